Background: an optimization exercise with open tools, aiming at small area and few clock cycles. Do not read the settings as production practice.
RTL that was checked went through simulation tests only; none was proved equivalent to the original.
Runs are listed by start time; runs that overlapped did not see each other's results, and the first one shown may already differ from the original design.
Some runs may be left out. An edit can pass the tests and still lose a function that they never use.
For runs 1, 2, 4 to 6, 12 and 22, only the layout was checked, not whether the RTL still works.

### run.sh
#!/bin/bash
# synth_recipe.tcl (not shown) runs the flow's synth.tcl, then flattens the netlist and writes it again
# the make line also repeats each setting of config.mk as NAME=value (left out here)
make -C /OpenROAD-flow-scripts/flow DESIGN_CONFIG=/design/flow/config.mk WORK_HOME=/design/flow/orfs CLKGATE_MAP_FILE= SYNTH_SCRIPT=/design/flow/synth_recipe.tcl finish
### config.mk
export PLATFORM = sky130hd
export DESIGN_NAME = rgb_to_hsv_converter_unit
export DESIGN_NICKNAME = rgb_to_hsv_converter_unit
export VERILOG_FILES = /design/flow/design.v
export SDC_FILE = /design/flow/constraint.sdc
export NUM_CORES = 4
export LEC_CHECK = 0
export CAP_MARGIN = 20
export CORE_MARGIN = 2
export CORE_UTILIZATION = 40
export SLEW_MARGIN = 20
### constraint.sdc
create_clock -name core_clock -period 5.0 [get_ports {aclk}]
set_input_delay 1.0000 -clock core_clock [delete_from_list [all_inputs] [get_ports {aclk}]]
set_output_delay 1.0000 -clock core_clock [all_outputs]
set_load 0.01 [all_outputs]
### design.v
package hsv_pkg;
    localparam int CHAN_W = 8;
    typedef struct packed {
        logic        v;     
        logic [7:0]  hi;    
        logic [7:0]  d;     
        logic [7:0]  rs;    
        logic [7:0]  rh;    
        logic [1:0]  r3;    
        logic [15:0] qs;    
        logic [15:0] qh;    
    } step_t;
endpackage
module hsv_prep (
    input  logic                in_valid,
    input  logic [7:0]          red,
    input  logic [7:0]          green,
    input  logic [7:0]          blue,
    output hsv_pkg::step_t      out
);
    logic [7:0] hi, lo, d, x;
    logic [8:0] delta;      
    logic [2:0] base, k;
    logic       tie;        
    always_comb begin
        if (red >= green && red >= blue) begin
            hi    = red;
            base  = 3'd0;
            delta = {1'b0, green} - {1'b0, blue};
            tie   = (green == red);
        end else if (green >= blue) begin
            hi    = green;
            base  = 3'd2;
            delta = {1'b0, blue} - {1'b0, red};
            tie   = (blue == green);
        end else begin
            hi    = blue;
            base  = 3'd4;
            delta = {1'b0, red} - {1'b0, green};
            tie   = 1'b0;
        end
        lo = (red <= green) ? red : green;
        if (blue < lo) lo = blue;
        d = hi - lo;
        if (delta[8]) begin
            k = (base == 3'd0) ? 3'd5 : base - 3'd1;
            x = d + delta[7:0];
        end else if (tie) begin
            k = base + 3'd1;
            x = 8'd0;
        end else begin
            k = base;
            x = delta[7:0];
        end
        out.v  = in_valid;
        out.hi = hi;
        out.d  = d;
        out.rs = d - 8'd1;
        out.qs = '0;
        out.rh = x;
        out.r3 = (k >= 3'd3) ? 2'(k - 3'd3) : k[1:0];
        out.qh = {15'd0, (k >= 3'd3)};
    end
endmodule
module hsv_div #(
    parameter int STEP = 0
) (
    input  hsv_pkg::step_t in,
    output hsv_pkg::step_t out
);
    logic [7:0] negd;
    logic       sbit;
    logic [8:0] st, ht;
    logic       sfit, hfit;
    logic [2:0] t3;
    logic       hb;
    always_comb begin
        negd = 8'd0 - in.d;
        sbit = (STEP < 8) ? 1'b1 : negd[15 - STEP];
        out  = in;
        st   = {in.rs, sbit};
        sfit = (st >= {1'b0, in.hi});
        out.rs = sfit ? 8'(st - {1'b0, in.hi}) : st[7:0];
        out.qs = {in.qs[14:0], sfit};
        if (STEP < 15) begin
            ht   = {in.rh, 1'b0};
            hfit = (ht >= {1'b0, in.d});
            out.rh = hfit ? 8'(ht - {1'b0, in.d}) : ht[7:0];
            t3   = {in.r3, hfit};
            hb   = (t3 >= 3'd3);
            out.r3 = hb ? 2'(t3 - 3'd3) : t3[1:0];
            out.qh = {in.qh[14:0], hb};
        end
    end
endmodule
module rgb_to_hsv_converter_unit #(
    parameter logic [16:0] REG_AT = 17'b0_0010_0100_1001_0001
) (
    input  logic        aclk,
    input  logic        aresetn,
    input  logic        s_tvalid,
    output logic        s_tready,
    input  logic [23:0] s_tdata,    
    output logic        m_tvalid,
    input  logic        m_tready,
    output logic [39:0] m_tdata     
);
    hsv_pkg::step_t pos [0:16];    
    hsv_pkg::step_t src [0:16];    
    logic           en;
    hsv_prep u_prep (
        .in_valid (s_tvalid),
        .red      (s_tdata[7:0]),
        .green    (s_tdata[15:8]),
        .blue     (s_tdata[23:16]),
        .out      (pos[0])
    );
    for (genvar p = 0; p <= 16; p++) begin : g_pos
        if (p > 0) begin : g_step
            hsv_div #(.STEP(p - 1)) u_step (.in(src[p-1]), .out(pos[p]));
        end
        if (REG_AT[p]) begin : g_reg
            hsv_pkg::step_t r;
            always_ff @(posedge aclk) begin
                if (!aresetn) begin
                    r.v <= 1'b0;
                end else if (en) begin
                    r.v <= pos[p].v;
                end
            end
            always_ff @(posedge aclk) begin
                if (en) begin
                    r.hi <= pos[p].hi;
                    r.d  <= pos[p].d;
                    r.rs <= pos[p].rs;
                    r.rh <= pos[p].rh;
                    r.r3 <= pos[p].r3;
                    r.qs <= pos[p].qs;
                    r.qh <= pos[p].qh;
                end
            end
            assign src[p] = r;
        end else begin : g_wire
            assign src[p] = pos[p];
        end
    end
    logic grey;
    assign grey     = (src[16].d == 8'd0);
    assign m_tvalid = src[16].v;
    assign en       = m_tready || !m_tvalid;
    assign s_tready = en;
    assign m_tdata  = {src[16].hi,
                       grey ? 16'd0 : src[16].qs,
                       grey ? 16'd0 : src[16].qh};
endmodule
==> impl_metrics.json, run 1 <==
{
  "run_status": "stopped before the end",
  "haltStage": "2_4_floorplan_pdn",
  "stop_error": "[ERROR PDN-0185] Insufficient width (28.06 um) to add straps on layer met4 in grid \"grid\" with total strap width 15.2 um and offset 13.6 um.",
  "start_util": 0.423,
  "syn_area_um2": 323,
  "fp.dieH_um": 32.4,
  "syn-instance-count": 44,
  "synth_seq_area_share": 0,
  "yosys_warnings": 101,
  "ys_top_cells_by_count": "buf_4, conb_1",
  "synth_top_area_cell": "buf_4",
  "synth_top_area_frac": 0.977,
  "rows": 10,
  "syn_area_per_cell_um2": 7.34,
  "synth.distinct_cells": 2,
  "synth_most_common_cell": "buf_4",
  "fp.dieW_um": 32.4,
  "ys_top_cells_by_area": "buf_4, conb_1"
}
==> cells by family after synthesis <==
group	after synthesis	synth area share
buffers and inverters	42	0.977
other	2	0.0233
==> inputs of run 2 (changes only) <==
--- a/design.v
+++ b/design.v
@@ -2,2 +2,3 @@
     localparam int CHAN_W = 8;
+    localparam int STEP_W = 67;    
     typedef struct packed {
@@ -18,4 +19,6 @@
     input  logic [7:0]          blue,
-    output hsv_pkg::step_t      out
+    output logic [hsv_pkg::STEP_W-1:0] out_bits
 );
+    hsv_pkg::step_t out;
+    assign out_bits = out;
     logic [7:0] hi, lo, d, x;
@@ -67,5 +70,8 @@
 ) (
-    input  hsv_pkg::step_t in,
-    output hsv_pkg::step_t out
+    input  logic [hsv_pkg::STEP_W-1:0] in_bits,
+    output logic [hsv_pkg::STEP_W-1:0] out_bits
 );
+    hsv_pkg::step_t in, out;
+    assign in       = in_bits;
+    assign out_bits = out;
     logic [7:0] negd;
@@ -107,4 +113,5 @@
 );
-    hsv_pkg::step_t pos [0:16];    
-    hsv_pkg::step_t src [0:16];    
+    logic [16:0][hsv_pkg::STEP_W-1:0] pos;   
+    logic [16:0][hsv_pkg::STEP_W-1:0] src;   
+    hsv_pkg::step_t        last;
     logic           en;
@@ -115,3 +122,3 @@
         .blue     (s_tdata[23:16]),
-        .out      (pos[0])
+        .out_bits (pos[0])
     );
@@ -119,11 +126,14 @@
         if (p > 0) begin : g_step
-            hsv_div #(.STEP(p - 1)) u_step (.in(src[p-1]), .out(pos[p]));
+            hsv_div #(.STEP(p - 1)) u_step (.in_bits(src[p-1]), .out_bits(pos[p]));
         end
         if (REG_AT[p]) begin : g_reg
-            hsv_pkg::step_t r;
+            hsv_pkg::step_t nxt;
+            logic           v_reg;
+            logic [hsv_pkg::STEP_W-2:0] data_reg;
+            assign nxt = pos[p];
             always_ff @(posedge aclk) begin
                 if (!aresetn) begin
-                    r.v <= 1'b0;
+                    v_reg <= 1'b0;
                 end else if (en) begin
-                    r.v <= pos[p].v;
+                    v_reg <= nxt.v;
                 end
@@ -132,12 +142,6 @@
                 if (en) begin
-                    r.hi <= pos[p].hi;
-                    r.d  <= pos[p].d;
-                    r.rs <= pos[p].rs;
-                    r.rh <= pos[p].rh;
-                    r.r3 <= pos[p].r3;
-                    r.qs <= pos[p].qs;
-                    r.qh <= pos[p].qh;
+                    data_reg <= nxt[hsv_pkg::STEP_W-2:0];
                 end
             end
-            assign src[p] = r;
+            assign src[p] = {v_reg, data_reg};
         end else begin : g_wire
@@ -147,9 +151,10 @@
     logic grey;
-    assign grey     = (src[16].d == 8'd0);
-    assign m_tvalid = src[16].v;
+    assign last     = src[16];
+    assign grey     = (last.d == 8'd0);
+    assign m_tvalid = last.v;
     assign en       = m_tready || !m_tvalid;
     assign s_tready = en;
-    assign m_tdata  = {src[16].hi,
-                       grey ? 16'd0 : src[16].qs,
-                       grey ? 16'd0 : src[16].qh};
+    assign m_tdata  = {last.hi,
+                       grey ? 16'd0 : last.qs,
+                       grey ? 16'd0 : last.qh};
 endmodule
==> run 2 against run 1 <==
The layout now fails its checks (negative setup slack); synthesized cell count rose to 54 times the previous value; area after synthesis rose to 70 times the previous value.
==> impl_metrics.json, run 2 <==
{
  "antenna_found_initial": 1,
  "root_buffer": "clkbuf_16",
  "ios": 70,
  "ys_top_cells_by_area": "edfxtp_1, ha_1, mux2_2",
  "fin_ws_ps": -2740,
  "core_area_mm2": 0.0562,
  "finalWirelength_mm": 70.3,
  "start_util": 0.403,
  "cts-hold-fix-buffers": 0,
  "seqCellArea_mm2": 0.00740,
  "cap_violations": 0,
  "clockBufferDepth": 3,
  "synth_most_common_cell": "ha_1",
  "numCtsBuffers": 29,
  "relSlewSlack": 0.340,
  "setup-violations-final": 95,
  "crit_type": "register to register",
  "utilization": 0.660,
  "clk_pin_slew_worst_paths_ps": 70,
  "fp.dieH_um": 242,
  "grt_pass1_wl_mm": 113,
  "dp.final_hpwl_mm": 52.5,
  "synth_xor_area_frac": 0.0618,
  "synth_top_area_cell": "edfxtp_1",
  "multi_input_area_mm2": 0.0168,
  "finalCriticalPeriod_ps": 7740,
  "max_stage_delay_ps": 530,
  "hold-worst-slack_ps": 416,
  "wl_per_cell_um": 15.9,
  "syn_area_per_cell_um2": 9.52,
  "synth_comb_area_leader": "compound AO/OA/AOI/OAI gates",
  "place_congestion": 0.904,
  "muxShareOfSynthArea": 0.0611,
  "largest_register_ffs": 243,
  "synth_top_area_frac": 0.322,
  "place_ws_ps": -2860,
  "synth-seq-cells": 248,
  "yosys_warnings": 18,
  "grt_max_degree": 139,
  "syn_to_final_growth_pct": 63.7,
  "skew_ps": 14.7,
  "maxSlewViolCount": 0,
  "synth.distinct_cells": 95,
  "antenna_left": 0,
  "final_common_cell": "buf_4",
  "crit_path_end_kind": "register",
  "crit_path_start_kind": "register",
  "nets": 3982,
  "arrival_ps": 8090,
  "cts.sinks": 248,
  "syn-instance-count": 2381,
  "async_flop_share": 0,
  "drt_iter0_markers": 985,
  "rows": 87,
  "grt_pass1_vias": 23500,
  "gr-total-overflow": 0,
  "synth_seq_area_share": 0.326,
  "run_status": "finished with violations",
  "ys_top_cells_by_count": "ha_1, edfxtp_1, inv_1",
  "numPortBuffers": 69,
  "synth_compound_area_frac": 0.186,
  "rsz0062_at_grt": "yes",
  "htree_num_levels": 1,
  "synth_fa_ha_area_frac": 0.184,
  "cp_top_family": "compound AO/OA/AOI/OAI gates",
  "die_area_mm2": 0.0586,
  "fillCellCount": 4323,
  "vias": 22300,
  "clk_latency_ps": 590,
  "final_hold_viol_count": 0,
  "crit_slowest_cell": "or4_4",
  "synth_top_flop_cell": "edfxtp_1",
  "worstMarginPinSlew_ps": 988,
  "fin_setup_tns_ps": -116060,
  "critPathMaxFanout": 8,
  "path_buf_inv": 2,
  "final_cell_mix": "buf_4, edfxtp_1, ha_1",
  "track_usage": 0.232,
  "violatedChecks": "negative setup slack",
  "fin_crit_sh": 1.55,
  "clock.fmax_mhz": 129,
  "synth-simple-area-share": 0.131,
  "fp.dieW_um": 242,
  "synth-edff-count": 243,
  "post_drt_via_cell_ratio": 5.05,
  "syn_area_mm2": 0.0227,
  "drive_gt1_frac": 0.494,
  "cts_tree": "done",
  "drcViolationCount": 0,
  "hold_path_class": "register to register",
  "drtPass1Iterations": 5,
  "required_ps": 5340
}
-- run 2: cell count changes after synthesis, sizes merged, moves of 168 or more --
| cell | change |
|---|---|
| a21oi | +168 |
| edfxtp | +243 |
| ha | +293 |
| inv | +244 |
| nor2 | +176 |
| o21ai | +179 |
-- run 2: path summary, 6_finish.rpt --
path / to / slack [ps] / from / cells past startpoint
max: g_pos[4].g_reg.data_reg[32] / -2740 / g_pos[0].g_reg.data_reg[37] / 36
min: g_pos[4].g_reg.data_reg[4] / 420 / g_pos[0].g_reg.data_reg[0] / 0
max reg2reg: g_pos[4].g_reg.data_reg[32] / -2740 / g_pos[0].g_reg.data_reg[37] / 36
min reg2reg: g_pos[4].g_reg.data_reg[4] / 420 / g_pos[0].g_reg.data_reg[0] / 0
-- run 2: cells by family (layout without fill, tap and decap cells) --
family,count (synthesis),in the layout
AOI/OAI and AO/OA,638,638
and+or+nand+nor,604,604
adders and majority gates,318,318
buffers and inverters,286,1564
DFF,248,248
xor gates and xnor gates,160,160
muxes,127,127
other,0,1
-- run 2: final cells by class --
class,count,area share
multi-input cells,1847,0.452
repair buffers,1265,0.270
flip-flops and latches,248,0.199
inverters,245,0.0265
well taps,756,0.0255
clock buffers,29,0.0196
clock inverters,25,0.00725
diodes,1,0.0000675
-- run 2: through the flow --
stage	instances	instance area [um^2]
final	4416	37100
after global routing	4416	37100
after CTS	4357	35800
after detailed placement	4053	31900
after global placement	4053	31900
after floorplan	2381	23800
-- run 2: repair_timing --
item                       4_1_cts  5_1_grt
resized for setup              337      207
setup endpoints to repair      105      104
gates cloned                     1        0
pin swaps                      234      187
setup buffers                  259       83
-- run 2: metal layers --
layer / vias up / global-route usage / wire length, um
met3: 148 / 0.0171 / 1900
met2: 395 / 0.439 / 36400
met4: 0 / 0.0828 / 2540
met5: - / 0 / 0
met1: 10600 / 0.273 / 29500
li1: 11200 / - / -
Power of run 2 is left out: the tool's default activity adds up to more than one toggle a clock period on the data nets, which glitch-free logic cannot reach.
==> inputs of run 3 (changes only) <==
--- a/design.v
+++ b/design.v
@@ -23,35 +23,48 @@
     assign out_bits = out;
-    logic [7:0] hi, lo, d, x;
-    logic [8:0] delta;      
-    logic [2:0] base, k;
-    logic       tie;        
+    logic [8:0] rg, gr, gb, bg, br, rb;    
+    logic       r_ge_g, g_ge_r, g_ge_b, b_ge_g, b_ge_r, r_ge_b;
+    logic       sec_r, sec_g, sec_b;
+    logic [7:0] hi, d, x;
+    logic [2:0] k;
     always_comb begin
-        if (red >= green && red >= blue) begin
-            hi    = red;
-            base  = 3'd0;
-            delta = {1'b0, green} - {1'b0, blue};
-            tie   = (green == red);
-        end else if (green >= blue) begin
-            hi    = green;
-            base  = 3'd2;
-            delta = {1'b0, blue} - {1'b0, red};
-            tie   = (blue == green);
+        rg = {1'b0, red}   - {1'b0, green};
+        gr = {1'b0, green} - {1'b0, red};
+        gb = {1'b0, green} - {1'b0, blue};
+        bg = {1'b0, blue}  - {1'b0, green};
+        br = {1'b0, blue}  - {1'b0, red};
+        rb = {1'b0, red}   - {1'b0, blue};
+        r_ge_g = !rg[8];
+        g_ge_r = !gr[8];
+        g_ge_b = !gb[8];
+        b_ge_g = !bg[8];
+        b_ge_r = !br[8];
+        r_ge_b = !rb[8];
+        sec_r = r_ge_g && r_ge_b;
+        sec_g = !sec_r && g_ge_b;
+        sec_b = !sec_r && !sec_g;
+        if (sec_r) begin
+            hi = red;
+            if (g_ge_b) begin
+                d = rb[7:0];
+                if (g_ge_r) begin k = 3'd1; x = 8'd0;     end
+                else        begin k = 3'd0; x = gb[7:0];  end
+            end else begin
+                d = rg[7:0]; k = 3'd5; x = rb[7:0];
+            end
+        end else if (sec_g) begin
+            hi = green;
+            if (b_ge_r) begin
+                d = gr[7:0];
+                if (b_ge_g) begin k = 3'd3; x = 8'd0;     end
+                else        begin k = 3'd2; x = br[7:0];  end
+            end else begin
+                d = gb[7:0]; k = 3'd1; x = gr[7:0];
+            end
         end else begin
-            hi    = blue;
-            base  = 3'd4;
-            delta = {1'b0, red} - {1'b0, green};
-            tie   = 1'b0;
-        end
-        lo = (red <= green) ? red : green;
-        if (blue < lo) lo = blue;
-        d = hi - lo;
-        if (delta[8]) begin
-            k = (base == 3'd0) ? 3'd5 : base - 3'd1;
-            x = d + delta[7:0];
-        end else if (tie) begin
-            k = base + 3'd1;
-            x = 8'd0;
-        end else begin
-            k = base;
-            x = delta[7:0];
+            hi = blue;
+            if (r_ge_g) begin
+                d = bg[7:0]; k = 3'd4; x = rg[7:0];
+            end else begin
+                d = br[7:0]; k = 3'd3; x = bg[7:0];
+            end
         end
@@ -102,3 +115,3 @@
 module rgb_to_hsv_converter_unit #(
-    parameter logic [16:0] REG_AT = 17'b0_0010_0100_1001_0001
+    parameter logic [16:0] REG_AT = 17'b0_0101_0101_0101_0101
 ) (
--- a/config.mk
+++ b/config.mk
@@ -7,2 +7,3 @@
 export LEC_CHECK = 0
+export ABC_AREA = 1
 export CAP_MARGIN = 20
==> run 3 against run 2 <==
Now clean on timing, DRC and antenna; final area is 14% lower; critical path depth fell by 15; cell count is 0.70% lower; die area increased by 26%; area after synthesis increased by 26%; register-to-register slack better by 3200 ps; largest cell class unchanged; non-clock buffer count down 1167; first-iteration DRC count up 35%.
==> impl_metrics.json, run 3 <==
{
  "clk_pin_slew_worst_paths_ps": 60,
  "placed_area_mm2": 0.0304,
  "diodes": 0,
  "finalWirelength_mm": 62.7,
  "r2r_end": "g_pos[10].g_reg.data_reg[48]",
  "syn_area_per_cell_um2": 8.63,
  "required_ps": 4000,
  "synth-seq-cells": 400,
  "hold-worst-slack_ps": 408,
  "cap_violations": 0,
  "synth_most_common_cell": "nand2_1",
  "synth_fa_ha_area_frac": 0.150,
  "wl_per_cell_um": 14.3,
  "nets": 3760,
  "gr-total-overflow": 0,
  "numPortBuffers": 69,
  "drcViolationCount": 0,
  "ios": 70,
  "crit_path_start_kind": "register",
  "final_common_cell": "nand2_1",
  "synth-edff-count": 392,
  "synth_top_area_frac": 0.412,
  "htree_num_levels": 2,
  "synth_top_flop_cell": "edfxtp_1",
  "place_congestion": 0.930,
  "numCtsBuffers": 46,
  "run_status": "finished clean",
  "holdPathStages": 0,
  "start_util": 0.406,
  "final_area_mm2": 0.0319,
  "cts_tree": "done",
  "drtPass1Iterations": 5,
  "finalCriticalPeriod_ps": 4670,
  "postCtsSetupBuffers": 0,
  "syn_to_final_growth_pct": 11.8,
  "die_area_mm2": 0.0736,
  "rows": 97,
  "cts.sinks": 400,
  "largest_register_ffs": 392,
  "fp.dieW_um": 271,
  "clk_latency_ps": 590,
  "core_area_mm2": 0.0704,
  "hold_path_class": "register to register",
  "crit_path_end_kind": "primary output",
  "final_cell_mix": "nand2_1, inv_1, edfxtp_1",
  "synth.distinct_cells": 55,
  "async_flop_share": 0,
  "vias": 21700,
  "worst-r2r-cell-count": 23,
  "setup-violations-final": 0,
  "antenna_left": 0,
  "synth_seq_area_share": 0.418,
  "maxSlewViolCount": 0,
  "ys_top_cells_by_area": "edfxtp_1, ha_1, nand2_1",
  "worstMarginPinSlew_ps": 1000,
  "fp.dieH_um": 271,
  "synth_compound_area_frac": 0.101,
  "skew_ps": 22.2,
  "track_usage": 0.170,
  "drive_gt1_frac": 0.0491,
  "grt_pass1_wl_mm": 103,
  "muxShareOfSynthArea": 0,
  "critical_path.startpoint": "g_pos[14].g_reg.data_reg[50]",
  "critPathMaxFanout": 3,
  "clock.fmax_mhz": 214,
  "syn-instance-count": 3310,
  "dp.final_hpwl_mm": 49.1,
  "synth_xor_area_frac": 0.0515,
  "crit_type": "register to primary output",
  "drt_iter0_markers": 1331,
  "synth_top_area_cell": "edfxtp_1",
  "worstHoldEndpoint": "g_pos[10].g_reg.data_reg[3]",
  "root_buffer": "clkbuf_16",
  "fin_crit_sh": 0.933,
  "synth-simple-area-share": 0.207,
  "post_drt_via_cell_ratio": 4.95,
  "fin_ws_ps": 335,
  "antenna_found_initial": 1,
  "grt_pass1_vias": 21000,
  "clockBufferDepth": 3,
  "grt_max_degree": 135,
  "hp-start": "g_pos[8].g_reg.data_reg[1]",
  "r2r_start": "g_pos[8].g_reg.data_reg[50]",
  "relSlewSlack": 0.332,
  "final_hold_viol_count": 0,
  "synth_comb_area_leader": "simple AND/OR/NAND/NOR gates",
  "ys_top_cells_by_count": "nand2_1, inv_1, edfxtp_1",
  "syn_area_mm2": 0.0286,
  "arrival_ps": 3670,
  "place_ws_ps": 206,
  "rrSetupSlack_ps": 450,
  "yosys_warnings": 18
}
==> run 3: critical path, cell delays in order, from the launching register on <==
cell and delay, ps:
edfxtp_1 380, inv_2 80, ha_1 240, inv_1 60, ha_1 160, inv_1 80, fa_2 370, a21oi_2 150
o21bai_1 100, a21oi_1 160, nor2_1 60, nor2_1 110, xor2_1 150, nand2_1 60, o21ai_0 70, inv_1 60
ha_1 300, nand4_1 90, o21ai_1 130, nor2_1 50, nor2_1 80, clkbuf_2 130
==> run 3: stage by stage <==
step	TNS, ps	cells	util
detailed placement	0	4299	0.432
global placement	0	4299	0.432
finish	0	4385	0.454
CTS	0	4385	0.453
global route	-20.6	4385	0.454
floorplan	0	3310	-
==> run 3: layout make-up <==
class,instances,area [um^2]
multi-input combinational,2373,14600
inverter,488,1860
clock inverter,31,278
timing repair buffer,98,916
clock buffer,55,1210
tap,940,1180
fill,6844,38400
sequential,400,11900
==> run 3: how the worst max path moves through the flow <==
stage / end / slack [ps] / depth (start not counted)
final: m_tdata[16] / 330 / 21
after global routing: m_tdata[16] / -20 / 21
after CTS: m_tdata[16] / 130 / 21
after detailed placement: g_pos[10].g_reg.data_reg[42] / 210 / 23
after global placement: g_pos[10].g_reg.data_reg[46] / 320 / 23
after floorplan: s_tready / 700 / 2
==> run 3: what timing repair did <==
| action | in CTS | in global routing |
|---|---|---|
| pin swaps | 0 | 2 |
| hold buffers | 0 | 0 |
| gates resized for setup | 3 | 15 |
| setup endpoints to repair | 1 | 10 |
==> run 3: logic make-up (layout without fill, tap and decap cells) <==
family | Yosys count | in the layout
compound gates | 514 | 514
buf+inv | 537 | 672
xor+xnor | 168 | 168
fa+ha+maj | 325 | 325
simple gates | 1366 | 1366
flops | 400 | 400
==> run 3: layer usage <==
metal | vias to the layer above | part of all wire | GRT usage | wire [um]
met1 | 9853 | 0.46 | 0.217 | 28600
met4 | 0 | 0.032 | 0.0586 | 2000
met2 | 350 | 0.47 | 0.295 | 29700
met3 | 104 | 0.037 | 0.0256 | 2320
met5 | - | 0 | 0 | 0
li1 | 11400 | - | - | -
Testbench counts for the RTL of run 3, summed over its fixed seeds: cycles 32,832.
Power of run 3 is left out for the same reason.
==> inputs of run 4 (changes only) <==
--- a/design.v
+++ b/design.v
@@ -2,3 +2,3 @@
     localparam int CHAN_W = 8;
-    localparam int STEP_W = 67;    
+    localparam int STEP_W = 68;    
     typedef struct packed {
@@ -6,5 +6,6 @@
         logic [7:0]  hi;    
-        logic [7:0]  d;     
+        logic [7:0]  dm;    
         logic [7:0]  rs;    
         logic [7:0]  rh;    
+        logic        hp;    
         logic [1:0]  r3;    
@@ -72,6 +73,7 @@
         out.hi = hi;
-        out.d  = d;
-        out.rs = d - 8'd1;
+        out.dm = d - 8'd1;
+        out.rs = out.dm;
         out.qs = '0;
         out.rh = x;
+        out.hp = 1'b0;
         out.r3 = (k >= 3'd3) ? 2'(k - 3'd3) : k[1:0];
@@ -89,5 +91,5 @@
     assign out_bits = out;
-    logic [7:0] negd;
     logic       sbit;
     logic [8:0] st, ht;
+    logic [9:0] sdf, hdf;
     logic       sfit, hfit;
@@ -96,8 +98,8 @@
     always_comb begin
-        negd = 8'd0 - in.d;
-        sbit = (STEP < 8) ? 1'b1 : negd[15 - STEP];
+        sbit = (STEP < 8) ? 1'b1 : !in.dm[15 - STEP];
         out  = in;
         st   = {in.rs, sbit};
-        sfit = (st >= {1'b0, in.hi});
-        out.rs = sfit ? 8'(st - {1'b0, in.hi}) : st[7:0];
+        sdf  = {1'b0, st} - {2'b0, in.hi};
+        sfit = !sdf[9];
+        out.rs = sfit ? sdf[7:0] : st[7:0];
         out.qs = {in.qs[14:0], sfit};
@@ -105,5 +107,9 @@
             ht   = {in.rh, 1'b0};
-            hfit = (ht >= {1'b0, in.d});
-            out.rh = hfit ? 8'(ht - {1'b0, in.d}) : ht[7:0];
-            t3   = {in.r3, hfit};
+            hdf  = {1'b0, ht} + {2'b11, ~in.dm};
+            hfit = !hdf[9];
+            out.rh = hfit ? hdf[7:0] : ht[7:0];
+            out.hp = hfit;
+        end
+        if (STEP > 0) begin
+            t3   = {in.r3, in.hp};
             hb   = (t3 >= 3'd3);
@@ -115,3 +121,3 @@
 module rgb_to_hsv_converter_unit #(
-    parameter logic [16:0] REG_AT = 17'b0_0101_0101_0101_0101
+    parameter logic [16:0] REG_AT = 17'b00101001001001001
 ) (
@@ -165,3 +171,3 @@
     assign last     = src[16];
-    assign grey     = (last.d == 8'd0);
+    assign grey     = (last.dm == 8'hFF);
     assign m_tvalid = last.v;
==> run 4 against run 3 <==
Still clean; non-clock buffer count grew 188; global-route usage grew 1.7 points; final area down 8.8%; hold slack worse by 10 ps; register-to-register slack lost 280 ps; sequential share of layout area fell by 7.0 points; die area decreased by 15%; flip-flop and latch count decreased by 104; routed wire length shrank 4.3%; cell count down 9.4%; fmax fell by 3.4%; setup slack got worse by 170 ps; critical endpoint is now g_pos[9].g_reg.data_reg[42].
==> impl_metrics.json, run 4 <==
{
  "antenna_left": 0,
  "placed_area_mm2": 0.0267,
  "max_stage_delay_ps": 460,
  "syn-instance-count": 2887,
  "clk_pin_slew_worst_paths_ps": 60,
  "final_common_cell": "nand2_1",
  "syn_area_mm2": 0.0241,
  "synth-edff-count": 290,
  "gr-total-overflow": 0,
  "diodes": 0,
  "clk_latency_ps": 570,
  "wl_per_cell_um": 15.1,
  "synth_most_common_cell": "nand2_1",
  "root_buffer": "clkbuf_16",
  "crit_type": "register to register",
  "antenna_found_initial": 0,
  "maxSlewViolCount": 0,
  "grt_max_degree": 147,
  "synth.distinct_cells": 59,
  "run_status": "finished clean",
  "synth_top_area_frac": 0.361,
  "rows": 89,
  "fillCellCount": 5531,
  "synth-seq-cells": 296,
  "cts-hold-fix-buffers": 0,
  "cts_tree": "done",
  "worst-r2r-cell-count": 31,
  "final_area_mm2": 0.0291,
  "syn_to_final_growth_pct": 20.9,
  "worstMarginPinSlew_ps": 778,
  "skew_ps": 32.3,
  "fin_crit_sh": 0.966,
  "core_area_mm2": 0.0592,
  "drcViolationCount": 0,
  "critPathMostFrequentCell": "nand2_1",
  "syn_area_per_cell_um2": 8.35,
  "met3_usage": 0.0202,
  "post_drt_via_cell_ratio": 5.05,
  "start_util": 0.407,
  "finalWirelength_mm": 60.0,
  "synth_seq_area_share": 0.366,
  "grt_pass1_vias": 19600,
  "grt_use_met2": 0.355,
  "drive_gt1_frac": 0.171,
  "ys_top_cells_by_count": "nand2_1, inv_1, edfxtp_1",
  "place_congestion": 0.972,
  "yosys_warnings": 18,
  "clock.fmax_mhz": 207,
  "vias": 20100,
  "relSlewSlack": 0.481,
  "drtPass1Iterations": 6,
  "clockBufferDepth": 3,
  "busiest_layer": "met2",
  "holdPathStages": 0,
  "synth_top_flop_cell": "edfxtp_1",
  "track_usage": 0.188,
  "async_flop_share": 0,
  "setup-violations-final": 0,
  "dp.final_hpwl_mm": 46.5,
  "critPathMaxFanout": 7,
  "crit_slowest_cell": "edfxtp_1",
  "nets": 3522,
  "finalCriticalPeriod_ps": 4830,
  "numCtsBuffers": 37,
  "hold_path_class": "register to register",
  "synth_top_area_cell": "edfxtp_1",
  "crit_path_end_kind": "register",
  "utilization": 0.492,
  "cts.sinks": 296,
  "htree_num_levels": 2,
  "ios": 70,
  "ys_top_cells_by_area": "edfxtp_1, ha_1, nand2_1",
  "final_hold_viol_count": 0,
  "cap_violations": 0,
  "crit_path_start_kind": "register",
  "drt_iter0_markers": 938,
  "fp.dieW_um": 249,
  "grt_pass1_wl_mm": 96.2,
  "largest_register_ffs": 290,
  "required_ps": 5320,
  "numPortBuffers": 69,
  "fp.dieH_um": 249,
  "die_area_mm2": 0.0622,
  "met1_usage": 0.221,
  "arrival_ps": 5150,
  "final_cell_mix": "nand2_1, inv_1, edfxtp_1"
}
## run 4: cells by family after synthesis
family	share of synthesized area
AO/OA/AOI/OAI	0.105
XOR/XNOR	0.0571
adder cells (fa/ha/maj)	0.178
buffers and inverters	0.0803
flip-flops	0.366
multiplexers	0.000883
AND/OR/NAND/NOR	0.212
## run 4: worst paths after layout
kind	endpoint	slack (ps)	startpoint
worst max-delay path	g_pos[9].g_reg.data_reg[42]	170	g_pos[6].g_reg.data_reg[52]
worst min-delay path	g_pos[14].g_reg.data_reg[28]	400	g_pos[12].g_reg.data_reg[26]
worst max register to register	g_pos[9].g_reg.data_reg[42]	170	g_pos[6].g_reg.data_reg[52]
worst min register to register	g_pos[14].g_reg.data_reg[28]	400	g_pos[12].g_reg.data_reg[26]
## run 4: repair_timing
action / CTS / global route
resized for setup: 36 / 191
endpoints found under the setup margin: 43 / 73
setup buffers: 5 / 54
pin swaps: 2 / 79
gates cloned: 2 / 3
## run 4: metrics by stage
step | setup TNS [ps] | std cells | worst slack, ps | hold slack, ps
2_1_floorplan | -286270 | 2887 | -979 | 400
3_3_place_gp | -233 | 3842 | -40.7 | 401
3_5_place_dp | -4360 | 3842 | -229 | 405
4_1_cts | 0 | 3916 | 5.72 | 405
5_1_grt | -3210 | 3973 | -200 | 405
6_report | 0 | 3973 | 169 | 398
## run 4: critical path: cells and delay by family (launching register included)
family,cells,cell delay (ps)
adders and majority gates,6,1530
and+or+nand+nor,11,970
AOI/OAI and AO/OA,6,890
buffers and inverters,7,700
DFF,1,460
xor gates and xnor gates,1,50
## run 4: layer usage
layer / routed length [um] / vias to the layer above / share of wire
met5: 0 / - / 0
met4: 1750 / 0 / 0.029
met2: 31300 / 327 / 0.52
li1: - / 10200 / -
met3: 1650 / 97 / 0.028
met1: 25300 / 9446 / 0.42
## run 4: cell type report
class / count / area, um^2 / area share
timing repair buffer: 286 / 2380 / 0.0816
multi-input combinational: 2105 / 14000 / 0.481
sequential: 296 / 8830 / 0.303
clock inverter: 22 / 285 / 0.00979
inverter: 446 / 1700 / 0.0582
clock buffer: 45 / 966 / 0.0332
tap: 773 / 967 / 0.0332
Power of run 4 is left out for the same reason.
==> inputs of run 5 (changes only) <==
--- a/design.v
+++ b/design.v
@@ -24,40 +24,29 @@
     assign out_bits = out;
-    logic [8:0] rg, gr, gb, bg, br, rb;    
-    logic       r_ge_g, g_ge_r, g_ge_b, b_ge_g, b_ge_r, r_ge_b;
-    logic       sec_r, sec_g, sec_b;
-    logic [7:0] hi, d, x;
+    logic       ge_rg, ge_gb, ge_br, eq_rg, eq_gb, eq_br, ge_rb;
+    logic       sec_r, sec_g;
+    logic       down;           
+    logic [7:0] hi, mid, lo, xa, xb;
     logic [2:0] k;
     always_comb begin
-        rg = {1'b0, red}   - {1'b0, green};
-        gr = {1'b0, green} - {1'b0, red};
-        gb = {1'b0, green} - {1'b0, blue};
-        bg = {1'b0, blue}  - {1'b0, green};
-        br = {1'b0, blue}  - {1'b0, red};
-        rb = {1'b0, red}   - {1'b0, blue};
-        r_ge_g = !rg[8];
-        g_ge_r = !gr[8];
-        g_ge_b = !gb[8];
-        b_ge_g = !bg[8];
-        b_ge_r = !br[8];
-        r_ge_b = !rb[8];
-        sec_r = r_ge_g && r_ge_b;
-        sec_g = !sec_r && g_ge_b;
-        sec_b = !sec_r && !sec_g;
+        ge_rg = (red >= green);
+        ge_gb = (green >= blue);
+        ge_br = (blue >= red);
+        eq_rg = (red == green);
+        eq_gb = (green == blue);
+        eq_br = (blue == red);
+        ge_rb = !ge_br || eq_br;
+        sec_r = ge_rg && ge_rb;
+        sec_g = !sec_r && ge_gb;
         if (sec_r) begin
             hi = red;
-            if (g_ge_b) begin
-                d = rb[7:0];
-                if (g_ge_r) begin k = 3'd1; x = 8'd0;     end
-                else        begin k = 3'd0; x = gb[7:0];  end
-            end else begin
-                d = rg[7:0]; k = 3'd5; x = rb[7:0];
-            end
+            if (ge_gb) begin mid = green; lo = blue;  down = 1'b0; k = 3'd0; end
+            else       begin mid = blue;  lo = green; down = 1'b1; k = 3'd5; end
         end else if (sec_g) begin
             hi = green;
-            if (b_ge_r) begin
-                d = gr[7:0];
-                if (b_ge_g) begin k = 3'd3; x = 8'd0;     end
-                else        begin k = 3'd2; x = br[7:0];  end
+            if (ge_br) begin
+                mid = blue; lo = red;
+                down = eq_gb;
+                k    = eq_gb ? 3'd3 : 3'd2;
             end else begin
-                d = gb[7:0]; k = 3'd1; x = gr[7:0];
+                mid = red; lo = blue; down = 1'b1; k = 3'd1;
             end
@@ -65,14 +54,13 @@
             hi = blue;
-            if (r_ge_g) begin
-                d = bg[7:0]; k = 3'd4; x = rg[7:0];
-            end else begin
-                d = br[7:0]; k = 3'd3; x = bg[7:0];
-            end
+            if (ge_rg) begin mid = red;   lo = green; down = 1'b0; k = 3'd4; end
+            else       begin mid = green; lo = red;   down = 1'b1; k = 3'd3; end
         end
+        xa = down ? hi  : mid;
+        xb = down ? mid : lo;
         out.v  = in_valid;
         out.hi = hi;
-        out.dm = d - 8'd1;
+        out.dm = hi + ~lo;
         out.rs = out.dm;
         out.qs = '0;
-        out.rh = x;
+        out.rh = xa - xb;
         out.hp = 1'b0;
==> run 5 against run 4 <==
Still clean on timing, DRC and antenna; highest routed layer unchanged; setup slack better by 29 ps; fmax up 0.60%; routed wire length down 8.8%; synthesized cell count down 6.0%.
==> impl_metrics.json, run 5 <==
{
  "synth.distinct_cells": 58,
  "clock.fmax_mhz": 208,
  "rows": 88,
  "drcViolationCount": 0,
  "final_hold_viol_count": 0,
  "synth_top_area_cell": "edfxtp_1",
  "crit_slowest_cell": "fa_1",
  "critPathMostFrequentCell": "nand2_1",
  "finalCriticalPeriod_ps": 4800,
  "cts.sinks": 296,
  "place_inst": 3719,
  "ys_top_cells_by_area": "edfxtp_1, ha_1, nand2_1",
  "drtPass1Iterations": 5,
  "hold-worst-slack_ps": 408,
  "syn_area_mm2": 0.0233,
  "synth-edff-count": 290,
  "final_common_cell": "nand2_1",
  "clk_pin_slew_worst_paths_ps": 60,
  "antenna_found_initial": 0,
  "crit_type": "register to register",
  "cap_violations": 0,
  "start_util": 0.404,
  "finalWirelength_mm": 54.7,
  "rrSetupSlack_ps": 200,
  "diodes": 0,
  "setup-violations-final": 0,
  "async_flop_share": 0,
  "cts-hold-fix-buffers": 0,
  "fin_ws_ps": 198,
  "drive_gt1_frac": 0.201,
  "wl_per_cell_um": 14.3,
  "run_status": "finished clean",
  "r2r_end": "g_pos[3].g_reg.data_reg[46]",
  "final_cells": 3840,
  "vias": 19100,
  "rsz0062_at_grt": "yes",
  "track_usage": 0.177,
  "synth_most_common_cell": "nand2_1",
  "crit_path_start_kind": "register",
  "numPortBuffers": 69,
  "fp.dieW_um": 245,
  "cp_top_family": "simple AND/OR/NAND/NOR gates",
  "hold_path_class": "register to register",
  "required_ps": 5300,
  "syn-instance-count": 2714,
  "ys_top_cells_by_count": "nand2_1, inv_1, edfxtp_1",
  "place_congestion": 0.927,
  "grt_max_degree": 151,
  "critPathMaxFanout": 7,
  "root_buffer": "clkbuf_16",
  "synth-seq-cells": 296,
  "crit_path_end_kind": "register",
  "synth_top_flop_cell": "edfxtp_1",
  "synth_seq_area_share": 0.380,
  "nets": 3386,
  "place_ws_ps": -190,
  "syn_area_per_cell_um2": 8.57,
  "post_drt_via_cell_ratio": 4.97,
  "arrival_ps": 5110,
  "max_stage_delay_ps": 430,
  "skew_ps": 27.9,
  "grt_pass1_vias": 18700,
  "cp-endpoint": "g_pos[3].g_reg.data_reg[46]",
  "worstMarginPinSlew_ps": 848,
  "worst-r2r-cell-count": 27,
  "final_area_mm2": 0.0289,
  "synth_top_area_frac": 0.374,
  "clk_latency_ps": 550,
  "fp.dieH_um": 245,
  "relSlewSlack": 0.435,
  "final_cell_mix": "nand2_1, inv_1, edfxtp_1",
  "largest_register_ffs": 290,
  "numCtsBuffers": 36,
  "gr-total-overflow": 0,
  "core_area_mm2": 0.0576,
  "drt_iter0_markers": 802,
  "dp.final_hpwl_mm": 42.0,
  "critical_path.startpoint": "g_pos[0].g_reg.data_reg[55]",
  "fin_crit_sh": 0.960,
  "clockBufferDepth": 3,
  "ios": 70,
  "syn_to_final_growth_pct": 24.1,
  "r2r_start": "g_pos[0].g_reg.data_reg[55]",
  "die_area_mm2": 0.0601,
  "path_buf_inv": 4,
  "worst-path-stages": 27,
  "cts_tree": "done",
  "htree_num_levels": 2,
  "placed_area_mm2": 0.0263,
  "grt_pass1_wl_mm": 87.9,
  "antenna_left": 0,
  "yosys_warnings": 18,
  "maxSlewViolCount": 0
}
[run 5: cell count changes after synthesis, moves of 7 or more]
cell	change
a21oi_1	-21
buf_6	+7
o21ai_0	+12
a31oi_1	+8
xnor2_1	-12
o21ai_2	+25
nand2_1	-7
buf_2	-12
nand3_1	-57
inv_1	-40
ha_1	-11
nor2_1	-46
[run 5: final cells by class]
type	instances	area [um^2]
repair buffers	334	2770
inverters	407	1570
fillers	5276	28700
flip-flops and latches	296	8830
clock inverters	17	145
clock buffers	45	987
well taps	765	957
multi-input cells	1976	13600
[run 5: metrics by stage]
stage,TNS (ps),util
2_1_floorplan,-286270,-
3_3_place_gp,-916,0.457
3_5_place_dp,-4750,0.457
4_1_cts,0,0.479
5_1_grt,-2330,0.501
6_report,0,0.501
[run 5: worst min path at each step]
stage	start	cells after the start	to
2_1_floorplan	g_pos[9].g_reg.data_reg[7]	0	g_pos[12].g_reg.data_reg[10]
3_3_place_gp	g_pos[9].g_reg.data_reg[4]	0	g_pos[12].g_reg.data_reg[7]
3_5_place_dp	g_pos[9].g_reg.data_reg[8]	0	g_pos[12].g_reg.data_reg[11]
4_1_cts	g_pos[9].g_reg.data_reg[3]	0	g_pos[12].g_reg.data_reg[6]
5_1_grt	g_pos[9].g_reg.data_reg[3]	0	g_pos[12].g_reg.data_reg[6]
6_report	g_pos[9].g_reg.data_reg[3]	0	g_pos[12].g_reg.data_reg[6]
[run 5: what timing repair did]
action                                  CTS  global route
gates cloned                              2             4
setup buffers                             7            46
endpoints found under the setup margin   51            73
resized for setup                        28           220
pin swaps                                 2            66
[run 5: layer usage]
metal | global-route usage | share of wire
met1 | 0.202 | 0.41
met4 | 0.0572 | 0.028
met2 | 0.336 | 0.53
met5 | 0 | 0
met3 | 0.0221 | 0.031
[run 5: cells by family after synthesis]
| logic type | share of synthesized area |
|---|---|
| flops | 0.380 |
| xor+xnor | 0.0557 |
| compound gates | 0.108 |
| simple gates | 0.202 |
| buf+inv | 0.0783 |
| fa+ha+maj | 0.175 |
| mux | 0.000914 |
Power of run 5 is left out for the same reason.
==> inputs of run 6 (changes only) <==
--- a/design.v
+++ b/design.v
@@ -109,3 +109,3 @@
 module rgb_to_hsv_converter_unit #(
-    parameter logic [16:0] REG_AT = 17'b00101001001001001
+    parameter logic [16:0] REG_AT = 17'b00100100100100101
 ) (
==> run 6 against run 5 <==
Critical path depth shrank 6; fmax decreased by 1.7%; critical endpoint is now m_tdata[16]; synthesized cell count decreased by 0.11%; clock skew down 6.7 ps; routed wire length up 1.4%; sequential share of layout area is 0.85 points lower.
==> impl_metrics.json, run 6 <==
{
  "run_status": "finished clean",
  "hold_path_class": "register to register",
  "worst-r2r-cell-count": 29,
  "final_cell_mix": "nand2_1, inv_1, edfxtp_1",
  "skew_ps": 21.2,
  "yosys_warnings": 18,
  "fp.dieW_um": 244,
  "multi_input_area_mm2": 0.0137,
  "place_congestion": 0.874,
  "synth-edff-count": 282,
  "path_buf_inv": 4,
  "ys_top_cells_by_area": "edfxtp_1, ha_1, nand2_1",
  "core_area_mm2": 0.0574,
  "cts.sinks": 288,
  "largest_register_ffs": 282,
  "start_util": 0.402,
  "htree_num_levels": 2,
  "antenna_left": 0,
  "diodes": 0,
  "syn_to_final_growth_pct": 25.1,
  "drt_iter0_markers": 950,
  "arrival_ps": 3890,
  "setup-violations-final": 0,
  "grt_pass1_vias": 18700,
  "finalWirelength_mm": 55.5,
  "holdPathStages": 0,
  "synth_top_area_cell": "edfxtp_1",
  "root_buffer": "clkbuf_16",
  "crit_chain": "inv_2 > ha_4 > inv_1 > nor3_2 > a21oi_2 > o21ai_2 > nand2_2 > nand2_4 > mux2_4 > ha_4 > a21oi_1 > nor2_1 > nor2_1 > nand3_1 > nand3_1 > nand3b_1 > a21oi_2 > nand2_1 > o21ai_2 > inv_1 > dlygate4sd2_1",
  "vias": 18900,
  "cp_top_family": "simple AND/OR/NAND/NOR gates",
  "syn_area_per_cell_um2": 8.51,
  "synth_most_common_cell": "nand2_1",
  "cts_tree": "done",
  "synth_top_flop_cell": "edfxtp_1",
  "fin_ws_ps": 115,
  "crit_path_end_kind": "primary output",
  "gr-total-overflow": 0,
  "seqCellArea_mm2": 0.00859,
  "numCtsBuffers": 36,
  "drive_gt1_frac": 0.215,
  "numPortBuffers": 69,
  "drtPass1Iterations": 5,
  "rsz0062_at_grt": "yes",
  "ys_top_cells_by_count": "nand2_1, inv_1, edfxtp_1",
  "critPathMaxFanout": 4,
  "fp.dieH_um": 244,
  "ios": 70,
  "post_drt_via_cell_ratio": 4.93,
  "synth_seq_area_share": 0.372,
  "rows": 88,
  "grt_pass1_wl_mm": 88.9,
  "crit_path_start_kind": "register",
  "async_flop_share": 0,
  "relSlewSlack": 0.368,
  "synth.distinct_cells": 56,
  "cap_violations": 0,
  "synth-seq-cells": 288,
  "syn-instance-count": 2711,
  "max_stage_delay_ps": 390,
  "clockBufferDepth": 3,
  "maxSlewViolCount": 0,
  "wl_per_cell_um": 14.5,
  "final_hold_viol_count": 0,
  "final_common_cell": "nand2_1",
  "syn_area_mm2": 0.0231,
  "worstMarginPinSlew_ps": 947,
  "grt_max_degree": 165,
  "crit_slowest_cell": "edfxtp_1",
  "clk_pin_slew_worst_paths_ps": 60,
  "clock.fmax_mhz": 205,
  "nets": 3377,
  "clk_latency_ps": 560,
  "fillCellCount": 5168,
  "track_usage": 0.180,
  "drcViolationCount": 0,
  "required_ps": 4000,
  "die_area_mm2": 0.0596,
  "crit_type": "register to primary output",
  "fin_crit_sh": 0.977,
  "antenna_found_initial": 0,
  "finalCriticalPeriod_ps": 4890,
  "dp.final_hpwl_mm": 42.2,
  "worst-path-stages": 21,
  "synth_top_area_frac": 0.367,
  "place_ws_ps": -330
}
==> run 6: cell count changes after synthesis, sizes merged, moves of 15 or more <==
cell and delta:
nand2 -25, nand3 +63, nand4 -26, nor2 +15
o21ai -28
==> run 6: worst reg2reg max path: cells and delay by family (launching register included) <==
family	cells	cell delay, ps
AOI/OAI and AO/OA	7	1200
adders and majority gates	5	1430
buffers and inverters	8	860
DFF	1	370
and+or+nand+nor	9	790
==> run 6: final cells by class <==
type / instances / share of cell area
Tap cell: 765 / 0.0331
Multi-Input combinational cell: 1979 / 0.476
Clock buffer: 40 / 0.0335
Sequential cell: 288 / 0.297
Clock inverter: 24 / 0.0120
Inverter: 406 / 0.0533
Timing Repair Buffer: 331 / 0.0946
==> run 6: final timing paths <==
kind,slack (ps),end,from
min,410,g_pos[14].g_reg.data_reg[7],g_pos[11].g_reg.data_reg[4]
min reg2reg,410,g_pos[14].g_reg.data_reg[7],g_pos[11].g_reg.data_reg[4]
max reg2reg,140,g_pos[8].g_reg.data_reg[46],g_pos[5].g_reg.data_reg[43]
max,110,m_tdata[16],g_pos[14].g_reg.data_reg[61]
==> run 6: metal layers <==
layer  wire length [um]  track usage  up-vias
met1              23600        0.210     8853
met5                  0            0        -
met2              28800        0.338      253
met4               1720       0.0671        0
li1                   -            -     9692
met3               1320       0.0196      102
==> run 6: cells by family (layout without fill, tap and decap cells) <==
| family | after synthesis | after routing | synth area share |
|---|---|---|---|
| and+or+nand+nor | 1109 | 1111 | 0.209 |
| buffers and inverters | 446 | 801 | 0.0793 |
| AOI/OAI and AO/OA | 403 | 403 | 0.103 |
| adders and majority gates | 307 | 307 | 0.177 |
| DFF | 288 | 288 | 0.372 |
| xor gates and xnor gates | 156 | 156 | 0.0592 |
| muxes | 2 | 2 | 0.000922 |
==> run 6: timing repair <==
action | 4_1_cts | 5_1_grt
pin swaps | 6 | 118
setup endpoints to repair | 59 | 73
hold buffers | 0 | 0
hold endpoints to repair | 0 | 0
setup buffers | 6 | 80
cloned | 0 | 2
resized for setup | 35 | 247
==> run 6: metrics by stage <==
step	TNS (ps)	hold WS, ps	instance area [um^2]	instances	util
final	0	405	28900	3833	0.503
after global placement	-2690	402	25800	3681	0.450
after detailed placement	-5820	405	25800	3681	0.450
after CTS	0	411	27200	3751	0.475
after global routing	-3110	415	28900	3833	0.503
after floorplan	-243810	400	23100	2711	-
Power of run 6 is left out for the same reason.
==> inputs of run 7 (changes only) <==
--- a/design.v
+++ b/design.v
@@ -165,3 +165,3 @@
                        grey ? 16'd0 : last.qs,
-                       grey ? 16'd0 : last.qh};
+                       last.qh};
 endmodule
==> run 7 against run 6 <==
Still clean on timing, DRC and antenna; cell count down 2.4%; first-iteration DRC count down 6.1%; synthesized cell count down 0.96%; setup slack better by 100 ps; register-to-register slack better by 80 ps; clock-buffer cell count up 2; flip-flop and latch count unchanged; clock skew up 1.3 ps; critical endpoint is now g_pos[8].g_reg.data_reg[44]; largest cell class unchanged.
==> impl_metrics.json, run 7 <==
{
  "run_status": "finished clean",
  "nets": 3295,
  "drtPass1Iterations": 7,
  "cts.sinks": 288,
  "htree_num_levels": 2,
  "grt_pass1_vias": 18300,
  "core_area_mm2": 0.0567,
  "synth_most_common_cell": "nand2_1",
  "hold_path_class": "register to register",
  "synth_top_area_frac": 0.368,
  "ys_top_cells_by_area": "edfxtp_1, ha_1, nand2_1",
  "grt_pass1_wl_mm": 85.0,
  "final_hold_viol_count": 0,
  "antenna_left": 0,
  "antenna_found_initial": 0,
  "cp-endpoint": "g_pos[8].g_reg.data_reg[44]",
  "relSlewSlack": 0.339,
  "async_flop_share": 0,
  "crit_slowest_cell": "fa_2",
  "crit_path_end_kind": "register",
  "yosys_warnings": 18,
  "largest_register_ffs": 282,
  "cts_tree": "done",
  "syn_area_per_cell_um2": 8.58,
  "setup-violations-final": 0,
  "maxSlewViolCount": 0,
  "root_buffer": "clkbuf_16",
  "drcViolationCount": 0,
  "required_ps": 5300,
  "place_inst": 3618,
  "ys_top_cells_by_count": "nand2_1, inv_1, edfxtp_1",
  "final_common_cell": "nand2_1",
  "cap_violations": 0,
  "clk_latency_ps": 550,
  "fin_ws_ps": 217,
  "final_cell_mix": "nand2_1, inv_1, edfxtp_1",
  "fin_crit_sh": 0.957,
  "skew_ps": 22.4,
  "crit_path_start_kind": "register",
  "finalWirelength_mm": 52.5,
  "max_stage_delay_ps": 400,
  "synth_top_area_cell": "edfxtp_1",
  "drive_gt1_frac": 0.206,
  "path_buf_inv": 4,
  "place_ws_ps": -175,
  "numCtsBuffers": 34,
  "r2r_start": "g_pos[5].g_reg.data_reg[43]",
  "dp.final_hpwl_mm": 40.2,
  "clk_pin_slew_worst_paths_ps": 60,
  "syn_area_mm2": 0.0230,
  "synth.distinct_cells": 54,
  "rows": 87,
  "hold-worst-slack_ps": 416,
  "clockBufferDepth": 3,
  "die_area_mm2": 0.0595,
  "grt_max_degree": 79,
  "gr-total-overflow": 0,
  "diodes": 0,
  "vias": 18600,
  "fp.dieW_um": 244,
  "wl_per_cell_um": 14.0,
  "worst-r2r-cell-count": 33,
  "synth-edff-count": 282,
  "critical_path.startpoint": "g_pos[5].g_reg.data_reg[43]",
  "synth_seq_area_share": 0.373,
  "critPathMaxFanout": 8,
  "drt_iter0_markers": 892,
  "worstMarginPinSlew_ps": 991,
  "syn_to_final_growth_pct": 22.3,
  "r2r_end": "g_pos[8].g_reg.data_reg[44]",
  "track_usage": 0.171,
  "critPathMostFrequentCell": "nand2_1",
  "arrival_ps": 5090,
  "syn-instance-count": 2685,
  "post_drt_via_cell_ratio": 4.97,
  "start_util": 0.406,
  "synth-seq-cells": 288,
  "finalCriticalPeriod_ps": 4780,
  "clock.fmax_mhz": 209,
  "numPortBuffers": 69,
  "fp.dieH_um": 244,
  "cts-hold-fix-buffers": 0,
  "crit_type": "register to register",
  "final_cells": 3742,
  "worst-path-stages": 33,
  "place_congestion": 0.897,
  "cp_top_family": "simple AND/OR/NAND/NOR gates",
  "rrSetupSlack_ps": 220,
  "synth_top_flop_cell": "edfxtp_1",
  "ios": 70
}
==> run 7: final cells by class <==
cell class	count	area, um^2
fillers	5248	28500
multi-input cells	1972	13700
flip-flops and latches	288	8590
repair buffers	284	2330
inverters	380	1450
well taps	756	946
clock buffers	42	881
clock inverters	20	251
==> run 7: repair_timing <==
item	CTS	global route
setup buffers	6	47
gates resized for setup	34	211
gates cloned	1	8
endpoints found under the setup margin	42	73
pin swaps	6	77
==> run 7: worst min-delay path by stage <==
stage,cells past startpoint,endpoint,start
after global placement,0,g_pos[11].g_reg.data_reg[7],g_pos[8].g_reg.data_reg[4]
final,0,g_pos[14].g_reg.data_reg[9],g_pos[11].g_reg.data_reg[6]
after detailed placement,0,g_pos[14].g_reg.data_reg[9],g_pos[11].g_reg.data_reg[6]
after floorplan,0,g_pos[11].g_reg.data_reg[10],g_pos[8].g_reg.data_reg[7]
after CTS,0,g_pos[14].g_reg.data_reg[9],g_pos[11].g_reg.data_reg[6]
after global routing,0,g_pos[11].g_reg.data_reg[8],g_pos[8].g_reg.data_reg[5]
==> run 7: worst register-to-register path, delay by kind of cell, from the launching register on <==
kind                     cells  cell delay (ps)
AO/OA/AOI/OAI                7             1090
adder cells (fa/ha/maj)      5             1330
buffers and inverters        4              250
flip-flops                   1              370
AND/OR/NAND/NOR             17             1500
==> run 7: kinds of logic (layout without fill, tap and decap cells) <==
group	after synthesis	after routing	synth area share
xor+xnor	140	140	0.0545
mux	3	3	0.00147
buf+inv	434	726	0.0799
fa+ha+maj	307	307	0.177
compound gates	405	410	0.105
simple gates	1108	1112	0.209
flops	288	288	0.373
==> run 7: per-layer routing <==
layer  part of all wire  GRT usage  wire, um
met1               0.42      0.198     22200
met2               0.52      0.322     27400
met3              0.029     0.0233      1550
met4              0.027     0.0531      1420
met5                  0          0         0
==> run 7: per-stage QoR <==
step / setup TNS (ps) / util / instance area, um^2
finish: 0 / 0.497 / 28200
global route: -2250 / 0.497 / 28200
CTS: 0 / 0.473 / 26800
detailed placement: -3540 / 0.450 / 25500
global placement: -768 / 0.450 / 25500
floorplan: -243810 / - / 23000
Testbench counts for the RTL of run 7, summed over its fixed seeds: cycles 32,816.
Power of run 7 is left out for the same reason.
==> inputs of run 8 (changes only) <==
--- a/config.mk
+++ b/config.mk
@@ -10,3 +10,5 @@
 export CORE_MARGIN = 2
-export CORE_UTILIZATION = 40
+export CORE_UTILIZATION = 50
+export CTS_BUF_LIST = sky130_fd_sc_hd__clkbuf_8
+export CTS_CLUSTER_SIZE = 30
 export SLEW_MARGIN = 20
==> run 8 against run 7 <==
Flip-flop and latch count is the same; core utilization grew 12 points; final area barely moved; setup slack worse by 37 ps; non-clock buffer count is 10 higher; first-iteration DRC count down 2.0%; clock-buffer cell count rose by 10; fmax shrank 0.76%; global-route usage grew 4.7 points; area after synthesis unchanged; critical path depth is 2 lower; sequential share of layout area about the same; largest cell class unchanged.
==> impl_metrics.json, run 8 <==
{
  "syn_area_per_cell_um2": 8.58,
  "track_usage": 0.217,
  "synth_seq_area_share": 0.373,
  "synth_top_area_frac": 0.368,
  "die_area_mm2": 0.0478,
  "worstHoldEndpoint": "g_pos[8].g_reg.data_reg[3]",
  "numCtsBuffers": 51,
  "synth_top_area_cell": "edfxtp_1",
  "yosys_warnings": 18,
  "largest_register_ffs": 282,
  "wl_per_cell_um": 14.6,
  "cts-hold-fix-buffers": 0,
  "synth_top_flop_cell": "edfxtp_1",
  "diodes": 0,
  "relSlewSlack": 0.460,
  "post_drt_via_cell_ratio": 5.16,
  "hp-start": "g_pos[5].g_reg.data_reg[0]",
  "start_util": 0.508,
  "clock.fmax_mhz": 207,
  "synth.distinct_cells": 54,
  "finalWirelength_mm": 53.1,
  "skew_ps": 34.8,
  "synth-edff-count": 282,
  "syn_to_final_growth_pct": 22.3,
  "final_cells": 3630,
  "grt_max_degree": 64,
  "worst-r2r-cell-count": 31,
  "syn_area_mm2": 0.0230,
  "r2r_end": "g_pos[11].g_reg.data_reg[42]",
  "clk_pin_slew_worst_paths_ps": 60,
  "ios": 70,
  "fp.dieW_um": 219,
  "worstMarginPinSlew_ps": 809,
  "dp.final_hpwl_mm": 40.6,
  "required_ps": 5370,
  "ys_top_cells_by_area": "edfxtp_1, ha_1, nand2_1",
  "root_buffer": "clkbuf_8",
  "cts_tree": "done",
  "synth_most_common_cell": "nand2_1",
  "maxSlewViolCount": 0,
  "final_cell_mix": "nand2_1, inv_1, edfxtp_1",
  "r2r_start": "g_pos[8].g_reg.data_reg[39]",
  "final_common_cell": "nand2_1",
  "gr-total-overflow": 0,
  "setup-violations-final": 0,
  "holdPathStages": 0,
  "ys_top_cells_by_count": "nand2_1, inv_1, edfxtp_1",
  "path_buf_inv": 5,
  "cts.sinks": 288,
  "drcViolationCount": 0,
  "antenna_left": 0,
  "place_inst": 3464,
  "core_area_mm2": 0.0454,
  "vias": 18700,
  "utilization": 0.621,
  "clk_latency_ps": 630,
  "crit_slowest_cell": "edfxtp_1",
  "fin_setup_tns_ps": 0,
  "crit_type": "register to register",
  "synth-seq-cells": 288,
  "nets": 3324,
  "fp.dieH_um": 219,
  "grt_pass1_wl_mm": 84.9,
  "critPathMostFrequentCell": "nand2_2",
  "arrival_ps": 5190,
  "rows": 78,
  "cap_violations": 0,
  "antenna_found_initial": 0,
  "finalCriticalPeriod_ps": 4820,
  "run_status": "finished clean",
  "rrSetupSlack_ps": 180,
  "drtPass1Iterations": 5,
  "htree_num_levels": 2,
  "hold_path_class": "register to register",
  "critPathMaxFanout": 7,
  "hold-worst-slack_ps": 406,
  "clockBufferDepth": 3,
  "drt_iter0_markers": 874,
  "final_hold_viol_count": 0,
  "cp_top_family": "adder cells",
  "max_stage_delay_ps": 500,
  "place_congestion": 0.880,
  "fin_crit_sh": 0.964,
  "numPortBuffers": 69,
  "critical_path.startpoint": "g_pos[8].g_reg.data_reg[39]",
  "grt_pass1_vias": 18200,
  "drive_gt1_frac": 0.226,
  "crit_path_start_kind": "register",
  "async_flop_share": 0,
  "crit_path_end_kind": "register",
  "syn-instance-count": 2685
}
==> run 8: per-layer routing <==
metal | up-vias | part of all wire | GRT usage
li1 | 9614 | - | -
met1 | 8677 | 0.44 | 0.266
met2 | 320 | 0.50 | 0.389
met3 | 115 | 0.033 | 0.0316
met4 | 0 | 0.033 | 0.0773
met5 | - | 0 | 0
==> run 8: worst max-delay path by stage <==
stage                                              end  slack (ps)  cells after the start
after floorplan             g_pos[0].g_reg.data_reg[0]        -860                      2
after global placement    g_pos[14].g_reg.data_reg[36]         -60                     32
after detailed placement  g_pos[14].g_reg.data_reg[42]        -180                     32
after CTS                                  m_tdata[16]          -4                     21
after global routing      g_pos[14].g_reg.data_reg[49]        -150                     32
final                     g_pos[11].g_reg.data_reg[42]         180                     31
==> run 8: kinds of logic (layout without fill, tap and decap cells) <==
| logic type | count (synthesis) | in the layout | share of synthesized area |
|---|---|---|---|
| muxes | 3 | 3 | 0.00147 |
| buffers and inverters | 434 | 768 | 0.0799 |
| and+or+nand+nor | 1108 | 1113 | 0.209 |
| adders and majority gates | 307 | 307 | 0.177 |
| DFF | 288 | 288 | 0.373 |
| AOI/OAI and AO/OA | 405 | 411 | 0.105 |
| xor gates and xnor gates | 140 | 140 | 0.0545 |
==> run 8: repair_timing <==
item,CTS,global route
setup buffers,3,57
resized for setup,25,272
cloned,2,10
pin swaps,2,94
endpoints found under the setup margin,43,73
==> run 8: through the flow <==
stage / setup WS, ps / instance area (um^2)
final: 180 / 28200
after global routing: -152 / 28200
after CTS: -4.01 / 26500
after detailed placement: -180 / 25300
after global placement: -56.4 / 25300
after floorplan: -858 / 23000
==> run 8: layout make-up <==
| class | instances | area (um^2) |
|---|---|---|
| fill | 3893 | 17200 |
| inverter | 380 | 1450 |
| clock inverter | 42 | 317 |
| sequential | 288 | 8590 |
| clock buffer | 52 | 716 |
| tap | 600 | 751 |
| multi-input combinational | 1974 | 13900 |
| timing repair buffer | 294 | 2430 |
Power of run 8 is left out for the same reason.
==> inputs of run 9 (changes only) <==
--- a/config.mk
+++ b/config.mk
@@ -7,8 +7,5 @@
 export LEC_CHECK = 0
-export ABC_AREA = 1
 export CAP_MARGIN = 20
 export CORE_MARGIN = 2
-export CORE_UTILIZATION = 50
-export CTS_BUF_LIST = sky130_fd_sc_hd__clkbuf_8
-export CTS_CLUSTER_SIZE = 30
+export CORE_UTILIZATION = 40
 export SLEW_MARGIN = 20
==> run 9 against run 8 <==
Now fails the layout checks on negative setup slack; register-to-register slack lost 710 ps; core utilization shrank 4.1 points; flip-flop and latch count unchanged; largest cell class unchanged; highest routed layer unchanged.
==> impl_metrics.json, run 9 <==
{
  "fin_ws_ps": -533,
  "syn_area_per_cell_um2": 10.4,
  "setup-violations-final": 72,
  "final_cell_mix": "buf_4, edfxtp_1, ha_1",
  "met1_usage": 0.219,
  "antenna_left": 0,
  "clk_latency_ps": 560,
  "final_common_cell": "buf_4",
  "synth_xor_area_frac": 0.0487,
  "ios": 70,
  "met3_usage": 0.0279,
  "largest_register_ffs": 282,
  "post_drt_via_cell_ratio": 5.04,
  "drcViolationCount": 0,
  "muxShareOfSynthArea": 0.0832,
  "final_hold_viol_count": 0,
  "synth_comb_area_leader": "adder cells",
  "violatedChecks": "negative setup slack",
  "nets": 3250,
  "htree_num_levels": 2,
  "syn-instance-count": 2139,
  "synth_compound_area_frac": 0.151,
  "diodes": 0,
  "grt_use_met2": 0.381,
  "cts.sinks": 288,
  "dp.final_hpwl_mm": 42.9,
  "cap_violations": 0,
  "relSlewSlack": 0.385,
  "run_status": "finished with violations",
  "numCtsBuffers": 35,
  "arrival_ps": 5840,
  "synth_seq_area_share": 0.385,
  "grt_pass1_vias": 19300,
  "rsz0062_at_grt": "yes",
  "final_area_mm2": 0.0319,
  "busiest_layer": "met2",
  "max_stage_delay_ps": 390,
  "maxSlewViolCount": 0,
  "syn_to_final_growth_pct": 43.2,
  "placed_area_mm2": 0.0286,
  "final_cells": 3684,
  "hold_path_class": "register to register",
  "wl_per_cell_um": 15.3,
  "yosys_warnings": 18,
  "synth-edff-count": 282,
  "core_area_mm2": 0.0551,
  "drt_iter0_markers": 870,
  "required_ps": 5310,
  "fin_crit_sh": 1.11,
  "skew_ps": 15.8,
  "clock.fmax_mhz": 181,
  "synth.distinct_cells": 79,
  "numPortBuffers": 69,
  "start_util": 0.405,
  "synth_fa_ha_area_frac": 0.183,
  "crit_slowest_cell": "edfxtp_1",
  "drive_gt1_frac": 0.391,
  "crit_path_start_kind": "register",
  "track_usage": 0.196,
  "fp.dieW_um": 240,
  "synth_most_common_cell": "edfxtp_1",
  "synth_top_area_frac": 0.380,
  "worstMarginPinSlew_ps": 923,
  "finalWirelength_mm": 56.5,
  "syn_area_mm2": 0.0223,
  "async_flop_share": 0,
  "clk_pin_slew_worst_paths_ps": 60,
  "crit_path_end_kind": "register",
  "crit_type": "register to register",
  "gr-total-overflow": 0,
  "vias": 18600,
  "synth-simple-area-share": 0.0984,
  "root_buffer": "clkbuf_16",
  "rows": 86,
  "critPathMaxFanout": 8,
  "synth-seq-cells": 288,
  "clockBufferDepth": 3,
  "fp.dieH_um": 240,
  "antenna_found_initial": 1,
  "grt_max_degree": 179,
  "drtPass1Iterations": 5,
  "die_area_mm2": 0.0577,
  "synth_top_area_cell": "edfxtp_1",
  "ys_top_cells_by_count": "edfxtp_1, ha_1, inv_1",
  "ys_top_cells_by_area": "edfxtp_1, ha_1, mux2_2",
  "place_congestion": 0.879,
  "place_inst": 3484,
  "grt_pass1_wl_mm": 91.5,
  "finalCriticalPeriod_ps": 5530,
  "cts_tree": "done",
  "synth_top_flop_cell": "edfxtp_1"
}
==> run 9: path summary, 6_finish.rpt <==
kind / endpoint / from / cells after the start / slack [ps]
max: g_pos[8].g_reg.data_reg[48] / g_pos[5].g_reg.data_reg[43] / 26 / -530
min: g_pos[14].g_reg.data_reg[21] / g_pos[11].g_reg.data_reg[18] / 0 / 400
max reg2reg: g_pos[8].g_reg.data_reg[48] / g_pos[5].g_reg.data_reg[43] / 26 / -530
min reg2reg: g_pos[14].g_reg.data_reg[21] / g_pos[11].g_reg.data_reg[18] / 0 / 400
==> run 9: through the flow <==
step	setup WS, ps	setup TNS, ps	util	hold WS (ps)
after floorplan	-897	-272230	-	400
after global placement	-624	-33280	0.519	401
after detailed placement	-743	-40430	0.519	405
after CTS	-589	-25680	0.563	401
after global routing	-783	-40980	0.580	422
final	-533	-23500	0.580	403
==> run 9: layer usage <==
metal  vias to the layer above  part of all wire
met3                        98             0.030
met1                      8891              0.41
met2                       278              0.54
met4                         0             0.025
met5                         -                 0
li1                       9310                 -
==> run 9: critical path: cells and delay by family, from the launching register on <==
kind	cells	cell delay, ps
compound gates	12	1940
fa+ha+maj	4	1120
mux	3	1010
simple gates	4	510
flops	1	390
buf+inv	3	320
==> run 9: final cells by class <==
| type | count | area [um^2] |
|---|---|---|
| Timing Repair Buffer | 794 | 6270 |
| Fill cell | 4594 | 23100 |
| Tap cell | 748 | 936 |
| Inverter | 219 | 826 |
| Multi-Input combinational cell | 1577 | 14100 |
| Clock buffer | 36 | 880 |
| Clock inverter | 22 | 325 |
| Sequential cell | 288 | 8590 |
==> run 9: cell families (layout without fill, tap and decap cells) <==
| family | after synthesis | after routing |
|---|---|---|
| compound gates | 514 | 515 |
| simple gates | 461 | 461 |
| fa+ha+maj | 307 | 307 |
| flops | 288 | 288 |
| buf+inv | 275 | 1071 |
| mux | 170 | 170 |
| xor+xnor | 124 | 124 |
==> run 9: repair_timing <==
item / 4_1_cts / 5_1_grt
pin swaps: 62 / 70
gates resized for setup: 119 / 135
hold buffers: 0 / 0
cloned: 1 / 0
endpoints found under the setup margin: 74 / 92
setup buffers: 98 / 49
Power of run 9 is left out for the same reason.
==> inputs of run 10 (changes only) <==
--- a/config.mk
+++ b/config.mk
@@ -7,5 +7,6 @@
 export LEC_CHECK = 0
-export CAP_MARGIN = 20
+export ABC_AREA = 1
+export CAP_MARGIN = 5
 export CORE_MARGIN = 2
 export CORE_UTILIZATION = 40
-export SLEW_MARGIN = 20
+export SLEW_MARGIN = 5
==> run 10 against run 9 <==
The run now finishes clean; critical path depth is 7 higher; register-to-register slack better by 750 ps; sequential share of layout area is 3.6 points higher; flip-flop and latch count stayed put; highest routed layer unchanged; fmax is 16% higher; routed wire length is 7.1% lower; cell count is 1.6% higher; critical endpoint is now g_pos[8].g_reg.data_reg[44].
==> impl_metrics.json, run 10 <==
{
  "required_ps": 5300,
  "worstMarginPinSlew_ps": 991,
  "cts.sinks": 288,
  "path_buf_inv": 4,
  "clk_pin_slew_worst_paths_ps": 60,
  "relSlewSlack": 0.339,
  "place_congestion": 0.897,
  "antenna_left": 0,
  "worst-path-stages": 33,
  "fin_crit_sh": 0.957,
  "synth_top_area_cell": "edfxtp_1",
  "skew_ps": 22.4,
  "worst-r2r-cell-count": 33,
  "root_buffer": "clkbuf_16",
  "max_stage_delay_ps": 400,
  "core_area_mm2": 0.0567,
  "die_area_mm2": 0.0595,
  "synth-edff-count": 282,
  "syn_area_mm2": 0.0230,
  "hold_path_class": "register to register",
  "finalCriticalPeriod_ps": 4780,
  "drcViolationCount": 0,
  "ys_top_cells_by_count": "nand2_1, inv_1, edfxtp_1",
  "syn-instance-count": 2685,
  "syn_to_final_growth_pct": 22.3,
  "grt_max_degree": 79,
  "fin_setup_tns_ps": 0,
  "clockBufferDepth": 3,
  "cp_top_family": "simple AND/OR/NAND/NOR gates",
  "grt_pass1_wl_mm": 85.0,
  "numCtsBuffers": 34,
  "numPortBuffers": 69,
  "vias": 18600,
  "final_hold_viol_count": 0,
  "synth.distinct_cells": 54,
  "hold-worst-slack_ps": 416,
  "antenna_found_initial": 0,
  "rrSetupSlack_ps": 220,
  "synth_top_flop_cell": "edfxtp_1",
  "largest_register_ffs": 282,
  "synth-seq-cells": 288,
  "drive_gt1_frac": 0.206,
  "async_flop_share": 0,
  "fp.dieW_um": 244,
  "place_inst": 3618,
  "arrival_ps": 5090,
  "track_usage": 0.171,
  "r2r_start": "g_pos[5].g_reg.data_reg[43]",
  "drtPass1Iterations": 7,
  "critical_path.startpoint": "g_pos[5].g_reg.data_reg[43]",
  "final_cells": 3742,
  "crit_slowest_cell": "fa_2",
  "yosys_warnings": 18,
  "maxSlewViolCount": 0,
  "setup-violations-final": 0,
  "post_drt_via_cell_ratio": 4.97,
  "synth_most_common_cell": "nand2_1",
  "wirelength_met1_mm": 22.2,
  "drt_iter0_markers": 892,
  "wl_met2_mm": 27.4,
  "rows": 87,
  "clock.fmax_mhz": 209,
  "critPathMostFrequentCell": "nand2_1",
  "critPathMaxFanout": 8,
  "met3_length_mm": 1.55,
  "start_util": 0.406,
  "finalWirelength_mm": 52.5,
  "nets": 3295,
  "htree_num_levels": 2,
  "final_cell_mix": "nand2_1, inv_1, edfxtp_1",
  "ys_top_cells_by_area": "edfxtp_1, ha_1, nand2_1",
  "gr-total-overflow": 0,
  "cp-endpoint": "g_pos[8].g_reg.data_reg[44]",
  "wl_per_cell_um": 14.0,
  "synth_top_area_frac": 0.368,
  "ios": 70,
  "synth_seq_area_share": 0.373,
  "diodes": 0,
  "syn_area_per_cell_um2": 8.58,
  "clk_latency_ps": 550,
  "final_common_cell": "nand2_1",
  "r2r_end": "g_pos[8].g_reg.data_reg[44]",
  "top_layer": "met4",
  "crit_path_end_kind": "register",
  "crit_path_start_kind": "register",
  "fp.dieH_um": 244,
  "crit_type": "register to register",
  "cts_tree": "done",
  "run_status": "finished clean",
  "dp.final_hpwl_mm": 40.2,
  "cap_violations": 0,
  "grt_pass1_vias": 18300
}
[run 10: changes by cell type in the layout (fill, tap and decap cells not counted), sizes merged, moves of 66 or more]
cell / change
mux2: -120
nor2b: -66
nand2: +633
buf: -510
inv: +159
nand3: +155
[run 10: layout make-up]
| cell class | count | area (um^2) |
|---|---|---|
| Clock buffer | 42 | 881 |
| Multi-Input combinational cell | 1972 | 13700 |
| Clock inverter | 20 | 251 |
| Tap cell | 756 | 946 |
| Inverter | 380 | 1450 |
| Fill cell | 5248 | 28500 |
| Sequential cell | 288 | 8590 |
| Timing Repair Buffer | 284 | 2330 |
[run 10: repair_timing]
item / CTS / global route
cloned: 1 / 8
setup buffers: 6 / 47
gates resized for setup: 34 / 211
hold buffers: 0 / 0
pin swaps: 6 / 77
endpoints found under the setup margin: 42 / 73
hold endpoints to repair: 0 / 0
[run 10: worst reg2reg max path, delay by kind of cell (launching register included)]
kind / cells / cell delay (ps)
AND/OR/NAND/NOR: 17 / 1500
adder cells (fa/ha/maj): 5 / 1330
flip-flops: 1 / 370
AO/OA/AOI/OAI: 7 / 1090
buffers and inverters: 4 / 250
[run 10: worst min path at each step]
stage,from,endpoint,slack (ps),cells past startpoint
final,g_pos[11].g_reg.data_reg[6],g_pos[14].g_reg.data_reg[9],420,0
after global routing,g_pos[8].g_reg.data_reg[5],g_pos[11].g_reg.data_reg[8],420,0
after CTS,g_pos[11].g_reg.data_reg[6],g_pos[14].g_reg.data_reg[9],420,0
after detailed placement,g_pos[11].g_reg.data_reg[6],g_pos[14].g_reg.data_reg[9],400,0
after global placement,g_pos[8].g_reg.data_reg[4],g_pos[11].g_reg.data_reg[7],400,0
after floorplan,g_pos[8].g_reg.data_reg[7],g_pos[11].g_reg.data_reg[10],400,0
[run 10: per-layer routing]
layer	up-vias	global-route usage
li1	9548	-
met5	-	0
met1	8666	0.198
met2	306	0.322
met4	0	0.0531
met3	96	0.0233
[run 10: metrics by stage]
stage          setup slack, ps  utilization  area [um^2]
6_report                   217        0.497        28200
5_1_grt                   -127        0.497        28200
4_1_cts                   11.9        0.473        26800
3_5_place_dp              -175        0.450        25500
3_3_place_gp              -108        0.450        25500
2_1_floorplan             -858            -        23000
[run 10: cells by family (layout without fill, tap and decap cells)]
group	after synthesis	count (layout)	share of synthesized area
AOI/OAI and AO/OA	405	410	0.105
buffers and inverters	434	726	0.0799
and+or+nand+nor	1108	1112	0.209
DFF	288	288	0.373
muxes	3	3	0.00147
xor gates and xnor gates	140	140	0.0545
adders and majority gates	307	307	0.177
Power of run 10 is left out for the same reason.
==> inputs of run 11 (changes only) <==
--- a/config.mk
+++ b/config.mk
@@ -8,5 +8,6 @@
 export ABC_AREA = 1
-export CAP_MARGIN = 5
+export CAP_MARGIN = 20
 export CORE_MARGIN = 2
 export CORE_UTILIZATION = 40
-export SLEW_MARGIN = 5
+export PLACE_DENSITY = 0.75
+export SLEW_MARGIN = 20
==> run 11 against run 10 <==
Now fails the layout checks on negative setup slack; clock skew is essentially flat; critical path depth unchanged; clock-buffer cell count shrank 1; core utilization grew 0.17 points; flip-flop and latch count unchanged; via count increased by 0.43%; fmax down 4.8%; final area increased by 0.35%; hold slack got worse by 7.4 ps; register-to-register slack worse by 240 ps; sequential share of layout area fell by 0.11 points; setup slack worse by 240 ps.
==> impl_metrics.json, run 11 <==
{
  "hold_path_class": "register to register",
  "fp.dieH_um": 244,
  "arrival_ps": 5330,
  "syn_area_per_cell_um2": 8.58,
  "root_buffer": "clkbuf_16",
  "multi_input_area_mm2": 0.0137,
  "track_usage": 0.161,
  "r2r_start": "g_pos[8].g_reg.data_reg[54]",
  "rows": 87,
  "post_drt_via_cell_ratio": 4.99,
  "ios": 70,
  "drcViolationCount": 0,
  "hold-worst-slack_ps": 409,
  "final_hold_viol_count": 0,
  "nets": 3305,
  "final_cells": 3749,
  "start_util": 0.406,
  "violatedChecks": "negative setup slack",
  "crit_path_start_kind": "register",
  "synth-edff-count": 282,
  "largest_register_ffs": 282,
  "syn-instance-count": 2685,
  "synth_top_area_frac": 0.368,
  "synth_most_common_cell": "nand2_1",
  "diodes": 0,
  "final_cell_mix": "nand2_1, inv_1, edfxtp_1",
  "drtPass1Iterations": 6,
  "cts-hold-fix-buffers": 0,
  "wl_per_cell_um": 13.7,
  "grt_max_degree": 102,
  "ys_top_cells_by_count": "nand2_1, inv_1, edfxtp_1",
  "core_area_mm2": 0.0567,
  "gr-total-overflow": 0,
  "setup-violations-final": 1,
  "fin_crit_sh": 1.01,
  "worst-r2r-cell-count": 33,
  "antenna_found_initial": 0,
  "critPathMostFrequentCell": "nand2_1",
  "r2r_end": "g_pos[11].g_reg.data_reg[41]",
  "clk_pin_slew_worst_paths_ps": 60,
  "drive_gt1_frac": 0.211,
  "rrSetupSlack_ps": -30,
  "crit_path_end_kind": "register",
  "required_ps": 5310,
  "clock.fmax_mhz": 199,
  "numPortBuffers": 69,
  "seqCellArea_mm2": 0.00859,
  "cts_tree": "done",
  "synth_top_flop_cell": "edfxtp_1",
  "die_area_mm2": 0.0595,
  "htree_num_levels": 2,
  "hp-start": "g_pos[11].g_reg.data_reg[5]",
  "clockBufferDepth": 3,
  "cap_violations": 0,
  "ys_top_cells_by_area": "edfxtp_1, ha_1, nand2_1",
  "clk_latency_ps": 550,
  "grt_pass1_wl_mm": 81.1,
  "finalCriticalPeriod_ps": 5030,
  "yosys_warnings": 18,
  "synth_top_area_cell": "edfxtp_1",
  "antenna_left": 0,
  "max_stage_delay_ps": 390,
  "syn_to_final_growth_pct": 22.7,
  "dp.final_hpwl_mm": 37.2,
  "relSlewSlack": 0.411,
  "fillCellCount": 5080,
  "run_status": "finished with violations",
  "fp.dieW_um": 244,
  "finalWirelength_mm": 51.4,
  "maxSlewViolCount": 0,
  "syn_area_mm2": 0.0230,
  "crit_type": "register to register",
  "cts.sinks": 288,
  "worstMarginPinSlew_ps": 884,
  "fin_ws_ps": -25.5,
  "critical_path.startpoint": "g_pos[8].g_reg.data_reg[54]",
  "cp-endpoint": "g_pos[11].g_reg.data_reg[41]",
  "rsz0062_at_grt": "yes",
  "skew_ps": 22.6,
  "fin_setup_tns_ps": -25.5,
  "place_congestion": 0.897,
  "vias": 18700,
  "place_inst": 3611,
  "crit_slowest_cell": "fa_2",
  "drt_iter0_markers": 950,
  "synth-seq-cells": 288,
  "async_flop_share": 0,
  "synth.distinct_cells": 54,
  "synth_seq_area_share": 0.373,
  "final_common_cell": "nand2_1",
  "numCtsBuffers": 34,
  "grt_pass1_vias": 18000,
  "critPathMaxFanout": 8
}
[run 11: cell count changes in the layout (fill, tap and decap cells not counted), moves of 5 or more]
cell,before,now
buf_4,210,221
o21ai_2,38,45
nand2_2,46,52
clkinv_2,1,6
nand2_4,23,18
[run 11: worst max-delay path: cells and delay by family, from the launching register on]
kind,cells,cell delay [ps]
AOI/OAI and AO/OA,8,1190
DFF,1,380
and+or+nand+nor,17,1580
adders and majority gates,4,1010
buffers and inverters,4,600
[run 11: how the worst min path moves through the flow]
stage,to,slack (ps),cells past startpoint
4_1_cts,g_pos[5].g_reg.data_reg[3],410,0
2_1_floorplan,g_pos[11].g_reg.data_reg[10],400,0
3_3_place_gp,g_pos[8].g_reg.data_reg[4],400,0
5_1_grt,g_pos[8].g_reg.data_reg[3],420,0
3_5_place_dp,g_pos[11].g_reg.data_reg[23],400,0
6_report,g_pos[14].g_reg.data_reg[8],410,0
[run 11: metrics by stage]
| stage | setup WS (ps) | cell area, um^2 | utilization |
|---|---|---|---|
| finish | -25.5 | 28300 | 0.499 |
| global route | -213 | 28300 | 0.499 |
| CTS | 3.43 | 26800 | 0.473 |
| detailed placement | -308 | 25500 | 0.449 |
| global placement | -113 | 25500 | 0.449 |
| floorplan | -858 | 23000 | - |
[run 11: per-layer routing]
metal  up-vias  GRT usage  share of wire
met5         -          0              0
met4         0     0.0656          0.032
met3       120     0.0216          0.035
met2       367      0.307           0.53
met1      8652      0.179           0.40
li1       9557          -              -
[run 11: cell type report]
| class | instances | area share |
|---|---|---|
| inverters | 380 | 0.0512 |
| flip-flops and latches | 288 | 0.304 |
| multi-input cells | 1968 | 0.484 |
| repair buffers | 298 | 0.0876 |
| well taps | 756 | 0.0335 |
| clock buffers | 41 | 0.0318 |
| clock inverters | 18 | 0.00788 |
[run 11: kinds of logic after synthesis]
| kind of cell | Yosys count | synth area share |
|---|---|---|
| fa+ha+maj | 307 | 0.177 |
| xor+xnor | 140 | 0.0545 |
| buf+inv | 434 | 0.0799 |
| mux | 3 | 0.00147 |
| simple gates | 1108 | 0.209 |
| flops | 288 | 0.373 |
| compound gates | 405 | 0.105 |
[run 11: timing repair]
item	in CTS	in global routing
pin swaps	7	76
hold endpoints to repair	0	0
gates resized for setup	31	211
gates cloned	3	2
setup buffers	12	62
setup endpoints to repair	34	73
Power of run 11 is left out for the same reason.
==> inputs of run 12 (changes only) <==
--- a/design.v
+++ b/design.v
@@ -26,4 +26,3 @@
     logic       sec_r, sec_g;
-    logic       down;           
-    logic [7:0] hi, mid, lo, xa, xb;
+    logic [7:0] hi, lo, xa, xb;
     logic [2:0] k;
@@ -41,12 +40,13 @@
             hi = red;
-            if (ge_gb) begin mid = green; lo = blue;  down = 1'b0; k = 3'd0; end
-            else       begin mid = blue;  lo = green; down = 1'b1; k = 3'd5; end
+            xb = blue;
+            if (ge_gb) begin lo = blue;  xa = green; k = 3'd0; end
+            else       begin lo = green; xa = red;   k = 3'd5; end
         end else if (sec_g) begin
             hi = green;
-            if (ge_br) begin
-                mid = blue; lo = red;
-                down = eq_gb;
-                k    = eq_gb ? 3'd3 : 3'd2;
+            if (!ge_br) begin
+                lo = blue; xa = green; xb = red;  k = 3'd1;
+            end else if (eq_gb) begin
+                lo = red;  xa = green; xb = blue; k = 3'd3;
             end else begin
-                mid = red; lo = blue; down = 1'b1; k = 3'd1;
+                lo = red;  xa = blue;  xb = red;  k = 3'd2;
             end
@@ -54,7 +54,6 @@
             hi = blue;
-            if (ge_rg) begin mid = red;   lo = green; down = 1'b0; k = 3'd4; end
-            else       begin mid = green; lo = red;   down = 1'b1; k = 3'd3; end
+            xb = green;
+            if (ge_rg) begin lo = green; xa = red;  k = 3'd4; end
+            else       begin lo = red;   xa = blue; k = 3'd3; end
         end
-        xa = down ? hi  : mid;
-        xb = down ? mid : lo;
         out.v  = in_valid;
--- a/config.mk
+++ b/config.mk
@@ -11,3 +11,2 @@
 export CORE_UTILIZATION = 40
-export PLACE_DENSITY = 0.75
 export SLEW_MARGIN = 20
==> run 12 against run 11 <==
The run now finishes clean; fmax up 6.3%; die area up 3.4%; cell count increased by 4.6%; final area about the same; first-iteration DRC count rose by 24%; routed wire length increased by 11%.
==> impl_metrics.json, run 12 <==
{
  "run_status": "finished clean",
  "final_hold_viol_count": 0,
  "finalWirelength_mm": 57.1,
  "grt_pass1_wl_mm": 93.1,
  "worst-r2r-cell-count": 31,
  "numCtsBuffers": 35,
  "met3_usage": 0.0246,
  "crit_path_end_kind": "register",
  "skew_ps": 34.1,
  "ios": 70,
  "final_area_mm2": 0.0283,
  "critPathMaxFanout": 9,
  "ys_top_cells_by_count": "nand2_1, inv_1, edfxtp_1",
  "grt_max_degree": 174,
  "diodes": 0,
  "fillCellCount": 5464,
  "synth_comb_area_leader": "simple AND/OR/NAND/NOR gates",
  "syn_to_final_growth_pct": 18.6,
  "grt_use_met2": 0.334,
  "clockBufferDepth": 3,
  "gr-total-overflow": 0,
  "crit_path_start_kind": "register",
  "cap_violations": 0,
  "placed_area_mm2": 0.0263,
  "largest_register_ffs": 282,
  "syn_area_per_cell_um2": 8.27,
  "antenna_found_initial": 0,
  "dp.final_hpwl_mm": 44.9,
  "synth_most_common_cell": "nand2_1",
  "grt_pass1_vias": 19300,
  "synth_top_area_frac": 0.355,
  "ys_top_cells_by_area": "edfxtp_1, ha_1, nand2_1",
  "clk_pin_slew_worst_paths_ps": 60,
  "synth_fa_ha_area_frac": 0.171,
  "muxShareOfSynthArea": 0.000473,
  "relSlewSlack": 0.354,
  "synth_top_area_cell": "edfxtp_1",
  "synth_xor_area_frac": 0.0518,
  "async_flop_share": 0,
  "fp.dieH_um": 248,
  "nets": 3456,
  "syn_area_mm2": 0.0238,
  "fp.dieW_um": 248,
  "place_congestion": 0.922,
  "met1_usage": 0.229,
  "post_drt_via_cell_ratio": 5.03,
  "yosys_warnings": 18,
  "busiest_layer": "met2",
  "finalCriticalPeriod_ps": 4730,
  "wl_per_cell_um": 14.6,
  "drt_iter0_markers": 1177,
  "clk_latency_ps": 570,
  "rows": 89,
  "synth_top_flop_cell": "edfxtp_1",
  "critPathMostFrequentCell": "nand2_1",
  "start_util": 0.405,
  "track_usage": 0.185,
  "max_stage_delay_ps": 410,
  "hold_path_class": "register to register",
  "htree_num_levels": 2,
  "core_area_mm2": 0.0589,
  "cts-hold-fix-buffers": 0,
  "crit_type": "register to register",
  "setup-violations-final": 0,
  "drcViolationCount": 0,
  "final_cell_mix": "nand2_1, inv_1, edfxtp_1",
  "synth_seq_area_share": 0.360,
  "drtPass1Iterations": 6,
  "vias": 19700,
  "clock.fmax_mhz": 211,
  "synth-simple-area-share": 0.232,
  "arrival_ps": 5030,
  "fin_crit_sh": 0.946,
  "synth-edff-count": 282,
  "synth-seq-cells": 288,
  "die_area_mm2": 0.0615,
  "drive_gt1_frac": 0.145,
  "antenna_left": 0,
  "synth.distinct_cells": 53,
  "syn-instance-count": 2881,
  "root_buffer": "clkbuf_16",
  "crit_slowest_cell": "fa_1",
  "cts_tree": "done",
  "holdPathStages": 0,
  "synth_compound_area_frac": 0.0971,
  "numPortBuffers": 69,
  "maxSlewViolCount": 0,
  "final_common_cell": "nand2_1",
  "cts.sinks": 288,
  "worstMarginPinSlew_ps": 969,
  "required_ps": 5300
}
run 12: changes by cell type after synthesis, sizes merged, moves of 5 or more:
| cell | delta |
|---|---|
| nand3 | +55 |
| nand4 | +28 |
| inv | +72 |
| nor2 | +13 |
| nand2 | +74 |
| nor3 | -7 |
| o21bai | +5 |
| o22ai | +11 |
| or2 | -25 |
| o21ai | -15 |
| a21o | -5 |
run 12: final cells by class:
cell class / instances / area (um^2) / area share
clock buffers: 39 / 891 / 0.0315
clock inverters: 25 / 325 / 0.0115
inverters: 452 / 1710 / 0.0604
multi-input cells: 2091 / 13700 / 0.484
flip-flops and latches: 288 / 8590 / 0.304
well taps: 773 / 967 / 0.0342
repair buffers: 253 / 2110 / 0.0746
run 12: final timing paths:
check,from,to,slack [ps]
worst min register to register,g_pos[11].g_reg.data_reg[24],g_pos[14].g_reg.data_reg[27],410
worst max-delay path,g_pos[2].g_reg.data_reg[43],g_pos[5].g_reg.data_reg[48],270
worst min-delay path,g_pos[11].g_reg.data_reg[24],g_pos[14].g_reg.data_reg[27],410
worst max register to register,g_pos[2].g_reg.data_reg[43],g_pos[5].g_reg.data_reg[48],270
run 12: cells by family (layout without fill, tap and decap cells):
| family | count (synthesis) | in the layout |
|---|---|---|
| AND/OR/NAND/NOR | 1243 | 1245 |
| buffers and inverters | 504 | 769 |
| AO/OA/AOI/OAI | 397 | 397 |
| adder cells (fa/ha/maj) | 307 | 307 |
| flip-flops | 288 | 288 |
| XOR/XNOR | 141 | 141 |
| multiplexers | 1 | 1 |
run 12: timing repair:
item / CTS / global route
pin swaps: 0 / 27
gates cloned: 0 / 2
endpoints found under the setup margin: 11 / 73
gates resized for setup: 7 / 112
setup buffers: 0 / 32
run 12: stage by stage:
| stage | hold slack (ps) | utilization | setup slack, ps | setup TNS, ps | std cells |
|---|---|---|---|---|---|
| floorplan | 400 | - | -858 | -243810 | 2881 |
| global placement | 400 | 0.447 | -2.84 | -2.84 | 3823 |
| detailed placement | 405 | 0.447 | -3.51 | -8.13 | 3823 |
| CTS | 413 | 0.468 | 9.16 | 0 | 3887 |
| global route | 424 | 0.480 | -45.5 | -663 | 3921 |
| finish | 408 | 0.480 | 271 | 0 | 3921 |
run 12: worst max-delay path, delay by kind of cell (launching register included):
family	cells	cell delay, ps
buffers and inverters	6	570
and+or+nand+nor	15	1530
adders and majority gates	5	1410
DFF	1	390
AOI/OAI and AO/OA	5	580
run 12: metal layers:
metal,up-vias,wire (um)
li1,10100,-
met1,9190,25300
met2,352,28400
met3,102,1970
met4,0,1470
met5,-,0
Power of run 12 is left out for the same reason.
==> inputs of run 13 (changes only) <==
--- a/design.v
+++ b/design.v
@@ -26,3 +26,4 @@
     logic       sec_r, sec_g;
-    logic [7:0] hi, lo, xa, xb;
+    logic       down;           
+    logic [7:0] hi, mid, lo, xa, xb;
     logic [2:0] k;
@@ -40,13 +41,12 @@
             hi = red;
-            xb = blue;
-            if (ge_gb) begin lo = blue;  xa = green; k = 3'd0; end
-            else       begin lo = green; xa = red;   k = 3'd5; end
+            if (ge_gb) begin mid = green; lo = blue;  down = 1'b0; k = 3'd0; end
+            else       begin mid = blue;  lo = green; down = 1'b1; k = 3'd5; end
         end else if (sec_g) begin
             hi = green;
-            if (!ge_br) begin
-                lo = blue; xa = green; xb = red;  k = 3'd1;
-            end else if (eq_gb) begin
-                lo = red;  xa = green; xb = blue; k = 3'd3;
+            if (ge_br) begin
+                mid = blue; lo = red;
+                down = eq_gb;
+                k    = eq_gb ? 3'd3 : 3'd2;
             end else begin
-                lo = red;  xa = blue;  xb = red;  k = 3'd2;
+                mid = red; lo = blue; down = 1'b1; k = 3'd1;
             end
@@ -54,6 +54,7 @@
             hi = blue;
-            xb = green;
-            if (ge_rg) begin lo = green; xa = red;  k = 3'd4; end
-            else       begin lo = red;   xa = blue; k = 3'd3; end
+            if (ge_rg) begin mid = red;   lo = green; down = 1'b0; k = 3'd4; end
+            else       begin mid = green; lo = red;   down = 1'b1; k = 3'd3; end
         end
+        xa = down ? hi  : mid;
+        xb = down ? mid : lo;
         out.v  = in_valid;
--- a/config.mk
+++ b/config.mk
@@ -12 +12,2 @@
 export SLEW_MARGIN = 20
+export TNS_END_PERCENT = 5
==> run 13 against run 12 <==
Clock-buffer cell count stayed put; fmax is 4.3% lower; synthesized cell count is 6.8% lower; setup slack worse by 210 ps; register-to-register slack worse by 130 ps; critical path type is now register to primary output; core utilization is 1.7 points higher; routed wire length is 7.7% lower; hold slack better by 5.9 ps; non-clock buffer count is 42 higher.
==> impl_metrics.json, run 13 <==
{
  "fin_ws_ps": 58.4,
  "crit_path_end_kind": "primary output",
  "synth.distinct_cells": 54,
  "relSlewSlack": 0.387,
  "numCtsBuffers": 35,
  "rsz0062_at_grt": "yes",
  "required_ps": 4000,
  "die_area_mm2": 0.0595,
  "ys_top_cells_by_area": "edfxtp_1, ha_1, nand2_1",
  "clock.fmax_mhz": 202,
  "dp.final_hpwl_mm": 40.1,
  "crit_slowest_cell": "edfxtp_1",
  "arrival_ps": 3940,
  "setup-violations-final": 0,
  "place_ws_ps": -347,
  "grt_pass1_vias": 18100,
  "place_congestion": 0.915,
  "synth_most_common_cell": "nand2_1",
  "fin_setup_tns_ps": 0,
  "max_stage_delay_ps": 430,
  "gr-total-overflow": 0,
  "drt_iter0_markers": 848,
  "synth_top_area_frac": 0.368,
  "syn-instance-count": 2685,
  "cts_tree": "done",
  "drcViolationCount": 0,
  "ys_top_cells_by_count": "nand2_1, inv_1, edfxtp_1",
  "syn_to_final_growth_pct": 22.2,
  "final_hold_viol_count": 0,
  "core_area_mm2": 0.0567,
  "clk_pin_slew_worst_paths_ps": 60,
  "syn_area_mm2": 0.0230,
  "syn_area_per_cell_um2": 8.58,
  "final_cell_mix": "nand2_1, inv_1, edfxtp_1",
  "ios": 70,
  "rows": 87,
  "cap_violations": 0,
  "run_status": "finished clean",
  "synth-seq-cells": 288,
  "antenna_left": 0,
  "wl_per_cell_um": 14.0,
  "multi_input_area_mm2": 0.0136,
  "cts-hold-fix-buffers": 0,
  "root_buffer": "clkbuf_16",
  "grt_pass1_wl_mm": 84.8,
  "clockBufferDepth": 3,
  "synth-edff-count": 282,
  "async_flop_share": 0,
  "worstMarginPinSlew_ps": 919,
  "final_common_cell": "nand2_1",
  "vias": 18500,
  "cts.sinks": 288,
  "hold_path_class": "register to register",
  "seqCellArea_mm2": 0.00859,
  "clk_latency_ps": 540,
  "diodes": 0,
  "finalWirelength_mm": 52.7,
  "track_usage": 0.170,
  "crit_type": "register to primary output",
  "crit_path_start_kind": "register",
  "fin_crit_sh": 0.988,
  "antenna_found_initial": 0,
  "yosys_warnings": 18,
  "htree_num_levels": 2,
  "drtPass1Iterations": 5,
  "synth_top_flop_cell": "edfxtp_1",
  "finalCriticalPeriod_ps": 4940,
  "largest_register_ffs": 282,
  "grt_max_degree": 149,
  "numPortBuffers": 69,
  "fp.dieW_um": 244,
  "critPathMaxFanout": 4,
  "crit_chain": "ha_4 > nand2_1 > nor3_2 > a21oi_2 > o21ai_2 > nand2_2 > nand2_4 > mux2_2 > ha_1 > a21oi_1 > nor2_1 > nor2_1 > nand3_1 > nand3_1 > nand3b_1 > a21oi_2 > nand2_1 > o21ai_1 > inv_1 > dlygate4sd2_1",
  "synth_top_area_cell": "edfxtp_1",
  "drive_gt1_frac": 0.211,
  "skew_ps": 17.6,
  "fillCellCount": 5248,
  "post_drt_via_cell_ratio": 4.94,
  "synth_seq_area_share": 0.373,
  "nets": 3305,
  "maxSlewViolCount": 0,
  "start_util": 0.406,
  "fp.dieH_um": 244
}
## run 13: cell types whose count changed after synthesis, sizes merged, moves of 15 or more
| cell | change |
|---|---|
| nand2 | -74 |
| o21ai | +15 |
| or2 | +25 |
| nand4 | -28 |
| nand3 | -55 |
| inv | -72 |
## run 13: layout make-up
type | count | area share
Sequential cell | 288 | 0.305
Multi-Input combinational cell | 1970 | 0.484
Clock buffer | 39 | 0.0320
Clock inverter | 24 | 0.00724
Tap cell | 756 | 0.0336
Timing Repair Buffer | 295 | 0.0872
Inverter | 380 | 0.0513
## run 13: cells by family after synthesis
group | after synthesis | share of synthesized area
mux | 3 | 0.00147
compound gates | 405 | 0.105
flops | 288 | 0.373
buf+inv | 434 | 0.0799
fa+ha+maj | 307 | 0.177
simple gates | 1108 | 0.209
xor+xnor | 140 | 0.0545
## run 13: repair_timing
action                                  in CTS  in global routing
gates cloned                                 1                  6
setup buffers                                6                 57
pin swaps                                    3                 58
gates resized for setup                     26                209
endpoints found under the setup margin      45                 80
## run 13: worst paths after layout
check / from / endpoint / slack [ps] / cells past startpoint
worst max-delay path: g_pos[14].g_reg.data_reg[46] / m_tdata[16] / 60 / 20
worst min-delay path: g_pos[11].g_reg.data_reg[1] / g_pos[14].g_reg.data_reg[4] / 410 / 0
worst max register to register: g_pos[2].g_reg.data_reg[52] / g_pos[5].g_reg.data_reg[41] / 140 / 33
worst min register to register: g_pos[11].g_reg.data_reg[1] / g_pos[14].g_reg.data_reg[4] / 410 / 0
## run 13: metal layers
layer  routed length, um  track usage  part of all wire
met2               27500        0.320              0.52
met5                   0            0                 0
met1               22100        0.198              0.42
met3                1450       0.0192             0.027
met4                1620       0.0604             0.031
## run 13: through the flow
step	utilization	cell area [um^2]	hold WS [ps]	instances
3_3_place_gp	0.450	25500	400	3619
5_1_grt	0.496	28200	418	3752
2_1_floorplan	-	23000	400	2685
6_report	0.496	28200	414	3752
4_1_cts	0.472	26800	418	3689
3_5_place_dp	0.450	25500	405	3619
## run 13: critical path: cells and delay by family (launching register included)
| kind | cells | cell delay [ps] |
|---|---|---|
| compound gates | 5 | 710 |
| fa+ha+maj | 2 | 620 |
| buf+inv | 2 | 320 |
| flops | 1 | 430 |
| mux | 1 | 340 |
| simple gates | 10 | 1000 |
Testbench counts for the RTL of run 13, summed over its fixed seeds: cycles 32,816.
Power of run 13 is left out for the same reason.
==> inputs of run 14 (changes only) <==
==> flow/run.sh (new file) <==
#!/bin/bash
set -euo pipefail
export SYNTH_OPERATIONS_ARGS="-nofsm"
bash standard.sh finish > standard.log 2>&1
==> standard.sh (new file) <==
#!/bin/bash
# synth_recipe.tcl (not shown) runs the flow's synth.tcl, then flattens the netlist and writes it again
# the make line also repeats each setting of config.mk as NAME=value (left out here)
make -C /OpenROAD-flow-scripts/flow DESIGN_CONFIG=/design/flow/config.mk WORK_HOME=/design/flow/orfs CLKGATE_MAP_FILE= SYNTH_SCRIPT=/design/flow/synth_recipe.tcl "${@:-finish}"
--- a/config.mk
+++ b/config.mk
@@ -12,2 +12 @@
 export SLEW_MARGIN = 20
-export TNS_END_PERCENT = 5
removed: run.sh
==> run 14 against run 13 <==
Still clean on timing, DRC and antenna; cell count shrank 8.0%; fmax grew 4.2%; area after synthesis shrank 4.7%; sequential share of layout area grew 0.76 points; hold slack lost 6.5 ps; final area shrank 2.4%; die area shrank 4.6%; non-clock buffer count grew 107; via count shrank 11%; setup slack gained 200 ps; flip-flop and latch count is the same; clock skew shrank 6.8 ps; critical endpoint is now g_pos[5].g_reg.data_reg[36].
==> impl_metrics.json, run 14 <==
{
  "run_status": "finished clean",
  "final_hold_viol_count": 0,
  "syn_area_per_cell_um2": 9.36,
  "rrSetupSlack_ps": 260,
  "grt_pass1_wl_mm": 79.5,
  "cp_top_family": "adder cells",
  "crit_path_end_kind": "register",
  "synth_seq_area_share": 0.391,
  "critPathMaxFanout": 7,
  "worstMarginPinSlew_ps": 883,
  "drcViolationCount": 0,
  "hp-start": "g_pos[8].g_reg.data_reg[16]",
  "clk_latency_ps": 540,
  "vias": 16600,
  "crit_path_start_kind": "register",
  "drive_gt1_frac": 0.220,
  "skew_ps": 10.8,
  "clk_pin_slew_worst_paths_ps": 60,
  "syn_area_mm2": 0.0220,
  "fin_setup_tns_ps": 0,
  "cap_violations": 0,
  "finalCriticalPeriod_ps": 4740,
  "required_ps": 5290,
  "ys_top_cells_by_count": "nand2_1, inv_1, edfxtp_1",
  "numPortBuffers": 69,
  "relSlewSlack": 0.411,
  "post_drt_via_cell_ratio": 4.81,
  "setup-violations-final": 0,
  "synth_most_common_cell": "nand2_1",
  "utilization": 0.508,
  "numCtsBuffers": 34,
  "synth.distinct_cells": 54,
  "fp.dieH_um": 238,
  "synth-edff-count": 282,
  "place_congestion": 0.862,
  "die_area_mm2": 0.0568,
  "hold-worst-slack_ps": 408,
  "maxSlewViolCount": 0,
  "synth_xor_area_frac": 0.0395,
  "yosys_warnings": 18,
  "gr-total-overflow": 0,
  "max_stage_delay_ps": 420,
  "wl_per_cell_um": 13.8,
  "root_buffer": "clkbuf_16",
  "rows": 85,
  "r2r_start": "g_pos[2].g_reg.data_reg[35]",
  "worstHoldEndpoint": "g_pos[11].g_reg.data_reg[19]",
  "drt_iter0_markers": 672,
  "synth_top_area_frac": 0.386,
  "antenna_left": 0,
  "crit_type": "register to register",
  "fp.dieW_um": 238,
  "synth_compound_area_frac": 0.0885,
  "arrival_ps": 5030,
  "final_cell_mix": "nand2_1, inv_1, buf_4",
  "drtPass1Iterations": 5,
  "fin_crit_sh": 0.949,
  "syn_to_final_growth_pct": 25.1,
  "clock.fmax_mhz": 211,
  "largest_register_ffs": 282,
  "track_usage": 0.171,
  "synth_fa_ha_area_frac": 0.231,
  "antenna_found_initial": 0,
  "holdPathStages": 0,
  "place_inst": 3352,
  "final_common_cell": "nand2_1",
  "syn-instance-count": 2346,
  "dp.final_hpwl_mm": 37.6,
  "crit_slowest_cell": "edfxtp_1",
  "clockBufferDepth": 3,
  "grt_pass1_vias": 17000,
  "hold_path_class": "register to register",
  "synth_top_area_cell": "edfxtp_1",
  "start_util": 0.406,
  "cts.sinks": 288,
  "ios": 70,
  "async_flop_share": 0,
  "muxShareOfSynthArea": 0.000513,
  "worst-r2r-cell-count": 29,
  "synth-seq-cells": 288,
  "r2r_end": "g_pos[5].g_reg.data_reg[36]",
  "core_area_mm2": 0.0540,
  "finalWirelength_mm": 47.7,
  "cts-hold-fix-buffers": 0,
  "diodes": 0,
  "path_buf_inv": 2,
  "nets": 3103,
  "synth_comb_area_leader": "adder cells",
  "rsz0062_at_grt": "yes",
  "synth-simple-area-share": 0.166,
  "htree_num_levels": 2,
  "critPathMostFrequentCell": "nand2_2",
  "grt_max_degree": 100,
  "synth_top_flop_cell": "edfxtp_1",
  "cts_tree": "done",
  "ys_top_cells_by_area": "edfxtp_1, ha_1, nand2_1",
  "final_cells": 3450
}
[run 14: timing repair]
action	in CTS	in global routing
setup endpoints to repair	19	76
pin swaps	3	43
gates cloned	1	5
endpoints found under the hold margin	0	0
setup buffers	4	28
resized for setup	16	159
[run 14: final cells by class]
cell class                 count  area, um^2
timing repair buffer         402        3240
multi-input combinational   1632       12200
fill                        4894       26600
clock inverter                21         264
sequential                   288        8590
inverter                     372        1410
tap                          696         871
clock buffer                  39         891
[run 14: through the flow]
step / setup WS, ps / area [um^2]
detailed placement: -342 / 25400
global route: -94.1 / 27500
floorplan: -858 / 22000
finish: 257 / 27500
global placement: -206 / 25400
CTS: -15.9 / 26600
[run 14: worst register-to-register path: cells and delay by family, from the launching register on]
family                     cells  cell delay, ps
AOI/OAI and AO/OA              8            1260
adders and majority gates      5            1370
buffers and inverters          2             160
DFF                            1             420
and+or+nand+nor               14            1280
[run 14: kinds of logic (layout without fill, tap and decap cells)]
kind of cell	after synthesis	after routing
AOI/OAI and AO/OA	318	319
xor gates and xnor gates	99	99
adders and majority gates	345	345
buffers and inverters	432	834
DFF	288	288
muxes	1	1
and+or+nand+nor	863	868
[run 14: worst max path at each step]
| stage | end | slack, ps | depth (start not counted) | startpoint |
|---|---|---|---|---|
| 6_report | g_pos[5].g_reg.data_reg[36] | 260 | 29 | g_pos[2].g_reg.data_reg[35] |
| 5_1_grt | g_pos[5].g_reg.data_reg[36] | -90 | 30 | g_pos[2].g_reg.data_reg[52] |
| 4_1_cts | m_tdata[16] | -20 | 20 | g_pos[14].g_reg.data_reg[64] |
| 3_5_place_dp | g_pos[0].g_reg.data_reg[58] | -340 | 24 | s_tdata[5] |
| 3_3_place_gp | g_pos[0].g_reg.data_reg[58] | -210 | 24 | s_tdata[5] |
| 2_1_floorplan | g_pos[0].g_reg.data_reg[0] | -860 | 2 | m_tready |
[run 14: routing by layer]
metal	vias up	GRT usage	wire, um
met5	-	0	0
met4	0	0.0667	1660
met3	100	0.0211	1430
met2	238	0.326	25300
met1	7741	0.192	19300
li1	8509	-	-
Power of run 14 is left out for the same reason.
==> inputs of run 15 (changes only) <==
==> flow/run.sh (replaced) <==
#!/bin/bash
set -euo pipefail
export SYNTH_OPERATIONS_ARGS="-nofsm"
export BUFFER_PORTS_ARGS="-buffer_cell sky130_fd_sc_hd__buf_2"
bash standard.sh finish > standard.log 2>&1
--- a/config.mk
+++ b/config.mk
@@ -11,2 +11,3 @@
 export CORE_UTILIZATION = 40
+export CTS_BUF_LIST = sky130_fd_sc_hd__clkbuf_4 sky130_fd_sc_hd__clkbuf_8
 export SLEW_MARGIN = 20
==> run 15 against run 14 <==
Hold slack improved by 2.8 ps; final area decreased by 2.1%; area after synthesis unchanged; cell count decreased by 1.2%; clock-buffer cell count increased by 36; still clean; register-to-register slack got worse by 60 ps; fmax decreased by 1.2%; global-route usage decreased by 0.45 points; highest routed layer unchanged; first-iteration DRC count decreased by 7.6%; core utilization decreased by 1.1 points.
==> impl_metrics.json, run 15 <==
{
  "run_status": "finished clean",
  "numPortBuffers": 69,
  "antenna_left": 0,
  "crit_type": "register to register",
  "grt_pass1_wl_mm": 77.7,
  "final_common_cell": "nand2_1",
  "final_cells": 3409,
  "seqCellArea_mm2": 0.00859,
  "final_cell_mix": "nand2_1, inv_1, edfxtp_1",
  "fp.dieH_um": 238,
  "track_usage": 0.166,
  "dp.final_hpwl_mm": 36.1,
  "max_stage_delay_ps": 410,
  "post_drt_via_cell_ratio": 4.84,
  "largest_register_ffs": 282,
  "clockBufferDepth": 3,
  "gr-total-overflow": 0,
  "vias": 16500,
  "relSlewSlack": 0.384,
  "place_congestion": 0.888,
  "utilization": 0.498,
  "clk_latency_ps": 620,
  "start_util": 0.406,
  "cts_tree": "done",
  "synth_top_area_cell": "edfxtp_1",
  "final_hold_viol_count": 0,
  "synth.distinct_cells": 54,
  "maxSlewViolCount": 0,
  "yosys_warnings": 18,
  "wl_per_cell_um": 14.0,
  "fp.dieW_um": 238,
  "critPathMaxFanout": 6,
  "setup-violations-final": 0,
  "finalCriticalPeriod_ps": 4800,
  "syn_area_mm2": 0.0220,
  "cap_violations": 0,
  "fin_crit_sh": 0.960,
  "ios": 70,
  "cts.sinks": 288,
  "drt_iter0_markers": 621,
  "place_inst": 3244,
  "synth_seq_area_share": 0.391,
  "grt_max_degree": 162,
  "crit_path_start_kind": "register",
  "synth-edff-count": 282,
  "htree_num_levels": 2,
  "clock.fmax_mhz": 208,
  "crit_path_end_kind": "register",
  "worstMarginPinSlew_ps": 923,
  "synth_most_common_cell": "nand2_1",
  "synth_top_area_frac": 0.386,
  "rows": 85,
  "fillCellCount": 4963,
  "grt_pass1_vias": 16700,
  "critPathMostFrequentCell": "nand2_2",
  "crit_slowest_cell": "fa_2",
  "numCtsBuffers": 50,
  "arrival_ps": 5170,
  "cts-hold-fix-buffers": 0,
  "skew_ps": 30.2,
  "finalWirelength_mm": 47.7,
  "root_buffer": "clkbuf_8",
  "ys_top_cells_by_count": "nand2_1, inv_1, edfxtp_1",
  "drive_gt1_frac": 0.258,
  "hold_path_class": "register to register",
  "drtPass1Iterations": 4,
  "clk_pin_slew_worst_paths_ps": 60,
  "synth-seq-cells": 288,
  "antenna_found_initial": 1,
  "required_ps": 5370,
  "multi_input_area_mm2": 0.0126,
  "ys_top_cells_by_area": "edfxtp_1, ha_1, nand2_1",
  "fin_setup_tns_ps": 0,
  "die_area_mm2": 0.0568,
  "async_flop_share": 0,
  "drcViolationCount": 0,
  "syn-instance-count": 2346,
  "synth_top_flop_cell": "edfxtp_1",
  "syn_area_per_cell_um2": 9.36,
  "syn_to_final_growth_pct": 22.5,
  "nets": 3047,
  "core_area_mm2": 0.0540
}
-- run 15: cell counts after synthesis --
Identical to the previous run, type by type.
-- run 15: metal layers --
layer  share of wire  track usage  routed length (um)  up-vias
li1                -            -                   -     8407
met1            0.41        0.186               19400     7753
met2            0.53        0.318               25300      247
met3           0.030       0.0256                1450      106
met4           0.032       0.0576                1540        0
met5               0            0                   0        -
-- run 15: final cells by class --
cell class                 instances  share of cell area
timing repair buffer             329              0.0880
antenna                            1           0.0000930
clock inverter                    15             0.00586
inverter                         372              0.0525
tap                              696              0.0324
sequential                       288               0.319
clock buffer                      75              0.0349
multi-input combinational       1633               0.467
-- run 15: final timing paths --
| check | startpoint | depth (start not counted) | endpoint | slack, ps |
|---|---|---|---|---|
| max | g_pos[5].g_reg.data_reg[43] | 35 | g_pos[8].g_reg.data_reg[44] | 200 |
| min | g_pos[11].g_reg.data_reg[1] | 0 | g_pos[14].g_reg.data_reg[4] | 410 |
| max reg2reg | g_pos[5].g_reg.data_reg[43] | 35 | g_pos[8].g_reg.data_reg[44] | 200 |
| min reg2reg | g_pos[11].g_reg.data_reg[1] | 0 | g_pos[14].g_reg.data_reg[4] | 410 |
-- run 15: critical path: cells and delay by family, from the launching register on --
family          cells  cell delay [ps]
fa+ha+maj           6             1660
compound gates      3              360
simple gates       20             1790
flops               1              380
buf+inv             6              350
-- run 15: stage by stage --
step                setup slack, ps  cell area [um^2]  hold slack (ps)
floorplan                      -858             22000              400
global placement               -337             24300              401
detailed placement             -450             24300              405
CTS                            3.63             25500              414
global route                  -91.7             26900              423
finish                          198             26900              411
-- run 15: logic make-up after synthesis --
family / share of synthesized area
multiplexers: 0.000513
XOR/XNOR: 0.0395
adder cells (fa/ha/maj): 0.231
flip-flops: 0.391
AO/OA/AOI/OAI: 0.0885
buffers and inverters: 0.0832
AND/OR/NAND/NOR: 0.166
-- run 15: repair_timing --
action / CTS / global route
pin swaps: 7 / 74
setup buffers: 6 / 60
endpoints found under the hold margin: 0 / 0
gates cloned: 3 / 5
gates resized for setup: 32 / 241
setup endpoints to repair: 53 / 73
Power of run 15 is left out for the same reason.
==> inputs of run 16 (changes only) <==
--- a/config.mk
+++ b/config.mk
@@ -11,3 +11,2 @@
 export CORE_UTILIZATION = 40
-export CTS_BUF_LIST = sky130_fd_sc_hd__clkbuf_4 sky130_fd_sc_hd__clkbuf_8
 export SLEW_MARGIN = 20
==> run 16 against run 15 <==
Still clean; hold slack improved by 7.0 ps; final area decreased by 0.61%; non-clock buffer count increased by 1; clock skew decreased by 21 ps; register-to-register slack improved by 20 ps; area after synthesis unchanged; synthesized cell count unchanged; flip-flop and latch count unchanged; global-route usage decreased by 0.18 points; critical path type unchanged; largest cell class unchanged.
==> impl_metrics.json, run 16 <==
{
  "final_hold_viol_count": 0,
  "clock.fmax_mhz": 209,
  "fin_ws_ps": 221,
  "cap_violations": 0,
  "clk_latency_ps": 570,
  "setup-violations-final": 0,
  "arrival_ps": 5100,
  "numCtsBuffers": 31,
  "grt_pass1_wl_mm": 77.5,
  "crit_path_start_kind": "register",
  "critPathMostFrequentCell": "nand2_2",
  "skew_ps": 8.84,
  "cts-hold-fix-buffers": 0,
  "antenna_found_initial": 0,
  "cts.sinks": 288,
  "synth_top_area_cell": "edfxtp_1",
  "maxSlewViolCount": 0,
  "required_ps": 5320,
  "ys_top_cells_by_count": "nand2_1, inv_1, edfxtp_1",
  "utilization": 0.495,
  "die_area_mm2": 0.0568,
  "syn_area_per_cell_um2": 9.36,
  "htree_num_levels": 1,
  "crit_path_end_kind": "register",
  "drt_iter0_markers": 557,
  "grt_max_degree": 162,
  "hold-worst-slack_ps": 418,
  "vias": 16400,
  "max_stage_delay_ps": 400,
  "gr-total-overflow": 0,
  "synth-edff-count": 282,
  "largest_register_ffs": 282,
  "clockBufferDepth": 3,
  "place_ws_ps": -450,
  "run_status": "finished clean",
  "async_flop_share": 0,
  "fin_crit_sh": 0.956,
  "finalCriticalPeriod_ps": 4780,
  "diodes": 0,
  "dp.final_hpwl_mm": 36.1,
  "finalWirelength_mm": 47.3,
  "core_area_mm2": 0.0540,
  "fin_setup_tns_ps": 0,
  "crit_type": "register to register",
  "wl_per_cell_um": 14.0,
  "drcViolationCount": 0,
  "synth_seq_area_share": 0.391,
  "crit_slowest_cell": "fa_2",
  "critPathMaxFanout": 6,
  "numPortBuffers": 69,
  "syn-instance-count": 2346,
  "busiest_layer": "met2",
  "yosys_warnings": 18,
  "met3_usage": 0.0155,
  "synth_most_common_cell": "nand2_1",
  "grt_use_met2": 0.318,
  "nets": 3030,
  "syn_area_mm2": 0.0220,
  "ios": 70,
  "syn_to_final_growth_pct": 21.8,
  "start_util": 0.406,
  "final_common_cell": "nand2_1",
  "place_congestion": 0.888,
  "fp.dieW_um": 238,
  "clk_pin_slew_worst_paths_ps": 60,
  "rows": 85,
  "drtPass1Iterations": 5,
  "hold_path_class": "register to register",
  "root_buffer": "clkbuf_16",
  "relSlewSlack": 0.287,
  "post_drt_via_cell_ratio": 4.86,
  "met1_usage": 0.188,
  "drive_gt1_frac": 0.242,
  "ys_top_cells_by_area": "edfxtp_1, ha_1, nand2_1",
  "worstMarginPinSlew_ps": 1070,
  "synth-seq-cells": 288,
  "antenna_left": 0,
  "final_cell_mix": "nand2_1, inv_1, edfxtp_1",
  "synth_top_flop_cell": "edfxtp_1",
  "synth_top_area_frac": 0.386,
  "cts_tree": "done",
  "track_usage": 0.164,
  "grt_pass1_vias": 16600,
  "synth.distinct_cells": 54,
  "fp.dieH_um": 238
}
run 16: layout make-up:
class	count	area (um^2)
multi-input cells	1634	12500
well taps	696	871
repair buffers	330	2370
clock inverters	23	214
clock buffers	34	787
flip-flops and latches	288	8590
inverters	372	1410
fillers	4968	27300
run 16: cells by family (layout without fill, tap and decap cells):
| family | after synthesis | count (layout) | synth area share |
|---|---|---|---|
| adders and majority gates | 345 | 345 | 0.231 |
| xor gates and xnor gates | 99 | 99 | 0.0395 |
| and+or+nand+nor | 863 | 871 | 0.166 |
| DFF | 288 | 288 | 0.391 |
| buffers and inverters | 432 | 759 | 0.0832 |
| AOI/OAI and AO/OA | 318 | 318 | 0.0885 |
| muxes | 1 | 1 | 0.000513 |
run 16: critical path, delay by kind of cell (launching register included):
kind	cells	cell delay [ps]
AOI/OAI and AO/OA	3	340
adders and majority gates	6	1690
and+or+nand+nor	20	1760
buffers and inverters	6	330
DFF	1	380
run 16: per-stage QoR:
step | area, um^2 | instances
3_3_place_gp | 24300 | 3244
3_5_place_dp | 24300 | 3244
2_1_floorplan | 22000 | 2346
6_report | 26700 | 3377
5_1_grt | 26700 | 3377
4_1_cts | 25400 | 3308
run 16: metal layers:
metal	vias up	part of all wire
li1	8377	-
met4	0	0.032
met3	86	0.027
met1	7703	0.41
met2	238	0.53
met5	-	0
run 16: timing repair:
item,CTS,global route
pin swaps,7,75
setup endpoints to repair,61,73
setup buffers,4,63
resized for setup,31,220
gates cloned,3,6
run 16: worst paths after layout:
check                                   start                           to  slack (ps)  cells past startpoint
setup / recovery  g_pos[5].g_reg.data_reg[43]  g_pos[8].g_reg.data_reg[44]         220                     35
hold / removal     g_pos[5].g_reg.data_reg[0]   g_pos[8].g_reg.data_reg[3]         420                      0
setup reg to reg  g_pos[5].g_reg.data_reg[43]  g_pos[8].g_reg.data_reg[44]         220                     35
hold reg to reg    g_pos[5].g_reg.data_reg[0]   g_pos[8].g_reg.data_reg[3]         420                      0
Power of run 16 is left out for the same reason.
==> inputs of run 17 (changes only) <==
==> flow/run.sh (replaced) <==
#!/bin/bash
set -euo pipefail
export SYNTH_OPERATIONS_ARGS="-nofsm"
export BUFFER_PORTS_ARGS="-buffer_cell sky130_fd_sc_hd__buf_2"
bash standard.sh ABC_DRIVER_CELL=sky130_fd_sc_hd__buf_4 finish > standard.log 2>&1
==> run 17 against run 16 <==
Via count down 0.91%; clock skew increased by 14 ps; hold slack got worse by 6.1 ps; core utilization is 0.63 points lower; final area is 1.3% lower; register-to-register slack lost 30 ps; global-route usage fell by 0.46 points; routed wire length decreased by 1.9%; critical path depth fell by 10; clock-buffer cell count is 8 higher; highest routed layer unchanged.
==> impl_metrics.json, run 17 <==
{
  "clk_latency_ps": 520,
  "synth-edff-count": 282,
  "largest_register_ffs": 282,
  "place_congestion": 0.926,
  "final_common_cell": "nand2_1",
  "finalCriticalPeriod_ps": 4810,
  "synth_top_area_frac": 0.386,
  "track_usage": 0.160,
  "async_flop_share": 0,
  "crit_path_start_kind": "register",
  "vias": 16300,
  "fp.dieH_um": 238,
  "rows": 85,
  "fin_crit_sh": 0.962,
  "die_area_mm2": 0.0567,
  "relSlewSlack": 0.440,
  "synth_comb_area_leader": "adder cells",
  "grt_pass1_wl_mm": 75.4,
  "start_util": 0.406,
  "dp.final_hpwl_mm": 35.3,
  "grt_pass1_vias": 16200,
  "run_status": "finished clean",
  "crit_type": "register to register",
  "cts_tree": "done",
  "setup-violations-final": 0,
  "clock.fmax_mhz": 208,
  "required_ps": 5360,
  "seqCellArea_mm2": 0.00859,
  "final_hold_viol_count": 0,
  "drt_iter0_markers": 791,
  "htree_num_levels": 2,
  "cts-hold-fix-buffers": 0,
  "arrival_ps": 5170,
  "hold_path_class": "register to register",
  "synth_fa_ha_area_frac": 0.232,
  "ys_top_cells_by_count": "nand2_1, inv_1, edfxtp_1",
  "grt_max_degree": 157,
  "synth_xor_area_frac": 0.0395,
  "top_layer": "met4",
  "wirelength_met1_mm": 18.9,
  "muxShareOfSynthArea": 0.000513,
  "syn_area_mm2": 0.0219,
  "post_drt_via_cell_ratio": 4.86,
  "synth_compound_area_frac": 0.0874,
  "met3_length_mm": 1.23,
  "place_ws_ps": -273,
  "synth.distinct_cells": 54,
  "syn_area_per_cell_um2": 9.35,
  "syn_to_final_growth_pct": 20.4,
  "syn-instance-count": 2346,
  "diodes": 0,
  "cts.sinks": 288,
  "fp.dieW_um": 238,
  "skew_ps": 22.8,
  "maxSlewViolCount": 0,
  "synth_seq_area_share": 0.392,
  "utilization": 0.489,
  "synth_most_common_cell": "nand2_1",
  "fin_ws_ps": 188,
  "clk_pin_slew_worst_paths_ps": 60,
  "final_cell_mix": "nand2_1, inv_1, edfxtp_1",
  "synth-simple-area-share": 0.166,
  "gr-total-overflow": 0,
  "numCtsBuffers": 34,
  "drtPass1Iterations": 7,
  "wl_per_cell_um": 13.9,
  "crit_path_end_kind": "register",
  "root_buffer": "clkbuf_16",
  "critPathMaxFanout": 7,
  "wl_met2_mm": 24.9,
  "synth_top_flop_cell": "edfxtp_1",
  "yosys_warnings": 18,
  "synth-seq-cells": 288,
  "antenna_found_initial": 0,
  "fillCellCount": 4911,
  "synth_top_area_cell": "edfxtp_1",
  "drcViolationCount": 0,
  "multi_input_area_mm2": 0.0122,
  "ios": 70,
  "clockBufferDepth": 3,
  "antenna_left": 0,
  "rsz0062_at_grt": "yes",
  "ys_top_cells_by_area": "edfxtp_1, ha_1, nand2_1",
  "finalWirelength_mm": 46.4,
  "worstMarginPinSlew_ps": 840,
  "core_area_mm2": 0.0540,
  "drive_gt1_frac": 0.221,
  "numPortBuffers": 69,
  "nets": 2999,
  "cap_violations": 0
}
[run 17: what timing repair did]
item | 4_1_cts | 5_1_grt
setup buffers | 5 | 60
gates cloned | 2 | 4
pin swaps | 6 | 68
endpoints found under the setup margin | 42 | 73
gates resized for setup | 22 | 167
[run 17: logic make-up (layout without fill, tap and decap cells)]
family	after synthesis	in the layout
multiplexers	1	1
buffers and inverters	432	731
flip-flops	288	288
adder cells (fa/ha/maj)	345	345
AND/OR/NAND/NOR	863	869
XOR/XNOR	99	99
AO/OA/AOI/OAI	318	318
[run 17: worst max-delay path: stages (launching register included)]
cell      delay [ps]
edfxtp_1         390
ha_2             190
inv_2             40
fa_2             340
nand3_2           90
nand3_4           90
a31oi_4          210
fa_1             450
a21oi_2          220
ha_4             240
a21oi_2          110
o21ai_1           70
a21oi_1          140
nand2_2          160
buf_6            180
o21ai_4          150
ha_1             240
nand2_1           90
nor2_2            40
a211oi_2         230
o21a_1           180
o21bai_1          90
a21oi_2          280
nand2_2          160
buf_4            180
o21ai_2           90
[run 17: worst paths after layout]
| path | cells past startpoint | slack, ps | end | start |
|---|---|---|---|---|
| worst min register to register | 0 | 410 | g_pos[14].g_reg.data_reg[27] | g_pos[11].g_reg.data_reg[24] |
| worst max register to register | 25 | 190 | g_pos[14].g_reg.data_reg[45] | g_pos[11].g_reg.data_reg[55] |
| worst min-delay path | 0 | 410 | g_pos[14].g_reg.data_reg[27] | g_pos[11].g_reg.data_reg[24] |
| worst max-delay path | 25 | 190 | g_pos[14].g_reg.data_reg[45] | g_pos[11].g_reg.data_reg[55] |
[run 17: stage by stage]
step / cells / hold slack, ps / cell area, um^2 / TNS (ps)
after floorplan: 2346 / 400 / 21900 / -243810
after global placement: 3216 / 401 / 24000 / -1840
after detailed placement: 3216 / 405 / 24000 / -5230
after CTS: 3284 / 412 / 25300 / 0
after global routing: 3347 / 419 / 26400 / -4360
final: 3347 / 411 / 26400 / 0
[run 17: final cells by class]
class / count / share of cell area
timing repair buffer: 298 / 0.0808
clock buffer: 42 / 0.0349
multi-input combinational: 1632 / 0.464
sequential: 288 / 0.325
tap: 696 / 0.0330
inverter: 372 / 0.0533
clock inverter: 19 / 0.00886
[run 17: layer usage]
layer / global-route usage / vias up
li1: - / 8310
met1: 0.183 / 7623
met2: 0.306 / 232
met3: 0.0189 / 89
met4: 0.0545 / 0
met5: 0 / -
Power of run 17 is left out for the same reason.
==> inputs of run 18 (changes only) <==
--- a/flow/run.sh
+++ b/flow/run.sh
@@ -4,2 +4,3 @@
 export BUFFER_PORTS_ARGS="-buffer_cell sky130_fd_sc_hd__buf_2"
+export SKIP_INCREMENTAL_REPAIR=1
 bash standard.sh ABC_DRIVER_CELL=sky130_fd_sc_hd__buf_4 finish > standard.log 2>&1
==> run 18 against run 17 <==
Die area unchanged; setup slack worse by 200 ps; cell count fell by 1.9%; core utilization decreased by 2.0 points; largest cell class unchanged; hold slack better by 1.1 ps; now fails the layout checks on negative setup slack; sequential share of layout area increased by 1.4 points; final area down 4.2%; critical path depth is 3 higher; first-iteration DRC count down 12%.
==> impl_metrics.json, run 18 <==
{
  "run_status": "finished with violations",
  "violatedChecks": "negative setup slack",
  "synth-seq-cells": 288,
  "seqCellArea_mm2": 0.00859,
  "cts-resized-gates": 22,
  "crit_path_start_kind": "register",
  "async_flop_share": 0,
  "final_area_mm2": 0.0253,
  "fp.dieW_um": 238,
  "drt_iter0_markers": 696,
  "finalCriticalPeriod_ps": 5010,
  "die_area_mm2": 0.0567,
  "syn_area_mm2": 0.0219,
  "required_ps": 5260,
  "synth_top_area_frac": 0.386,
  "drive_gt1_frac": 0.153,
  "crit_type": "register to register",
  "drtPass1Iterations": 5,
  "cts_tree": "done",
  "critPathMaxFanout": 10,
  "synth_most_common_cell": "nand2_1",
  "met3_usage": 0.0189,
  "arrival_ps": 5280,
  "final_cells": 3284,
  "placed_area_mm2": 0.0240,
  "worstMarginPinSlew_ps": 850,
  "rows": 85,
  "vias": 15900,
  "met1_usage": 0.183,
  "syn-instance-count": 2346,
  "postCtsSetupBuffers": 5,
  "post_drt_via_cell_ratio": 4.83,
  "clock.fmax_mhz": 200,
  "numPortBuffers": 69,
  "fin_crit_sh": 1.00,
  "synth_top_area_cell": "edfxtp_1",
  "numCtsBuffers": 34,
  "busiest_layer": "met2",
  "cap_violations": 0,
  "ys_top_cells_by_count": "nand2_1, inv_1, edfxtp_1",
  "relSlewSlack": 0.433,
  "core_area_mm2": 0.0540,
  "maxSlewViolCount": 0,
  "grt_pass1_wl_mm": 75.4,
  "syn_to_final_growth_pct": 15.4,
  "syn_area_per_cell_um2": 9.35,
  "cts-hold-fix-buffers": 0,
  "synth_top_flop_cell": "edfxtp_1",
  "grt_max_degree": 157,
  "clk_latency_ps": 520,
  "setup-violations-final": 2,
  "final_hold_viol_count": 0,
  "max_stage_delay_ps": 450,
  "hold-worst-slack_ps": 413,
  "place_inst": 3216,
  "place_congestion": 0.926,
  "grt_use_met2": 0.306,
  "htree_num_levels": 2,
  "finalWirelength_mm": 44.3,
  "final_cell_mix": "nand2_1, inv_1, edfxtp_1",
  "fin_ws_ps": -12.3,
  "fillCellCount": 5019,
  "synth_seq_area_share": 0.392,
  "antenna_found_initial": 0,
  "grt_pass1_vias": 16200,
  "critPathMostFrequentCell": "nand2_1",
  "ios": 70,
  "dp.final_hpwl_mm": 35.3,
  "largest_register_ffs": 282,
  "clk_pin_slew_worst_paths_ps": 60,
  "multi_input_area_mm2": 0.0116,
  "clockBufferDepth": 3,
  "ys_top_cells_by_area": "edfxtp_1, ha_1, nand2_1",
  "hold_path_class": "register to register",
  "drcViolationCount": 0,
  "diodes": 0,
  "yosys_warnings": 18,
  "crit_slowest_cell": "fa_1",
  "crit_path_end_kind": "register",
  "root_buffer": "clkbuf_16",
  "wl_per_cell_um": 13.5,
  "fp.dieH_um": 238,
  "gr-total-overflow": 0,
  "final_common_cell": "nand2_1",
  "antenna_left": 0,
  "nets": 2936,
  "synth-edff-count": 282,
  "skew_ps": 22.6,
  "synth.distinct_cells": 54,
  "cts.sinks": 288,
  "start_util": 0.406,
  "track_usage": 0.160
}
-- run 18: worst max-delay path: cells and delay by family, from the launching register on --
| family | cells | cell delay (ps) |
|---|---|---|
| adder cells (fa/ha/maj) | 5 | 1430 |
| buffers and inverters | 3 | 330 |
| AND/OR/NAND/NOR | 13 | 1490 |
| AO/OA/AOI/OAI | 7 | 1060 |
| flip-flops | 1 | 420 |
-- run 18: logic make-up (layout without fill, tap and decap cells) --
group	count (synthesis)	in the layout	share of synthesized area
flip-flops	288	288	0.392
AND/OR/NAND/NOR	863	865	0.166
AO/OA/AOI/OAI	318	318	0.0874
multiplexers	1	1	0.000513
adder cells (fa/ha/maj)	345	345	0.232
XOR/XNOR	99	99	0.0395
buffers and inverters	432	672	0.0830
-- run 18: layout make-up --
class / count / share of cell area
Clock buffer: 42 / 0.0364
Sequential cell: 288 / 0.339
Multi-Input combinational cell: 1628 / 0.460
Tap cell: 696 / 0.0344
Timing Repair Buffer: 239 / 0.0657
Clock inverter: 19 / 0.00925
Inverter: 372 / 0.0553
-- run 18: path summary, 6_finish.rpt --
check	endpoint	from	cells after the start	slack, ps
hold reg to reg	g_pos[14].g_reg.data_reg[27]	g_pos[11].g_reg.data_reg[24]	0	410
setup reg to reg	g_pos[14].g_reg.data_reg[36]	g_pos[11].g_reg.data_reg[52]	28	-10
hold / removal	g_pos[14].g_reg.data_reg[27]	g_pos[11].g_reg.data_reg[24]	0	410
setup / recovery	g_pos[14].g_reg.data_reg[36]	g_pos[11].g_reg.data_reg[52]	28	-10
-- run 18: layer usage --
layer | wire length [um] | share of wire
met3 | 1350 | 0.031
met4 | 1270 | 0.029
met1 | 18300 | 0.41
met2 | 23300 | 0.53
met5 | 0 | 0
-- run 18: stage by stage --
stage                     setup slack, ps  setup TNS [ps]  utilization
after CTS                            1.01               0        0.468
after detailed placement             -273           -5230        0.445
after global routing                 -496          -26340        0.468
after global placement               -180           -1840        0.445
final                               -12.3           -14.7        0.468
after floorplan                      -858         -243810            -
Power of run 18 is left out for the same reason.
==> inputs of run 19 (changes only) <==
==> flow/run.sh (replaced) <==
#!/bin/bash
set -euo pipefail
export SYNTH_OPERATIONS_ARGS="-nofsm"
export BUFFER_PORTS_ARGS="-buffer_cell sky130_fd_sc_hd__buf_2"
bash standard.sh ABC_DRIVER_CELL=sky130_fd_sc_hd__buf_8 finish > standard.log 2>&1
==> run 19 against run 18 <==
Now clean on timing, DRC and antenna; global-route usage grew 0.62 points; flip-flop and latch count is the same; hold slack lost 2.4 ps; critical path type unchanged; largest cell class unchanged.
==> impl_metrics.json, run 19 <==
{
  "finalWirelength_mm": 47.4,
  "final_cell_mix": "nand2_1, inv_1, edfxtp_1",
  "yosys_warnings": 18,
  "setup-violations-final": 0,
  "numCtsBuffers": 34,
  "antenna_left": 0,
  "synth_top_flop_cell": "edfxtp_1",
  "run_status": "finished clean",
  "drive_gt1_frac": 0.226,
  "fp.dieW_um": 238,
  "maxSlewViolCount": 0,
  "critical_path.startpoint": "g_pos[8].g_reg.data_reg[52]",
  "die_area_mm2": 0.0568,
  "cts.sinks": 288,
  "grt_pass1_vias": 16700,
  "crit_slowest_cell": "fa_1",
  "skew_ps": 16.7,
  "fin_setup_tns_ps": 0,
  "wl_per_cell_um": 14.1,
  "cts_tree": "done",
  "start_util": 0.406,
  "synth_most_common_cell": "nand2_1",
  "fp.dieH_um": 238,
  "synth-seq-cells": 288,
  "final_common_cell": "nand2_1",
  "finalCriticalPeriod_ps": 4820,
  "grt_max_degree": 143,
  "nets": 3011,
  "drcViolationCount": 0,
  "critPathMaxFanout": 5,
  "seqCellArea_mm2": 0.00859,
  "vias": 16500,
  "fillCellCount": 5012,
  "synth_seq_area_share": 0.391,
  "track_usage": 0.166,
  "grt_pass1_wl_mm": 77.9,
  "cap_violations": 0,
  "ys_top_cells_by_count": "nand2_1, inv_1, edfxtp_1",
  "utilization": 0.490,
  "gr-total-overflow": 0,
  "synth_top_area_frac": 0.386,
  "crit_path_start_kind": "register",
  "syn_area_mm2": 0.0220,
  "clock.fmax_mhz": 208,
  "post_drt_via_cell_ratio": 4.90,
  "syn_to_final_growth_pct": 20.5,
  "dp.final_hpwl_mm": 36.4,
  "place_congestion": 0.889,
  "largest_register_ffs": 282,
  "worstMarginPinSlew_ps": 835,
  "syn_area_per_cell_um2": 9.36,
  "rsz0062_at_grt": "yes",
  "critPathMostFrequentCell": "nand2_1",
  "rows": 85,
  "root_buffer": "clkbuf_16",
  "place_inst": 3238,
  "hp-start": "g_pos[5].g_reg.data_reg[20]",
  "crit_path_end_kind": "register",
  "arrival_ps": 5090,
  "synth_top_area_cell": "edfxtp_1",
  "clk_latency_ps": 530,
  "ios": 70,
  "synth-edff-count": 282,
  "max_stage_delay_ps": 430,
  "antenna_found_initial": 0,
  "syn-instance-count": 2346,
  "multi_input_area_mm2": 0.0122,
  "required_ps": 5280,
  "synth.distinct_cells": 55,
  "drt_iter0_markers": 664,
  "clk_pin_slew_worst_paths_ps": 60,
  "hold_path_class": "register to register",
  "ys_top_cells_by_area": "edfxtp_1, ha_1, nand2_1",
  "fin_crit_sh": 0.964,
  "core_area_mm2": 0.0540,
  "clockBufferDepth": 3,
  "numPortBuffers": 69,
  "async_flop_share": 0,
  "r2r_start": "g_pos[8].g_reg.data_reg[52]",
  "crit_type": "register to register",
  "relSlewSlack": 0.443,
  "drtPass1Iterations": 5,
  "final_cells": 3358,
  "htree_num_levels": 2,
  "final_hold_viol_count": 0,
  "diodes": 0
}
[run 19: cell count changes in the layout (fill, tap and decap cells not counted), sizes merged]
cell | previous run | this run
clkinvlp | 3 | 1
nand3 | 136 | 135
buf | 239 | 312
nand2 | 583 | 586
clkbuf | 42 | 43
[run 19: cell type report]
cell class / count / area share
Tap cell: 696 / 0.0329
Sequential cell: 288 / 0.325
Clock buffer: 43 / 0.0357
Multi-Input combinational cell: 1630 / 0.462
Timing Repair Buffer: 312 / 0.0836
Clock inverter: 17 / 0.00818
Inverter: 372 / 0.0533
[run 19: routing by layer]
layer	GRT usage	wire, um	vias to the layer above
met1	0.187	18900	7731
li1	-	-	8331
met4	0.0697	1820	0
met5	0	0	-
met3	0.0217	1500	118
met2	0.313	25200	272
[run 19: critical path: cells and delay by family, from the launching register on]
kind | cells | cell delay, ps
AOI/OAI and AO/OA | 5 | 900
adders and majority gates | 6 | 1860
buffers and inverters | 3 | 250
and+or+nand+nor | 13 | 1190
DFF | 1 | 360
[run 19: what timing repair did]
action,in CTS,in global routing
setup endpoints to repair,44,73
setup buffers,7,49
hold buffers,0,0
cloned,1,4
gates resized for setup,26,184
pin swaps,7,54
[run 19: stage by stage]
step                      hold slack, ps  setup WS [ps]  instance area (um^2)
after detailed placement             405           -296                 24200
final                                410            182                 26500
after global routing                 424           -115                 26500
after global placement               400           -228                 24200
after CTS                            414          -31.0                 25500
after floorplan                      400           -858                 22000
[run 19: worst paths after layout]
check | endpoint | slack, ps | cells after the start
setup / recovery | g_pos[11].g_reg.data_reg[38] | 180 | 27
hold / removal | g_pos[8].g_reg.data_reg[23] | 410 | 0
setup reg to reg | g_pos[11].g_reg.data_reg[38] | 180 | 27
hold reg to reg | g_pos[8].g_reg.data_reg[23] | 410 | 0
[run 19: cells by family after synthesis]
logic type	count (synthesis)	share of synthesized area
simple gates	863	0.165
xor+xnor	99	0.0395
buf+inv	432	0.0836
mux	1	0.000513
flops	288	0.391
fa+ha+maj	345	0.231
compound gates	318	0.0883
Power of run 19 is left out for the same reason.
==> inputs of run 20 (changes only) <==
==> flow/run.sh (replaced) <==
#!/bin/bash
set -euo pipefail
export SYNTH_OPERATIONS_ARGS="-nofsm"
export BUFFER_PORTS_ARGS="-buffer_cell sky130_fd_sc_hd__buf_2"
bash standard.sh ADDER_MAP_FILE= ABC_DRIVER_CELL=sky130_fd_sc_hd__buf_4 finish > standard.log 2>&1
==> run 20 against run 19 <==
Critical path depth decreased by 6; cell count increased by 25%; sequential share of layout area increased by 0.85 points; hold slack better by 4.3 ps; clock-buffer cell count is 4 lower; synthesized cell count increased by 43%; area after synthesis grew 8.5%; setup slack improved by 300 ps; routed wire length is 4.8% higher; global-route usage barely moved; largest cell class unchanged.
==> impl_metrics.json, run 20 <==
{
  "run_status": "finished clean",
  "grt_pass1_wl_mm": 85.5,
  "crit_type": "register to primary output",
  "crit_path_start_kind": "register",
  "grt_pass1_vias": 18700,
  "relSlewSlack": 0.516,
  "place_congestion": 0.860,
  "synth-edff-count": 282,
  "finalCriticalPeriod_ps": 4520,
  "dp.final_hpwl_mm": 39.6,
  "syn_area_per_cell_um2": 7.10,
  "ys_top_cells_by_count": "nand2_1, inv_1, nand3_1",
  "rsz0062_at_grt": "no",
  "crit_path_end_kind": "primary output",
  "diodes": 0,
  "numCtsBuffers": 34,
  "rows": 89,
  "track_usage": 0.166,
  "final_cell_mix": "nand2_1, inv_1, nand3_1",
  "cts-hold-fix-buffers": 0,
  "nets": 3437,
  "fp.dieH_um": 248,
  "cts_tree": "done",
  "vias": 20100,
  "ys_top_cells_by_area": "edfxtp_1, nand2_1, nand3_1",
  "antenna_left": 0,
  "synth.distinct_cells": 64,
  "maxSlewViolCount": 0,
  "drt_iter0_markers": 989,
  "syn_to_final_growth_pct": 8.29,
  "clk_pin_slew_worst_paths_ps": 50,
  "gr-total-overflow": 0,
  "critPathMaxFanout": 7,
  "wl_per_cell_um": 11.8,
  "clock.fmax_mhz": 221,
  "die_area_mm2": 0.0615,
  "syn-instance-count": 3354,
  "async_flop_share": 0,
  "skew_ps": 15.9,
  "final_hold_viol_count": 0,
  "fillCellCount": 5969,
  "antenna_found_initial": 0,
  "synth_top_area_frac": 0.356,
  "start_util": 0.404,
  "final_common_cell": "nand2_1",
  "drcViolationCount": 0,
  "worstMarginPinSlew_ps": 726,
  "synth_most_common_cell": "nand2_1",
  "fp.dieW_um": 248,
  "synth-seq-cells": 288,
  "drive_gt1_frac": 0.157,
  "ios": 70,
  "finalWirelength_mm": 49.6,
  "hold_path_class": "register to register",
  "required_ps": 4000,
  "syn_area_mm2": 0.0238,
  "core_area_mm2": 0.0589,
  "fin_crit_sh": 0.904,
  "synth_top_flop_cell": "edfxtp_1",
  "htree_num_levels": 2,
  "grt_max_degree": 122,
  "clockBufferDepth": 3,
  "synth_top_area_cell": "edfxtp_1",
  "post_drt_via_cell_ratio": 4.79,
  "seqCellArea_mm2": 0.00859,
  "cts.sinks": 288,
  "placed_area_mm2": 0.0247,
  "root_buffer": "clkbuf_16",
  "synth_seq_area_share": 0.361,
  "hold-worst-slack_ps": 415,
  "cap_violations": 0,
  "clk_latency_ps": 540,
  "setup-violations-final": 0,
  "numPortBuffers": 69,
  "rrSetupSlack_ps": 890,
  "largest_register_ffs": 282,
  "yosys_warnings": 18,
  "final_area_mm2": 0.0258,
  "arrival_ps": 3520,
  "drtPass1Iterations": 6,
  "multi_input_area_mm2": 0.0129
}
-- run 20: cell types whose count changed after synthesis, moves of 34 or more --
cell     previous run  this run
nor2_2              3        38
inv_2               9        70
nand2_1           560      1131
ha_1              243         0
nand3_2             4        54
xor2_1             59        93
fa_1              102         0
nand2_2            20       108
nor2_1            104       264
nand2_4             2        36
nand3_1           129       345
a21oi_1           106        63
-- run 20: repair_timing --
| action | 4_1_cts | 5_1_grt |
|---|---|---|
| setup buffers | 0 | 3 |
| endpoints found under the setup margin | 0 | 1 |
| gates resized for setup | 0 | 1 |
-- run 20: metal layers --
metal | global-route usage | wire length, um | vias to the layer above
met4 | 0.0409 | 896 | 0
met3 | 0.0236 | 1580 | 59
met2 | 0.308 | 24700 | 229
met5 | 0 | 0 | -
li1 | - | - | 10900
met1 | 0.201 | 22500 | 8907
-- run 20: stage by stage --
step	setup TNS (ps)	utilization	std cells	worst slack [ps]
floorplan	-243810	-	3354	-858
global placement	0	0.419	4143	602
detailed placement	0	0.419	4143	486
CTS	0	0.437	4200	190
global route	0	0.438	4203	16.3
finish	0	0.438	4203	479
-- run 20: layout make-up --
cell class / count / share of cell area
Clock buffer: 39 / 0.0337
Sequential cell: 288 / 0.333
Timing Repair Buffer: 86 / 0.0188
Tap cell: 773 / 0.0375
Clock inverter: 18 / 0.00907
Inverter: 454 / 0.0671
Multi-Input combinational cell: 2545 / 0.501
-- run 20: final timing paths --
| kind | start | end | cells after the start |
|---|---|---|---|
| setup / recovery | g_pos[14].g_reg.data_reg[60] | m_tdata[16] | 21 |
| hold / removal | g_pos[11].g_reg.data_reg[0] | g_pos[14].g_reg.data_reg[3] | 0 |
| setup reg to reg | g_pos[0].g_reg.data_reg[53] | g_pos[2].g_reg.data_reg[41] | 25 |
| hold reg to reg | g_pos[11].g_reg.data_reg[0] | g_pos[14].g_reg.data_reg[3] | 0 |
-- run 20: kinds of logic (layout without fill, tap and decap cells) --
kind of cell    count (synthesis)  after routing  synth area share
fa+ha+maj                       1              1          0.000420
compound gates                323            323            0.0828
simple gates                 2086           2086             0.408
flops                         288            288             0.361
buf+inv                       521            597            0.0974
xor+xnor                      135            135            0.0512
-- run 20: worst max-delay path: stages (launching register included) --
cell and delay [ps]:
edfxtp_1 450, xnor2_1 210, nand2_1 80, o21ai_0 90
nand2_1 90, o21ai_0 100, nand2_1 90, o21ai_1 210
nand3_1 120, nand3b_1 150, buf_4 160, nand3_1 60
o21ai_0 70, inv_1 60, or2_2 280, maj3_1 320
nand2_1 70, nand2_1 60, o2111ai_1 80, nand2_1 70
inv_1 50, buf_2 110
Power of run 20 is left out for the same reason.
==> inputs of run 21 (changes only) <==
--- a/design.v
+++ b/design.v
@@ -109,3 +109,3 @@
 module rgb_to_hsv_converter_unit #(
-    parameter logic [16:0] REG_AT = 17'b00100100100100101
+    parameter logic [16:0] REG_AT = 17'b00100010001000101
 ) (
==> run 21 against run 20 <==
Critical path depth is 16 higher; clock-buffer cell count shrank 6; critical path type is now register to register; fmax fell by 1.1%; setup slack worse by 49 ps; sequential share of layout area decreased by 5.5 points.
==> impl_metrics.json, run 21 <==
{
  "run_status": "finished clean",
  "wirelength_met1_mm": 22.9,
  "synth-seq-cells": 236,
  "track_usage": 0.179,
  "utilization": 0.461,
  "final_cells": 4262,
  "syn_area_mm2": 0.0221,
  "top_layer": "met4",
  "synth_top_area_cell": "edfxtp_1",
  "die_area_mm2": 0.0573,
  "drt_iter0_markers": 990,
  "async_flop_share": 0,
  "finalWirelength_mm": 51.4,
  "cts_tree": "done",
  "drcViolationCount": 0,
  "numCtsBuffers": 30,
  "clockBufferDepth": 3,
  "dp.final_hpwl_mm": 41.2,
  "r2r_start": "g_pos[2].g_reg.data_reg[53]",
  "place_congestion": 0.851,
  "arrival_ps": 4890,
  "worstHoldEndpoint": "g_pos[10].g_reg.data_reg[9]",
  "r2r_end": "g_pos[6].g_reg.data_reg[41]",
  "crit_slowest_cell": "edfxtp_1",
  "crit_path_end_kind": "register",
  "largest_register_ffs": 231,
  "synth_seq_area_share": 0.318,
  "clock.fmax_mhz": 219,
  "final_hold_viol_count": 0,
  "synth-edff-count": 231,
  "skew_ps": 14.5,
  "finalCriticalPeriod_ps": 4570,
  "critPathMaxFanout": 11,
  "drive_gt1_frac": 0.198,
  "wl_met2_mm": 26.1,
  "met3_length_mm": 1.37,
  "fp.dieW_um": 239,
  "ios": 70,
  "synth_most_common_cell": "nand2_1",
  "antenna_left": 0,
  "final_common_cell": "nand2_1",
  "grt_pass1_wl_mm": 86.8,
  "rows": 86,
  "clk_latency_ps": 580,
  "fp.dieH_um": 239,
  "antenna_found_initial": 0,
  "gr-total-overflow": 0,
  "post_drt_via_cell_ratio": 4.81,
  "htree_num_levels": 1,
  "drtPass1Iterations": 7,
  "maxSlewViolCount": 0,
  "relSlewSlack": 0.502,
  "yosys_warnings": 18,
  "hold_path_class": "register to register",
  "grt_max_degree": 60,
  "ys_top_cells_by_count": "nand2_1, inv_1, nand3_1",
  "synth.distinct_cells": 66,
  "numPortBuffers": 69,
  "hp-start": "g_pos[6].g_reg.data_reg[5]",
  "cap_violations": 0,
  "rrSetupSlack_ps": 430,
  "root_buffer": "clkbuf_16",
  "core_area_mm2": 0.0549,
  "setup-violations-final": 0,
  "cts.sinks": 236,
  "ys_top_cells_by_area": "edfxtp_1, nand2_1, nand3_1",
  "nets": 3564,
  "syn_to_final_growth_pct": 14.2,
  "max_stage_delay_ps": 480,
  "synth_top_area_frac": 0.313,
  "start_util": 0.404,
  "syn-instance-count": 3342,
  "vias": 20500,
  "final_cell_mix": "nand2_1, inv_1, nand3_1",
  "fin_crit_sh": 0.914,
  "critPathMostFrequentCell": "nand2_1",
  "place_inst": 4147,
  "crit_type": "register to register",
  "worstMarginPinSlew_ps": 747,
  "grt_pass1_vias": 18800,
  "holdPathStages": 0,
  "clk_pin_slew_worst_paths_ps": 60,
  "synth_top_flop_cell": "edfxtp_1",
  "syn_area_per_cell_um2": 6.63,
  "required_ps": 5320,
  "crit_path_start_kind": "register",
  "diodes": 0,
  "wl_per_cell_um": 12.1,
  "worst-r2r-cell-count": 37
}
run 21: cell types whose count changed after synthesis, sizes merged, moves of 10 or more:
cell    delta
clkbuf    +10
xor2      -33
nand2    +102
a21boi    -11
nor2      -40
o21ai     -27
nand3     +38
edfxtp    -51
run 21: area by class of cell:
class / count / area [um^2]
fill: 5650 / 29600
multi-input combinational: 2580 / 13100
sequential: 236 / 7040
inverter: 460 / 1760
timing repair buffer: 228 / 1580
tap: 704 / 881
clock buffer: 33 / 762
clock inverter: 21 / 185
run 21: kinds of logic after synthesis:
kind of cell             after synthesis  share of synthesized area
AO/OA/AOI/OAI                        292                     0.0806
XOR/XNOR                              94                     0.0378
adder cells (fa/ha/maj)                1                   0.000452
buffers and inverters                529                      0.104
flip-flops                           236                      0.318
multiplexers                           2                   0.000960
AND/OR/NAND/NOR                     2188                      0.458
run 21: how the worst max path moves through the flow:
stage / from / endpoint / slack (ps) / cells after the start
floorplan: m_tready / g_pos[0].g_reg.data_reg[0] / -70 / 2
global placement: g_pos[6].g_reg.data_reg[66] / g_pos[10].g_reg.data_reg[48] / -90 / 33
detailed placement: g_pos[6].g_reg.data_reg[66] / g_pos[10].g_reg.data_reg[48] / -110 / 36
CTS: g_pos[6].g_reg.data_reg[66] / g_pos[10].g_reg.data_reg[48] / 20 / 36
global route: g_pos[6].g_reg.data_reg[53] / g_pos[10].g_reg.data_reg[41] / -40 / 38
finish: g_pos[2].g_reg.data_reg[53] / g_pos[6].g_reg.data_reg[41] / 430 / 37
run 21: per-stage QoR:
| step | setup WS [ps] | cell area, um^2 | TNS, ps | hold slack (ps) |
|---|---|---|---|---|
| 2_1_floorplan | -65.6 | 22200 | -15160 | 400 |
| 3_3_place_gp | -88.6 | 23600 | -442 | 401 |
| 3_5_place_dp | -110 | 23600 | -579 | 405 |
| 4_1_cts | 19.8 | 24500 | 0 | 417 |
| 5_1_grt | -36.7 | 25300 | -58.8 | 420 |
| 6_report | 430 | 25300 | 0 | 409 |
run 21: routing by layer:
layer  global-route usage  up-vias
met1                0.216     9040
li1                     -    11200
met3               0.0166       61
met4               0.0392        0
met5                    0        -
met2                0.341      223
run 21: what timing repair did:
action / in CTS / in global routing
pin swaps: 0 / 13
cloned: 0 / 3
hold buffers: 0 / 0
endpoints found under the setup margin: 7 / 54
resized for setup: 1 / 62
setup buffers: 0 / 58
run 21: critical path, delay by kind of cell (launching register included):
family / cells / cell delay, ps
buffers and inverters: 6 / 750
flip-flops: 1 / 480
AND/OR/NAND/NOR: 31 / 3070
Testbench counts for the RTL of run 21, summed over its fixed seeds: cycles 32,808.
Power of run 21 is left out for the same reason.
==> inputs of run 22 (changes only) <==
--- a/design.v
+++ b/design.v
@@ -109,3 +109,3 @@
 module rgb_to_hsv_converter_unit #(
-    parameter logic [16:0] REG_AT = 17'b00100010001000101
+    parameter logic [16:0] REG_AT = 17'b00100001000010001
 ) (
==> run 22 against run 21 <==
Now fails the layout checks on negative setup slack; critical endpoint is now g_pos[14].g_reg.data_reg[39]; clock skew decreased by 0.97 ps; core utilization increased by 21 points; via count increased by 23%; highest routed layer unchanged; setup slack got worse by 970 ps.
==> impl_metrics.json, run 22 <==
{
  "run_status": "finished with violations",
  "violatedChecks": "negative setup slack",
  "core_area_mm2": 0.0514,
  "cts-hold-fix-buffers": 0,
  "critPathMostFrequentCell": "nand2_2",
  "ys_top_cells_by_count": "nand2_1, inv_1, nand3_1",
  "drive_gt1_frac": 0.537,
  "synth-seq-cells": 190,
  "synth_top_flop_cell": "edfxtp_1",
  "fillCellCount": 3829,
  "drt_iter0_markers": 1432,
  "clk_latency_ps": 480,
  "yosys_warnings": 18,
  "hold_path_class": "register to register",
  "final_common_cell": "buf_4",
  "required_ps": 5240,
  "cp-endpoint": "g_pos[14].g_reg.data_reg[39]",
  "critPathMaxFanout": 8,
  "fp.dieW_um": 232,
  "syn_area_mm2": 0.0208,
  "synth_seq_area_share": 0.272,
  "grt_use_met2": 0.432,
  "rsz0062_at_grt": "yes",
  "ys_top_cells_by_area": "edfxtp_1, nand2_1, nand3_1",
  "clock.fmax_mhz": 180,
  "numPortBuffers": 69,
  "rrSetupSlack_ps": -540,
  "synth.distinct_cells": 71,
  "syn-instance-count": 3226,
  "busiest_layer": "met2",
  "crit_type": "register to register",
  "fin_crit_sh": 1.11,
  "skew_ps": 13.5,
  "placed_area_mm2": 0.0268,
  "clk_pin_slew_worst_paths_ps": 80,
  "synth_most_common_cell": "nand2_1",
  "diodes": 0,
  "vias": 25100,
  "critical_path.startpoint": "g_pos[9].g_reg.data_reg[57]",
  "maxSlewViolCount": 0,
  "crit_path_end_kind": "register",
  "crit_path_start_kind": "register",
  "met1_usage": 0.246,
  "drcViolationCount": 0,
  "die_area_mm2": 0.0539,
  "antenna_left": 0,
  "final_cell_mix": "buf_4, nand2_1, nand2_2",
  "r2r_end": "g_pos[14].g_reg.data_reg[39]",
  "worst-r2r-cell-count": 46,
  "cap_violations": 0,
  "finalCriticalPeriod_ps": 5540,
  "worstMarginPinSlew_ps": 902,
  "place_ws_ps": -682,
  "fp.dieH_um": 232,
  "place_inst": 4616,
  "nets": 4315,
  "crit_slowest_cell": "edfxtp_1",
  "numCtsBuffers": 17,
  "grt_max_degree": 151,
  "final_area_mm2": 0.0347,
  "synth-edff-count": 186,
  "fin_ws_ps": -545,
  "gr-total-overflow": 0,
  "clockBufferDepth": 2,
  "arrival_ps": 5780,
  "start_util": 0.405,
  "max_stage_delay_ps": 420,
  "final_cells": 4980,
  "largest_register_ffs": 186,
  "grt_pass1_vias": 22300,
  "drtPass1Iterations": 5,
  "async_flop_share": 0,
  "syn_area_per_cell_um2": 6.46,
  "antenna_found_initial": 0,
  "syn_to_final_growth_pct": 66.4,
  "post_drt_via_cell_ratio": 5.04,
  "dp.final_hpwl_mm": 43.3,
  "relSlewSlack": 0.398,
  "met3_usage": 0.0215,
  "synth_top_area_frac": 0.268,
  "final_hold_viol_count": 0,
  "finalWirelength_mm": 72.4,
  "setup-violations-final": 42,
  "place_congestion": 0.923,
  "synth_top_area_cell": "edfxtp_1",
  "track_usage": 0.223,
  "grt_pass1_wl_mm": 99.9,
  "cts_tree": "done",
  "cts.sinks": 190,
  "utilization": 0.674,
  "ios": 70,
  "rows": 83,
  "htree_num_levels": 4,
  "wl_per_cell_um": 14.5,
  "root_buffer": "clkbuf_16",
  "r2r_start": "g_pos[9].g_reg.data_reg[57]"
}
-- run 22: cell count changes after synthesis, sizes merged, moves of 6 or more --
cell    before   now
clkinv       4    10
xor2        60    70
o21ai      153   166
buf         49    61
inv        456   437
clkbuf      20    13
nand3b      23    34
a21oi       65    83
nand2     1378  1290
xnor2       34    40
nand3      442   376
a21boi       5    11
nor2       276   292
edfxtp     231   186
-- run 22: area by class of cell --
type	count	area [um^2]	share of cell area
Multi-Input combinational cell	2527	17000	0.491
Timing Repair Buffer	1104	8670	0.250
Sequential cell	190	5670	0.163
Inverter	447	1850	0.0533
Tap cell	680	851	0.0245
Clock buffer	18	439	0.0127
Clock inverter	14	149	0.00430
-- run 22: routing by layer --
metal,share of wire,up-vias
met5,0,-
met1,0.38,11600
met3,0.038,290
met2,0.54,682
met4,0.049,0
li1,-,12500
-- run 22: how the worst min path moves through the flow --
stage | from | to | slack, ps | cells after the start
6_report | g_pos[9].g_reg.data_reg[2] | g_pos[14].g_reg.data_reg[7] | 420 | 0
5_1_grt | g_pos[9].g_reg.data_reg[3] | g_pos[14].g_reg.data_reg[8] | 430 | 0
4_1_cts | g_pos[9].g_reg.data_reg[16] | g_pos[14].g_reg.data_reg[21] | 420 | 0
3_5_place_dp | g_pos[9].g_reg.data_reg[24] | g_pos[14].g_reg.data_reg[29] | 400 | 0
3_3_place_gp | g_pos[9].g_reg.data_reg[3] | g_pos[14].g_reg.data_reg[8] | 400 | 0
2_1_floorplan | g_pos[9].g_reg.data_reg[5] | g_pos[14].g_reg.data_reg[10] | 400 | 0
-- run 22: repair_timing --
item                                    4_1_cts  5_1_grt
endpoints found under the hold margin         0        0
resized for setup                           406      836
endpoints found under the setup margin       58       59
pin swaps                                   206      381
cloned                                       12        1
setup buffers                               174      151
-- run 22: kinds of logic after synthesis --
kind of cell,share of synthesized area
compound gates,0.0962
xor+xnor,0.0471
simple gates,0.468
fa+ha+maj,0.00240
mux,0.000480
flops,0.272
buf+inv,0.114
-- run 22: critical path, delay by kind of cell (launching register included) --
kind	cells	cell delay, ps
and+or+nand+nor	34	3430
DFF	1	420
AOI/OAI and AO/OA	3	380
buffers and inverters	8	890
xor gates and xnor gates	1	150
-- run 22: metrics by stage --
step | setup TNS (ps) | hold slack [ps]
2_1_floorplan | 0 | 400
3_3_place_gp | -13820 | 400
3_5_place_dp | -15300 | 405
4_1_cts | -993 | 422
5_1_grt | -25150 | 428
6_report | -11400 | 420
Power of run 22 is left out for the same reason.
==> inputs of run 23 (changes only) <==
--- a/design.v
+++ b/design.v
@@ -109,3 +109,3 @@
 module rgb_to_hsv_converter_unit #(
-    parameter logic [16:0] REG_AT = 17'b00100001000010001
+    parameter logic [16:0] REG_AT = 17'b00100100010001001
 ) (
==> run 23 against run 22 <==
The run now finishes clean; setup slack improved by 910 ps; final area fell by 29%; non-clock buffer count fell by 855; critical path depth fell by 25; area after synthesis rose by 2.5%; via count fell by 21%; fmax rose by 20%; routed wire length fell by 32%; register-to-register slack improved by 960 ps; clock skew rose by 6.6 ps; largest cell class unchanged.
==> impl_metrics.json, run 23 <==
{
  "rrSetupSlack_ps": 420,
  "antenna_found_initial": 0,
  "synth_top_area_frac": 0.333,
  "final_common_cell": "nand2_1",
  "syn-instance-count": 3229,
  "numPortBuffers": 69,
  "ys_top_cells_by_count": "nand2_1, inv_1, nand3_1",
  "required_ps": 4000,
  "ios": 70,
  "clock.fmax_mhz": 216,
  "fp.dieW_um": 235,
  "synth_top_area_cell": "edfxtp_1",
  "antenna_left": 0,
  "hold-worst-slack_ps": 410,
  "syn_to_final_growth_pct": 15.6,
  "start_util": 0.405,
  "track_usage": 0.176,
  "vias": 20000,
  "clockBufferDepth": 3,
  "fin_setup_tns_ps": 0,
  "numCtsBuffers": 30,
  "place_congestion": 0.855,
  "final_hold_viol_count": 0,
  "critPathMaxFanout": 4,
  "path_buf_inv": 2,
  "root_buffer": "clkbuf_16",
  "critPathMostFrequentCell": "nand2_1",
  "worstMarginPinSlew_ps": 887,
  "largest_register_ffs": 237,
  "finalWirelength_mm": 48.9,
  "fillCellCount": 5393,
  "synth-edff-count": 237,
  "grt_pass1_vias": 18400,
  "synth_seq_area_share": 0.338,
  "htree_num_levels": 1,
  "synth_top_flop_cell": "edfxtp_1",
  "cts_tree": "done",
  "diodes": 0,
  "drt_iter0_markers": 944,
  "drtPass1Iterations": 5,
  "arrival_ps": 3640,
  "skew_ps": 20.2,
  "finalCriticalPeriod_ps": 4640,
  "drcViolationCount": 0,
  "rows": 84,
  "fin_crit_sh": 0.928,
  "syn_area_per_cell_um2": 6.61,
  "cts.sinks": 242,
  "max_stage_delay_ps": 390,
  "final_cell_mix": "nand2_1, inv_1, nand3_1",
  "hp-start": "g_pos[11].g_reg.data_reg[5]",
  "post_drt_via_cell_ratio": 4.81,
  "nets": 3468,
  "cap_violations": 0,
  "synth-seq-cells": 242,
  "core_area_mm2": 0.0527,
  "syn_area_mm2": 0.0213,
  "setup-violations-final": 0,
  "r2r_start": "g_pos[3].g_reg.data_reg[55]",
  "maxSlewViolCount": 0,
  "gr-total-overflow": 0,
  "clk_latency_ps": 590,
  "fin_ws_ps": 361,
  "relSlewSlack": 0.409,
  "synth.distinct_cells": 64,
  "grt_pass1_wl_mm": 84.2,
  "ys_top_cells_by_area": "edfxtp_1, nand2_1, nand3_1",
  "drive_gt1_frac": 0.166,
  "hold_path_class": "register to register",
  "crit_slowest_cell": "edfxtp_1",
  "crit_type": "register to primary output",
  "fp.dieH_um": 235,
  "die_area_mm2": 0.0552,
  "crit_path_end_kind": "primary output",
  "grt_max_degree": 149,
  "async_flop_share": 0,
  "cts-hold-fix-buffers": 0,
  "synth_most_common_cell": "nand2_1",
  "yosys_warnings": 18,
  "dp.final_hpwl_mm": 38.9,
  "crit_chain": "xnor2_1 > nand2_1 > o21ai_0 > nand2_1 > o21ai_0 > nand2_1 > o21ai_2 > nand3_1 > nand3b_1 > nand2_1 > xor2_1 > maj3_1 > nand2_1 > o211ai_1 > a22oi_1 > nor2_1 > a221oi_1 > o211ai_1 > nand2_1 > inv_1 > buf_2",
  "place_ws_ps": 92.0,
  "crit_path_start_kind": "register",
  "utilization": 0.469,
  "critical_path.startpoint": "g_pos[14].g_reg.data_reg[60]",
  "clk_pin_slew_worst_paths_ps": 60,
  "run_status": "finished clean",
  "wl_per_cell_um": 11.8,
  "cp_top_family": "compound AO/OA/AOI/OAI gates"
}
run 23: layer usage:
layer,wire [um],GRT usage
met1,21900,0.215
met2,24300,0.327
met3,1540,0.0179
met4,1160,0.0479
met5,0,0
run 23: cell families (layout without fill, tap and decap cells):
group                      count (synthesis)  in the layout  synth area share
DFF                                      242            242             0.338
buffers and inverters                    500            734             0.101
and+or+nand+nor                         2030           2030             0.421
muxes                                      1              1          0.000469
xor gates and xnor gates                 110            110            0.0458
AOI/OAI and AO/OA                        345            345            0.0929
adders and majority gates                  1              1          0.000469
run 23: layout make-up:
cell class	instances	area [um^2]	share of cell area
tap	688	861	0.0349
clock buffer	36	795	0.0322
timing repair buffer	249	1720	0.0698
sequential	242	7220	0.292
inverter	430	1630	0.0661
multi-input combinational	2487	12200	0.496
clock inverter	19	211	0.00857
run 23: what timing repair did:
action,CTS,global route
setup buffers,0,34
resized for setup,0,63
setup endpoints to repair,0,64
run 23: worst paths after layout:
path | end | depth (start not counted)
min reg2reg | g_pos[14].g_reg.data_reg[8] | 0
max | m_tdata[16] | 21
max reg2reg | g_pos[7].g_reg.data_reg[42] | 37
min | g_pos[14].g_reg.data_reg[8] | 0
run 23: stage by stage:
step / cells / instance area [um^2]
2_1_floorplan: 3229 / 21400
3_3_place_gp: 4062 / 23100
3_5_place_dp: 4062 / 23100
4_1_cts: 4117 / 24200
5_1_grt: 4151 / 24700
6_report: 4151 / 24700
run 23: worst register-to-register path, delay by kind of cell (launching register included):
family        cells  cell delay [ps]
simple gates     30             2990
buf+inv           7              810
flops             1              510
Testbench counts for the RTL of run 23, summed over its fixed seeds: cycles 32,808.
Power of run 23 is left out for the same reason.
==> inputs of run 24 (changes only) <==
--- a/flow/run.sh
+++ b/flow/run.sh
@@ -4,2 +4,3 @@
 export BUFFER_PORTS_ARGS="-buffer_cell sky130_fd_sc_hd__buf_2"
+export RECOVER_POWER=100
 bash standard.sh ADDER_MAP_FILE= ABC_DRIVER_CELL=sky130_fd_sc_hd__buf_4 finish > standard.log 2>&1
==> run 24 against run 23 <==
Highest routed layer unchanged; critical path depth did not move; fmax is 0.24% higher; first-iteration DRC count grew 8.3%; via count about the same; setup slack gained 11 ps; flip-flop and latch count did not move; sequential share of layout area rose by 0.11 points; area after synthesis did not move; final area fell by 0.37%; core utilization down 0.17 points; hold slack unchanged; critical endpoint unchanged; clock-buffer cell count unchanged.
==> impl_metrics.json, run 24 <==
{
  "critPathMostFrequentCell": "nand2_1",
  "cts_tree": "done",
  "worstMarginPinSlew_ps": 882,
  "clockBufferDepth": 3,
  "cap_violations": 0,
  "clk_latency_ps": 590,
  "syn_to_final_growth_pct": 15.2,
  "synth_top_area_frac": 0.333,
  "gr-total-overflow": 0,
  "clk_pin_slew_worst_paths_ps": 60,
  "diodes": 0,
  "crit_path_start_kind": "register",
  "finalCriticalPeriod_ps": 4630,
  "final_cell_mix": "nand2_1, inv_1, nand3_1",
  "ys_top_cells_by_area": "edfxtp_1, nand2_1, nand3_1",
  "yosys_warnings": 18,
  "core_area_mm2": 0.0527,
  "syn_area_mm2": 0.0213,
  "place_congestion": 0.855,
  "relSlewSlack": 0.412,
  "dp.final_hpwl_mm": 38.9,
  "fin_ws_ps": 372,
  "crit_path_end_kind": "primary output",
  "ios": 70,
  "synth_top_area_cell": "edfxtp_1",
  "syn-instance-count": 3229,
  "finalWirelength_mm": 49.0,
  "ys_top_cells_by_count": "nand2_1, inv_1, nand3_1",
  "synth_seq_area_share": 0.338,
  "fin_setup_tns_ps": 0,
  "fin_crit_sh": 0.926,
  "grt_pass1_vias": 18400,
  "drive_gt1_frac": 0.160,
  "die_area_mm2": 0.0552,
  "crit_chain": "xnor2_1 > nand2_1 > o21ai_0 > nand2_1 > o21ai_0 > nand2_1 > o21ai_2 > nand3_1 > nand3b_1 > nand2_1 > xor2_1 > maj3_1 > nand2_1 > o211ai_1 > a22oi_1 > nor2_1 > a221oi_1 > o211ai_1 > nand2_1 > inv_1 > buf_2",
  "antenna_left": 0,
  "arrival_ps": 3630,
  "fp.dieH_um": 235,
  "clock.fmax_mhz": 216,
  "cts.sinks": 242,
  "async_flop_share": 0,
  "syn_area_per_cell_um2": 6.61,
  "start_util": 0.405,
  "synth-seq-cells": 242,
  "final_hold_viol_count": 0,
  "crit_slowest_cell": "edfxtp_1",
  "numCtsBuffers": 30,
  "crit_type": "register to primary output",
  "drcViolationCount": 0,
  "place_ws_ps": 92.0,
  "path_buf_inv": 2,
  "final_area_mm2": 0.0246,
  "wl_per_cell_um": 11.8,
  "final_common_cell": "nand2_1",
  "root_buffer": "clkbuf_16",
  "run_status": "finished clean",
  "placed_area_mm2": 0.0231,
  "drtPass1Iterations": 5,
  "maxSlewViolCount": 0,
  "cp_top_family": "compound AO/OA/AOI/OAI gates",
  "vias": 20000,
  "rrSetupSlack_ps": 440,
  "grt_max_degree": 149,
  "critPathMaxFanout": 4,
  "antenna_found_initial": 0,
  "hold_path_class": "register to register",
  "largest_register_ffs": 237,
  "track_usage": 0.176,
  "fillCellCount": 5417,
  "synth.distinct_cells": 64,
  "rows": 84,
  "numPortBuffers": 69,
  "synth_top_flop_cell": "edfxtp_1",
  "nets": 3468,
  "cts-hold-fix-buffers": 0,
  "required_ps": 4000,
  "skew_ps": 20.0,
  "post_drt_via_cell_ratio": 4.81,
  "grt_pass1_wl_mm": 84.2,
  "hold-worst-slack_ps": 410,
  "fp.dieW_um": 235,
  "synth_most_common_cell": "nand2_1",
  "setup-violations-final": 0,
  "synth-edff-count": 237,
  "drt_iter0_markers": 1022,
  "htree_num_levels": 1,
  "max_stage_delay_ps": 390
}
run 24: cell counts after synthesis:
No cell type changed its count.
run 24: worst register-to-register path, delay by kind of cell, from the launching register on:
family	cells	cell delay (ps)
simple gates	30	2980
buf+inv	7	810
flops	1	510
run 24: through the flow:
| stage | std cells | util |
|---|---|---|
| after floorplan | 3229 | - |
| after global placement | 4062 | 0.440 |
| after detailed placement | 4062 | 0.440 |
| after CTS | 4117 | 0.459 |
| after global routing | 4151 | 0.467 |
| final | 4151 | 0.467 |
run 24: cell families after synthesis:
family,after synthesis,synth area share
adders and majority gates,1,0.000469
AOI/OAI and AO/OA,345,0.0929
xor gates and xnor gates,110,0.0458
buffers and inverters,500,0.101
DFF,242,0.338
muxes,1,0.000469
and+or+nand+nor,2030,0.421
run 24: area by class of cell:
type / instances / area (um^2) / share of cell area
clock buffers: 36 / 795 / 0.0323
clock inverters: 19 / 211 / 0.00860
inverters: 430 / 1630 / 0.0663
multi-input cells: 2487 / 12200 / 0.498
flip-flops and latches: 242 / 7220 / 0.294
well taps: 688 / 861 / 0.0350
repair buffers: 249 / 1640 / 0.0667
run 24: what timing repair did:
item,in CTS,in global routing
endpoints found under the hold margin,0,0
setup buffers,0,34
resized for setup,0,63
endpoints found under the setup margin,0,64
run 24: final timing paths:
check	start	to	cells after the start
worst min register to register	g_pos[11].g_reg.data_reg[5]	g_pos[14].g_reg.data_reg[8]	0
worst max-delay path	g_pos[14].g_reg.data_reg[60]	m_tdata[16]	21
worst min-delay path	g_pos[11].g_reg.data_reg[5]	g_pos[14].g_reg.data_reg[8]	0
worst max register to register	g_pos[3].g_reg.data_reg[55]	g_pos[7].g_reg.data_reg[42]	37
run 24: layer usage:
metal | global-route usage | wire length (um)
met1 | 0.215 | 22000
met2 | 0.327 | 24300
met3 | 0.0179 | 1530
met4 | 0.0479 | 1160
met5 | 0 | 0
Power of run 24 is left out for the same reason.
==> inputs of run 25 (changes only) <==
==> flow/run.sh (replaced) <==
#!/bin/bash
set -euo pipefail
export SYNTH_OPERATIONS_ARGS="-nofsm"
export BUFFER_PORTS_ARGS="-buffer_cell sky130_fd_sc_hd__buf_2"
bash standard.sh ADDER_MAP_FILE= ABC_DRIVER_CELL=sky130_fd_sc_hd__buf_4 finish > standard.log 2>&1
--- a/config.mk
+++ b/config.mk
@@ -11,2 +11,3 @@
 export CORE_UTILIZATION = 40
+export SETUP_SLACK_MARGIN = -0.2
 export SLEW_MARGIN = 20
==> run 25 against run 24 <==
Cell count fell by 0.99%; still clean on timing, DRC and antenna; flip-flop and latch count unchanged; die area is the same; via count decreased by 0.27%; non-clock buffer count is 40 lower; core utilization is 0.87 points lower; area after synthesis unchanged; synthesized cell count did not move; highest routed layer unchanged; global-route usage rose by 0.094 points; largest cell class unchanged; critical path type unchanged; register-to-register slack worse by 50 ps.
==> impl_metrics.json, run 25 <==
{
  "synth_top_area_cell": "edfxtp_1",
  "path_buf_inv": 2,
  "syn_area_per_cell_um2": 6.61,
  "dp.final_hpwl_mm": 38.9,
  "synth_seq_area_share": 0.338,
  "gr-total-overflow": 0,
  "synth-edff-count": 237,
  "crit_path_end_kind": "primary output",
  "crit_slowest_cell": "edfxtp_1",
  "diodes": 0,
  "synth_compound_area_frac": 0.0929,
  "synth-simple-area-share": 0.421,
  "clk_pin_slew_worst_paths_ps": 60,
  "worstMarginPinSlew_ps": 887,
  "htree_num_levels": 1,
  "ys_top_cells_by_count": "nand2_1, inv_1, nand3_1",
  "r2r_start": "g_pos[3].g_reg.data_reg[63]",
  "hp-start": "g_pos[3].g_reg.data_reg[0]",
  "track_usage": 0.177,
  "yosys_warnings": 18,
  "syn-instance-count": 3229,
  "fin_setup_tns_ps": 0,
  "final_cells": 4110,
  "cts_tree": "done",
  "syn_area_mm2": 0.0213,
  "setup-violations-final": 0,
  "critPathMostFrequentCell": "nand2_1",
  "clk_latency_ps": 590,
  "relSlewSlack": 0.409,
  "numPortBuffers": 69,
  "arrival_ps": 3620,
  "max_stage_delay_ps": 440,
  "synth.distinct_cells": 64,
  "utilization": 0.458,
  "grt_max_degree": 136,
  "drt_iter0_markers": 1126,
  "crit_path_start_kind": "register",
  "die_area_mm2": 0.0552,
  "numCtsBuffers": 29,
  "synth_fa_ha_area_frac": 0.000469,
  "cts.sinks": 242,
  "fp.dieW_um": 235,
  "finalWirelength_mm": 48.9,
  "cap_violations": 0,
  "crit_type": "register to primary output",
  "crit_chain": "xnor2_1 > nand2_1 > o21ai_0 > nand2_1 > o21ai_0 > nand2_1 > o21ai_0 > nand3_1 > nand3b_1 > nand2_1 > xor2_1 > maj3_1 > nand2_1 > o211ai_1 > a22oi_1 > nor2_1 > a221oi_1 > o211ai_1 > nand2_1 > inv_1 > buf_2",
  "maxSlewViolCount": 0,
  "ios": 70,
  "drive_gt1_frac": 0.148,
  "core_area_mm2": 0.0527,
  "post_drt_via_cell_ratio": 4.84,
  "synth_most_common_cell": "nand2_1",
  "hold_path_class": "register to register",
  "critPathMaxFanout": 4,
  "clockBufferDepth": 3,
  "rows": 84,
  "ys_top_cells_by_area": "edfxtp_1, nand2_1, nand3_1",
  "drcViolationCount": 0,
  "fp.dieH_um": 235,
  "place_congestion": 0.862,
  "nets": 3428,
  "muxShareOfSynthArea": 0.000469,
  "start_util": 0.405,
  "place_inst": 4042,
  "synth-seq-cells": 242,
  "run_status": "finished clean",
  "rrSetupSlack_ps": 390,
  "largest_register_ffs": 237,
  "synth_xor_area_frac": 0.0458,
  "antenna_left": 0,
  "synth_comb_area_leader": "simple AND/OR/NAND/NOR gates",
  "root_buffer": "clkbuf_16",
  "finalCriticalPeriod_ps": 4620,
  "grt_pass1_wl_mm": 84.3,
  "fin_crit_sh": 0.924,
  "skew_ps": 30.8,
  "synth_top_flop_cell": "edfxtp_1",
  "async_flop_share": 0,
  "clock.fmax_mhz": 216,
  "cts-hold-fix-buffers": 0,
  "wl_per_cell_um": 11.9,
  "required_ps": 4000,
  "syn_to_final_growth_pct": 13.1,
  "final_hold_viol_count": 0,
  "synth_top_area_frac": 0.333,
  "final_cell_mix": "nand2_1, inv_1, nand3_1",
  "final_common_cell": "nand2_1",
  "antenna_found_initial": 0,
  "grt_pass1_vias": 18300,
  "cp_top_family": "compound AO/OA/AOI/OAI gates",
  "drtPass1Iterations": 5,
  "critical_path.startpoint": "g_pos[14].g_reg.data_reg[60]",
  "vias": 19900
}
-- run 25: cell counts after synthesis --
No cell type changed its count.
-- run 25: timing repair --
action                     4_1_cts  5_1_grt
setup buffers                    0       14
resized for setup                0       24
setup endpoints to repair        0       47
-- run 25: kinds of logic (layout without fill, tap and decap cells) --
group / after synthesis / after routing
xor+xnor: 110 / 110
flops: 242 / 242
mux: 1 / 1
compound gates: 345 / 345
fa+ha+maj: 1 / 1
simple gates: 2030 / 2031
buf+inv: 500 / 692
-- run 25: area by class of cell --
type	instances	area (um^2)
multi-input cells	2488	12100
repair buffers	209	1410
well taps	688	861
fillers	5460	28500
clock buffers	41	781
flip-flops and latches	242	7220
clock inverters	12	136
inverters	430	1620
-- run 25: worst paths after layout --
check / end / cells after the start
setup / recovery: m_tdata[16] / 21
hold / removal: g_pos[7].g_reg.data_reg[4] / 0
setup reg to reg: g_pos[7].g_reg.data_reg[49] / 35
hold reg to reg: g_pos[7].g_reg.data_reg[4] / 0
-- run 25: per-layer routing --
metal  vias up  track usage  routed length [um]
met2       263        0.326               24200
met3        66       0.0173                1490
met1      8763        0.220               22100
met4         0       0.0466                1110
met5         -            0                   0
li1      10800            -                   -
-- run 25: through the flow --
stage                     instance area [um^2]  setup slack [ps]  hold WS (ps)
after floorplan                          21400              -173           400
after global placement                   23000               100           401
after detailed placement                 23000              14.1           405
after CTS                                23900             -26.5           410
after global routing                     24100              -191           421
final                                    24100               378           410
Power of run 25 is left out for the same reason.
==> inputs of run 26 (changes only) <==
--- a/flow/run.sh
+++ b/flow/run.sh
@@ -4,2 +4,3 @@
 export BUFFER_PORTS_ARGS="-buffer_cell sky130_fd_sc_hd__buf_2"
+export RECOVER_POWER=100
 bash standard.sh ADDER_MAP_FILE= ABC_DRIVER_CELL=sky130_fd_sc_hd__buf_4 finish > standard.log 2>&1
--- a/config.mk
+++ b/config.mk
@@ -11,3 +11,3 @@
 export CORE_UTILIZATION = 40
-export SETUP_SLACK_MARGIN = -0.2
+export SETUP_SLACK_MARGIN = -0.4
 export SLEW_MARGIN = 20
==> run 26 against run 25 <==
Still clean; hold slack improved by 4.9 ps; final area decreased by 0.90%; non-clock buffer count decreased by 2; sequential share of layout area increased by 0.27 points; clock skew decreased by 17 ps; first-iteration DRC count decreased by 20%; die area unchanged; area after synthesis unchanged; critical endpoint is now g_pos[3].g_reg.data_reg[42]; largest cell class unchanged.
==> impl_metrics.json, run 26 <==
{
  "run_status": "finished clean",
  "clock.fmax_mhz": 207,
  "synth_seq_area_share": 0.338,
  "grt_max_degree": 133,
  "clk_pin_slew_worst_paths_ps": 60,
  "r2r_start": "g_pos[0].g_reg.data_reg[53]",
  "die_area_mm2": 0.0552,
  "post_drt_via_cell_ratio": 4.82,
  "final_hold_viol_count": 0,
  "place_congestion": 0.869,
  "wl_per_cell_um": 11.9,
  "htree_num_levels": 1,
  "fin_crit_sh": 0.964,
  "synth_top_flop_cell": "edfxtp_1",
  "cap_violations": 0,
  "rows": 84,
  "rrSetupSlack_ps": 180,
  "syn_area_mm2": 0.0213,
  "antenna_left": 0,
  "critPathMostFrequentCell": "nand2_1",
  "crit_type": "register to register",
  "synth.distinct_cells": 64,
  "arrival_ps": 5140,
  "path_buf_inv": 4,
  "dp.final_hpwl_mm": 39.0,
  "drt_iter0_markers": 904,
  "fp.dieW_um": 235,
  "ys_top_cells_by_count": "nand2_1, inv_1, nand3_1",
  "start_util": 0.405,
  "place_inst": 4051,
  "final_area_mm2": 0.0239,
  "drcViolationCount": 0,
  "diodes": 0,
  "ios": 70,
  "hold_path_class": "register to register",
  "final_cell_mix": "nand2_1, inv_1, nand3_1",
  "syn_to_final_growth_pct": 12.0,
  "drive_gt1_frac": 0.138,
  "r2r_end": "g_pos[3].g_reg.data_reg[42]",
  "maxSlewViolCount": 0,
  "grt_pass1_wl_mm": 83.3,
  "cp_top_family": "simple AND/OR/NAND/NOR gates",
  "ys_top_cells_by_area": "edfxtp_1, nand2_1, nand3_1",
  "final_cells": 4107,
  "core_area_mm2": 0.0527,
  "largest_register_ffs": 237,
  "synth_top_area_cell": "edfxtp_1",
  "fillCellCount": 5478,
  "root_buffer": "clkbuf_16",
  "worstMarginPinSlew_ps": 717,
  "gr-total-overflow": 0,
  "antenna_found_initial": 0,
  "crit_slowest_cell": "edfxtp_1",
  "nets": 3425,
  "finalCriticalPeriod_ps": 4820,
  "holdPathStages": 0,
  "numCtsBuffers": 29,
  "synth-seq-cells": 242,
  "numPortBuffers": 69,
  "cts.sinks": 242,
  "max_stage_delay_ps": 480,
  "relSlewSlack": 0.522,
  "required_ps": 5320,
  "crit_path_end_kind": "register",
  "critPathMaxFanout": 16,
  "clk_latency_ps": 570,
  "finalWirelength_mm": 48.9,
  "worstHoldEndpoint": "g_pos[14].g_reg.data_reg[5]",
  "setup-violations-final": 0,
  "grt_pass1_vias": 18000,
  "placed_area_mm2": 0.0231,
  "synth_top_area_frac": 0.333,
  "synth-edff-count": 237,
  "synth_most_common_cell": "nand2_1",
  "track_usage": 0.175,
  "syn-instance-count": 3229,
  "drtPass1Iterations": 7,
  "worst-r2r-cell-count": 30,
  "clockBufferDepth": 3,
  "hold-worst-slack_ps": 415,
  "yosys_warnings": 18,
  "async_flop_share": 0,
  "cts_tree": "done",
  "fin_setup_tns_ps": 0,
  "crit_path_start_kind": "register",
  "skew_ps": 13.8,
  "hp-start": "g_pos[11].g_reg.data_reg[2]",
  "final_common_cell": "nand2_1",
  "vias": 19800,
  "syn_area_per_cell_um2": 6.61,
  "fp.dieH_um": 235
}
==> run 26: per-layer routing <==
metal	up-vias	part of all wire	global-route usage
met2	234	0.50	0.325
li1	10800	-	-
met1	8699	0.45	0.217
met3	63	0.029	0.0164
met5	-	0	0
met4	0	0.019	0.0439
==> run 26: layout make-up <==
type                    instances  area [um^2]  area share
clock buffers                  41          802      0.0335
clock inverters                12          105     0.00440
inverters                     430         1620      0.0678
multi-input cells            2487        12000       0.501
flip-flops and latches        242         7220       0.302
well taps                     688          861      0.0360
repair buffers                207         1320      0.0550
==> run 26: timing repair <==
item                       CTS  global route
gates resized for setup      0             4
setup buffers                0             3
hold buffers                 0             0
setup endpoints to repair    0            19
==> run 26: cell families (layout without fill, tap and decap cells) <==
kind of cell | count (synthesis) | count (layout) | synth area share
AOI/OAI and AO/OA | 345 | 345 | 0.0929
and+or+nand+nor | 2030 | 2030 | 0.421
muxes | 1 | 1 | 0.000469
adders and majority gates | 1 | 1 | 0.000469
buffers and inverters | 500 | 690 | 0.101
xor gates and xnor gates | 110 | 110 | 0.0458
DFF | 242 | 242 | 0.338
==> run 26: how the worst max path moves through the flow <==
stage / from / slack [ps] / cells past startpoint / endpoint
global route: g_pos[7].g_reg.data_reg[65] / -420 / 36 / g_pos[11].g_reg.data_reg[43]
floorplan: m_tready / -270 / 2 / g_pos[0].g_reg.data_reg[0]
CTS: g_pos[0].g_reg.data_reg[53] / -120 / 30 / g_pos[3].g_reg.data_reg[42]
detailed placement: g_pos[0].g_reg.data_reg[53] / -80 / 30 / g_pos[3].g_reg.data_reg[42]
global placement: g_pos[0].g_reg.data_reg[53] / -90 / 30 / g_pos[3].g_reg.data_reg[42]
finish: g_pos[0].g_reg.data_reg[53] / 180 / 30 / g_pos[3].g_reg.data_reg[42]
==> run 26: metrics by stage <==
stage | worst slack [ps] | util
floorplan | -270 | -
detailed placement | -83.7 | 0.438
finish | 179 | 0.454
global placement | -91.4 | 0.438
CTS | -116 | 0.455
global route | -419 | 0.454
==> run 26: worst reg2reg max path: cells and delay by family (launching register included) <==
kind                   cells  cell delay [ps]
AOI/OAI and AO/OA          6             1330
and+or+nand+nor           20             2300
buffers and inverters      4              470
DFF                        1              480
Power of run 26 is left out for the same reason.
==> inputs of run 27 (changes only) <==
==> flow/run.sh (replaced) <==
#!/bin/bash
set -euo pipefail
export SYNTH_OPERATIONS_ARGS="-nofsm"
export BUFFER_PORTS_ARGS="-buffer_cell sky130_fd_sc_hd__buf_2"
export GPL_KEEP_OVERFLOW=0
bash standard.sh ADDER_MAP_FILE= ABC_DRIVER_CELL=sky130_fd_sc_hd__buf_4 finish > standard.log 2>&1
--- a/config.mk
+++ b/config.mk
@@ -11,3 +11,3 @@
 export CORE_UTILIZATION = 40
-export SETUP_SLACK_MARGIN = -0.4
+export SETUP_SLACK_MARGIN = -0.2
 export SLEW_MARGIN = 20
==> run 27 against run 26 <==
Clock skew up 7.6 ps; critical path type unchanged; die area is the same; flip-flop and latch count did not move; core utilization rose by 0.29 points; critical path depth rose by 6; sequential share of layout area decreased by 0.19 points; hold slack worse by 7.6 ps; final area rose by 0.65%; setup slack better by 59 ps.
==> impl_metrics.json, run 27 <==
{
  "run_status": "finished clean",
  "syn_to_final_growth_pct": 12.8,
  "synth_most_common_cell": "nand2_1",
  "async_flop_share": 0,
  "cts.sinks": 242,
  "gr-total-overflow": 0,
  "synth-edff-count": 237,
  "met3_length_mm": 1.45,
  "clock.fmax_mhz": 210,
  "max_stage_delay_ps": 500,
  "grt_pass1_wl_mm": 83.1,
  "ios": 70,
  "wirelength_met1_mm": 22.1,
  "numPortBuffers": 69,
  "antenna_found_initial": 0,
  "arrival_ps": 5080,
  "numCtsBuffers": 29,
  "hp-start": "g_pos[7].g_reg.data_reg[2]",
  "clk_latency_ps": 580,
  "largest_register_ffs": 237,
  "skew_ps": 21.4,
  "crit_type": "register to register",
  "r2r_start": "g_pos[7].g_reg.data_reg[57]",
  "synth_top_area_cell": "edfxtp_1",
  "rows": 84,
  "wl_per_cell_um": 12.0,
  "rrSetupSlack_ps": 240,
  "fin_setup_tns_ps": 0,
  "relSlewSlack": 0.408,
  "finalWirelength_mm": 48.5,
  "crit_path_end_kind": "register",
  "ys_top_cells_by_area": "edfxtp_1, nand2_1, nand3_1",
  "yosys_warnings": 18,
  "place_ws_ps": -1360,
  "crit_path_start_kind": "register",
  "finalCriticalPeriod_ps": 4760,
  "worstHoldEndpoint": "g_pos[11].g_reg.data_reg[6]",
  "maxSlewViolCount": 0,
  "grt_max_degree": 36,
  "place_congestion": 0.841,
  "syn_area_per_cell_um2": 6.61,
  "synth.distinct_cells": 64,
  "utilization": 0.457,
  "post_drt_via_cell_ratio": 4.86,
  "final_common_cell": "nand2_1",
  "synth_top_area_frac": 0.333,
  "drt_iter0_markers": 1036,
  "synth_seq_area_share": 0.338,
  "die_area_mm2": 0.0552,
  "cts-hold-fix-buffers": 0,
  "final_hold_viol_count": 0,
  "cts_tree": "done",
  "syn-instance-count": 3229,
  "htree_num_levels": 1,
  "cap_violations": 0,
  "hold-worst-slack_ps": 408,
  "track_usage": 0.173,
  "vias": 19700,
  "worst-r2r-cell-count": 36,
  "diodes": 0,
  "final_cell_mix": "nand2_1, inv_1, nand3_1",
  "core_area_mm2": 0.0527,
  "fin_ws_ps": 238,
  "drive_gt1_frac": 0.145,
  "worstMarginPinSlew_ps": 878,
  "drtPass1Iterations": 5,
  "clk_pin_slew_worst_paths_ps": 70,
  "root_buffer": "clkbuf_16",
  "critPathMaxFanout": 15,
  "grt_pass1_vias": 18000,
  "ys_top_cells_by_count": "nand2_1, inv_1, nand3_1",
  "r2r_end": "g_pos[11].g_reg.data_reg[36]",
  "holdPathStages": 0,
  "synth-seq-cells": 242,
  "nets": 3365,
  "required_ps": 5320,
  "top_layer": "met4",
  "fp.dieH_um": 235,
  "fp.dieW_um": 235,
  "crit_slowest_cell": "edfxtp_1",
  "syn_area_mm2": 0.0213,
  "synth_top_flop_cell": "edfxtp_1",
  "drcViolationCount": 0,
  "setup-violations-final": 0,
  "hold_path_class": "register to register",
  "fin_crit_sh": 0.952,
  "dp.final_hpwl_mm": 37.9,
  "clockBufferDepth": 3,
  "critPathMostFrequentCell": "nand2_1",
  "antenna_left": 0,
  "start_util": 0.405,
  "wl_met2_mm": 24.1
}
## run 27: cell counts after synthesis
Identical to the previous run, type by type.
## run 27: cell type report
class	count	area [um^2]
clock buffer	29	726
clock inverter	25	339
fill	5381	28600
inverter	430	1620
multi-input combinational	2488	12300
sequential	242	7220
tap	688	861
timing repair buffer	145	1020
timing repair inverter	1	5.00
## run 27: cell families after synthesis
logic type               share of synthesized area
AO/OA/AOI/OAI                               0.0929
flip-flops                                   0.338
adder cells (fa/ha/maj)                   0.000469
XOR/XNOR                                    0.0458
buffers and inverters                        0.101
AND/OR/NAND/NOR                              0.421
multiplexers                              0.000469
## run 27: routing by layer
metal,up-vias,GRT usage
li1,10700,-
met1,8673,0.216
met2,266,0.321
met3,48,0.0160
met4,0,0.0378
met5,-,0
## run 27: worst max-delay path by stage
stage                                      startpoint                           end
after global placement                       m_tready                      s_tready
after floorplan                              m_tready    g_pos[0].g_reg.data_reg[0]
final                     g_pos[7].g_reg.data_reg[57]  g_pos[11].g_reg.data_reg[36]
after detailed placement                   s_tdata[9]   g_pos[0].g_reg.data_reg[41]
after global routing      g_pos[3].g_reg.data_reg[55]   g_pos[7].g_reg.data_reg[42]
after CTS                                  s_tdata[7]   g_pos[0].g_reg.data_reg[41]
## run 27: critical path, delay by kind of cell (launching register included)
kind                   cells  cell delay, ps
and+or+nand+nor           26            2670
buffers and inverters      5             630
AOI/OAI and AO/OA          5             700
DFF                        1             500
## run 27: through the flow
step,instances,instance area (um^2)
after floorplan,3229,21400
after global placement,3916,22000
after detailed placement,3924,22200
after CTS,3983,23300
after global routing,4048,24100
final,4048,24100
## run 27: timing repair
item | 4_1_cts | 5_1_grt
resized for setup | 9 | 60
setup endpoints to repair | 46 | 86
pin swaps | 0 | 7
setup buffers | 5 | 63
cloned | 0 | 2
hold endpoints to repair | 0 | 0
Power of run 27 is left out for the same reason.
==> inputs of run 28 (changes only) <==
==> flow/run.sh (replaced) <==
#!/bin/bash
set -euo pipefail
export SYNTH_OPERATIONS_ARGS="-nofsm"
export BUFFER_PORTS_ARGS="-buffer_cell sky130_fd_sc_hd__buf_2"
bash standard.sh ADDER_MAP_FILE= ABC_DRIVER_CELL=sky130_fd_sc_hd__buf_4 finish > standard.log 2>&1
--- a/config.mk
+++ b/config.mk
@@ -11,2 +11,4 @@
 export CORE_UTILIZATION = 40
+export CTS_CLUSTER_DIAMETER = 80
+export CTS_CLUSTER_SIZE = 20
 export SETUP_SLACK_MARGIN = -0.2
==> run 28 against run 27 <==
Still clean on timing, DRC and antenna; area after synthesis unchanged; setup slack better by 54 ps; hold slack improved by 1.2 ps; first-iteration DRC count is 1.4% higher; critical path depth decreased by 8; clock-buffer cell count down 5; sequential share of layout area grew 0.24 points; routed wire length about the same; core utilization down 0.36 points; clock skew is 9.4 ps lower; cell count is 1.1% higher; fmax increased by 1.2%; critical path type unchanged; critical endpoint is now g_pos[11].g_reg.data_reg[47]; highest routed layer unchanged.
==> impl_metrics.json, run 28 <==
{
  "clk_latency_ps": 540,
  "hold_path_class": "register to register",
  "crit_path_start_kind": "register",
  "cts.sinks": 242,
  "synth_most_common_cell": "nand2_1",
  "ios": 70,
  "final_common_cell": "nand2_1",
  "crit_slowest_cell": "o21ai_0",
  "finalCriticalPeriod_ps": 4710,
  "gr-total-overflow": 0,
  "r2r_start": "g_pos[7].g_reg.data_reg[64]",
  "synth.distinct_cells": 64,
  "syn_area_per_cell_um2": 6.61,
  "die_area_mm2": 0.0552,
  "path_buf_inv": 5,
  "syn_area_mm2": 0.0213,
  "antenna_found_initial": 0,
  "core_area_mm2": 0.0527,
  "fin_ws_ps": 292,
  "ys_top_cells_by_area": "edfxtp_1, nand2_1, nand3_1",
  "fp.dieW_um": 235,
  "syn_to_final_growth_pct": 11.9,
  "clock.fmax_mhz": 212,
  "root_buffer": "clkbuf_16",
  "htree_num_levels": 1,
  "cp_top_family": "simple AND/OR/NAND/NOR gates",
  "worst-path-stages": 28,
  "grt_pass1_vias": 18100,
  "drt_iter0_markers": 1050,
  "clk_pin_slew_worst_paths_ps": 80,
  "cts_tree": "done",
  "synth_top_area_frac": 0.333,
  "post_drt_via_cell_ratio": 4.85,
  "setup-violations-final": 0,
  "maxSlewViolCount": 0,
  "cp-endpoint": "g_pos[11].g_reg.data_reg[47]",
  "diodes": 0,
  "finalWirelength_mm": 48.5,
  "grt_max_degree": 136,
  "nets": 3418,
  "arrival_ps": 5000,
  "largest_register_ffs": 237,
  "run_status": "finished clean",
  "drtPass1Iterations": 5,
  "worst-r2r-cell-count": 28,
  "cts-hold-fix-buffers": 0,
  "rows": 84,
  "synth_top_flop_cell": "edfxtp_1",
  "fp.dieH_um": 235,
  "crit_type": "register to register",
  "grt_pass1_wl_mm": 83.6,
  "vias": 19800,
  "track_usage": 0.176,
  "crit_path_end_kind": "register",
  "final_cell_mix": "nand2_1, inv_1, nand3_1",
  "worstMarginPinSlew_ps": 903,
  "seqCellArea_mm2": 0.00722,
  "synth_top_area_cell": "edfxtp_1",
  "critPathMostFrequentCell": "nand2_1",
  "numPortBuffers": 69,
  "fin_crit_sh": 0.942,
  "syn-instance-count": 3229,
  "final_hold_viol_count": 0,
  "critPathMaxFanout": 14,
  "place_ws_ps": 14.1,
  "drcViolationCount": 0,
  "wl_per_cell_um": 11.9,
  "required_ps": 5290,
  "synth_seq_area_share": 0.338,
  "r2r_end": "g_pos[11].g_reg.data_reg[47]",
  "async_flop_share": 0,
  "antenna_left": 0,
  "yosys_warnings": 18,
  "relSlewSlack": 0.398,
  "fillCellCount": 5476,
  "synth-seq-cells": 242,
  "start_util": 0.405,
  "rrSetupSlack_ps": 290,
  "dp.final_hpwl_mm": 38.9,
  "drive_gt1_frac": 0.147,
  "synth-edff-count": 237,
  "max_stage_delay_ps": 680,
  "skew_ps": 12.0,
  "critical_path.startpoint": "g_pos[7].g_reg.data_reg[64]",
  "numCtsBuffers": 20,
  "ys_top_cells_by_count": "nand2_1, inv_1, nand3_1",
  "place_congestion": 0.862,
  "clockBufferDepth": 3,
  "cap_violations": 0,
  "multi_input_area_mm2": 0.0121
}
[run 28: per-stage QoR]
step / hold slack, ps / std cells / util / cell area [um^2] / TNS [ps]
CTS: 410 / 4078 / 0.449 / 23700 / -11.1
global route: 416 / 4092 / 0.453 / 23900 / -6170
finish: 409 / 4092 / 0.453 / 23900 / 0
global placement: 401 / 4042 / 0.436 / 23000 / 0
floorplan: 400 / 3229 / - / 21400 / -40990
detailed placement: 405 / 4042 / 0.436 / 23000 / 0
[run 28: what timing repair did]
item                                    CTS  global route
setup buffers                             0            13
resized for setup                         0            24
endpoints found under the setup margin    0            47
[run 28: worst min-delay path by stage]
stage	startpoint	endpoint	slack, ps	cells past startpoint
2_1_floorplan	g_pos[7].g_reg.data_reg[6]	g_pos[11].g_reg.data_reg[10]	400	0
3_3_place_gp	g_pos[7].g_reg.data_reg[2]	g_pos[11].g_reg.data_reg[6]	400	0
3_5_place_dp	g_pos[7].g_reg.data_reg[16]	g_pos[11].g_reg.data_reg[20]	400	0
4_1_cts	g_pos[11].g_reg.data_reg[10]	g_pos[14].g_reg.data_reg[13]	410	0
5_1_grt	g_pos[11].g_reg.data_reg[10]	g_pos[14].g_reg.data_reg[13]	420	0
6_report	g_pos[11].g_reg.data_reg[10]	g_pos[14].g_reg.data_reg[13]	410	0
[run 28: cell families (layout without fill, tap and decap cells)]
group                      Yosys count  in the layout  synth area share
xor gates and xnor gates           110            110            0.0458
and+or+nand+nor                   2030           2031             0.421
muxes                                1              1          0.000469
AOI/OAI and AO/OA                  345            345            0.0929
DFF                                242            242             0.338
buffers and inverters              500            674             0.101
adders and majority gates            1              1          0.000469
[run 28: per-layer routing]
layer,part of all wire,vias to the layer above,track usage
li1,-,10800,-
met1,0.46,8765,0.219
met2,0.50,248,0.325
met3,0.028,48,0.0169
met4,0.018,0,0.0407
met5,0,-,0
[run 28: area by class of cell]
cell class                      count  area share
Inverter                          430      0.0679
Tap cell                          688      0.0361
Clock buffer                       24      0.0234
Multi-Input combinational cell   2488       0.507
Timing Repair Buffer              208      0.0587
Clock inverter                     12     0.00482
Sequential cell                   242       0.302
Power of run 28 is left out for the same reason.
==> inputs of run 29 (changes only) <==
--- a/flow/run.sh
+++ b/flow/run.sh
@@ -4,2 +4,3 @@
 export BUFFER_PORTS_ARGS="-buffer_cell sky130_fd_sc_hd__buf_2"
+export RECOVER_POWER=100
 bash standard.sh ADDER_MAP_FILE= ABC_DRIVER_CELL=sky130_fd_sc_hd__buf_4 finish > standard.log 2>&1
--- a/config.mk
+++ b/config.mk
@@ -11,4 +11,4 @@
 export CORE_UTILIZATION = 40
-export CTS_CLUSTER_DIAMETER = 80
-export CTS_CLUSTER_SIZE = 20
+export CTS_CLUSTER_DIAMETER = 100
+export CTS_CLUSTER_SIZE = 28
 export SETUP_SLACK_MARGIN = -0.2
==> run 29 against run 28 <==
Global-route usage hardly changed; non-clock buffer count is 4 higher; area after synthesis stayed put; die area stayed put; critical path type is now register to primary output; largest cell class unchanged.
==> impl_metrics.json, run 29 <==
{
  "run_status": "finished clean",
  "crit_chain": "xnor2_1 > nand2_1 > o21ai_0 > nand2_1 > o21ai_0 > nand2_1 > o21ai_0 > nand3_1 > nand3b_1 > nand2_1 > xor2_1 > maj3_1 > nand2_1 > o211ai_1 > a22oi_1 > nor2_1 > a221oi_1 > o211ai_1 > nand2_1 > inv_1 > buf_2",
  "synth.distinct_cells": 64,
  "clk_pin_slew_worst_paths_ps": 100,
  "finalWirelength_mm": 48.6,
  "synth-edff-count": 237,
  "async_flop_share": 0,
  "dp.final_hpwl_mm": 38.9,
  "numPortBuffers": 69,
  "relSlewSlack": 0.407,
  "rows": 84,
  "crit_path_start_kind": "register",
  "ys_top_cells_by_count": "nand2_1, inv_1, nand3_1",
  "worst-r2r-cell-count": 35,
  "holdPathStages": 0,
  "antenna_found_initial": 0,
  "core_area_mm2": 0.0527,
  "cts_tree": "done",
  "ys_top_cells_by_area": "edfxtp_1, nand2_1, nand3_1",
  "arrival_ps": 3600,
  "fin_crit_sh": 0.920,
  "setup-violations-final": 0,
  "vias": 19800,
  "synth_top_area_cell": "edfxtp_1",
  "critical_path.startpoint": "g_pos[14].g_reg.data_reg[60]",
  "numCtsBuffers": 15,
  "syn_area_mm2": 0.0213,
  "fp.dieH_um": 235,
  "largest_register_ffs": 237,
  "syn_to_final_growth_pct": 11.0,
  "finalCriticalPeriod_ps": 4600,
  "placed_area_mm2": 0.0230,
  "required_ps": 4000,
  "cap_violations": 0,
  "gr-total-overflow": 0,
  "maxSlewViolCount": 0,
  "antenna_left": 0,
  "synth_most_common_cell": "nand2_1",
  "hold-worst-slack_ps": 418,
  "drt_iter0_markers": 1036,
  "yosys_warnings": 18,
  "post_drt_via_cell_ratio": 4.85,
  "synth_top_flop_cell": "edfxtp_1",
  "synth-seq-cells": 242,
  "drtPass1Iterations": 4,
  "synth_top_area_frac": 0.333,
  "fp.dieW_um": 235,
  "wl_per_cell_um": 11.9,
  "final_common_cell": "nand2_1",
  "hold_path_class": "register to register",
  "cts.sinks": 242,
  "worstMarginPinSlew_ps": 889,
  "clockBufferDepth": 3,
  "critPathMaxFanout": 4,
  "root_buffer": "clkbuf_16",
  "track_usage": 0.176,
  "clk_latency_ps": 540,
  "cts-hold-fix-buffers": 0,
  "clock.fmax_mhz": 217,
  "syn_area_per_cell_um2": 6.61,
  "hp-start": "g_pos[11].g_reg.data_reg[7]",
  "final_cell_mix": "nand2_1, inv_1, nand3_1",
  "grt_max_degree": 136,
  "crit_type": "register to primary output",
  "crit_slowest_cell": "edfxtp_1",
  "grt_pass1_wl_mm": 83.6,
  "final_hold_viol_count": 0,
  "start_util": 0.405,
  "grt_pass1_vias": 18100,
  "nets": 3416,
  "final_area_mm2": 0.0237,
  "syn-instance-count": 3229,
  "critPathMostFrequentCell": "nand2_1",
  "place_congestion": 0.862,
  "utilization": 0.450,
  "skew_ps": 25.5,
  "crit_path_end_kind": "primary output",
  "ios": 70,
  "drive_gt1_frac": 0.140,
  "max_stage_delay_ps": 450,
  "r2r_start": "g_pos[3].g_reg.data_reg[61]",
  "drcViolationCount": 0,
  "synth_seq_area_share": 0.338,
  "htree_num_levels": 1,
  "diodes": 0,
  "die_area_mm2": 0.0552
}
run 29: cell type report:
cell class / count / area [um^2]
inverters: 430 / 1620
fillers: 5525 / 29000
clock inverters: 11 / 131
flip-flops and latches: 242 / 7220
well taps: 688 / 861
multi-input cells: 2487 / 12100
repair buffers: 212 / 1360
clock buffers: 15 / 375
run 29: kinds of logic (layout without fill, tap and decap cells):
kind of cell | Yosys count | after routing | share of synthesized area
simple gates | 2030 | 2030 | 0.421
buf+inv | 500 | 668 | 0.101
compound gates | 345 | 345 | 0.0929
flops | 242 | 242 | 0.338
xor+xnor | 110 | 110 | 0.0458
fa+ha+maj | 1 | 1 | 0.000469
mux | 1 | 1 | 0.000469
run 29: timing repair:
item                                    CTS  global route
setup buffers                             0            17
gates resized for setup                   0            30
endpoints found under the setup margin    0            47
run 29: worst max-delay path: cells and delay by family, from the launching register on:
family	cells	cell delay (ps)
AOI/OAI and AO/OA	7	930
and+or+nand+nor	9	860
DFF	1	450
xor gates and xnor gates	2	350
adders and majority gates	1	330
buffers and inverters	2	150
run 29: path summary, 6_finish.rpt:
| path | slack (ps) | to |
|---|---|---|
| setup reg to reg | 400 | g_pos[7].g_reg.data_reg[49] |
| hold / removal | 420 | g_pos[14].g_reg.data_reg[10] |
| setup / recovery | 400 | m_tdata[16] |
| hold reg to reg | 420 | g_pos[14].g_reg.data_reg[10] |
run 29: routing by layer:
layer | GRT usage | up-vias | part of all wire
li1 | - | 10800 | -
met1 | 0.220 | 8775 | 0.46
met2 | 0.326 | 218 | 0.50
met3 | 0.0140 | 44 | 0.025
met4 | 0.0403 | 0 | 0.018
met5 | 0 | - | 0
run 29: per-stage QoR:
| stage | worst slack [ps] | std cells | TNS (ps) |
|---|---|---|---|
| final | 400 | 4085 | 0 |
| after global routing | -201 | 4085 | -6330 |
| after CTS | -0.610 | 4068 | -0.610 |
| after detailed placement | 14.1 | 4042 | 0 |
| after global placement | 100 | 4042 | 0 |
| after floorplan | -173 | 3229 | -40990 |
Power of run 29 is left out for the same reason.
==> inputs of run 30 (changes only) <==
--- a/flow/run.sh
+++ b/flow/run.sh
@@ -5,2 +5,3 @@
 export RECOVER_POWER=100
+export GPL_KEEP_OVERFLOW=0
 bash standard.sh ADDER_MAP_FILE= ABC_DRIVER_CELL=sky130_fd_sc_hd__buf_4 finish > standard.log 2>&1
--- a/config.mk
+++ b/config.mk
@@ -13,3 +13,3 @@
 export CTS_CLUSTER_SIZE = 28
-export SETUP_SLACK_MARGIN = -0.2
+export SETUP_SLACK_MARGIN = -0.3
 export SLEW_MARGIN = 20
==> run 30 against run 29 <==
Now fails the layout checks on max-capacitance violations, max-slew violations; final area down 2.8%; non-clock buffer count down 97; synthesized cell count unchanged; first-iteration DRC count down 8.7%; via count down 1.7%; area after synthesis unchanged; setup slack worse by 260 ps; cell count down 2.4%; register-to-register slack worse by 260 ps; die area unchanged; hold slack worse by 7.6 ps; critical path depth up 18; critical path type is now register to register.
==> impl_metrics.json, run 30 <==
{
  "critPathMaxFanout": 15,
  "clockBufferDepth": 3,
  "worstMarginPinSlew_ps": 1820,
  "diodes": 0,
  "wl_per_cell_um": 12.1,
  "rows": 84,
  "max_stage_delay_ps": 510,
  "final_common_cell": "nand2_1",
  "skew_ps": 38.8,
  "cts_tree": "done",
  "grt_pass1_vias": 17700,
  "syn_area_mm2": 0.0213,
  "clock.fmax_mhz": 206,
  "place_inst": 3924,
  "crit_path_end_kind": "register",
  "grt_max_degree": 36,
  "antenna_found_initial": 0,
  "syn_to_final_growth_pct": 7.81,
  "core_area_mm2": 0.0527,
  "synth-edff-count": 237,
  "cap_violations": 3,
  "crit_path_start_kind": "register",
  "synth_top_area_cell": "edfxtp_1",
  "crit_slowest_cell": "edfxtp_1",
  "track_usage": 0.172,
  "synth_top_area_frac": 0.333,
  "cts.sinks": 242,
  "fp.dieW_um": 235,
  "final_cells": 3988,
  "gr-total-overflow": 0,
  "violatedChecks": "max-capacitance violations, max-slew violations",
  "numPortBuffers": 69,
  "met3_length_mm": 1.32,
  "dp.final_hpwl_mm": 38.2,
  "fp.dieH_um": 235,
  "antenna_left": 0,
  "ys_top_cells_by_area": "edfxtp_1, nand2_1, nand3_1",
  "critPathMostFrequentCell": "nand2_1",
  "crit_type": "register to register",
  "run_status": "finished with violations",
  "finalWirelength_mm": 48.2,
  "root_buffer": "clkbuf_16",
  "htree_num_levels": 1,
  "ios": 70,
  "multi_input_area_mm2": 0.0122,
  "wirelength_met1_mm": 22.2,
  "post_drt_via_cell_ratio": 4.88,
  "final_cell_mix": "nand2_1, inv_1, nand3_1",
  "finalCriticalPeriod_ps": 4860,
  "cts-hold-fix-buffers": 0,
  "drcViolationCount": 0,
  "start_util": 0.405,
  "async_flop_share": 0,
  "hold_path_class": "register to register",
  "largest_register_ffs": 237,
  "drive_gt1_frac": 0.115,
  "yosys_warnings": 18,
  "vias": 19500,
  "wl_met2_mm": 24.0,
  "grt_pass1_wl_mm": 82.4,
  "syn_area_per_cell_um2": 6.61,
  "synth_seq_area_share": 0.338,
  "die_area_mm2": 0.0552,
  "syn-instance-count": 3229,
  "setup-violations-final": 0,
  "synth_most_common_cell": "nand2_1",
  "numCtsBuffers": 15,
  "utilization": 0.437,
  "arrival_ps": 5130,
  "required_ps": 5270,
  "place_congestion": 0.845,
  "ys_top_cells_by_count": "nand2_1, inv_1, nand3_1",
  "nets": 3321,
  "maxSlewViolCount": 104,
  "fin_crit_sh": 0.972,
  "synth-seq-cells": 242,
  "synth.distinct_cells": 64,
  "top_layer": "met4",
  "clk_latency_ps": 540,
  "drtPass1Iterations": 5,
  "clk_pin_slew_worst_paths_ps": 100,
  "final_hold_viol_count": 0,
  "drt_iter0_markers": 946,
  "fillCellCount": 5634,
  "relSlewSlack": -0.215,
  "synth_top_flop_cell": "edfxtp_1",
  "seqCellArea_mm2": 0.00722
}
[run 30: changes by cell type in the layout (fill, tap and decap cells not counted), moves of 4 or more]
cell	previous run	this run
nand2_2	62	67
nand2_1	1167	1157
nor2_2	15	19
buf_4	122	25
nand2_4	17	22
buf_2	69	46
clkbuf_1	20	41
inv_8	4	0
[run 30: kinds of logic (layout without fill, tap and decap cells)]
kind of cell,after synthesis,after routing,synth area share
xor gates and xnor gates,110,110,0.0458
muxes,1,1,0.000469
and+or+nand+nor,2030,2031,0.421
AOI/OAI and AO/OA,345,345,0.0929
adders and majority gates,1,1,0.000469
buffers and inverters,500,570,0.101
DFF,242,242,0.338
[run 30: area by class of cell]
| class | count | share of cell area |
|---|---|---|
| multi-input cells | 2488 | 0.531 |
| flip-flops and latches | 242 | 0.314 |
| inverters | 430 | 0.0706 |
| well taps | 688 | 0.0374 |
| repair buffers | 115 | 0.0275 |
| clock buffers | 17 | 0.0166 |
| clock inverters | 7 | 0.00343 |
| repair inverters | 1 | 0.000217 |
[run 30: worst max-delay path: cells and delay by family (launching register included)]
family | cells | cell delay (ps)
DFF | 1 | 510
buffers and inverters | 6 | 650
and+or+nand+nor | 33 | 3400
[run 30: final timing paths]
kind	from	to	slack, ps	depth (start not counted)
max	g_pos[7].g_reg.data_reg[57]	g_pos[11].g_reg.data_reg[41]	140	39
min	g_pos[11].g_reg.data_reg[2]	g_pos[14].g_reg.data_reg[5]	410	0
max reg2reg	g_pos[7].g_reg.data_reg[57]	g_pos[11].g_reg.data_reg[41]	140	39
min reg2reg	g_pos[11].g_reg.data_reg[2]	g_pos[14].g_reg.data_reg[5]	410	0
[run 30: routing by layer]
layer	vias to the layer above	GRT usage
li1	10600	-
met1	8650	0.218
met2	212	0.321
met3	35	0.0132
met4	0	0.0324
met5	-	0
[run 30: metrics by stage]
step / hold WS [ps] / setup TNS (ps) / worst slack (ps) / cell area, um^2
after floorplan: 400 / -63930 / -270 / 21300
after global placement: 400 / -542490 / -2540 / 22000
after detailed placement: 405 / -27360 / -1390 / 22200
after CTS: 412 / -8270 / -297 / 22700
after global routing: 416 / -14960 / -306 / 23000
final: 411 / 0 / 142 / 23000
[run 30: repair_timing]
item / CTS / global route
endpoints found under the setup margin: 24 / 85
setup buffers: 4 / 34
gates resized for setup: 5 / 56
gates cloned: 0 / 2
pin swaps: 0 / 2
Power of run 30 is left out for the same reason.
==> inputs of run 31 (changes only) <==
--- a/design.v
+++ b/design.v
@@ -109,3 +109,3 @@
 module rgb_to_hsv_converter_unit #(
-    parameter logic [16:0] REG_AT = 17'b00100100010001001
+    parameter logic [16:0] REG_AT = 17'b00100010001000101
 ) (
--- a/flow/run.sh
+++ b/flow/run.sh
@@ -5,3 +5,2 @@
 export RECOVER_POWER=100
-export GPL_KEEP_OVERFLOW=0
 bash standard.sh ADDER_MAP_FILE= ABC_DRIVER_CELL=sky130_fd_sc_hd__buf_4 finish > standard.log 2>&1
--- a/config.mk
+++ b/config.mk
@@ -13,3 +13,3 @@
 export CTS_CLUSTER_SIZE = 28
-export SETUP_SLACK_MARGIN = -0.3
+export SETUP_SLACK_MARGIN = -0.2
 export SLEW_MARGIN = 20
==> run 31 against run 30 <==
The run now finishes clean; cell count grew 5.2%; area after synthesis grew 3.8%; core utilization grew 0.57 points; routed wire length grew 6.4%; critical path type unchanged; largest cell class unchanged.
==> impl_metrics.json, run 31 <==
{
  "critPathMostFrequentCell": "nand2_1",
  "run_status": "finished clean",
  "synth_seq_area_share": 0.318,
  "seqCellArea_mm2": 0.00704,
  "max_stage_delay_ps": 490,
  "synth_top_area_cell": "edfxtp_1",
  "skew_ps": 15.3,
  "synth_most_common_cell": "nand2_1",
  "grt_pass1_wl_mm": 87.8,
  "start_util": 0.404,
  "syn_area_mm2": 0.0221,
  "synth_top_flop_cell": "edfxtp_1",
  "syn_area_per_cell_um2": 6.63,
  "place_inst": 4153,
  "ios": 70,
  "antenna_left": 0,
  "setup-violations-final": 0,
  "holdPathStages": 0,
  "antenna_found_initial": 0,
  "drcViolationCount": 0,
  "fp.dieH_um": 239,
  "synth-edff-count": 231,
  "core_area_mm2": 0.0549,
  "largest_register_ffs": 231,
  "numPortBuffers": 69,
  "post_drt_via_cell_ratio": 4.81,
  "cap_violations": 0,
  "numCtsBuffers": 15,
  "drive_gt1_frac": 0.172,
  "rows": 86,
  "wl_per_cell_um": 12.2,
  "grt_max_degree": 64,
  "worst-r2r-cell-count": 37,
  "synth-seq-cells": 236,
  "final_hold_viol_count": 0,
  "syn-instance-count": 3342,
  "track_usage": 0.182,
  "yosys_warnings": 18,
  "clk_pin_slew_worst_paths_ps": 110,
  "maxSlewViolCount": 0,
  "finalWirelength_mm": 51.3,
  "vias": 20200,
  "drtPass1Iterations": 6,
  "fin_crit_sh": 0.930,
  "ys_top_cells_by_area": "edfxtp_1, nand2_1, nand3_1",
  "arrival_ps": 4930,
  "synth.distinct_cells": 66,
  "finalCriticalPeriod_ps": 4650,
  "relSlewSlack": 0.389,
  "crit_path_end_kind": "register",
  "grt_pass1_vias": 19000,
  "ys_top_cells_by_count": "nand2_1, inv_1, nand3_1",
  "worstMarginPinSlew_ps": 908,
  "cts_tree": "done",
  "multi_input_area_mm2": 0.0129,
  "hold_path_class": "register to register",
  "cts.sinks": 236,
  "async_flop_share": 0,
  "die_area_mm2": 0.0573,
  "synth_top_area_frac": 0.313,
  "critPathMaxFanout": 10,
  "crit_path_start_kind": "register",
  "htree_num_levels": 1,
  "fillCellCount": 5796,
  "diodes": 0,
  "final_common_cell": "nand2_1",
  "drt_iter0_markers": 957,
  "clk_latency_ps": 530,
  "crit_slowest_cell": "edfxtp_1",
  "required_ps": 5280,
  "dp.final_hpwl_mm": 41.9,
  "nets": 3511,
  "clock.fmax_mhz": 215,
  "syn_to_final_growth_pct": 9.69,
  "final_cell_mix": "nand2_1, inv_1, nand3_1",
  "final_cells": 4195,
  "root_buffer": "clkbuf_16",
  "place_congestion": 0.867,
  "fp.dieW_um": 239,
  "crit_type": "register to register",
  "clockBufferDepth": 3,
  "gr-total-overflow": 0
}
-- run 31: cell count changes after synthesis, moves of 19 or more --
| cell | before | now |
|---|---|---|
| a21oi_1 | 75 | 55 |
| nand2_1 | 1171 | 1215 |
| nand2_2 | 64 | 126 |
| nand2_4 | 16 | 35 |
| nand3_2 | 31 | 60 |
| o21ai_1 | 41 | 20 |
| xor2_1 | 79 | 60 |
-- run 31: layout make-up --
| class | count | share of cell area |
|---|---|---|
| flip-flops and latches | 236 | 0.290 |
| inverters | 460 | 0.0724 |
| repair buffers | 192 | 0.0498 |
| well taps | 704 | 0.0363 |
| clock buffers | 16 | 0.0156 |
| multi-input cells | 2578 | 0.531 |
| clock inverters | 9 | 0.00530 |
-- run 31: logic make-up (layout without fill, tap and decap cells) --
| group | count (synthesis) | count (layout) | share of synthesized area |
|---|---|---|---|
| XOR/XNOR | 94 | 94 | 0.0378 |
| buffers and inverters | 529 | 677 | 0.104 |
| adder cells (fa/ha/maj) | 1 | 1 | 0.000452 |
| flip-flops | 236 | 236 | 0.318 |
| AND/OR/NAND/NOR | 2188 | 2189 | 0.458 |
| multiplexers | 2 | 2 | 0.000960 |
| AO/OA/AOI/OAI | 292 | 292 | 0.0806 |
-- run 31: path summary, 6_finish.rpt --
path | from | end | slack, ps
setup / recovery | g_pos[6].g_reg.data_reg[55] | g_pos[10].g_reg.data_reg[39] | 350
hold / removal | g_pos[10].g_reg.data_reg[17] | g_pos[14].g_reg.data_reg[21] | 430
setup reg to reg | g_pos[6].g_reg.data_reg[55] | g_pos[10].g_reg.data_reg[39] | 350
hold reg to reg | g_pos[10].g_reg.data_reg[17] | g_pos[14].g_reg.data_reg[21] | 430
-- run 31: repair_timing --
| item | 4_1_cts | 5_1_grt |
|---|---|---|
| hold buffers | 0 | 0 |
| gates resized for setup | 0 | 16 |
| setup buffers | 0 | 16 |
| endpoints found under the setup margin | 0 | 33 |
-- run 31: routing by layer --
layer / routed length, um / share of wire / global-route usage
met1: 23100 / 0.45 / 0.221
met2: 26000 / 0.51 / 0.346
met3: 1350 / 0.026 / 0.0152
met4: 855 / 0.017 / 0.0390
met5: 0 / 0 / 0
-- run 31: stage by stage --
| step | cell area, um^2 | hold slack [ps] | setup TNS [ps] | utilization | worst slack [ps] |
|---|---|---|---|---|---|
| 6_report | 24300 | 426 | 0 | 0.443 | 348 |
| 5_1_grt | 24300 | 434 | -7820 | 0.443 | -213 |
| 3_3_place_gp | 23600 | 402 | -477 | 0.430 | -90.8 |
| 2_1_floorplan | 22200 | 400 | -41370 | - | -179 |
| 4_1_cts | 24100 | 428 | -563 | 0.440 | -108 |
| 3_5_place_dp | 23600 | 405 | -435 | 0.430 | -83.6 |
-- run 31: critical path: cells and delay by family, from the launching register on --
kind | cells | cell delay, ps
buffers and inverters | 5 | 660
DFF | 1 | 490
AOI/OAI and AO/OA | 1 | 170
and+or+nand+nor | 31 | 3060
Testbench counts for the RTL of run 31, summed over its fixed seeds: cycles 32,808.
Power of run 31 is left out for the same reason.
==> inputs of run 32 (changes only) <==
--- a/design.v
+++ b/design.v
@@ -109,3 +109,3 @@
 module rgb_to_hsv_converter_unit #(
-    parameter logic [16:0] REG_AT = 17'b00100010001000101
+    parameter logic [16:0] REG_AT = 17'b00100100010001001
 ) (
--- a/config.mk
+++ b/config.mk
@@ -13,3 +13,3 @@
 export CTS_CLUSTER_SIZE = 28
-export SETUP_SLACK_MARGIN = -0.2
+export SETUP_SLACK_MARGIN = -0.35
 export SLEW_MARGIN = 20
==> run 32 against run 31 <==
Non-clock buffer count up 16; flip-flop and latch count up 6; cell count shrank 2.8%; sequential share of layout area rose by 1.8 points; register-to-register slack worse by 120 ps; final area is 3.3% lower; via count down 2.8%; die area down 3.6%; clock skew rose by 8.5 ps; hold slack worse by 7.4 ps; first-iteration DRC count grew 4.3%; routed wire length shrank 5.1%.
==> impl_metrics.json, run 32 <==
{
  "async_flop_share": 0,
  "run_status": "finished clean",
  "synth_top_area_frac": 0.333,
  "synth-seq-cells": 242,
  "grt_pass1_vias": 17900,
  "critPathMostFrequentCell": "nand2_1",
  "cts_tree": "done",
  "synth_top_area_cell": "edfxtp_1",
  "crit_slowest_cell": "edfxtp_1",
  "clk_latency_ps": 530,
  "fp.dieH_um": 235,
  "syn_to_final_growth_pct": 10.1,
  "ys_top_cells_by_area": "edfxtp_1, nand2_1, nand3_1",
  "ios": 70,
  "worstMarginPinSlew_ps": 720,
  "finalWirelength_mm": 48.7,
  "max_stage_delay_ps": 520,
  "required_ps": 5280,
  "clock.fmax_mhz": 209,
  "syn-instance-count": 3229,
  "die_area_mm2": 0.0552,
  "cts-hold-fix-buffers": 0,
  "wl_per_cell_um": 11.9,
  "antenna_found_initial": 0,
  "dp.final_hpwl_mm": 39.0,
  "fin_ws_ps": 223,
  "final_hold_viol_count": 0,
  "crit_path_end_kind": "register",
  "final_common_cell": "nand2_1",
  "syn_area_per_cell_um2": 6.61,
  "crit_type": "register to register",
  "rows": 84,
  "finalCriticalPeriod_ps": 4780,
  "nets": 3412,
  "placed_area_mm2": 0.0231,
  "maxSlewViolCount": 0,
  "critical_path.startpoint": "g_pos[7].g_reg.data_reg[55]",
  "grt_pass1_wl_mm": 82.8,
  "track_usage": 0.175,
  "yosys_warnings": 18,
  "antenna_left": 0,
  "final_area_mm2": 0.0235,
  "core_area_mm2": 0.0527,
  "r2r_end": "g_pos[11].g_reg.data_reg[42]",
  "cts.sinks": 242,
  "synth_top_flop_cell": "edfxtp_1",
  "root_buffer": "clkbuf_16",
  "fillCellCount": 5502,
  "gr-total-overflow": 0,
  "rrSetupSlack_ps": 220,
  "crit_path_start_kind": "register",
  "grt_max_degree": 133,
  "critPathMaxFanout": 15,
  "start_util": 0.405,
  "relSlewSlack": 0.520,
  "drt_iter0_markers": 998,
  "drtPass1Iterations": 5,
  "clockBufferDepth": 3,
  "r2r_start": "g_pos[7].g_reg.data_reg[55]",
  "multi_input_area_mm2": 0.0120,
  "synth_most_common_cell": "nand2_1",
  "cap_violations": 0,
  "cp-endpoint": "g_pos[11].g_reg.data_reg[42]",
  "arrival_ps": 5060,
  "drive_gt1_frac": 0.134,
  "clk_pin_slew_worst_paths_ps": 110,
  "fin_crit_sh": 0.955,
  "syn_area_mm2": 0.0213,
  "setup-violations-final": 0,
  "diodes": 0,
  "utilization": 0.446,
  "htree_num_levels": 1,
  "place_congestion": 0.869,
  "hold_path_class": "register to register",
  "ys_top_cells_by_count": "nand2_1, inv_1, nand3_1",
  "skew_ps": 23.8,
  "synth-edff-count": 237,
  "place_ws_ps": -83.7,
  "numCtsBuffers": 15,
  "worst-r2r-cell-count": 40,
  "seqCellArea_mm2": 0.00722,
  "post_drt_via_cell_ratio": 4.81,
  "synth.distinct_cells": 64,
  "drcViolationCount": 0,
  "synth_seq_area_share": 0.338,
  "vias": 19600,
  "numPortBuffers": 69,
  "final_cell_mix": "nand2_1, inv_1, nand3_1",
  "largest_register_ffs": 237,
  "fp.dieW_um": 235
}
run 32: cell types whose count changed in the layout (fill, tap and decap cells not counted), moves of 17 or more:
cell,previous run,this run
xor2_1,60,79
o21ai_1,19,42
nand3_2,58,30
a21oi_1,54,75
nand2_2,121,66
nand2_4,37,17
nor2_1,233,250
nand2_1,1215,1168
run 32: metrics by stage:
step	cells	setup TNS (ps)	hold WS, ps
3_3_place_gp	4051	-174	401
2_1_floorplan	3229	-63930	400
6_report	4079	0	418
4_1_cts	4075	-345	418
3_5_place_dp	4051	-161	405
5_1_grt	4079	-11650	416
run 32: worst min-delay path by stage:
stage / startpoint / cells after the start / endpoint
after floorplan: g_pos[7].g_reg.data_reg[6] / 0 / g_pos[11].g_reg.data_reg[10]
after global placement: g_pos[11].g_reg.data_reg[7] / 0 / g_pos[14].g_reg.data_reg[10]
after detailed placement: g_pos[7].g_reg.data_reg[21] / 0 / g_pos[11].g_reg.data_reg[25]
after CTS: g_pos[11].g_reg.data_reg[4] / 0 / g_pos[14].g_reg.data_reg[7]
after global routing: g_pos[11].g_reg.data_reg[4] / 0 / g_pos[14].g_reg.data_reg[7]
final: g_pos[11].g_reg.data_reg[19] / 0 / g_pos[14].g_reg.data_reg[22]
run 32: layer usage:
layer / GRT usage / part of all wire / vias up
li1: - / - / 10700
met1: 0.217 / 0.46 / 8615
met2: 0.326 / 0.50 / 220
met3: 0.0128 / 0.026 / 51
met4: 0.0403 / 0.017 / 0
met5: 0 / 0 / -
run 32: cell type report:
| cell class | instances | share of cell area |
|---|---|---|
| Inverter | 430 | 0.0690 |
| Multi-Input combinational cell | 2487 | 0.511 |
| Clock inverter | 8 | 0.00474 |
| Sequential cell | 242 | 0.307 |
| Clock buffer | 16 | 0.0161 |
| Timing Repair Buffer | 208 | 0.0555 |
| Tap cell | 688 | 0.0366 |
run 32: kinds of logic after synthesis:
group,Yosys count,synth area share
AOI/OAI and AO/OA,345,0.0929
xor gates and xnor gates,110,0.0458
adders and majority gates,1,0.000469
buffers and inverters,500,0.101
DFF,242,0.338
muxes,1,0.000469
and+or+nand+nor,2030,0.421
run 32: timing repair:
action | CTS | global route
setup buffers | 0 | 4
gates resized for setup | 0 | 7
endpoints found under the setup margin | 0 | 25
run 32: worst max-delay path: cells and delay by family (launching register included):
family	cells	cell delay (ps)
buf+inv	7	740
flops	1	520
simple gates	33	3260
Testbench counts for the RTL of run 32, summed over its fixed seeds: cycles 32,808.
Power of run 32 is left out for the same reason.

==> static timing again, ports no longer ideal <==
The results above use ideal ports. As a check the final layouts listed here were re-extracted and re-timed, cells and wires unchanged.
Step 1 sets driving cells, clkbuf_16 on the clock port and buf_2 on the other inputs (assumed; they add their load-dependent delay and slew).
Step 2 moves the port delays by t, midway between the first and last clock arrival at a register: inputs arrive t later, outputs are due t later. That takes back most of the time a late clock gives input paths.
Three values: ideal ports, drivers, drivers and shift; two values: the first two.
| run | t, ns | setup slack, ns | hold slack, ns | clock arrival spread, ns | pins driven straight from the clock port |
|---|---|---|---|---|---|
| run 2 | 0.641 | -2.744 / -2.744 / -2.744 | 0.416 / 0.416 / 0.416 | 0.017 / 0.017 | 1 |
| run 3 | 0.641 | 0.335 / 0.273 / 0.379 | 0.408 / 0.408 / 0.408 | 0.023 / 0.022 | 1 |
| run 4 | 0.613 | 0.169 / 0.169 / 0.169 | 0.398 / 0.398 / 0.398 | 0.032 / 0.033 | 1 |
| run 5 | 0.591 | 0.198 / 0.198 / -0.145 | 0.408 / 0.408 / 0.408 | 0.029 / 0.029 | 1 |
| run 6 | 0.609 | 0.115 / 0.053 / 0.017 | 0.405 / 0.405 / 0.405 | 0.021 / 0.021 | 1 |
| run 7 | 0.601 | 0.217 / 0.217 / 0.101 | 0.416 / 0.416 / 0.416 | 0.024 / 0.023 | 1 |
| run 8 | 0.655 | 0.180 / 0.180 / 0.080 | 0.406 / 0.406 / 0.406 | 0.035 / 0.035 | 1 |
| run 9 | 0.613 | -0.533 / -0.533 / -0.533 | 0.403 / 0.403 / 0.403 | 0.019 / 0.019 | 1 |
| run 10 | 0.601 | 0.217 / 0.217 / 0.101 | 0.416 / 0.416 / 0.416 | 0.024 / 0.023 | 1 |
| run 11 | 0.597 | -0.026 / -0.026 / -0.026 | 0.409 / 0.409 / 0.409 | 0.023 / 0.023 | 1 |
| run 12 | 0.606 | 0.271 / 0.271 / 0.028 | 0.408 / 0.408 / 0.408 | 0.035 / 0.034 | 1 |
| run 13 | 0.587 | 0.058 / 0.004 / 0.083 | 0.414 / 0.414 / 0.414 | 0.019 / 0.019 | 1 |
| run 14 | 0.589 | 0.257 / 0.257 / -0.234 | 0.408 / 0.408 / 0.408 | 0.015 / 0.015 | 1 |
| run 15 | 0.663 | 0.198 / 0.198 / -0.047 | 0.411 / 0.411 / 0.411 | 0.035 / 0.035 | 1 |
| run 16 | 0.625 | 0.221 / 0.221 / -0.055 | 0.418 / 0.418 / 0.418 | 0.011 / 0.011 | 1 |
| run 17 | 0.562 | 0.188 / 0.188 / 0.101 | 0.411 / 0.411 / 0.411 | 0.033 / 0.033 | 1 |
| run 18 | 0.562 | -0.012 / -0.012 / -0.012 | 0.413 / 0.413 / 0.413 | 0.032 / 0.031 | 1 |
| run 19 | 0.577 | 0.182 / 0.182 / 0.068 | 0.410 / 0.410 / 0.410 | 0.017 / 0.017 | 1 |
| run 20 | 0.583 | 0.479 / 0.424 / 0.531 | 0.415 / 0.415 / 0.415 | 0.018 / 0.018 | 1 |
| run 21 | 0.634 | 0.430 / 0.423 / 0.329 | 0.409 / 0.409 / 0.409 | 0.016 / 0.016 | 1 |
| run 22 | 0.528 | -0.545 / -0.545 / -0.545 | 0.420 / 0.420 / 0.420 | 0.014 / 0.013 | 1 |
| run 23 | 0.631 | 0.361 / 0.309 / 0.417 | 0.410 / 0.410 / 0.410 | 0.023 / 0.023 | 1 |
| run 24 | 0.631 | 0.372 / 0.320 / 0.445 | 0.410 / 0.410 / 0.410 | 0.023 / 0.023 | 1 |
| run 25 | 0.629 | 0.378 / 0.323 / 0.388 | 0.410 / 0.410 / 0.410 | 0.032 / 0.032 | 1 |
| run 26 | 0.621 | 0.179 / 0.179 / 0.179 | 0.415 / 0.415 / 0.415 | 0.014 / 0.015 | 1 |
| run 27 | 0.621 | 0.238 / 0.238 / -0.152 | 0.408 / 0.408 / 0.408 | 0.027 / 0.026 | 1 |
| run 28 | 0.589 | 0.292 / 0.292 / 0.292 | 0.409 / 0.409 / 0.409 | 0.014 / 0.013 | 1 |
| run 29 | 0.581 | 0.400 / 0.346 / 0.402 | 0.418 / 0.418 / 0.418 | 0.026 / 0.025 | 1 |
| run 30 | 0.569 | 0.142 / 0.142 / -0.287 | 0.411 / 0.411 / 0.411 | 0.039 / 0.040 | 1 |
| run 31 | 0.577 | 0.348 / 0.342 / 0.348 | 0.426 / 0.426 / 0.426 | 0.017 / 0.018 | 1 |
| run 32 | 0.575 | 0.223 / 0.223 / 0.223 | 0.418 / 0.418 / 0.418 | 0.025 / 0.024 | 1 |
For run 14, which loses most, drivers alone change the setup slack by 0.000 ns; drivers and shift together by -0.491 ns.
